Context: an optimization exercise on an open-source flow, tuned for small area. The choices shown serve that exercise and are no tape-out recipe.
Where RTL was checked, it was by simulation tests only, not by an equivalence proof against the original.
Runs are listed by start time; runs that overlapped did not see each other's results, and the first one shown may already differ from the original design.
Some runs may be left out. An edit can pass the tests and still lose a function that they never use.
No functional check of the RTL was part of run 1.
Power and IR drop assume default switching activity.

[config.mk]
export PLATFORM = sky130hd
export DESIGN_NAME = processor_core_top
export DESIGN_NICKNAME = processor_core_top
export VERILOG_FILES = /design/flow/design.v
export SDC_FILE = /design/flow/constraint.sdc
export NUM_CORES = 4
export LEC_CHECK = 0
export CAP_MARGIN = 20
export CORE_MARGIN = 2
export CORE_UTILIZATION = 40
export SLEW_MARGIN = 20
export SYNTH_HIERARCHICAL = 1
export SYNTH_MINIMUM_KEEP_SIZE = 0
[constraint.sdc]
create_clock -name core_clock -period 10.0 [get_ports {clk}]
set_input_delay 2.0000 -clock core_clock [delete_from_list [all_inputs] [get_ports {clk}]]
set_output_delay 2.0000 -clock core_clock [all_outputs]
set_load 0.01 [all_outputs]
[design.v]
module pc_rf_wbit (
    input  logic e, input logic x,
    input  logic w, input logic y,
    input  logic h, input logic q,
    output logic d
);
    assign d = (e & x) | (w & y) | (h & q);
endmodule
module pc_rf_rbit (
    input  logic [15:0] sn,
    input  logic [15:0] d,
    input  logic        lv,
    output logic        on
);
    assign on = ~(lv & (&(sn | d)));
endmodule
module pc_mux2i (
    input  logic s, input logic a0, input logic a1,
    output logic y
);
    assign y = ~(s ? a1 : a0);
endmodule
module pc_shmask (
    input  logic el, input logic gl, input logic er, input logic gr, input logic z,
    input  logic rot, input logic fill,
    output logic opn
);
    logic keep;
    assign keep = (el & gl) | (er & gr) | z;
    assign opn  = ~(keep ? rot : fill);
endmodule
module pc_lut2 (
    input  logic a, input logic b, input logic [3:0] t,
    output logic y
);
    assign y = t[{b, a}];
endmodule
module pc_cblk4 (
    input  logic [3:0] p,
    input  logic [3:0] g,
    input  logic       ci,
    output logic [3:0] s,
    output logic       bg,
    output logic       bp
);
    logic [4:0] lc;
    logic [3:0] pp;
    assign lc[0] = 1'b0;
    assign pp[0] = 1'b1;
    for (genvar j = 0; j < 4; j++) begin : g_b
        assign lc[j+1] = g[j] | (p[j] & lc[j]);
        if (j > 0) begin : g_pp
            assign pp[j] = pp[j-1] & p[j-1];
        end
        assign s[j] = p[j] ^ (lc[j] | (pp[j] & ci));
    end
    assign bg = lc[4];
    assign bp = pp[3] & p[3];
endmodule
module pc_alu (
    input  logic [31:0] rn_n,      
    input  logic [31:0] rm_n,      
    input  logic [3:0]  opcode,
    input  logic [4:0]  shamt,
    input  logic [1:0]  shtype,
    input  logic        c_in,
    output logic [31:0] res,
    output logic        arith,
    output logic        c_out,
    output logic        v_out
);
    logic lsl, lsr, asr, ror, sh0, rrx, rsh;
    assign sh0 = (shamt == 5'd0);
    assign lsl = (shtype == 2'b00);
    assign lsr = (shtype == 2'b01);
    assign asr = (shtype == 2'b10);
    assign ror = (shtype == 2'b11);
    assign rrx = ror && sh0;
    assign rsh = (lsr || asr) && !sh0;
    logic [4:0] amt;
    assign amt = lsl ? (5'd0 - shamt) : (rrx ? 5'd1 : shamt);
    logic [31:0] lv [6];
    assign lv[0] = rm_n;
    for (genvar k = 0; k < 5; k++) begin : g_lv
        for (genvar j = 0; j < 32; j++) begin : g_b
            pc_mux2i u (.s(amt[k]), .a0(lv[k][j]), .a1(lv[k][(j + (1 << k)) % 32]), .y(lv[k+1][j]));
        end
    end
    logic [31:0] rot;
    assign rot = lv[5];
    logic [7:0] eql, eqr, zk;
    logic [3:0] ge;
    logic       rm31, fill, fill31;
    assign rm31 = ~rm_n[31];
    for (genvar kk = 0; kk < 8; kk++) begin : g_k
        assign eql[kk] = lsl && (shamt[4:2] == 3'(kk));
        assign eqr[kk] = rsh && (shamt[4:2] == 3'(kk));
        assign zk[kk]  = (lsl && (3'(kk) > shamt[4:2])) || (rsh && (3'(7 - kk) > shamt[4:2]))
                         || ror;
    end
    for (genvar m = 0; m < 4; m++) begin : g_m
        assign ge[m] = (2'(m) >= shamt[1:0]);
    end
    logic z31;
    assign z31    = (lsl && (3'd7 > shamt[4:2])) || (ror && !sh0);
    assign fill   = asr && rm31;
    assign fill31 = rrx ? c_in : fill;
    logic [31:0] op2_n;
    for (genvar j = 0; j < 32; j++) begin : g_op2
        if (j == 31) begin : g_top
            pc_shmask u (.el(eql[7]), .gl(ge[3]), .er(eqr[0]), .gr(ge[0]), .z(z31),
                         .rot(rot[31]), .fill(fill31), .opn(op2_n[31]));
        end else begin : g_mid
            pc_shmask u (.el(eql[j / 4]), .gl(ge[j % 4]), .er(eqr[7 - j / 4]), .gr(ge[3 - j % 4]),
                         .z(zk[j / 4]), .rot(rot[j]), .fill(fill), .opn(op2_n[j]));
        end
    end
    logic sh_c;
    assign sh_c = lsl ? (sh0 ? c_in : rot[0]) : rot[31];
    logic [3:0] tp, tg;
    logic       cin;
    always_comb begin
        tg = 4'b0000;
        cin = 1'b0;
        arith = 1'b1;
        case (opcode)
            4'h0, 4'h8: begin tp = 4'b1000; arith = 1'b0; end            
            4'h1, 4'h9: begin tp = 4'b0110; arith = 1'b0; end            
            4'h2, 4'hA: begin tp = 4'b1001; tg = 4'b0010; cin = 1'b1; end  
            4'h3:       begin tp = 4'b1001; tg = 4'b0100; cin = 1'b1; end  
            4'h4, 4'hB: begin tp = 4'b0110; tg = 4'b1000; end            
            4'h5:       begin tp = 4'b0110; tg = 4'b1000; cin = c_in; end  
            4'h6:       begin tp = 4'b1001; tg = 4'b0010; cin = c_in; end  
            4'h7:       begin tp = 4'b1001; tg = 4'b0100; cin = c_in; end  
            4'hC:       begin tp = 4'b1110; arith = 1'b0; end            
            4'hD:       begin tp = 4'b1100; arith = 1'b0; end            
            4'hE:       begin tp = 4'b0010; arith = 1'b0; end            
            default:    begin tp = 4'b0011; arith = 1'b0; end            
        endcase
    end
    logic [3:0] tpx, tgx;
    assign tpx = {tp[0], tp[1], tp[2], tp[3]};
    assign tgx = {tg[0], tg[1], tg[2], tg[3]};
    logic [31:0] p, g;
    for (genvar j = 0; j < 32; j++) begin : g_pg
        pc_lut2 up (.a(rn_n[j]), .b(op2_n[j]), .t(tpx), .y(p[j]));
        pc_lut2 ug (.a(rn_n[j]), .b(op2_n[j]), .t(tgx), .y(g[j]));
    end
    logic [8:0] bc;
    logic [7:0] bg, bp;
    assign bc[0] = cin;
    for (genvar k = 0; k < 8; k++) begin : g_blk
        pc_cblk4 u (.p(p[4*k +: 4]), .g(g[4*k +: 4]), .ci(bc[k]), .s(res[4*k +: 4]),
                    .bg(bg[k]), .bp(bp[k]));
        assign bc[k+1] = bg[k] | (bp[k] & bc[k]);
    end
    logic c31;
    assign c31 = g[30] | (p[30] & (res[30] ^ p[30]));
    assign c_out = arith ? bc[8] : sh_c;
    assign v_out = bc[8] ^ c31;
endmodule
module processor_core_top (
    input  logic        clk,
    input  logic        rst_n,
    input  logic [31:0] if_instr,
    input  logic        if_instr_valid,
    input  logic        ext_wr_valid,
    input  logic [3:0]  ext_wr_addr,
    input  logic [31:0] ext_wr_data,
    output logic [31:0] result,
    output logic        result_valid,
    output logic [3:0]  flags
);
    logic [31:0] r_regs [16];
    logic [15:0] r_live;
    logic [3:0]  r_flags;
    logic [31:0] r_result;
    logic        r_result_valid;
    logic [3:0]  w_cond, w_opcode, w_rn_idx, w_rd_idx, w_rm_idx;
    logic [2:0]  w_class;
    logic        w_s, w_bit4;
    logic        w_n, w_z, w_c, w_v;
    assign w_cond    = if_instr[31:28];
    assign w_class   = if_instr[27:25];
    assign w_opcode  = if_instr[24:21];
    assign w_s       = if_instr[20];
    assign w_rn_idx  = if_instr[19:16];
    assign w_rd_idx  = if_instr[15:12];
    assign w_rm_idx  = if_instr[3:0];
    assign w_bit4    = if_instr[4];
    assign {w_n, w_z, w_c, w_v} = r_flags;
    logic [15:0] w_rn_seln, w_rm_seln;
    logic [31:0] w_rn_n, w_rm_n;
    logic        w_rn_live, w_rm_live;
    always_comb begin
        for (int i = 0; i < 16; i++) begin
            w_rn_seln[i] = !(w_rn_idx == 4'(i));
            w_rm_seln[i] = !(w_rm_idx == 4'(i));
        end
    end
    assign w_rn_live = r_live[w_rn_idx];
    assign w_rm_live = r_live[w_rm_idx];
    for (genvar b = 0; b < 32; b++) begin : g_rd
        logic [15:0] col;
        for (genvar i = 0; i < 16; i++) begin : g_col
            assign col[i] = r_regs[i][b];
        end
        pc_rf_rbit u_rn (.sn(w_rn_seln), .d(col), .lv(w_rn_live), .on(w_rn_n[b]));
        pc_rf_rbit u_rm (.sn(w_rm_seln), .d(col), .lv(w_rm_live), .on(w_rm_n[b]));
    end
    logic w_cond_pass;
    always_comb begin
        case (w_cond)
            4'h0: w_cond_pass = w_z;
            4'h1: w_cond_pass = !w_z;
            4'h2: w_cond_pass = w_c;
            4'h3: w_cond_pass = !w_c;
            4'h4: w_cond_pass = w_n;
            4'h5: w_cond_pass = !w_n;
            4'h6: w_cond_pass = w_v;
            4'h7: w_cond_pass = !w_v;
            4'h8: w_cond_pass = w_c && !w_z;
            4'h9: w_cond_pass = !w_c || w_z;
            4'hA: w_cond_pass = (w_n == w_v);
            4'hB: w_cond_pass = (w_n != w_v);
            4'hC: w_cond_pass = !w_z && (w_n == w_v);
            4'hD: w_cond_pass = w_z || (w_n != w_v);
            4'hE: w_cond_pass = 1'b1;
            default: w_cond_pass = 1'b0;
        endcase
    end
    logic [31:0] w_alu;
    logic        w_arith, w_c_new, w_v_new;
    pc_alu u_alu (
        .rn_n(w_rn_n), .rm_n(w_rm_n), .opcode(w_opcode), .shamt(if_instr[11:7]),
        .shtype(if_instr[6:5]), .c_in(w_c),
        .res(w_alu), .arith(w_arith), .c_out(w_c_new), .v_out(w_v_new)
    );
    logic w_is_cmp, w_exec, w_wb;
    assign w_is_cmp = (w_opcode[3:2] == 2'b10);
    assign w_exec   = if_instr_valid && (w_class == 3'b000) && !w_bit4 && w_cond_pass
                      && (!w_is_cmp || w_s);
    assign w_wb     = w_exec && !w_is_cmp;
    logic [15:0] w_ext_hit, w_wb_hit, w_hold;
    always_comb begin
        for (int i = 0; i < 16; i++) begin
            w_ext_hit[i] = ext_wr_valid && (ext_wr_addr == 4'(i));
            w_wb_hit[i]  = w_wb && (w_rd_idx == 4'(i)) && !w_ext_hit[i];
            w_hold[i]    = !w_ext_hit[i] && !w_wb_hit[i];
        end
    end
    for (genvar i = 0; i < 16; i++) begin : g_reg
        logic [31:0] nxt;
        for (genvar b = 0; b < 32; b++) begin : g_bit
            pc_rf_wbit u_w (
                .e(w_ext_hit[i]), .x(ext_wr_data[b]),
                .w(w_wb_hit[i]),  .y(w_alu[b]),
                .h(w_hold[i]),    .q(r_regs[i][b]),
                .d(nxt[b])
            );
        end
        always_ff @(posedge clk) r_regs[i] <= nxt;
    end
    always_ff @(posedge clk or negedge rst_n) begin
        if (!rst_n) r_live <= 16'd0;
        else        r_live <= r_live | (w_ext_hit | w_wb_hit);
    end
    always_ff @(posedge clk or negedge rst_n) begin
        if (!rst_n) begin
            r_flags        <= 4'b0000;
            r_result       <= 32'd0;
            r_result_valid <= 1'b0;
        end else begin
            r_result_valid <= w_exec;
            if (w_exec) r_result <= w_alu;
            if (w_exec && w_s) begin
                r_flags[3] <= w_alu[31];
                r_flags[2] <= (w_alu == 32'd0);
                r_flags[1] <= w_c_new;
                r_flags[0] <= w_arith ? w_v_new : w_v;
            end
        end
    end
    assign result       = r_result;
    assign result_valid = r_result_valid;
    assign flags        = r_flags;
endmodule
[run.sh]
#!/bin/bash
# synth_recipe.tcl (not shown) runs the flow's synth.tcl, then flattens the netlist and writes it again
# the make line also repeats each setting of config.mk as NAME=value (left out here)
make -C /OpenROAD-flow-scripts/flow DESIGN_CONFIG=/design/flow/config.mk WORK_HOME=/design/flow/orfs CLKGATE_MAP_FILE= SYNTH_SCRIPT=/design/flow/synth_recipe.tcl finish
==> out/qor.log, run 1 <==
qor: outcome.run_status complete, no violations
qor: layout.finalInstanceArea 37500 sq um
qor: synthesis.seq_area_frac_synth 37.3%
qor: sta.tightestPinTransition 1.27 ns
qor: critical_path.cp.required 10.49 ns
qor: synthesis.yosysWarnings 12
qor: layout.synthToLayoutAreaGrowth 20.9%
qor: cts.cts_hold_buffers 0
qor: cts.htree_num_levels 3
qor: power.power.share.switching 38.2%
qor: synthesis.synthTopCellsByCount inv_1, a222oi_1, dfxtp_1, o22ai_1, nor2_1
qor: critical_path.critPathMostFrequentCell mux2i_1
qor: power.seq_power_share 34.9%
qor: floorplanning.row_count 102
qor: sta.slew_headroom 15.1%
qor: cts.cts_tree built
qor: job.cap_viol_max_count 0
qor: critical_path.crit_path_top_delay_cell mux4_2
qor: sta.clock.fmax 111 MHz
qor: floorplanning.die_y 282 um
qor: floorplanning.io-pin-count 109
qor: detailed_routing.detailedRoute.firstPassIterationCount 13
qor: global_routing.initial_antenna_violation_count 6
qor: sta.min_clock_period_post_route 8.98 ns
qor: power.max-vdd-ir-drop 156 uV
qor: power.pwr-share-comb 36.4%
qor: global_routing.overall_fraction_of_global_route_tracks_in_use 37.7%
qor: placed_design.placedInstanceArea 35100 sq um
qor: synthesis.netlist.top_cell.by_area dfxtp_1
qor: detailed_routing.vias 34000
qor: cts.clock_latency 0.63 ns
qor: detailed_routing.finalWirelength 155000 um
qor: sta.report.final.slew_viol_count 0
qor: floorplanning.die_w 282 um
qor: critical_path.max_stage_delay 0.85 ns
qor: cts.cts_resized 0
qor: placed_design.place.detailed.hpwl 92800 um
qor: synthesis.synth_area_per_cell 9.51 sq um
qor: detailed_routing.routedWlPerCell 33.1 um
qor: sta.whs 0.492 ns
qor: critical_path.critPathKind in2reg
qor: placed_design.gp_congestion 1.06
qor: synthesis.synth_enable_flop_cells 0
qor: min_path.worstHoldPathType reg2reg
qor: global_routing.wire_length_of_the_first_global_routing_pass 220000 um
qor: critical_path.startpoint_type input port
qor: synthesis.synthesis.instances 3261
qor: detailed_routing.drc_errors 0
qor: floorplanning.floorplan.initialDensity 40.2%
qor: power.power.share.clock 28.6%
qor: layout.final_layout_size_suffix_gt1_share 14.4%
qor: sta.setup_tns 0 ns
qor: placed_design.placement.io_buffers 108
qor: global_routing.largest_net_degree_at_the_start_of_global_routing 38
qor: power.internal_power_component 5.70 mW
qor: critical_path.worst_r2r_path_depth 28
qor: detailed_routing.detail-route-antenna-nets 0
qor: power.static-leakage-power 16.8 nW
qor: layout.multiInputGateArea 18000 sq um
qor: floorplanning.die_area 79800 sq um
qor: power.power_density_relative_to_cell_area 246 nW/um^2
qor: critical_path.setup_crit_end_kind flop
qor: layout.finalNetCount 3688
qor: cts.post-cts-setup-buffer-count 0
qor: synthesis.synth_cell_type_count 73
qor: synthesis.synth-async-reset-ratio 9.38%
qor: cts.clkTransAtPathRegs 0.06 ns
qor: sta.fin_worst_skew 0.0262 ns
qor: cts.cts_root_buffer clkbuf_16
qor: global_routing.via_count_of_the_first_global_routing_pass 32000
qor: synthesis.ys_seq_elements 565
qor: min_path.depth_of_the_worst_hold_timing_path 1
qor: cts.cts_inserted_buffers 66
qor: sta.rsz_0062_raised_after_global_routing no
qor: power.net-switching-power 3.53 mW
qor: sta.final_setup_viols 0
qor: synthesis.netlist_area 31000 sq um
qor: synthesis.ys_top_cells_by_area dfxtp_1, a222oi_1, o22ai_1
qor: sta.hold_viol 0
qor: layout.fillCellCount 7367
qor: layout.final-seq-area 11600 sq um
qor: synthesis.yosysTopAreaCellShare 33.1%
qor: detailed_routing.via_per_inst 7.25
qor: critical_path.critPathMaxFanout 32
qor: floorplanning.core_region_area 77100 sq um
qor: cts.cts-root-to-sink-buffers 3
qor: detailed_routing.drt_first_iter_violations 8378
qor: synthesis.ys_dominant_reg_cell dfxtp_1
qor: synthesis.synth_most_common_cell inv_1
qor: critical_path.cp_data_arrival_time 9.47 ns
qor: sta.finalCritPeriodShare 89.8%
qor: cts.number_of_clock_sinks 565
qor: global_routing.grt.overflow.total 0
[Yosys stat by module (local to each module, per instance)]
| module | flip-flops and latches | cells inside | copies in the design | cell area [sq um] |
|---|---|---|---|---|
| processor_core_top | 565 | 859 | 1 | 13800 |
| pc_shmask | 0 | 2 | 32 | 25.0 |
| pc_mux2i | 0 | 1 | 160 | 10.0 |
| pc_rf_rbit | 0 | 13 | 64 | 72.6 |
| pc_cblk4 | 0 | 15 | 8 | 108 |
| pc_rf_wbit | 0 | 2 | 512 | 13.8 |
| pc_alu | 0 | 138 | 1 | 815 |
| pc_lut2 | 0 | 1 | 64 | 22.5 |
[area by class of cell]
type	count	area share, %
clock buffers	94	5.26
well taps	1040	3.47
flip-flops and latches	565	30.9
inverters	524	5.25
clock inverters	25	0.991
diodes	1	0.00668
multi-input cells	2184	48.1
repair buffers	260	6.05
[registers in the layout, indices dropped and copies added (netlist names)]
name and count:
r_live 16, r_result 32, r_result_valid 1, r_regs 512, r_flags 4
[stage by stage]
step / utilization (%) / setup slack, ns / std cells / power [mW]
CTS: 48.6 / 1.26 / 4692 / 9.13
global placement: 45.6 / 0.655 / 4573 / 6.48
global route: 48.6 / 0.661 / 4693 / 9.58
detailed placement: 45.6 / 0.653 / 4573 / 6.50
floorplan: - / 0.305 / 3307 / 5.17
finish: 48.6 / 1.02 / 4693 / 9.23
[layer usage]
| layer | GRT usage, % | vias to the layer above | wire length (um) |
|---|---|---|---|
| met5 | 0.977 | - | 156 |
| met4 | 25.0 | 10 | 11500 |
| met3 | 11.5 | 672 | 24400 |
| met2 | 53.9 | 2932 | 62400 |
| met1 | 48.7 | 16200 | 56600 |
| li1 | - | 14200 | - |
[worst max-delay path: cells and delay by family]
kind	cells	cell delay, ns
AND/OR/NAND/NOR	6	1.11
AO/OA/AOI/OAI	10	1.94
multiplexers	9	3.30
buffers and inverters	2	0.76
XOR/XNOR	2	0.30
[power groups by stage]
stage                     combinational (mW)  sequential, mW  clock [mW]
after CTS                               3.26            3.21        2.65
after global placement                  3.24            3.24           0
final                                   3.36            3.22        2.64
after detailed placement                3.25            3.25           0
after global routing                    3.54            3.29        2.75
after floorplan                         1.99            3.18           0
[cells by family after synthesis]
logic type,count (synthesis),synth area share (%)
DFF,565,37.3
other,2,0.0242
AOI/OAI and AO/OA,1199,31.5
adders and majority gates,15,0.605
buffers and inverters,558,7.02
xor gates and xnor gates,29,0.819
and+or+nand+nor,587,9.37
muxes,306,13.4
[cell usage in the layout, fill, tap and decap left out, drive strengths merged, types with 8 or more instances in the layout]
cell type	n
ha	15
dfxtp	512
o22ai	450
a221oi	33
buf	153
a211oi	9
xor2	19
o21bai	8
conb	48
nor4	83
mux2i	196
nand2b	13
clkbuf	94
a21oi	45
clkdlybuf4s50	107
nor2	222
nor3	76
a211o	13
nor2b	12
dfrtp	53
bufinv	8
inv	528
and4	8
clkinv	11
nand3	86
xnor2	10
mux2	36
a222oi	512
mux4	74
o21ai	94
nand2	55
[final timing paths]
path | from | end | slack [ns]
max in group asynchronous | rst_n | r_result[7] | 7.72
min in group asynchronous | rst_n | r_result[25] | 1.31
worst min-delay path | r_live[7] | r_live[7] | 0.49
worst max register to register | r_live[1] | r_flags[0] | 2.93
worst max-delay path | if_instr[0] | r_flags[0] | 1.02
worst min register to register | r_live[7] | r_live[7] | 0.49
==> inputs of run 2 (changes only) <==
--- a/design.v
+++ b/design.v
@@ -6,13 +6,23 @@
 );
     assign d = (e & x) | (w & y) | (h & q);
 endmodule
+module pc_o22ai (
+    input  logic a, input logic b, input logic c, input logic d,
+    output logic y
+);
+    assign y = ~((a | b) & (c | d));
+endmodule
 module pc_rf_rbit (
     input  logic [15:0] sn,
     input  logic [15:0] d,
     input  logic        lv,
     output logic        on
 );
-    assign on = ~(lv & (&(sn | d)));
+    logic [7:0] y;
+    for (genvar k = 0; k < 8; k++) begin : g_t
+        pc_o22ai u (.a(sn[2*k]), .b(d[2*k]), .c(sn[2*k+1]), .d(d[2*k+1]), .y(y[k]));
+    end
+    assign on = ~(lv & ~(|y[3:0]) & ~(|y[7:4]));
 endmodule
 module pc_mux2i (
     input  logic s, input logic a0, input logic a1,
@@ -20,14 +30,32 @@
 );
     assign y = ~(s ? a1 : a0);
 endmodule
-module pc_shmask (
-    input  logic el, input logic gl, input logic er, input logic gr, input logic z,
-    input  logic rot, input logic fill,
-    output logic opn
-);
-    logic keep;
-    assign keep = (el & gl) | (er & gr) | z;
-    assign opn  = ~(keep ? rot : fill);
+module pc_o21ai (
+    input  logic a1, input logic a2, input logic b1,
+    output logic y
+);
+    assign y = ~((a1 | a2) & b1);
+endmodule
+module pc_oh4 (
+    input  logic [3:0] sn,
+    input  logic [3:0] d,
+    output logic       y
+);
+    assign y = &(sn | d);
+endmodule
+module pc_mux2x2 (
+    input  logic       s,
+    input  logic [1:0] a0,
+    input  logic [1:0] a1,
+    output logic [1:0] y
+);
+    assign y = s ? a1 : a0;
+endmodule
+module pc_nor2 (
+    input  logic a, input logic b,
+    output logic y
+);
+    assign y = ~(a | b);
 endmodule
 module pc_lut2 (
     input  logic a, input logic b, input logic [3:0] t,
@@ -41,7 +69,8 @@
     input  logic       ci,
     output logic [3:0] s,
     output logic       bg,
-    output logic       bp
+    output logic       bp,
+    output logic       c3
 );
     logic [4:0] lc;
     logic [3:0] pp;
@@ -56,6 +85,7 @@
     end
     assign bg = lc[4];
     assign bp = pp[3] & p[3];
+    assign c3 = lc[3] | (pp[3] & ci);
 endmodule
 module pc_alu (
     input  logic [31:0] rn_n,      
@@ -79,85 +109,102 @@
     assign rsh = (lsr || asr) && !sh0;
     logic [4:0] amt;
     assign amt = lsl ? (5'd0 - shamt) : (rrx ? 5'd1 : shamt);
-    logic [31:0] lv [6];
-    assign lv[0] = rm_n;
-    for (genvar k = 0; k < 5; k++) begin : g_lv
-        for (genvar j = 0; j < 32; j++) begin : g_b
-            pc_mux2i u (.s(amt[k]), .a0(lv[k][j]), .a1(lv[k][(j + (1 << k)) % 32]), .y(lv[k+1][j]));
+    logic [3:0] s1n, s2n;
+    for (genvar v = 0; v < 4; v++) begin : g_sel
+        assign s1n[v] = !(amt[1:0] == 2'(v));
+        assign s2n[v] = !(amt[3:2] == 2'(v));
+    end
+    logic [31:0] st1, st2, rot;
+    for (genvar j = 0; j < 32; j++) begin : g_rot
+        pc_oh4 u1 (.sn(s1n), .d({rm_n[(j + 3) % 32], rm_n[(j + 2) % 32], rm_n[(j + 1) % 32], rm_n[j]}),
+                   .y(st1[j]));
+        pc_oh4 u2 (.sn(s2n), .d({st1[(j + 12) % 32], st1[(j + 8) % 32], st1[(j + 4) % 32], st1[j]}),
+                   .y(st2[j]));
+        pc_mux2i u3 (.s(amt[4]), .a0(st2[j]), .a1(st2[(j + 16) % 32]), .y(rot[j]));
+    end
+    logic [4:0] ra;
+    logic [2:0] th;
+    logic [1:0] tl;
+    assign ra = 5'd0 - shamt;
+    assign th = lsl ? shamt[4:2] : ra[4:2];
+    assign tl = lsl ? shamt[1:0] : ra[1:0];
+    logic [7:0] ka, kb;
+    logic [3:0] kc;
+    always_comb begin
+        for (int kk = 0; kk < 8; kk++) begin
+            if (lsl) begin
+                ka[kk] = 3'(kk) > th;
+                kb[kk] = 3'(kk) == th;
+            end else if (rsh) begin
+                ka[kk] = 3'(kk) < th;
+                kb[kk] = 3'(kk) == th;
+            end else if (rrx) begin
+                ka[kk] = (kk != 7);
+                kb[kk] = (kk == 7);
+            end else begin
+                ka[kk] = ror;
+                kb[kk] = 1'b0;
+            end
+        end
+        for (int m = 0; m < 4; m++) begin
+            if (lsl)      kc[m] = 2'(m) >= tl;
+            else if (rsh) kc[m] = 2'(m) < tl;
+            else          kc[m] = (m != 3);
         end
     end
-    logic [31:0] rot;
-    assign rot = lv[5];
-    logic [7:0] eql, eqr, zk;
-    logic [3:0] ge;
-    logic       rm31, fill, fill31;
-    assign rm31 = ~rm_n[31];
-    for (genvar kk = 0; kk < 8; kk++) begin : g_k
-        assign eql[kk] = lsl && (shamt[4:2] == 3'(kk));
-        assign eqr[kk] = rsh && (shamt[4:2] == 3'(kk));
-        assign zk[kk]  = (lsl && (3'(kk) > shamt[4:2])) || (rsh && (3'(7 - kk) > shamt[4:2]))
-                         || ror;
-    end
-    for (genvar m = 0; m < 4; m++) begin : g_m
-        assign ge[m] = (2'(m) >= shamt[1:0]);
-    end
-    logic z31;
-    assign z31    = (lsl && (3'd7 > shamt[4:2])) || (ror && !sh0);
+    logic rm31, fill, fill31;
+    assign rm31   = ~rm_n[31];
     assign fill   = asr && rm31;
     assign fill31 = rrx ? c_in : fill;
-    logic [31:0] op2_n;
+    logic [31:0] keep, op2_n;
     for (genvar j = 0; j < 32; j++) begin : g_op2
-        if (j == 31) begin : g_top
-            pc_shmask u (.el(eql[7]), .gl(ge[3]), .er(eqr[0]), .gr(ge[0]), .z(z31),
-                         .rot(rot[31]), .fill(fill31), .opn(op2_n[31]));
-        end else begin : g_mid
-            pc_shmask u (.el(eql[j / 4]), .gl(ge[j % 4]), .er(eqr[7 - j / 4]), .gr(ge[3 - j % 4]),
-                         .z(zk[j / 4]), .rot(rot[j]), .fill(fill), .opn(op2_n[j]));
-        end
+        pc_o21ai uk (.a1(!kb[j / 4]), .a2(!kc[j % 4]), .b1(!ka[j / 4]), .y(keep[j]));
+        pc_mux2i um (.s(keep[j]), .a0((j == 31) ? fill31 : fill), .a1(rot[j]), .y(op2_n[j]));
     end
     logic sh_c;
     assign sh_c = lsl ? (sh0 ? c_in : rot[0]) : rot[31];
-    logic [3:0] tp, tg;
-    logic       cin;
+    logic [3:0] tp;
+    logic       cin, ia;
     always_comb begin
-        tg = 4'b0000;
         cin = 1'b0;
         arith = 1'b1;
+        ia = 1'b0;
         case (opcode)
             4'h0, 4'h8: begin tp = 4'b1000; arith = 1'b0; end            
             4'h1, 4'h9: begin tp = 4'b0110; arith = 1'b0; end            
-            4'h2, 4'hA: begin tp = 4'b1001; tg = 4'b0010; cin = 1'b1; end  
-            4'h3:       begin tp = 4'b1001; tg = 4'b0100; cin = 1'b1; end  
-            4'h4, 4'hB: begin tp = 4'b0110; tg = 4'b1000; end            
-            4'h5:       begin tp = 4'b0110; tg = 4'b1000; cin = c_in; end  
-            4'h6:       begin tp = 4'b1001; tg = 4'b0010; cin = c_in; end  
-            4'h7:       begin tp = 4'b1001; tg = 4'b0100; cin = c_in; end  
+            4'h2, 4'hA: begin tp = 4'b1001; cin = 1'b1; end             
+            4'h3:       begin tp = 4'b1001; cin = 1'b1; ia = 1'b1; end  
+            4'h4, 4'hB: begin tp = 4'b0110; end                         
+            4'h5:       begin tp = 4'b0110; cin = c_in; end             
+            4'h6:       begin tp = 4'b1001; cin = c_in; end             
+            4'h7:       begin tp = 4'b1001; cin = c_in; ia = 1'b1; end  
             4'hC:       begin tp = 4'b1110; arith = 1'b0; end            
             4'hD:       begin tp = 4'b1100; arith = 1'b0; end            
             4'hE:       begin tp = 4'b0010; arith = 1'b0; end            
             default:    begin tp = 4'b0011; arith = 1'b0; end            
         endcase
     end
-    logic [3:0] tpx, tgx;
+    logic [3:0] tpx;
     assign tpx = {tp[0], tp[1], tp[2], tp[3]};
-    assign tgx = {tg[0], tg[1], tg[2], tg[3]};
-    logic [31:0] p, g;
+    logic u0, u1;
+    assign u0 = arith && !ia;
+    assign u1 = arith && ia;
+    logic [31:0] p, g, an;
     for (genvar j = 0; j < 32; j++) begin : g_pg
-        pc_lut2 up (.a(rn_n[j]), .b(op2_n[j]), .t(tpx), .y(p[j]));
-        pc_lut2 ug (.a(rn_n[j]), .b(op2_n[j]), .t(tgx), .y(g[j]));
+        pc_lut2  up (.a(rn_n[j]), .b(op2_n[j]), .t(tpx), .y(p[j]));
+        pc_mux2i ua (.s(rn_n[j]), .a0(u0), .a1(u1), .y(an[j]));
+        pc_nor2  ug (.a(p[j]), .b(an[j]), .y(g[j]));
     end
     logic [8:0] bc;
-    logic [7:0] bg, bp;
+    logic [7:0] bg, bp, bc3;
     assign bc[0] = cin;
     for (genvar k = 0; k < 8; k++) begin : g_blk
         pc_cblk4 u (.p(p[4*k +: 4]), .g(g[4*k +: 4]), .ci(bc[k]), .s(res[4*k +: 4]),
-                    .bg(bg[k]), .bp(bp[k]));
+                    .bg(bg[k]), .bp(bp[k]), .c3(bc3[k]));
         assign bc[k+1] = bg[k] | (bp[k] & bc[k]);
     end
-    logic c31;
-    assign c31 = g[30] | (p[30] & (res[30] ^ p[30]));
     assign c_out = arith ? bc[8] : sh_c;
-    assign v_out = bc[8] ^ c31;
+    assign v_out = bc[8] ^ bc3[7];    
 endmodule
 module processor_core_top (
     input  logic        clk,
@@ -194,12 +241,12 @@
     logic        w_rn_live, w_rm_live;
     always_comb begin
         for (int i = 0; i < 16; i++) begin
-            w_rn_seln[i] = !(w_rn_idx == 4'(i));
-            w_rm_seln[i] = !(w_rm_idx == 4'(i));
+            w_rn_seln[i] = !((w_rn_idx == 4'(i)) && r_live[i]);
+            w_rm_seln[i] = !((w_rm_idx == 4'(i)) && r_live[i]);
         end
     end
-    assign w_rn_live = r_live[w_rn_idx];
-    assign w_rm_live = r_live[w_rm_idx];
+    assign w_rn_live = !(&w_rn_seln);
+    assign w_rm_live = !(&w_rm_seln);
     for (genvar b = 0; b < 32; b++) begin : g_rd
         logic [15:0] col;
         for (genvar i = 0; i < 16; i++) begin : g_col
@@ -265,6 +312,11 @@
         if (!rst_n) r_live <= 16'd0;
         else        r_live <= r_live | (w_ext_hit | w_wb_hit);
     end
+    logic [31:0] w_result_nxt;
+    for (genvar b = 0; b < 16; b++) begin : g_res
+        pc_mux2x2 u_m (.s(w_exec), .a0(r_result[2*b +: 2]), .a1(w_alu[2*b +: 2]),
+                       .y(w_result_nxt[2*b +: 2]));
+    end
     always_ff @(posedge clk or negedge rst_n) begin
         if (!rst_n) begin
             r_flags        <= 4'b0000;
@@ -272,7 +324,7 @@
             r_result_valid <= 1'b0;
         end else begin
             r_result_valid <= w_exec;
-            if (w_exec) r_result <= w_alu;
+            r_result       <= w_result_nxt;
             if (w_exec && w_s) begin
                 r_flags[3] <= w_alu[31];
                 r_flags[2] <= (w_alu == 32'd0);
--- a/config.mk
+++ b/config.mk
@@ -5,9 +5,10 @@
 export SDC_FILE = /design/flow/constraint.sdc
 export NUM_CORES = 4
 export LEC_CHECK = 0
-export CAP_MARGIN = 20
+export CAP_MARGIN = 0
 export CORE_MARGIN = 2
 export CORE_UTILIZATION = 40
-export SLEW_MARGIN = 20
+export CTS_BUF_LIST = sky130_fd_sc_hd__clkbuf_4 sky130_fd_sc_hd__clkbuf_8
+export SLEW_MARGIN = 0
 export SYNTH_HIERARCHICAL = 1
 export SYNTH_MINIMUM_KEEP_SIZE = 0
==> run 2 against run 1 <==
Against the previous run:
- die area shrank 3.5%
- register-to-register slack lost 0.56 ns
- sequential cell count is the same
- synthesized cell count grew 0.98%
- combinational power shrank 13%
- maximum frequency shrank 1.3%
- still clean on timing, DRC and antenna
- hold slack gained 0.012 ns
- core utilization grew 0.32 points
- via count grew 2.0%
- highest routed layer unchanged
- first-iteration DRC count shrank 9.2%
==> out/qor.log, run 2 <==
qor: cts.cts-root-to-sink-buffers 3
qor: cts.htree_num_levels 3
qor: synthesis.ys_seq_elements 565
qor: layout.finalNetCount 3717
qor: power.internal_power_component 5.31 mW
qor: synthesis.yosysWarnings 10
qor: power.seq_power_share 37.5%
qor: floorplanning.row_count 100
qor: sta.layout_setup_ws 0.905 ns
qor: floorplanning.core_region_area 74200 sq um
qor: detailed_routing.vias 34700
qor: sta.final_setup_viols 0
qor: power.static-leakage-power 15.9 nW
qor: global_routing.via_count_of_the_first_global_routing_pass 32300
qor: global_routing.initial_antenna_violation_count 1
qor: power.pwr-share-comb 34.2%
qor: min_path.worstHoldPathType reg2reg
qor: synthesis.ys_top_cells_by_area dfxtp_1, a222oi_1, o22ai_1
qor: critical_path.critPathKind in2reg
qor: layout.synthToLayoutAreaGrowth 21.4%
qor: cts.cts_root_buffer clkbuf_8
qor: critical_path.cp_data_arrival_time 9.75 ns
qor: sta.hold_viol 0
qor: power.power.share.switching 38.0%
qor: cts.post-cts-setup-buffer-count 0
qor: layout.largest_register_ff_count 512
qor: layout.biggestRegsByFlops r_regs (512), r_result (32), r_live (16)
qor: global_routing.overall_fraction_of_global_route_tracks_in_use 37.6%
qor: cts.cts_tree built
qor: floorplanning.floorplan.initialDensity 40.3%
qor: synthesis.synth_area_per_cell 9.09 sq um
qor: sta.fin_worst_skew 0.0408 ns
qor: synthesis.synth_most_common_cell o22ai_1
qor: critical_path.setup_crit_end_kind flop
qor: power.p_total 8.57 mW
qor: layout.final_cells 4682
qor: synthesis.ys_dominant_reg_cell dfxtp_1
qor: synthesis.synth-async-reset-ratio 9.38%
qor: placed_design.placement.io_buffers 108
qor: critical_path.cp.required 10.66 ns
qor: sta.clock.fmax 110 MHz
qor: layout.final_layout_size_suffix_gt1_share 14.5%
qor: power.power.share.clock 28.3%
qor: layout.largest-register r_regs
qor: synthesis.seq_area_frac_synth 38.7%
qor: placed_design.placedCellCount 4498
qor: cts.clkTransAtPathRegs 0.07 ns
qor: cts.number_of_clock_sinks 565
qor: layout.finalInstanceArea 36300 sq um
qor: critical_path.critPathMaxFanout 18
qor: layout.final-seq-area 11600 sq um
qor: placed_design.placedInstanceArea 34100 sq um
qor: global_routing.wire_length_of_the_first_global_routing_pass 217000 um
qor: sta.slew_headroom 10.7%
qor: detailed_routing.finalWirelength 152000 um
qor: critical_path.max_stage_delay 0.76 ns
qor: sta.setup_tns 0 ns
qor: job.cap_viol_max_count 0
qor: layout.layout.cells.most_common o22ai_1
qor: detailed_routing.routedWlPerCell 32.5 um
qor: placed_design.place_worst_setup_slack 0.444 ns
qor: power.max-vdd-ir-drop 106 uV
qor: power.net-switching-power 3.25 mW
qor: synthesis.synthTopCellsByCount o22ai_1, inv_1, a222oi_1, dfxtp_1, nor2_1
qor: cts.cts_resized 0
qor: layout.fillCellCount 7146
qor: sta.report.final.slew_viol_count 0
qor: power.power_density_relative_to_cell_area 236 nW/um^2
qor: synthesis.yosysTopAreaCellShare 34.3%
qor: synthesis.netlist_area 29900 sq um
qor: detailed_routing.drt_first_iter_violations 7610
qor: global_routing.largest_net_degree_at_the_start_of_global_routing 60
qor: detailed_routing.via_per_inst 7.41
qor: floorplanning.die_area 77000 sq um
qor: synthesis.synth_cell_type_count 73
qor: sta.min_clock_period_post_route 9.09 ns
qor: critical_path.startpoint_type input port
qor: cts.cts_hold_buffers 0
qor: floorplanning.die_w 278 um
qor: sta.finalCritPeriodShare 90.9%
qor: placed_design.place.detailed.hpwl 92300 um
qor: synthesis.synth_enable_flop_cells 0
qor: placed_design.gp_congestion 1.06
qor: detailed_routing.detail-route-antenna-nets 0
qor: outcome.run_status complete, no violations
qor: synthesis.synthesis.instances 3293
qor: layout.layout_common_cells o22ai_1, inv_1, a222oi_1, dfxtp_1, nor2_1
qor: detailed_routing.detailedRoute.firstPassIterationCount 15
qor: cts.clock_latency 0.76 ns
qor: floorplanning.die_y 278 um
qor: layout.multiInputGateArea 16900 sq um
qor: sta.tightestPinTransition 1.33 ns
qor: floorplanning.io-pin-count 109
qor: cts.cts_inserted_buffers 99
qor: critical_path.crit_path_top_delay_cell clkdlybuf4s50_1
qor: synthesis.netlist.top_cell.by_area dfxtp_1
qor: sta.rsz_0062_raised_after_global_routing no
qor: detailed_routing.drc_errors 0
qor: global_routing.grt.overflow.total 0
## run 2: cell types whose count changed after synthesis, sizes merged, moves of 13 or more
cell	previous run	this run
nand3	86	35
o22ai	450	643
nand2	55	31
nand4	5	77
a221oi	33	0
and4b	1	14
o21ai	94	64
nor3	76	13
mux4	74	34
a31oi	5	19
nor2	222	289
mux2i	196	101
## run 2: kinds of logic after synthesis
kind of cell    count (synthesis)  share of synthesized area, %
xor+xnor                       31                         0.907
flops                         565                          38.7
mux                           175                          7.44
simple gates                  608                          10.4
buf+inv                       554                          7.07
compound gates               1345                          34.9
fa+ha+maj                      15                         0.627
## run 2: power groups by stage
stage | logic (mW) | clock network (mW) | registers (mW)
4_1_cts | 2.84 | 2.44 | 3.20
2_1_floorplan | 1.73 | 0 | 3.18
3_3_place_gp | 2.82 | 0 | 3.23
5_1_grt | 3.10 | 2.53 | 3.28
3_5_place_dp | 2.83 | 0 | 3.24
6_report | 2.93 | 2.42 | 3.21
## run 2: metrics by stage
| step | hold slack, ns | util (%) |
|---|---|---|
| final | 0.504 | 49.0 |
| after global routing | 0.520 | 48.9 |
| after CTS | 0.504 | 48.9 |
| after detailed placement | 0.490 | 45.9 |
| after global placement | 0.485 | 45.9 |
| after floorplan | 0.471 | - |
## run 2: layout make-up
cell class              count  area share, %
flip-flops and latches    565           31.9
well taps                 969           3.34
clock buffers             164           5.58
inverters                 524           5.42
repair buffers            266           6.75
multi-input cells        2174           46.4
clock inverters            17          0.596
diodes                      3         0.0207
## run 2: critical path, delay by kind of cell
kind,cells,cell delay (ns)
adder cells (fa/ha/maj),1,0.46
multiplexers,3,0.81
AO/OA/AOI/OAI,11,2.77
buffers and inverters,2,1.25
AND/OR/NAND/NOR,10,2.43
## run 2: worst paths after layout
check | from | to | slack [ns] | cells past startpoint
setup / recovery | if_instr[3] | r_flags[2] | 0.91 | 27
hold / removal | r_result[3] | r_result[3] | 0.50 | 1
setup reg to reg | r_live[0] | r_flags[2] | 2.37 | 24
hold reg to reg | r_result[3] | r_result[3] | 0.50 | 1
max in group asynchronous | rst_n | r_live[4] | 7.76 | 2
min in group asynchronous | rst_n | r_flags[2] | 1.21 | 1
## run 2: Yosys stat by module (local to each module, per instance), a selection
module | copies in the design | cell area [sq um] | flops+latches | cells
pc_rf_rbit | 64 | 20.0 | 0 | 4
pc_alu | 1 | 972 | 0 | 161
pc_o21ai | 32 | 5.00 | 0 | 1
pc_o22ai | 512 | 6.26 | 0 | 1
pc_mux2x2 | 16 | 22.5 | 0 | 2
pc_oh4 | 64 | 16.3 | 0 | 3
pc_cblk4 | 8 | 108 | 0 | 15
pc_lut2 | 32 | 22.5 | 0 | 1
pc_mux2i | 96 | 10.0 | 0 | 1
pc_rf_wbit | 512 | 13.8 | 0 | 2
## run 2: layer usage
metal | up-vias | track usage, % | part of all wire (%)
met3 | 640 | 12.4 | 15
met4 | 2 | 23.1 | 6.7
met5 | - | 0.375 | 0.026
li1 | 14500 | - | -
met1 | 16600 | 47.2 | 37
met2 | 2906 | 55.9 | 42
==> inputs of run 3 (changes only) <==
--- a/design.v
+++ b/design.v
@@ -2,9 +2,9 @@
     input  logic e, input logic x,
     input  logic w, input logic y,
     input  logic h, input logic q,
-    output logic d
+    output logic dn
 );
-    assign d = (e & x) | (w & y) | (h & q);
+    assign dn = ~((e & x) | (w & y) | (h & q));
 endmodule
 module pc_o22ai (
     input  logic a, input logic b, input logic c, input logic d,
@@ -24,6 +24,12 @@
     end
     assign on = ~(lv & ~(|y[3:0]) & ~(|y[7:4]));
 endmodule
+module pc_any16 (
+    input  logic [15:0] sn,
+    output logic        y
+);
+    assign y = ~(&sn);
+endmodule
 module pc_mux2i (
     input  logic s, input logic a0, input logic a1,
     output logic y
@@ -90,6 +96,8 @@
 module pc_alu (
     input  logic [31:0] rn_n,      
     input  logic [31:0] rm_n,      
+    input  logic        pn,
+    input  logic        pm,
     input  logic [3:0]  opcode,
     input  logic [4:0]  shamt,
     input  logic [1:0]  shtype,
@@ -153,16 +161,19 @@
         end
     end
     logic rm31, fill, fill31;
-    assign rm31   = ~rm_n[31];
-    assign fill   = asr && rm31;
-    assign fill31 = rrx ? c_in : fill;
+    logic fillx, fill31x;
+    assign rm31    = ~rm_n[31] ^ pm;
+    assign fill    = asr && rm31;
+    assign fill31  = rrx ? c_in : fill;
+    assign fillx   = fill ^ pm;
+    assign fill31x = fill31 ^ pm;
     logic [31:0] keep, op2_n;
     for (genvar j = 0; j < 32; j++) begin : g_op2
         pc_o21ai uk (.a1(!kb[j / 4]), .a2(!kc[j % 4]), .b1(!ka[j / 4]), .y(keep[j]));
-        pc_mux2i um (.s(keep[j]), .a0((j == 31) ? fill31 : fill), .a1(rot[j]), .y(op2_n[j]));
+        pc_mux2i um (.s(keep[j]), .a0((j == 31) ? fill31x : fillx), .a1(rot[j]), .y(op2_n[j]));
     end
     logic sh_c;
-    assign sh_c = lsl ? (sh0 ? c_in : rot[0]) : rot[31];
+    assign sh_c = lsl ? (sh0 ? c_in : rot[0] ^ pm) : rot[31] ^ pm;
     logic [3:0] tp;
     logic       cin, ia;
     always_comb begin
@@ -185,10 +196,14 @@
         endcase
     end
     logic [3:0] tpx;
-    assign tpx = {tp[0], tp[1], tp[2], tp[3]};
+    always_comb begin
+        for (int i = 0; i < 4; i++) begin
+            tpx[i] = tp[{~i[1] ^ pm, ~i[0] ^ pn}];
+        end
+    end
     logic u0, u1;
-    assign u0 = arith && !ia;
-    assign u1 = arith && ia;
+    assign u0 = arith && !(ia ^ pn);
+    assign u1 = arith && (ia ^ pn);
     logic [31:0] p, g, an;
     for (genvar j = 0; j < 32; j++) begin : g_pg
         pc_lut2  up (.a(rn_n[j]), .b(op2_n[j]), .t(tpx), .y(p[j]));
@@ -220,6 +235,7 @@
 );
     logic [31:0] r_regs [16];
     logic [15:0] r_live;
+    logic        r_par;
     logic [3:0]  r_flags;
     logic [31:0] r_result;
     logic        r_result_valid;
@@ -245,8 +261,8 @@
             w_rm_seln[i] = !((w_rm_idx == 4'(i)) && r_live[i]);
         end
     end
-    assign w_rn_live = !(&w_rn_seln);
-    assign w_rm_live = !(&w_rm_seln);
+    pc_any16 u_rn_live (.sn(w_rn_seln), .y(w_rn_live));
+    pc_any16 u_rm_live (.sn(w_rm_seln), .y(w_rm_live));
     for (genvar b = 0; b < 32; b++) begin : g_rd
         logic [15:0] col;
         for (genvar i = 0; i < 16; i++) begin : g_col
@@ -278,8 +294,11 @@
     end
     logic [31:0] w_alu;
     logic        w_arith, w_c_new, w_v_new;
+    logic w_pn, w_pm;
+    assign w_pn = w_rn_live && r_par;
+    assign w_pm = w_rm_live && r_par;
     pc_alu u_alu (
-        .rn_n(w_rn_n), .rm_n(w_rm_n), .opcode(w_opcode), .shamt(if_instr[11:7]),
+        .rn_n(w_rn_n), .rm_n(w_rm_n), .pn(w_pn), .pm(w_pm), .opcode(w_opcode), .shamt(if_instr[11:7]),
         .shtype(if_instr[6:5]), .c_in(w_c),
         .res(w_alu), .arith(w_arith), .c_out(w_c_new), .v_out(w_v_new)
     );
@@ -296,21 +315,29 @@
             w_hold[i]    = !w_ext_hit[i] && !w_wb_hit[i];
         end
     end
+    logic [31:0] w_ext_x, w_alu_x;
+    assign w_ext_x = ext_wr_data ^ {32{r_par}};
+    assign w_alu_x = w_alu ^ {32{r_par}};
     for (genvar i = 0; i < 16; i++) begin : g_reg
         logic [31:0] nxt;
         for (genvar b = 0; b < 32; b++) begin : g_bit
             pc_rf_wbit u_w (
-                .e(w_ext_hit[i]), .x(ext_wr_data[b]),
-                .w(w_wb_hit[i]),  .y(w_alu[b]),
+                .e(w_ext_hit[i]), .x(w_ext_x[b]),
+                .w(w_wb_hit[i]),  .y(w_alu_x[b]),
                 .h(w_hold[i]),    .q(r_regs[i][b]),
-                .d(nxt[b])
+                .dn(nxt[b])
             );
         end
         always_ff @(posedge clk) r_regs[i] <= nxt;
     end
     always_ff @(posedge clk or negedge rst_n) begin
-        if (!rst_n) r_live <= 16'd0;
-        else        r_live <= r_live | (w_ext_hit | w_wb_hit);
+        if (!rst_n) begin
+            r_live <= 16'd0;
+            r_par  <= 1'b0;
+        end else begin
+            r_live <= r_live | (w_ext_hit | w_wb_hit);
+            r_par  <= !r_par;
+        end
     end
     logic [31:0] w_result_nxt;
     for (genvar b = 0; b < 16; b++) begin : g_res
==> run 3 against run 2 <==
Against the previous run:
- now fails the layout checks on max-capacitance violations, max-slew violations
- combinational power up 59%
- clock power down 5%
- synthesized area down 3.5%
- die area down 3.5%
- highest routed layer unchanged
==> out/qor.log, run 3 <==
qor: detailed_routing.routedWlPerCell 38.4 um
qor: critical_path.worst_r2r_endpoint r_flags[2]
qor: cts.cts_tree built
qor: synthesis.synthMuxAreaShare 7.52%
qor: sta.report.final.slew_viol_count 17
qor: power.power_density_relative_to_cell_area 298 nW/um^2
qor: sta.min_clock_period_post_route 9.70 ns
qor: synthesis.synth_enable_flop_cells 0
qor: synthesis.yosysTopAreaCellShare 35.5%
qor: synthesis.synth_compound_gate_area_share 36.8%
qor: placed_design.placement.io_buffers 108
qor: global_routing.global_route.usage.met1 50.1%
qor: layout.largest-register r_regs
qor: sta.fin_worst_skew 0.0593 ns
qor: detailed_routing.finalWirelength 164000 um
qor: cts.cts_resized 0
qor: critical_path.setup.reg_to_reg.worst_slack 1.95 ns
qor: layout.layout.cells.most_common o22ai_1
qor: floorplanning.die_area 74300 sq um
qor: floorplanning.die_w 273 um
qor: power.max-vdd-ir-drop 185 uV
qor: floorplanning.floorplan.initialDensity 40.4%
qor: cts.post-cts-setup-buffer-count 0
qor: critical_path.max_stage_delay 1.22 ns
qor: min_path.depth_of_the_worst_hold_timing_path 1
qor: synthesis.ys_top_cells_by_area dfxtp_1, a222oi_1, o22ai_1
qor: min_path.worstHoldPathType reg2reg
qor: synthesis.synth_area_per_cell 9.93 sq um
qor: synthesis.synth-async-reset-ratio 9.54%
qor: floorplanning.io-pin-count 109
qor: critical_path.critPathKind in2reg
qor: global_routing.grt.overflow.total 0
qor: cts.clock_latency 0.76 ns
qor: sta.final_setup_viols 0
qor: cts.htree_num_levels 3
qor: layout.final-seq-area 11600 sq um
qor: layout.biggestRegsByFlops r_regs (512), r_result (32), r_live (16)
qor: layout.finish.utilization 48.6%
qor: detailed_routing.via_per_inst 8.20
qor: synthesis.post_synth_xor_area_fraction 3.00%
qor: placed_design.place.detailed.hpwl 92100 um
qor: cts.cts_hold_buffers 0
qor: power.static-leakage-power 12.1 nW
qor: cts.cts-root-to-sink-buffers 3
qor: layout.layout_common_cells o22ai_1, a222oi_1, dfxtp_1
qor: layout.final_layout_size_suffix_gt1_share 15.7%
qor: global_routing.via_count_of_the_first_global_routing_pass 33300
qor: placed_design.gp_congestion 0.991
qor: sta.setup_tns 0 ns
qor: critical_path.critPathMaxFanout 21
qor: job.cap_viol_max_count 2
qor: outcome.violatedChecks max-capacitance violations, max-slew violations
qor: synthesis.netlist.top_cell.by_area dfxtp_1
qor: global_routing.overall_fraction_of_global_route_tracks_in_use 42.1%
qor: synthesis.yosys.area_share.adder 0.650%
qor: critical_path.critical_path.reg2reg.startpoint r_live[15]
qor: synthesis.combinational_family_with_the_most_area_after_synthesis compound AO/OA/AOI/OAI gates
qor: synthesis.basic_gate_share_of_the_synthesized_area_counting_and_or_nand_and_nor_cells 10.7%
qor: critical_path.worst_r2r_path_depth 28
qor: global_routing.largest_net_degree_at_the_start_of_global_routing 55
qor: min_path.holdPathEnd r_regs[11][28]
qor: synthesis.synthesis.instances 2906
qor: critical_path.crit_path_top_delay_cell nor4_1
qor: critical_path.setup_crit_end_kind flop
qor: sta.finalCritPeriodShare 97.0%
qor: cts.cts_root_buffer clkbuf_8
qor: layout.largest_register_ff_count 512
qor: floorplanning.row_count 98
qor: sta.slew_headroom -4.45%
qor: synthesis.synth_most_common_cell o22ai_1
qor: floorplanning.die_y 273 um
qor: floorplanning.core_region_area 71500 sq um
qor: detailed_routing.vias 35000
qor: global_routing.grtUsageMet2 60.4%
qor: detailed_routing.detail-route-antenna-nets 0
qor: layout.multiInputGateArea 17300 sq um
qor: cts.cts_inserted_buffers 97
qor: critical_path.critPathMostFrequentCell nor2_1
qor: sta.hold_viol 0
qor: synthesis.ys_dominant_reg_cell dfxtp_1
qor: synthesis.yosysWarnings 10
qor: synthesis.synthTopCellsByCount o22ai_1, a222oi_1, dfxtp_1, nor2_1, mux2i_1
qor: global_routing.initial_antenna_violation_count 7
qor: outcome.run_status finished with violations
qor: sta.tightestPinTransition 1.56 ns
qor: detailed_routing.drc_errors 0
qor: critical_path.cp.required 10.67 ns
qor: layout.synthToLayoutAreaGrowth 20.3%
qor: layout.finalNetCount 3324
qor: detailed_routing.detailedRoute.firstPassIterationCount 19
qor: critical_path.cp_data_arrival_time 10.37 ns
qor: synthesis.synth_cell_type_count 75
qor: global_routing.gr-usage-met3 16.9%
qor: global_routing.wire_length_of_the_first_global_routing_pass 230000 um
qor: sta.whs 0.482 ns
qor: detailed_routing.drt_first_iter_violations 8866
qor: cts.number_of_clock_sinks 566
qor: synthesis.ys_seq_elements 566
qor: critical_path.startpoint_type input port
qor: sta.rsz_0062_raised_after_global_routing no
qor: min_path.worst_hold_startpoint r_regs[11][28]
qor: synthesis.seq_area_frac_synth 40.2%
qor: layout.fillCellCount 6623
qor: global_routing.grt-busiest-layer met2
qor: cts.clkTransAtPathRegs 0.06 ns
qor: sta.clock.fmax 103 MHz
qor: synthesis.netlist_area 28900 sq um
[run 3: cell count changes in the layout (fill, tap and decap cells not counted), sizes merged, moves of 14 or more]
cell | previous run | this run
a31oi | 19 | 5
and4b | 14 | 0
inv | 527 | 35
o31a | 1 | 16
o31ai | 4 | 22
nor2 | 289 | 306
xor2 | 18 | 81
[run 3: worst max-delay path by stage]
stage,startpoint,slack (ns),cells past startpoint,to
6_report,if_instr[0],0.30,30,r_flags[2]
5_1_grt,if_instr[0],0.21,28,r_regs[14][31]
4_1_cts,if_instr[0],1.17,30,r_flags[2]
3_3_place_gp,if_instr[0],0.51,30,r_flags[2]
3_5_place_dp,if_instr[0],0.43,30,r_flags[2]
2_1_floorplan,if_instr[16],0.59,22,r_regs[15][31]
[run 3: worst max-delay path, delay by kind of cell]
family                     cells  cell delay [ns]
adders and majority gates      1             0.16
buffers and inverters          4             1.44
xor gates and xnor gates       1             0.12
and+or+nand+nor               14             4.17
AOI/OAI and AO/OA              6             1.39
muxes                          4             0.99
[run 3: final cells by class]
| type | instances | area share [%] |
|---|---|---|
| inverter | 31 | 0.335 |
| antenna | 7 | 0.0504 |
| clock buffer | 155 | 5.71 |
| sequential | 566 | 33.4 |
| tap | 950 | 3.42 |
| multi-input combinational | 2265 | 49.9 |
| timing repair buffer | 276 | 6.84 |
| clock inverter | 16 | 0.357 |
[run 3: Yosys stat by module, one instance, submodules excluded, a selection]
module,cells inside,area (sq um),times used,flip-flops and latches
pc_any16,5,32.5,2,0
pc_rf_rbit,4,20.0,64,0
pc_mux2x2,2,22.5,16,0
processor_core_top,875,13700,1,566
pc_o21ai,1,5.00,32,0
pc_o22ai,1,6.26,512,0
pc_rf_wbit,1,10.0,512,0
[run 3: report_power, final]
part           switching [mW]  internal [mW]  total, mW
Sequential              0.491           2.91       3.40
Clock                    1.04           1.26       2.29
Combinational            3.04           1.62       4.66
Total                    4.56           5.79       10.3
[run 3: cell families (layout without fill, tap and decap cells)]
kind of cell / count (synthesis) / in the layout
adder cells (fa/ha/maj): 15 / 15
AO/OA/AOI/OAI: 1359 / 1359
AND/OR/NAND/NOR: 621 / 621
multiplexers: 172 / 172
XOR/XNOR: 98 / 98
flip-flops: 566 / 566
other: 0 / 7
buffers and inverters: 75 / 478
[run 3: routing by layer]
metal  wire length (um)  part of all wire (%)
met4              16400                    10
met1              55700                    34
met2              65800                    40
met5                 42                 0.026
met3              25800                    16
[run 3: through the flow]
step	worst slack (ns)	area (sq um)	std cells	power, mW
finish	0.300	34700	4266	10.3
global placement	0.510	32600	4088	7.73
global route	0.207	34700	4260	10.7
CTS	1.17	34700	4259	10.1
detailed placement	0.434	32600	4088	7.89
floorplan	0.593	28900	2906	5.92
==> inputs of run 4 (changes only) <==
--- a/design.v
+++ b/design.v
@@ -57,6 +57,24 @@
 );
     assign y = s ? a1 : a0;
 endmodule
+module pc_nor3 (
+    input  logic a, input logic b, input logic c,
+    output logic y
+);
+    assign y = ~(a | b | c);
+endmodule
+module pc_nand3 (
+    input  logic a, input logic b, input logic c,
+    output logic y
+);
+    assign y = ~(a & b & c);
+endmodule
+module pc_or2b (
+    input  logic a, input logic bn,
+    output logic y
+);
+    assign y = a | ~bn;
+endmodule
 module pc_nor2 (
     input  logic a, input logic b,
     output logic y
@@ -93,6 +111,33 @@
     assign bp = pp[3] & p[3];
     assign c3 = lc[3] | (pp[3] & ci);
 endmodule
+module pc_keepdec (
+    input  logic [4:0] shamt,
+    input  logic       lsl, input logic rsh, input logic ror, input logic rrx, input logic sh0,
+    output logic [7:0] kan,
+    output logic [7:0] kbn,
+    output logic [3:0] kcn
+);
+    logic [7:0] gt, eq, ka, kb;
+    logic [3:0] ge, kc;
+    assign kan = ~ka;
+    assign kbn = ~kb;
+    assign kcn = ~kc;
+    for (genvar kk = 0; kk < 8; kk++) begin : g_th
+        assign gt[kk] = 3'(kk) > shamt[4:2];
+        assign eq[kk] = 3'(kk) == shamt[4:2];
+    end
+    for (genvar m = 0; m < 4; m++) begin : g_tl
+        assign ge[m] = 2'(m) >= shamt[1:0];
+    end
+    for (genvar kk = 0; kk < 8; kk++) begin : g_k
+        assign ka[kk] = (lsl && gt[kk]) || (rsh && gt[7 - kk]) || (ror && !(kk == 7 && sh0));
+        assign kb[kk] = (lsl && eq[kk]) || (rsh && eq[7 - kk]) || (rrx && kk == 7);
+    end
+    for (genvar m = 0; m < 4; m++) begin : g_m
+        assign kc[m] = (lsl && ge[m]) || (rsh && ge[3 - m]) || (rrx && m != 3);
+    end
+endmodule
 module pc_alu (
     input  logic [31:0] rn_n,      
     input  logic [31:0] rm_n,      
@@ -130,36 +175,10 @@
                    .y(st2[j]));
         pc_mux2i u3 (.s(amt[4]), .a0(st2[j]), .a1(st2[(j + 16) % 32]), .y(rot[j]));
     end
-    logic [4:0] ra;
-    logic [2:0] th;
-    logic [1:0] tl;
-    assign ra = 5'd0 - shamt;
-    assign th = lsl ? shamt[4:2] : ra[4:2];
-    assign tl = lsl ? shamt[1:0] : ra[1:0];
-    logic [7:0] ka, kb;
-    logic [3:0] kc;
-    always_comb begin
-        for (int kk = 0; kk < 8; kk++) begin
-            if (lsl) begin
-                ka[kk] = 3'(kk) > th;
-                kb[kk] = 3'(kk) == th;
-            end else if (rsh) begin
-                ka[kk] = 3'(kk) < th;
-                kb[kk] = 3'(kk) == th;
-            end else if (rrx) begin
-                ka[kk] = (kk != 7);
-                kb[kk] = (kk == 7);
-            end else begin
-                ka[kk] = ror;
-                kb[kk] = 1'b0;
-            end
-        end
-        for (int m = 0; m < 4; m++) begin
-            if (lsl)      kc[m] = 2'(m) >= tl;
-            else if (rsh) kc[m] = 2'(m) < tl;
-            else          kc[m] = (m != 3);
-        end
-    end
+    logic [7:0] kan, kbn;
+    logic [3:0] kcn;
+    pc_keepdec u_kd (.shamt(shamt), .lsl(lsl), .rsh(rsh), .ror(ror), .rrx(rrx), .sh0(sh0),
+                     .kan(kan), .kbn(kbn), .kcn(kcn));
     logic rm31, fill, fill31;
     logic fillx, fill31x;
     assign rm31    = ~rm_n[31] ^ pm;
@@ -169,7 +188,7 @@
     assign fill31x = fill31 ^ pm;
     logic [31:0] keep, op2_n;
     for (genvar j = 0; j < 32; j++) begin : g_op2
-        pc_o21ai uk (.a1(!kb[j / 4]), .a2(!kc[j % 4]), .b1(!ka[j / 4]), .y(keep[j]));
+        pc_o21ai uk (.a1(kbn[j / 4]), .a2(kcn[j % 4]), .b1(kan[j / 4]), .y(keep[j]));
         pc_mux2i um (.s(keep[j]), .a0((j == 31) ? fill31x : fillx), .a1(rot[j]), .y(op2_n[j]));
     end
     logic sh_c;
@@ -252,14 +271,19 @@
     assign w_rm_idx  = if_instr[3:0];
     assign w_bit4    = if_instr[4];
     assign {w_n, w_z, w_c, w_v} = r_flags;
+    logic [3:0] w_rn_lo, w_rn_hi, w_rm_lo, w_rm_hi;
+    for (genvar v = 0; v < 4; v++) begin : g_pre_r
+        assign w_rn_lo[v] = (w_rn_idx[1:0] == 2'(v));
+        assign w_rn_hi[v] = (w_rn_idx[3:2] == 2'(v));
+        assign w_rm_lo[v] = (w_rm_idx[1:0] == 2'(v));
+        assign w_rm_hi[v] = (w_rm_idx[3:2] == 2'(v));
+    end
     logic [15:0] w_rn_seln, w_rm_seln;
     logic [31:0] w_rn_n, w_rm_n;
     logic        w_rn_live, w_rm_live;
-    always_comb begin
-        for (int i = 0; i < 16; i++) begin
-            w_rn_seln[i] = !((w_rn_idx == 4'(i)) && r_live[i]);
-            w_rm_seln[i] = !((w_rm_idx == 4'(i)) && r_live[i]);
-        end
+    for (genvar i = 0; i < 16; i++) begin : g_rsel
+        pc_nand3 u_n (.a(w_rn_lo[i % 4]), .b(w_rn_hi[i / 4]), .c(r_live[i]), .y(w_rn_seln[i]));
+        pc_nand3 u_m (.a(w_rm_lo[i % 4]), .b(w_rm_hi[i / 4]), .c(r_live[i]), .y(w_rm_seln[i]));
     end
     pc_any16 u_rn_live (.sn(w_rn_seln), .y(w_rn_live));
     pc_any16 u_rm_live (.sn(w_rm_seln), .y(w_rm_live));
@@ -307,13 +331,19 @@
     assign w_exec   = if_instr_valid && (w_class == 3'b000) && !w_bit4 && w_cond_pass
                       && (!w_is_cmp || w_s);
     assign w_wb     = w_exec && !w_is_cmp;
-    logic [15:0] w_ext_hit, w_wb_hit, w_hold;
-    always_comb begin
-        for (int i = 0; i < 16; i++) begin
-            w_ext_hit[i] = ext_wr_valid && (ext_wr_addr == 4'(i));
-            w_wb_hit[i]  = w_wb && (w_rd_idx == 4'(i)) && !w_ext_hit[i];
-            w_hold[i]    = !w_ext_hit[i] && !w_wb_hit[i];
-        end
+    logic [3:0] w_ea_lon, w_ea_hin, w_rd_lon, w_rd_hin;
+    for (genvar v = 0; v < 4; v++) begin : g_pre_w
+        assign w_ea_lon[v] = !(ext_wr_valid && (ext_wr_addr[1:0] == 2'(v)));
+        assign w_ea_hin[v] = !(ext_wr_addr[3:2] == 2'(v));
+        assign w_rd_lon[v] = !(w_wb && (w_rd_idx[1:0] == 2'(v)));
+        assign w_rd_hin[v] = !(w_rd_idx[3:2] == 2'(v));
+    end
+    logic [15:0] w_ext_hit, w_wb_hit, w_hold, w_live_nxt;
+    for (genvar i = 0; i < 16; i++) begin : g_wsel
+        pc_nor2 u_e (.a(w_ea_lon[i % 4]), .b(w_ea_hin[i / 4]), .y(w_ext_hit[i]));
+        pc_nor3 u_w (.a(w_ext_hit[i]), .b(w_rd_lon[i % 4]), .c(w_rd_hin[i / 4]), .y(w_wb_hit[i]));
+        pc_nor2 u_h (.a(w_ext_hit[i]), .b(w_wb_hit[i]), .y(w_hold[i]));
+        pc_or2b u_l (.a(r_live[i]), .bn(w_hold[i]), .y(w_live_nxt[i]));
     end
     logic [31:0] w_ext_x, w_alu_x;
     assign w_ext_x = ext_wr_data ^ {32{r_par}};
@@ -335,7 +365,7 @@
             r_live <= 16'd0;
             r_par  <= 1'b0;
         end else begin
-            r_live <= r_live | (w_ext_hit | w_wb_hit);
+            r_live <= w_live_nxt;
             r_par  <= !r_par;
         end
     end
==> flow/run.sh (new file) <==
#!/bin/bash
# Layout flow: the standard synthesis and ORFS steps (standard.sh), with
#  - combinational cells swapped to their smallest drive strength after
#    synthesis (the flow's repair steps upsize what timing and slew need),
#  - small port buffers,
#  - a clock tree of small buffers without dummy loads.
# Each tool's output goes to its own log in this folder.
set -euo pipefail
here=$(pwd)
res=$here/orfs/results/$FLOW_PLATFORM/processor_core_top/base
export BUFFER_PORTS_ARGS="-buffer_cell sky130_fd_sc_hd__buf_1"
export CTS_ARGS="-sink_clustering_enable -repair_clock_nets -dont_use_dummy_load -buf_list {sky130_fd_sc_hd__clkbuf_8} -sink_clustering_size 16 -sink_clustering_max_diameter 60"
bash standard.sh synth > synth.log 2>&1
SYNTH_ODB=$res/1_synth.odb DONT_USE_CELLS="" openroad -no_init -exit flow/downsize.tcl > downsize.log 2>&1
touch $res/1_synth.sdc
bash standard.sh > layout.log 2>&1
==> flow/downsize.tcl (new file) <==
# Swap every combinational cell of the synthesized netlist to the smallest
# cell of the same function (same name stem, any drive strength). The flow's
# own timing and design repair then upsizes what the layout needs.
# Flip-flops, tie cells and tap/fill cells are left alone.
read_db $::env(SYNTH_ODB)
set db [ord::get_db]
set block [[$db getChip] getBlock]
set libs [$db getLibs]
array set stems {}
foreach lib $libs {
  foreach m [$lib getMasters] {
    set n [$m getName]
    if {[regexp {^(sky130_fd_sc_hd__[a-z0-9]+)_([0-9]+)$} $n -> stem drive]} {
      lappend stems($stem) [list $m $drive [expr {[$m getWidth] * [$m getHeight]}]]
    }
  }
}
set dont_use [split $::env(DONT_USE_CELLS)]
set swapped 0
set saved 0
foreach inst [$block getInsts] {
  set m [$inst getMaster]
  set n [$m getName]
  if {![regexp {^(sky130_fd_sc_hd__[a-z0-9]+)_([0-9]+)$} $n -> stem drive]} { continue }
  if {[regexp {__(df|edf|sdf|sedf|dl|conb|tap|fill|decap|clk|lpflow|probe)} $n]} { continue }
  set area [expr {[$m getWidth] * [$m getHeight]}]
  set best $m
  set bestarea $area
  set bestdrive $drive
  foreach c $stems($stem) {
    lassign $c cm cd ca
    if {[lsearch -exact $dont_use [$cm getName]] >= 0} { continue }
    if {$ca < $bestarea || ($ca == $bestarea && $cd > $bestdrive)} {
      set best $cm; set bestarea $ca; set bestdrive $cd
    }
  }
  if {$best ne $m} {
    $inst swapMaster $best
    incr swapped
    set saved [expr {$saved + $area - $bestarea}]
  }
}
puts "downsize: swapped $swapped instances, saved [expr {$saved / 1e6}] um^2"
write_db $::env(SYNTH_ODB)
==> standard.sh (new file) <==
#!/bin/bash
# synth_recipe.tcl (not shown) runs the flow's synth.tcl, then flattens the netlist and writes it again
# the make line also repeats each setting of config.mk as NAME=value (left out here)
make -C /OpenROAD-flow-scripts/flow DESIGN_CONFIG=/design/flow/config.mk WORK_HOME=/design/flow/orfs CLKGATE_MAP_FILE= SYNTH_SCRIPT=/design/flow/synth_recipe.tcl "${@:-finish}"
==> config.mk (replaced) <==
export PLATFORM = sky130hd
export DESIGN_NAME = processor_core_top
export DESIGN_NICKNAME = processor_core_top
export VERILOG_FILES = /design/flow/design.v
export SDC_FILE = /design/flow/constraint.sdc
export NUM_CORES = 4
export LEC_CHECK = 0
export CAP_MARGIN = 20
export CORE_MARGIN = 2
export CORE_UTILIZATION = 40
export SLEW_MARGIN = 20
export SYNTH_HIERARCHICAL = 1
export SYNTH_MINIMUM_KEEP_SIZE = 0
removed: run.sh
==> run 4 against run 3 <==
Against the previous run:
- now clean on timing, DRC and antenna
- critical path depth is 2 lower
- via count decreased by 4.6%
- setup slack gained 0.82 ns
- maximum frequency rose by 9.2%
- synthesized cell count is 2.4% lower
==> out/qor.log, run 4 <==
qor: critical_path.max_stage_delay 1.19 ns
qor: layout.finalInstanceArea 32200 sq um
qor: layout.layout_common_cells o22ai_1, a222oi_1, dfxtp_1
qor: cts.clkTransAtPathRegs 0.10 ns
qor: floorplanning.die_w 269 um
qor: critical_path.critPathTopFamily simple AND/OR/NAND/NOR gates
qor: cts.clock_latency 0.72 ns
qor: global_routing.grt.overflow.total 0
qor: critical_path.cp_data_arrival_time 9.43 ns
qor: sta.report.final.slew_viol_count 0
qor: sta.finalCritPeriodShare 88.8%
qor: cts.number_of_clock_sinks 566
qor: synthesis.synth_area_per_cell 9.93 sq um
qor: detailed_routing.vias 33400
qor: cts.htree_num_levels 2
qor: critical_path.setup.reg_to_reg.worst_slack 2.35 ns
qor: critical_path.cp.required 10.56 ns
qor: min_path.worstHoldPathType reg2reg
qor: critical_path.startpoint_type input port
qor: sta.tightestPinTransition 1.41 ns
qor: detailed_routing.via_per_inst 8.26
qor: placed_design.placement.io_buffers 108
qor: detailed_routing.drt_first_iter_violations 9168
qor: placed_design.placedInstanceArea 31300 sq um
qor: detailed_routing.drc_errors 0
qor: sta.fin_worst_skew 0.108 ns
qor: layout.fillCellCount 6670
qor: global_routing.largest_net_degree_at_the_start_of_global_routing 55
qor: cts.cts_hold_buffers 0
qor: cts.cts_root_buffer clkbuf_8
qor: floorplanning.row_count 97
qor: layout.synthToLayoutAreaGrowth 14.4%
qor: critical_path.critPathKind in2reg
qor: floorplanning.io-pin-count 109
qor: sta.hold_viol 0
qor: critical_path.critPathMaxFanout 32
qor: global_routing.overall_fraction_of_global_route_tracks_in_use 39.7%
qor: global_routing.initial_antenna_violation_count 3
qor: detailed_routing.detail-route-antenna-nets 0
qor: placed_design.place.detailed.hpwl 91800 um
qor: job.cap_viol_max_count 0
qor: layout.largest-register r_regs
qor: synthesis.synthesis.instances 2835
qor: cts.cts_tree built
qor: sta.slew_headroom 4.98%
qor: detailed_routing.finalWirelength 152000 um
qor: sta.rsz_0062_raised_after_global_routing no
qor: synthesis.netlist_area 28100 sq um
qor: sta.min_clock_period_post_route 8.88 ns
qor: cts.post-cts-setup-buffer-count 0
qor: synthesis.yosysWarnings 10
qor: floorplanning.core_region_area 69900 sq um
qor: power.power_density_relative_to_cell_area 283 nW/um^2
qor: global_routing.via_count_of_the_first_global_routing_pass 31900
qor: critical_path.crit_path_top_delay_cell nor4_1
qor: floorplanning.die_area 72500 sq um
qor: floorplanning.floorplan.initialDensity 40.3%
qor: layout.biggestRegsByFlops r_regs (512), r_result (32), r_live (16)
qor: critical_path.setup_crit_end_kind flop
qor: power.static-leakage-power 10.8 nW
qor: detailed_routing.routedWlPerCell 37.6 um
qor: cts.cts_inserted_buffers 47
qor: detailed_routing.detailedRoute.firstPassIterationCount 19
qor: layout.layout.cells.most_common o22ai_1
qor: floorplanning.die_y 269 um
qor: outcome.run_status complete, no violations
qor: critical_path.critical_path.n_buffers_inverters 3
qor: cts.cts-root-to-sink-buffers 3
qor: power.max-vdd-ir-drop 225 uV
qor: placed_design.gp_congestion 0.986
qor: sta.clock.fmax 113 MHz
qor: layout.largest_register_ff_count 512
qor: layout.final_layout_size_suffix_gt1_share 13.2%
qor: sta.final_setup_viols 0
qor: cts.cts_resized 0
qor: sta.setup_tns 0 ns
qor: global_routing.wire_length_of_the_first_global_routing_pass 216000 um
qor: layout.finalNetCount 3186
[run 4: cell type report]
class | count | area [sq um] | share of cell area [%]
antenna | 2 | 5.00 | 0.0155
clock buffer | 47 | 647 | 2.01
inverter | 13 | 48.8 | 0.152
multi-input combinational | 2226 | 17200 | 53.4
sequential | 566 | 11600 | 36.0
tap | 940 | 1180 | 3.65
timing repair buffer | 247 | 1510 | 4.69
[run 4: per-stage QoR]
step | std cells | power (mW) | util [%] | setup WS (ns) | hold slack (ns)
6_report | 4041 | 9.10 | 46.1 | 1.12 | 0.487
3_3_place_gp | 3984 | 7.56 | 44.5 | 0.396 | 0.466
5_1_grt | 4040 | 9.40 | 46.0 | 0.519 | 0.502
2_1_floorplan | 2835 | 5.91 | - | 0.949 | 0.458
4_1_cts | 4038 | 8.86 | 45.7 | 1.41 | 0.489
3_5_place_dp | 3991 | 7.69 | 44.8 | 0.748 | 0.473
[run 4: worst reg2reg max path, cell delays in order, from the launching register on]
cell and delay [ns]:
dfrtp_1 0.45, nand3_2 0.10, buf_4 0.57, o22ai_1 0.17, nor4_1 1.19, nand4_1 0.42, o22ai_1 0.24, nor2_1 0.16
o22ai_1 0.22, nor2_1 0.13, mux2i_1 0.27, mux2i_1 0.14, mux4_2 0.38, nor2_1 0.20, a21oi_1 0.11, o21ai_1 0.39
o21ai_1 0.18, nand2b_1 0.13, o311ai_1 0.17, a21oi_1 0.31, a21o_1 0.18, a211oi_1 0.09, o21bai_1 0.28, xor2_1 0.42
xor2_1 0.12, buf_4 0.23, a222oi_1 0.27
[run 4: final timing paths]
kind                       cells after the start           from              to
setup / recovery                              28    if_instr[0]   r_regs[9][31]
hold / removal                                 1  r_regs[3][26]   r_regs[3][26]
setup reg to reg                              26     r_live[10]   r_regs[9][31]
hold reg to reg                                1  r_regs[3][26]   r_regs[3][26]
max in group asynchronous                      2          rst_n           r_par
min in group asynchronous                      2          rst_n  r_result_valid
[run 4: power by group]
| group | internal [mW] | switching (mW) |
|---|---|---|
| Clock | 0.419 | 0.792 |
| Combinational | 1.45 | 3.02 |
| Sequential | 2.92 | 0.495 |
[run 4: layer usage]
layer  vias up  routed length (um)  global-route usage, %
met1     15900               52000                   48.8
li1      13300                   -                      -
met5         -                  36                  0.526
met4         2               13000                   28.0
met2      3312               61000                   55.8
met3       866               26100                   16.2
==> inputs of run 5 (changes only) <==
--- a/design.v
+++ b/design.v
@@ -87,6 +87,24 @@
 );
     assign y = t[{b, a}];
 endmodule
+module pc_a21o (
+    input  logic a1, input logic a2, input logic b1,
+    output logic y
+);
+    assign y = (a1 & a2) | b1;
+endmodule
+module pc_and2 (
+    input  logic a, input logic b,
+    output logic y
+);
+    assign y = a & b;
+endmodule
+module pc_xor2 (
+    input  logic a, input logic b,
+    output logic y
+);
+    assign y = a ^ b;
+endmodule
 module pc_cblk4 (
     input  logic [3:0] p,
     input  logic [3:0] g,
@@ -96,20 +114,25 @@
     output logic       bp,
     output logic       c3
 );
-    logic [4:0] lc;
-    logic [3:0] pp;
-    assign lc[0] = 1'b0;
-    assign pp[0] = 1'b1;
-    for (genvar j = 0; j < 4; j++) begin : g_b
-        assign lc[j+1] = g[j] | (p[j] & lc[j]);
-        if (j > 0) begin : g_pp
-            assign pp[j] = pp[j-1] & p[j-1];
-        end
-        assign s[j] = p[j] ^ (lc[j] | (pp[j] & ci));
-    end
+    logic [4:1] lc;
+    logic [3:1] c;
+    logic [3:2] pp;
+    assign lc[1] = g[0];
+    pc_a21o  u_l2 (.a1(p[1]), .a2(lc[1]), .b1(g[1]), .y(lc[2]));
+    pc_a21o  u_l3 (.a1(p[2]), .a2(lc[2]), .b1(g[2]), .y(lc[3]));
+    pc_a21o  u_l4 (.a1(p[3]), .a2(lc[3]), .b1(g[3]), .y(lc[4]));
+    pc_and2  u_p2 (.a(p[0]), .b(p[1]), .y(pp[2]));
+    pc_and2  u_p3 (.a(pp[2]), .b(p[2]), .y(pp[3]));
+    pc_and2  u_p4 (.a(pp[3]), .b(p[3]), .y(bp));
+    pc_a21o  u_c1 (.a1(p[0]), .a2(ci), .b1(lc[1]), .y(c[1]));
+    pc_a21o  u_c2 (.a1(pp[2]), .a2(ci), .b1(lc[2]), .y(c[2]));
+    pc_a21o  u_c3 (.a1(pp[3]), .a2(ci), .b1(lc[3]), .y(c[3]));
+    pc_xor2  u_s0 (.a(p[0]), .b(ci), .y(s[0]));
+    pc_xor2  u_s1 (.a(p[1]), .b(c[1]), .y(s[1]));
+    pc_xor2  u_s2 (.a(p[2]), .b(c[2]), .y(s[2]));
+    pc_xor2  u_s3 (.a(p[3]), .b(c[3]), .y(s[3]));
     assign bg = lc[4];
-    assign bp = pp[3] & p[3];
-    assign c3 = lc[3] | (pp[3] & ci);
+    assign c3 = c[3];
 endmodule
 module pc_keepdec (
     input  logic [4:0] shamt,
==> run 5 against run 4 <==
Against the previous run:
- critical path type unchanged
- maximum frequency is 2.2% higher
- synthesized area barely moved
- global-route usage is essentially flat
- via count rose by 0.41%
- core utilization is 0.15 points lower
- design area fell by 0.32%
- count of clock-buffer cells in the layout unchanged
- combinational power rose by 0.9%
==> out/qor.log, run 5 <==
qor: power.p_total 9.16 mW
qor: synthesis.ys_area 28400 sq um
qor: critical_path.critPathKind in2reg
qor: global_routing.initial_antenna_violation_count 1
qor: cts.htree_num_levels 2
qor: placed_design.placedInstanceArea 31200 sq um
qor: synthesis.synth_enable_flop_cells 0
qor: synthesis.ys_top_cells_by_area dfxtp_1, a222oi_1, o22ai_1
qor: sta.setup_tns 0 ns
qor: power.seq_power_share 37.5%
qor: detailed_routing.drc_errors 0
qor: critical_path.worst_setup_path_startpoint if_instr[1]
qor: power.power_density_relative_to_cell_area 285 nW/um^2
qor: outcome.run_status complete, no violations
qor: floorplanning.floorplan.initialDensity 40.3%
qor: cts.cts_inserted_buffers 47
qor: synthesis.synthesis.instances 2819
qor: layout.synthToLayoutAreaGrowth 14.0%
qor: detailed_routing.detailedRoute.firstPassIterationCount 15
qor: layout.finalNetCount 3166
qor: detailed_routing.vias 33500
qor: placed_design.place.detailed.hpwl 88600 um
qor: synthesis.seq_area_frac_synth 40.8%
qor: critical_path.worst_r2r_path_depth 25
qor: job.cap_viol_max_count 0
qor: cts.cts_root_buffer clkbuf_8
qor: critical_path.cp.required 10.52 ns
qor: synthesis.ys_dominant_reg_cell dfxtp_1
qor: power.power.share.switching 47.3%
qor: synthesis.synth_most_common_cell o22ai_1
qor: critical_path.worst_r2r_endpoint r_flags[2]
qor: sta.final_setup_viols 0
qor: power.power.share.clock 13.3%
qor: global_routing.overall_fraction_of_global_route_tracks_in_use 39.7%
qor: sta.clock.fmax 115 MHz
qor: floorplanning.die_area 72500 sq um
qor: power.pwr-share-comb 49.2%
qor: synthesis.synth-async-reset-ratio 9.54%
qor: synthesis.netlist.top_cell.by_area dfxtp_1
qor: layout.biggestRegsByFlops r_regs (512), r_result (32), r_live (16)
qor: sta.rsz_0062_raised_after_global_routing no
qor: sta.tightestPinTransition 1.18 ns
qor: sta.report.final.slew_viol_count 0
qor: cts.cts_resized 0
qor: critical_path.critPathTopFamily compound AO/OA/AOI/OAI gates
qor: power.max-vdd-ir-drop 281 uV
qor: critical_path.setup.reg_to_reg.worst_slack 2.52 ns
qor: power.internal_power_component 4.82 mW
qor: cts.clock_latency 0.75 ns
qor: power.static-leakage-power 11.2 nW
qor: cts.cts-root-to-sink-buffers 3
qor: synthesis.synth_area_per_cell 9.99 sq um
qor: detailed_routing.detail-route-antenna-nets 0
qor: critical_path.crit_path_top_delay_cell nand4_1
qor: detailed_routing.drt_first_iter_violations 8709
qor: layout.layout_common_cells o22ai_1, a222oi_1, dfxtp_1
qor: sta.min_clock_period_post_route 8.69 ns
qor: min_path.worst_hold_startpoint r_regs[3][20]
qor: layout.fillCellCount 6699
qor: synthesis.synth_cell_type_count 67
qor: global_routing.grt.overflow.total 0
qor: min_path.holdPathEnd r_regs[3][20]
qor: critical_path.setup_crit_end_kind flop
qor: detailed_routing.via_per_inst 8.32
qor: cts.post-cts-setup-buffer-count 0
qor: synthesis.synthTopCellsByCount o22ai_1, a222oi_1, dfxtp_1, nor2_1, mux2i_1
qor: min_path.worstHoldPathType reg2reg
qor: synthesis.yosysTopAreaCellShare 36.1%
qor: floorplanning.core_region_area 69900 sq um
qor: synthesis.yosysWarnings 10
qor: critical_path.max_stage_delay 0.79 ns
qor: detailed_routing.routedWlPerCell 37.9 um
qor: floorplanning.die_y 269 um
qor: cts.clkTransAtPathRegs 0.06 ns
qor: sta.slew_headroom 21.0%
qor: critical_path.critPathMostFrequentCell a21o_1
qor: cts.number_of_clock_sinks 566
qor: global_routing.largest_net_degree_at_the_start_of_global_routing 55
qor: critical_path.startpoint_type input port
qor: floorplanning.row_count 97
qor: min_path.depth_of_the_worst_hold_timing_path 1
qor: sta.finalCritPeriodShare 86.9%
qor: global_routing.wire_length_of_the_first_global_routing_pass 216000 um
qor: floorplanning.die_w 269 um
qor: sta.hold_viol 0
qor: global_routing.via_count_of_the_first_global_routing_pass 31800
qor: cts.cts_hold_buffers 0
qor: critical_path.cp_data_arrival_time 9.21 ns
qor: critical_path.critical_path.reg2reg.startpoint r_live[10]
qor: detailed_routing.finalWirelength 153000 um
qor: layout.largest-register r_regs
qor: power.net-switching-power 4.34 mW
qor: placed_design.placement.io_buffers 108
qor: sta.whs 0.485 ns
qor: synthesis.netlist_area 28200 sq um
qor: synthesis.ys_seq_elements 566
qor: critical_path.critPathMaxFanout 32
qor: cts.cts_tree built
qor: floorplanning.io-pin-count 109
qor: sta.fin_worst_skew 0.138 ns
qor: layout.final_layout_size_suffix_gt1_share 12.5%
qor: layout.finalInstanceArea 32100 sq um
qor: critical_path.critical_path.n_buffers_inverters 2
qor: layout.layout.cells.most_common o22ai_1
qor: placed_design.gp_congestion 0.989
qor: layout.largest_register_ff_count 512
run 5: cell count changes in the layout (fill, tap and decap cells not counted), sizes merged, moves of 8 or more:
cell	change
nor2	-24
a21oi	-16
a21o	+48
xor2	+16
and2	+24
o21ai	-16
ha	-8
a211oi	-8
and4	-8
nand2	-8
o21bai	-8
xnor2	-8
run 5: final cells by class:
type	instances	area [sq um]	share of cell area [%]
Multi-Input combinational cell	2210	17100	53.2
Sequential cell	566	11600	36.2
Timing Repair Buffer	251	1530	4.75
Tap cell	940	1180	3.67
Clock buffer	47	647	2.02
Inverter	13	48.8	0.152
Antenna cell	2	5.00	0.0156
run 5: cells by family after synthesis:
group | count (synthesis) | synth area share [%]
AO/OA/AOI/OAI | 1316 | 36.3
AND/OR/NAND/NOR | 613 | 11.0
flip-flops | 566 | 40.8
multiplexers | 173 | 7.68
XOR/XNOR | 103 | 3.17
buffers and inverters | 43 | 0.841
adder cells (fa/ha/maj) | 5 | 0.220
run 5: power groups by stage:
stage | clock network [mW] | logic (mW) | registers [mW]
floorplan | 0 | 2.55 | 3.36
global placement | 0 | 4.19 | 3.42
detailed placement | 0 | 4.28 | 3.46
CTS | 1.21 | 4.29 | 3.41
global route | 1.29 | 4.65 | 3.51
finish | 1.22 | 4.51 | 3.43
run 5: routing by layer:
metal | vias to the layer above | GRT usage [%] | part of all wire [%]
met4 | 0 | 28.4 | 9.1
met5 | - | 0 | 0
met3 | 932 | 16.3 | 18
met2 | 3378 | 55.3 | 39
li1 | 13200 | - | -
met1 | 16000 | 49.1 | 34
run 5: worst max-delay path by stage:
stage / endpoint / depth (start not counted)
4_1_cts: r_flags[2] / 29
5_1_grt: r_flags[2] / 28
6_report: r_flags[2] / 27
2_1_floorplan: r_regs[12][31] / 23
3_5_place_dp: r_flags[2] / 29
3_3_place_gp: r_flags[2] / 29
run 5: metrics by stage:
step | util, % | instances | setup WS [ns]
2_1_floorplan | - | 2819 | 0.854
3_3_place_gp | 44.6 | 3978 | 1.12
3_5_place_dp | 44.7 | 3979 | 0.974
4_1_cts | 45.6 | 4026 | 1.59
5_1_grt | 45.9 | 4028 | 1.07
6_report | 45.9 | 4029 | 1.31
run 5: per-module statistics from Yosys (local to each module, per instance), a selection:
| module | flip-flops and latches | cells inside | cell area, sq um |
|---|---|---|---|
| pc_a21o | 0 | 1 | 7.51 |
| pc_alu | 0 | 127 | 845 |
| pc_any16 | 0 | 5 | 32.5 |
| pc_keepdec | 0 | 52 | 333 |
| pc_lut2 | 0 | 1 | 22.5 |
| pc_mux2x2 | 0 | 2 | 22.5 |
| pc_nand3 | 0 | 1 | 5.00 |
| pc_nor2 | 0 | 1 | 3.75 |
| pc_o22ai | 0 | 1 | 6.26 |
| pc_rf_rbit | 0 | 4 | 20.0 |
| pc_rf_wbit | 0 | 1 | 10.0 |
| pc_xor2 | 0 | 1 | 8.76 |
| processor_core_top | 566 | 734 | 12900 |
run 5: worst reg2reg max path: stages (launching register included):
cell	delay, ns
dfrtp_1	0.44
nand3_2	0.11
buf_4	0.56
o22ai_1	0.18
nor4_1	0.38
nand4_1	0.79
o22ai_1	0.42
nor2_1	0.14
o22ai_1	0.15
nor2_1	0.10
mux2i_1	0.29
mux2i_1	0.18
mux4_2	0.34
nor2_1	0.07
a21o_1	0.17
a21o_1	0.17
a21o_1	0.20
o311ai_1	0.67
a21oi_1	0.32
a21o_1	0.30
a21o_1	0.18
xor2_1	0.52
nor4_1	0.12
nand4_1	0.20
nor2_1	0.06
mux2_2	0.26
==> inputs of run 6 (changes only) <==
--- a/config.mk
+++ b/config.mk
@@ -5,9 +5,9 @@
 export SDC_FILE = /design/flow/constraint.sdc
 export NUM_CORES = 4
 export LEC_CHECK = 0
-export CAP_MARGIN = 20
+export CAP_MARGIN = 10
 export CORE_MARGIN = 2
 export CORE_UTILIZATION = 40
-export SLEW_MARGIN = 20
+export SLEW_MARGIN = 10
 export SYNTH_HIERARCHICAL = 1
 export SYNTH_MINIMUM_KEEP_SIZE = 0
==> run 6 against run 5 <==
Against the previous run:
- still clean
- design area down 0.53%
- sequential cell count is the same
- via count fell by 0.79%
- sequential share of layout area up 0.19 points
- count of clock-buffer cells in the layout did not move
- synthesized area did not move
- critical path type unchanged
==> out/qor.log, run 6 <==
qor: cts.post-cts-setup-buffer-count 0
qor: critical_path.worst_r2r_path_depth 25
qor: critical_path.startpoint_type input port
qor: detailed_routing.drc_errors 0
qor: sta.report.final.slew_viol_count 0
qor: cts.cts_root_buffer clkbuf_8
qor: detailed_routing.routedWlPerCell 37.8 um
qor: synthesis.synth_most_common_cell o22ai_1
qor: placed_design.gp_congestion 0.989
qor: min_path.worstHoldPathType reg2reg
qor: floorplanning.row_count 97
qor: synthesis.synth_enable_flop_cells 0
qor: cts.cts-root-to-sink-buffers 3
qor: critical_path.critPathMaxFanout 32
qor: cts.cts_tree built
qor: critical_path.crit_end r_flags[2]
qor: cts.number_of_clock_sinks 566
qor: layout.layout.cells.most_common o22ai_1
qor: sta.min_clock_period_post_route 8.82 ns
qor: placed_design.placement.io_buffers 108
qor: sta.slew_headroom 9.41%
qor: critical_path.worst_r2r_endpoint r_flags[2]
qor: global_routing.grt-busiest-layer met2
qor: floorplanning.core_region_area 69900 sq um
qor: cts.clock_latency 0.74 ns
qor: layout.largest_register_ff_count 512
qor: sta.hold_viol 0
qor: synthesis.ys_dominant_reg_cell dfxtp_1
qor: global_routing.gr-usage-met3 16.6%
qor: sta.fin_worst_skew 0.112 ns
qor: floorplanning.floorplan.initialDensity 40.3%
qor: sta.clock.fmax 113 MHz
qor: floorplanning.io-pin-count 109
qor: detailed_routing.detailedRoute.firstPassIterationCount 17
qor: detailed_routing.finalWirelength 152000 um
qor: global_routing.largest_net_degree_at_the_start_of_global_routing 55
qor: layout.finalInstanceArea 31900 sq um
qor: sta.layout_setup_ws 1.18 ns
qor: critical_path.critPathKind in2reg
qor: synthesis.ys_seq_elements 566
qor: synthesis.seq_area_frac_synth 40.8%
qor: power.p_total 9.13 mW
qor: synthesis.netlist.top_cell.by_area dfxtp_1
qor: layout.final_cells 4029
qor: cts.cts_inserted_buffers 47
qor: cts.cts_resized 0
qor: floorplanning.die_w 269 um
qor: detailed_routing.drt_first_iter_violations 8499
qor: layout.final_layout_size_suffix_gt1_share 11.8%
qor: critical_path.setup.reg_to_reg.worst_slack 2.55 ns
qor: global_routing.grt.overflow.total 0
qor: critical_path.setup_crit_end_kind flop
qor: layout.finalNetCount 3166
qor: global_routing.overall_fraction_of_global_route_tracks_in_use 39.7%
qor: global_routing.wire_length_of_the_first_global_routing_pass 216000 um
qor: layout.largest-register r_regs
qor: outcome.run_status complete, no violations
qor: synthesis.ys_area 28400 sq um
qor: placed_design.place.detailed.hpwl 88700 um
qor: sta.setup_tns 0 ns
qor: layout.fillCellCount 6795
qor: power.power_density_relative_to_cell_area 286 nW/um^2
qor: floorplanning.die_y 269 um
qor: detailed_routing.via_per_inst 8.26
qor: critical_path.critical_path.reg2reg.startpoint r_live[10]
qor: synthesis.synth_area_per_cell 9.99 sq um
qor: synthesis.netlist_area 28200 sq um
qor: critical_path.cp.required 10.53 ns
qor: job.cap_viol_max_count 0
qor: layout.synthToLayoutAreaGrowth 13.4%
qor: global_routing.global_route.usage.met1 48.8%
qor: power.max-vdd-ir-drop 316 uV
qor: critical_path.cp_data_arrival_time 9.36 ns
qor: layout.biggestRegsByFlops r_regs (512), r_result (32), r_live (16)
qor: synthesis.synthTopCellsByCount o22ai_1, a222oi_1, dfxtp_1, nor2_1, mux2i_1
qor: sta.whs 0.488 ns
qor: synthesis.ys_top_cells_by_area dfxtp_1, a222oi_1, o22ai_1
qor: detailed_routing.detail-route-antenna-nets 0
qor: critical_path.worst_setup_path_startpoint if_instr[9]
qor: synthesis.yosysTopAreaCellShare 36.1%
qor: global_routing.initial_antenna_violation_count 1
qor: cts.cts_hold_buffers 0
qor: placed_design.placedInstanceArea 31200 sq um
qor: layout.finish.utilization 45.7%
qor: placed_design.place_worst_setup_slack 0.975 ns
qor: global_routing.grtUsageMet2 56.2%
qor: power.static-leakage-power 11.1 nW
qor: sta.rsz_0062_raised_after_global_routing no
qor: cts.clkTransAtPathRegs 0.10 ns
qor: detailed_routing.vias 33300
qor: synthesis.synth-async-reset-ratio 9.54%
qor: synthesis.yosysWarnings 10
qor: synthesis.synthesis.instances 2819
qor: sta.tightestPinTransition 1.35 ns
qor: synthesis.synth_cell_type_count 67
qor: floorplanning.die_area 72500 sq um
qor: placed_design.placedCellCount 3978
qor: global_routing.via_count_of_the_first_global_routing_pass 32000
qor: sta.final_setup_viols 0
qor: sta.finalCritPeriodShare 88.2%
qor: layout.layout_common_cells o22ai_1, a222oi_1, dfxtp_1
qor: cts.htree_num_levels 2
## run 6: power by group
group / internal (mW) / total, mW / switching, mW
registers: 2.92 / 3.43 / 0.506
clock network: 0.419 / 1.20 / 0.785
logic: 1.48 / 4.50 / 3.02
## run 6: layer usage
metal  part of all wire [%]  wire length (um)  vias up
met3                     18             27100      933
met5                      0                 0        -
met1                     34             51800    15800
li1                       -                 -    13200
met2                     39             59800     3324
met4                    9.0             13700        0
## run 6: layout make-up
class	instances	area [sq um]	share of cell area, %
Multi-Input combinational cell	2210	16900	53.0
Sequential cell	566	11600	36.4
Timing Repair Buffer	251	1520	4.75
Tap cell	940	1180	3.68
Clock buffer	47	647	2.03
Inverter	13	48.8	0.153
Antenna cell	2	5.00	0.0157
## run 6: modules after synthesis (local to each module, per instance), a selection
module,cells inside,times used,cell area [sq um],flip-flops and latches
pc_mux2i,1,96,10.0,0
pc_keepdec,52,1,333,0
pc_nor3,1,16,10.0,0
pc_alu,127,1,845,0
pc_oh4,3,64,16.3,0
pc_rf_rbit,4,64,20.0,0
pc_any16,5,2,32.5,0
pc_o22ai,1,512,6.26,0
pc_rf_wbit,1,512,10.0,0
pc_o21ai,1,32,5.00,0
pc_or2b,1,16,6.26,0
## run 6: worst max-delay path, cell delays in order
cell      delay, ns
buf_1          0.55
nor3b_1        0.15
ha_1           0.28
nand2_1        0.21
inv_2          0.13
o31ai_1        0.30
nand2_1        0.74
o22ai_1        0.46
nor2_1         0.16
o22ai_1        0.16
nor2_1         0.11
mux2i_1        0.29
mux2i_1        0.19
mux4_2         0.35
nor2_1         0.07
a21o_1         0.17
a21o_1         0.17
a21o_1         0.20
o311ai_1       0.71
a21oi_1        0.32
a21o_1         0.31
a21o_1         0.18
xor2_1         0.49
nor4_1         0.12
nand4_1        0.20
nor2_1         0.06
mux2_2         0.26
## run 6: worst min-delay path by stage
stage                     depth (start not counted)            end  slack (ns)          start
after CTS                                         1  r_regs[7][29]        0.48  r_regs[7][29]
after global placement                            1  r_regs[0][15]        0.47  r_regs[0][15]
after detailed placement                          1   r_regs[2][7]        0.47   r_regs[2][7]
after global routing                              1  r_regs[7][29]        0.50  r_regs[7][29]
final                                             1  r_regs[9][14]        0.49  r_regs[9][14]
after floorplan                                   1      r_live[0]        0.46      r_live[0]
## run 6: cells by family (layout without fill, tap and decap cells)
| logic type | Yosys count | after routing | share of synthesized area [%] |
|---|---|---|---|
| mux | 173 | 173 | 7.68 |
| xor+xnor | 103 | 103 | 3.17 |
| buf+inv | 43 | 311 | 0.841 |
| other cells | 0 | 2 | 0 |
| compound gates | 1316 | 1316 | 36.3 |
| simple gates | 613 | 613 | 11.0 |
| fa+ha+maj | 5 | 5 | 0.220 |
| flops | 566 | 566 | 40.8 |
==> inputs of run 7 (changes only) <==
--- a/flow/run.sh
+++ b/flow/run.sh
@@ -9,7 +9,7 @@
 here=$(pwd)
 res=$here/orfs/results/$FLOW_PLATFORM/processor_core_top/base
 export BUFFER_PORTS_ARGS="-buffer_cell sky130_fd_sc_hd__buf_1"
-export CTS_ARGS="-sink_clustering_enable -repair_clock_nets -dont_use_dummy_load -buf_list {sky130_fd_sc_hd__clkbuf_8} -sink_clustering_size 16 -sink_clustering_max_diameter 60"
+export CTS_ARGS="-sink_clustering_enable -repair_clock_nets -dont_use_dummy_load -buf_list {sky130_fd_sc_hd__clkbuf_4} -sink_clustering_size 10 -sink_clustering_max_diameter 50"
 bash standard.sh synth > synth.log 2>&1
 SYNTH_ODB=$res/1_synth.odb DONT_USE_CELLS="" openroad -no_init -exit flow/downsize.tcl > downsize.log 2>&1
 touch $res/1_synth.sdc
--- a/config.mk
+++ b/config.mk
@@ -5,9 +5,9 @@
 export SDC_FILE = /design/flow/constraint.sdc
 export NUM_CORES = 4
 export LEC_CHECK = 0
-export CAP_MARGIN = 10
+export CAP_MARGIN = 20
 export CORE_MARGIN = 2
 export CORE_UTILIZATION = 40
-export SLEW_MARGIN = 10
+export SLEW_MARGIN = 20
 export SYNTH_HIERARCHICAL = 1
 export SYNTH_MINIMUM_KEEP_SIZE = 0
==> run 7 against run 6 <==
Against the previous run:
- still clean on timing, DRC and antenna
- core utilization is 0.12 points higher
- clock power down 4%
- sequential power about the same
- die area unchanged
- total power down 0.39%
- sequential share of layout area fell by 0.097 points
- setup slack gained 0.32 ns
- hold slack gained 0.0020 ns
- non-clock buffer count did not move
- maximum frequency up 3.8%
- register-to-register slack lost 0.08 ns
- synthesized area is the same
- critical endpoint is now r_regs[11][29]
- largest cell class unchanged
==> out/qor.log, run 7 <==
qor: outcome.run_status complete, no violations
qor: detailed_routing.via_per_inst 8.29
qor: detailed_routing.vias 33700
qor: synthesis.yosysTopAreaCellShare 36.1%
qor: sta.report.final.slew_viol_count 0
qor: detailed_routing.routedWlPerCell 37.8 um
qor: layout.final_layout_size_suffix_gt1_share 13.3%
qor: sta.rsz_0062_raised_after_global_routing no
qor: power.static-leakage-power 11.2 nW
qor: synthesis.synthesis.instances 2819
qor: detailed_routing.detailedRoute.firstPassIterationCount 15
qor: critical_path.critPathKind in2reg
qor: layout.layout.cells.most_common o22ai_1
qor: cts.clkTransAtPathRegs 0.11 ns
qor: job.cap_viol_max_count 0
qor: critical_path.setup.reg_to_reg.worst_slack 2.47 ns
qor: cts.clock_latency 0.95 ns
qor: synthesis.ys_top_cells_by_area dfxtp_1, a222oi_1, o22ai_1
qor: cts.cts_resized 0
qor: sta.layout_setup_ws 1.49 ns
qor: cts.cts_tree built
qor: layout.layout_common_cells o22ai_1, a222oi_1, dfxtp_1
qor: cts.htree_num_levels 3
qor: detailed_routing.detail-route-antenna-nets 0
qor: critical_path.cp_data_arrival_time 9.23 ns
qor: global_routing.initial_antenna_violation_count 3
qor: placed_design.place_worst_setup_slack 0.974 ns
qor: critical_path.setup_crit_end_kind flop
qor: global_routing.via_count_of_the_first_global_routing_pass 32100
qor: synthesis.seq_area_frac_synth 40.8%
qor: floorplanning.die_area 72500 sq um
qor: layout.biggestRegsByFlops r_regs (512), r_result (32), r_live (16)
qor: cts.cts_inserted_buffers 74
qor: global_routing.overall_fraction_of_global_route_tracks_in_use 39.9%
qor: synthesis.netlist.top_cell.by_area dfxtp_1
qor: floorplanning.row_count 97
qor: critical_path.cp.required 10.72 ns
qor: detailed_routing.drt_first_iter_violations 8498
qor: power.max-vdd-ir-drop 278 uV
qor: global_routing.largest_net_degree_at_the_start_of_global_routing 55
qor: critical_path.startpoint_type input port
qor: critical_path.max_stage_delay 0.80 ns
qor: layout.synthToLayoutAreaGrowth 13.7%
qor: layout.largest_register_ff_count 512
qor: critical_path.critPathMaxFanout 32
qor: cts.number_of_clock_sinks 566
qor: sta.final_setup_viols 0
qor: floorplanning.io-pin-count 109
qor: sta.clock.fmax 118 MHz
qor: floorplanning.die_w 269 um
qor: sta.tightestPinTransition 1.19 ns
qor: synthesis.ys_dominant_reg_cell dfxtp_1
qor: cts.post-cts-setup-buffer-count 0
qor: synthesis.netlist_area 28200 sq um
qor: min_path.worstHoldPathType reg2reg
qor: detailed_routing.drc_errors 0
qor: synthesis.synth-async-reset-ratio 9.54%
qor: cts.cts_hold_buffers 0
qor: placed_design.gp_congestion 0.989
qor: synthesis.synthTopCellsByCount o22ai_1, a222oi_1, dfxtp_1, nor2_1, mux2i_1
qor: synthesis.synth_area_per_cell 9.99 sq um
qor: sta.setup_tns 0 ns
qor: layout.finalNetCount 3193
qor: sta.finalCritPeriodShare 85.1%
qor: floorplanning.floorplan.initialDensity 40.3%
qor: synthesis.synth_cell_type_count 67
qor: cts.cts-root-to-sink-buffers 3
qor: sta.slew_headroom 20.4%
qor: sta.fin_worst_skew 0.176 ns
qor: layout.fillCellCount 6716
qor: sta.min_clock_period_post_route 8.51 ns
qor: synthesis.synth_enable_flop_cells 0
qor: floorplanning.core_region_area 69900 sq um
qor: cts.cts_root_buffer clkbuf_4
qor: placed_design.placement.io_buffers 108
qor: placed_design.place.detailed.hpwl 88600 um
qor: sta.hold_viol 0
qor: critical_path.critPathMostFrequentCell a21o_1
qor: global_routing.wire_length_of_the_first_global_routing_pass 217000 um
qor: floorplanning.die_y 269 um
qor: global_routing.grt.overflow.total 0
qor: synthesis.ys_area 28400 sq um
qor: detailed_routing.finalWirelength 153000 um
qor: synthesis.synth_most_common_cell o22ai_1
qor: layout.finish.utilization 45.8%
qor: power.p_total 9.10 mW
qor: sta.whs 0.490 ns
qor: power.power_density_relative_to_cell_area 284 nW/um^2
qor: critical_path.critical_path.n_buffers_inverters 3
qor: layout.largest-register r_regs
qor: synthesis.ys_seq_elements 566
qor: critical_path.critPathTopFamily compound AO/OA/AOI/OAI gates
qor: synthesis.yosysWarnings 10
qor: critical_path.crit_path_top_delay_cell nand4_1
-- run 7: changes by cell type in the layout (fill, tap and decap cells not counted), sizes merged --
cell,previous run,this run
clkbuf,48,75
diode,2,4
-- run 7: report_power, final --
group | total (mW) | leakage, nW | switching (mW) | internal (mW)
Sequential | 3.43 | 4.98 | 0.508 | 2.92
Clock | 1.15 | 0.340 | 0.808 | 0.340
Combinational | 4.52 | 5.87 | 3.04 | 1.48
Total | 9.10 | 11.2 | 4.35 | 4.74
-- run 7: modules after synthesis, one instance, submodules excluded, a selection --
module,flip-flops and latches,cells,area (sq um)
processor_core_top,566,734,12900
pc_alu,0,127,845
pc_any16,0,5,32.5
pc_rf_rbit,0,4,20.0
pc_nor3,0,1,10.0
pc_a21o,0,1,7.51
pc_or2b,0,1,6.26
-- run 7: routing by layer --
| layer | vias up | wire length (um) | track usage [%] |
|---|---|---|---|
| met5 | - | 17 | 0.395 |
| met4 | 2 | 13800 | 29.3 |
| met3 | 965 | 27100 | 16.7 |
| met2 | 3397 | 60100 | 55.4 |
| met1 | 16000 | 52500 | 49.1 |
| li1 | 13300 | - | - |
-- run 7: cell type report --
| cell class | count | area (sq um) | share of cell area (%) |
|---|---|---|---|
| multi-input combinational | 2210 | 17100 | 53.4 |
| inverter | 13 | 48.8 | 0.152 |
| timing repair buffer | 251 | 1530 | 4.77 |
| antenna | 4 | 10.0 | 0.0313 |
| tap | 940 | 1180 | 3.67 |
| clock buffer | 74 | 556 | 1.74 |
| sequential | 566 | 11600 | 36.3 |
-- run 7: final timing paths --
path / from / to / depth (start not counted)
min in group asynchronous: rst_n / r_result[18] / 2
hold reg to reg: r_regs[9][14] / r_regs[9][14] / 1
setup / recovery: if_instr[1] / r_regs[11][29] / 26
setup reg to reg: r_live[10] / r_regs[11][29] / 24
max in group asynchronous: rst_n / r_par / 2
hold / removal: r_regs[9][14] / r_regs[9][14] / 1
-- run 7: cell families (layout without fill, tap and decap cells) --
| group | after synthesis | count (layout) | share of synthesized area (%) |
|---|---|---|---|
| adders and majority gates | 5 | 5 | 0.220 |
| xor gates and xnor gates | 103 | 103 | 3.17 |
| DFF | 566 | 566 | 40.8 |
| AOI/OAI and AO/OA | 1316 | 1316 | 36.3 |
| other | 0 | 4 | 0 |
| muxes | 173 | 173 | 7.68 |
| buffers and inverters | 43 | 338 | 0.841 |
| and+or+nand+nor | 613 | 613 | 11.0 |
-- run 7: through the flow --
stage,std cells,cell area [sq um]
finish,4058,32000
CTS,4053,31800
detailed placement,3979,31200
global placement,3978,31200
global route,4057,32000
floorplan,2819,28200
==> inputs of run 8 (changes only) <==
--- a/flow/run.sh
+++ b/flow/run.sh
@@ -9,7 +9,7 @@
 here=$(pwd)
 res=$here/orfs/results/$FLOW_PLATFORM/processor_core_top/base
 export BUFFER_PORTS_ARGS="-buffer_cell sky130_fd_sc_hd__buf_1"
-export CTS_ARGS="-sink_clustering_enable -repair_clock_nets -dont_use_dummy_load -buf_list {sky130_fd_sc_hd__clkbuf_4} -sink_clustering_size 10 -sink_clustering_max_diameter 50"
+export CTS_ARGS="-sink_clustering_enable -repair_clock_nets -dont_use_dummy_load -buf_list {sky130_fd_sc_hd__clkbuf_8} -sink_clustering_size 16 -sink_clustering_max_diameter 80"
 bash standard.sh synth > synth.log 2>&1
 SYNTH_ODB=$res/1_synth.odb DONT_USE_CELLS="" openroad -no_init -exit flow/downsize.tcl > downsize.log 2>&1
 touch $res/1_synth.sdc
==> run 8 against run 7 <==
Against the previous run:
- still clean
- combinational power about the same
- total power up 0.22%
- wire length down 0.53%
- register-to-register slack better by 0.03 ns
- synthesized area unchanged
- largest cell class unchanged
- largest power group unchanged
==> out/qor.log, run 8 <==
qor: critical_path.setup_crit_end_kind flop
qor: cts.cts-root-to-sink-buffers 3
qor: cts.clkTransAtPathRegs 0.09 ns
qor: floorplanning.die_y 269 um
qor: detailed_routing.wirelength_met1 52700 um
qor: floorplanning.floorplan.initialDensity 40.3%
qor: layout.final_layout_size_suffix_gt1_share 12.4%
qor: power.power.share.clock 12.8%
qor: cts.number_of_clock_sinks 566
qor: detailed_routing.via_per_inst 8.29
qor: critical_path.cp_data_arrival_time 9.23 ns
qor: synthesis.ys_top_cells_by_area dfxtp_1, a222oi_1, o22ai_1
qor: cts.clock_latency 0.75 ns
qor: placed_design.place.detailed.hpwl 88600 um
qor: sta.tightestPinTransition 1.18 ns
qor: power.net-switching-power 4.33 mW
qor: floorplanning.core_region_area 69900 sq um
qor: power.power_density_relative_to_cell_area 285 nW/um^2
qor: synthesis.synth_cell_type_count 67
qor: synthesis.yosysTopAreaCellShare 36.1%
qor: cts.cts_root_buffer clkbuf_8
qor: detailed_routing.dr_wl_met3 26700 um
qor: critical_path.critical_path.n_buffers_inverters 2
qor: sta.min_clock_period_post_route 8.71 ns
qor: cts.cts_inserted_buffers 43
qor: critical_path.crit_path_top_delay_cell nand4_1
qor: critical_path.max_stage_delay 0.81 ns
qor: layout.layout_common_cells o22ai_1, a222oi_1, dfxtp_1
qor: power.pwr-share-comb 49.5%
qor: job.cap_viol_max_count 0
qor: power.static-leakage-power 11.2 nW
qor: synthesis.synth-async-reset-ratio 9.54%
qor: layout.fillCellCount 6691
qor: critical_path.startpoint_type input port
qor: detailed_routing.vias 33400
qor: critical_path.critPathMostFrequentCell a21o_1
qor: layout.layout.cells.most_common o22ai_1
qor: detailed_routing.drt_first_iter_violations 8600
qor: layout.finalNetCount 3162
qor: sta.final_setup_viols 0
qor: layout.largest-register r_regs
qor: min_path.worstHoldPathType reg2reg
qor: synthesis.synthesis.instances 2819
qor: outcome.run_status complete, no violations
qor: cts.cts_hold_buffers 0
qor: floorplanning.die_area 72500 sq um
qor: global_routing.largest_net_degree_at_the_start_of_global_routing 55
qor: power.internal_power_component 4.79 mW
qor: floorplanning.io-pin-count 109
qor: detailed_routing.routedWlPerCell 37.9 um
qor: sta.setup_tns 0 ns
qor: power.max-vdd-ir-drop 297 uV
qor: layout.biggestRegsByFlops r_regs (512), r_result (32), r_live (16)
qor: global_routing.wire_length_of_the_first_global_routing_pass 216000 um
qor: synthesis.synth_most_common_cell o22ai_1
qor: critical_path.critPathMaxFanout 32
qor: global_routing.grt.overflow.total 0
qor: power.power.share.switching 47.5%
qor: cts.htree_num_levels 2
qor: synthesis.ys_dominant_reg_cell dfxtp_1
qor: synthesis.synthTopCellsByCount o22ai_1, a222oi_1, dfxtp_1, nor2_1, mux2i_1
qor: detailed_routing.detailedRoute.firstPassIterationCount 17
qor: critical_path.critPathTopFamily compound AO/OA/AOI/OAI gates
qor: detailed_routing.detail-route-antenna-nets 0
qor: synthesis.synth_area_per_cell 9.99 sq um
qor: global_routing.initial_antenna_violation_count 1
qor: cts.cts_tree built
qor: synthesis.synth_enable_flop_cells 0
qor: global_routing.via_count_of_the_first_global_routing_pass 31800
qor: synthesis.yosysWarnings 10
qor: power.p_total 9.12 mW
qor: critical_path.cp.required 10.52 ns
qor: sta.clock.fmax 115 MHz
qor: power.seq_power_share 37.6%
qor: layout.largest_register_ff_count 512
qor: sta.fin_worst_skew 0.158 ns
qor: detailed_routing.topRoutingLayerUsed met4
qor: synthesis.netlist_area 28200 sq um
qor: detailed_routing.met2_wirelength_from_detailed_routing 60100 um
qor: floorplanning.row_count 97
qor: sta.finalCritPeriodShare 87.1%
qor: placed_design.gp_congestion 0.989
qor: synthesis.seq_area_frac_synth 40.8%
qor: sta.rsz_0062_raised_after_global_routing no
qor: floorplanning.die_w 269 um
qor: detailed_routing.finalWirelength 153000 um
qor: placed_design.placement.io_buffers 108
qor: synthesis.ys_seq_elements 566
qor: critical_path.critPathKind in2reg
qor: synthesis.ys_area 28400 sq um
qor: detailed_routing.drc_errors 0
qor: cts.cts_resized 0
qor: global_routing.overall_fraction_of_global_route_tracks_in_use 39.6%
qor: sta.report.final.slew_viol_count 0
qor: sta.slew_headroom 20.9%
qor: synthesis.netlist.top_cell.by_area dfxtp_1
qor: layout.synthToLayoutAreaGrowth 13.8%
qor: cts.post-cts-setup-buffer-count 0
qor: sta.hold_viol 0
## run 8: layer usage
layer	global-route usage [%]	vias up
met5	0	-
met4	28.1	0
met3	15.9	886
met2	55.3	3385
met1	49.4	15900
li1	-	13200
## run 8: layout make-up
type	count	area, sq um	share of cell area (%)
antenna	3	7.51	0.0234
timing repair buffer	251	1530	4.76
multi-input combinational	2210	17100	53.3
tap	940	1180	3.67
inverter	13	48.8	0.152
clock buffer	43	592	1.85
sequential	566	11600	36.2
## run 8: through the flow
| step | hold WS (ns) | instance area, sq um | cells | utilization [%] | worst slack, ns |
|---|---|---|---|---|---|
| 4_1_cts | 0.489 | 31800 | 4022 | 45.5 | 1.58 |
| 5_1_grt | 0.504 | 32000 | 4024 | 45.8 | 1.08 |
| 6_report | 0.492 | 32000 | 4026 | 45.8 | 1.29 |
| 2_1_floorplan | 0.458 | 28200 | 2819 | - | 0.854 |
| 3_5_place_dp | 0.473 | 31200 | 3979 | 44.7 | 0.974 |
| 3_3_place_gp | 0.466 | 31200 | 3978 | 44.6 | 1.12 |
## run 8: worst paths after layout
kind	from	end	slack (ns)	cells past startpoint
min in group asynchronous	rst_n	r_result[14]	1.49	2
hold reg to reg	r_regs[5][31]	r_regs[5][31]	0.49	1
hold / removal	r_regs[5][31]	r_regs[5][31]	0.49	1
max in group asynchronous	rst_n	r_par	7.92	2
setup reg to reg	r_live[10]	r_flags[2]	2.50	25
setup / recovery	if_instr[1]	r_flags[2]	1.29	27
## run 8: cell families after synthesis
logic type      synth area share [%]
compound gates                  36.3
simple gates                    11.0
buf+inv                        0.841
xor+xnor                        3.17
fa+ha+maj                      0.220
flops                           40.8
mux                             7.68
## run 8: modules after synthesis, one instance, submodules excluded, a selection
module              copies in the design  cells inside  flip-flops and latches  cell area, sq um
pc_xor2                               32             1                       0              8.76
pc_alu                                 1           127                       0               845
pc_nand3                              32             1                       0              5.00
pc_keepdec                             1            52                       0               333
pc_o22ai                             512             1                       0              6.26
pc_rf_wbit                           512             1                       0              10.0
pc_mux2x2                             16             2                       0              22.5
pc_and2                               24             1                       0              6.26
pc_o21ai                              32             1                       0              5.00
pc_lut2                               32             1                       0              22.5
processor_core_top                     1           734                     566             12900
pc_a21o                               48             1                       0              7.51
pc_nor2                               64             1                       0              3.75
## run 8: power by group through the flow
stage               clock, mW  sequential [mW]  combinational (mW)
floorplan                   0             3.36                2.55
global placement            0             3.42                4.19
detailed placement          0             3.46                4.28
CTS                      1.16             3.41                4.29
global route             1.24             3.51                4.65
finish                   1.17             3.43                4.52
==> inputs of run 9 (changes only) <==
--- a/design.v
+++ b/design.v
@@ -361,12 +361,18 @@
         assign w_rd_lon[v] = !(w_wb && (w_rd_idx[1:0] == 2'(v)));
         assign w_rd_hin[v] = !(w_rd_idx[3:2] == 2'(v));
     end
-    logic [15:0] w_ext_hit, w_wb_hit, w_hold, w_live_nxt;
+    logic [15:0] w_ext_hit [2];
+    logic [15:0] w_wb_hit [2];
+    logic [15:0] w_hold [2];
+    logic [15:0] w_live_nxt;
     for (genvar i = 0; i < 16; i++) begin : g_wsel
-        pc_nor2 u_e (.a(w_ea_lon[i % 4]), .b(w_ea_hin[i / 4]), .y(w_ext_hit[i]));
-        pc_nor3 u_w (.a(w_ext_hit[i]), .b(w_rd_lon[i % 4]), .c(w_rd_hin[i / 4]), .y(w_wb_hit[i]));
-        pc_nor2 u_h (.a(w_ext_hit[i]), .b(w_wb_hit[i]), .y(w_hold[i]));
-        pc_or2b u_l (.a(r_live[i]), .bn(w_hold[i]), .y(w_live_nxt[i]));
+        for (genvar hf = 0; hf < 2; hf++) begin : g_hf
+            pc_nor2 u_e (.a(w_ea_lon[i % 4]), .b(w_ea_hin[i / 4]), .y(w_ext_hit[hf][i]));
+            pc_nor3 u_w (.a(w_ext_hit[hf][i]), .b(w_rd_lon[i % 4]), .c(w_rd_hin[i / 4]),
+                         .y(w_wb_hit[hf][i]));
+            pc_nor2 u_h (.a(w_ext_hit[hf][i]), .b(w_wb_hit[hf][i]), .y(w_hold[hf][i]));
+        end
+        pc_or2b u_l (.a(r_live[i]), .bn(w_hold[0][i]), .y(w_live_nxt[i]));
     end
     logic [31:0] w_ext_x, w_alu_x;
     assign w_ext_x = ext_wr_data ^ {32{r_par}};
@@ -375,9 +381,9 @@
         logic [31:0] nxt;
         for (genvar b = 0; b < 32; b++) begin : g_bit
             pc_rf_wbit u_w (
-                .e(w_ext_hit[i]), .x(w_ext_x[b]),
-                .w(w_wb_hit[i]),  .y(w_alu_x[b]),
-                .h(w_hold[i]),    .q(r_regs[i][b]),
+                .e(w_ext_hit[b / 16][i]), .x(w_ext_x[b]),
+                .w(w_wb_hit[b / 16][i]),  .y(w_alu_x[b]),
+                .h(w_hold[b / 16][i]),    .q(r_regs[i][b]),
                 .dn(nxt[b])
             );
         end
==> run 9 against run 8 <==
Against the previous run:
- clock skew shrank 0.055 ns
- total power shrank 0.96%
- first-iteration DRC count shrank 1.4%
- critical path depth is the same
- maximum frequency shrank 3.2%
- hold slack lost 0.0048 ns
- synthesized area grew 0.71%
- largest power group unchanged
- combinational power shrank 2%
- count of clock-buffer cells in the layout grew 1
- sequential power is essentially flat
==> out/qor.log, run 9 <==
qor: critical_path.max_stage_delay 1.01 ns
qor: layout.layout_common_cells o22ai_1, a222oi_1, dfxtp_1
qor: detailed_routing.drt_first_iter_violations 8477
qor: layout.fillCellCount 6780
qor: outcome.run_status complete, no violations
qor: placed_design.place.detailed.hpwl 88000 um
qor: layout.largest-register r_regs
qor: critical_path.cp.required 10.60 ns
qor: power.static-leakage-power 11.4 nW
qor: critical_path.setup_crit_end_kind flop
qor: cts.cts_resized 0
qor: cts.number_of_clock_sinks 566
qor: critical_path.critPathMaxFanout 23
qor: sta.slew_headroom 14.7%
qor: sta.tightestPinTransition 1.27 ns
qor: layout.largest_register_ff_count 512
qor: floorplanning.floorplan.initialDensity 40.4%
qor: sta.whs 0.487 ns
qor: sta.finalCritPeriodShare 90.0%
qor: synthesis.yosysWarnings 13
qor: detailed_routing.via_per_inst 7.96
qor: critical_path.startpoint_type input port
qor: sta.layout_setup_ws 0.998 ns
qor: sta.rsz_0062_raised_after_global_routing no
qor: synthesis.synth_area_per_cell 9.89 sq um
qor: cts.cts_hold_buffers 0
qor: global_routing.via_count_of_the_first_global_routing_pass 30800
qor: power.max-vdd-ir-drop 194 uV
qor: cts.cts_root_buffer clkbuf_8
qor: layout.finish.utilization 46.0%
qor: critical_path.crit_path_top_delay_cell nor4_1
qor: cts.cts-root-to-sink-buffers 3
qor: critical_path.critPathKind in2reg
qor: floorplanning.die_y 270 um
qor: sta.setup_tns 0 ns
qor: detailed_routing.routedWlPerCell 33.9 um
qor: layout.biggestRegsByFlops r_regs (512), r_result (32), r_live (16)
qor: detailed_routing.drc_errors 0
qor: power.power_density_relative_to_cell_area 280 nW/um^2
qor: placed_design.placement.io_buffers 108
qor: cts.cts_tree built
qor: global_routing.wire_length_of_the_first_global_routing_pass 202000 um
qor: placed_design.gp_congestion 1.01
qor: synthesis.netlist_area 28400 sq um
qor: sta.fin_worst_skew 0.103 ns
qor: layout.finalNetCount 3253
qor: synthesis.synthesis.instances 2867
qor: cts.htree_num_levels 2
qor: detailed_routing.finalWirelength 139000 um
qor: floorplanning.io-pin-count 109
qor: detailed_routing.detail-route-antenna-nets 0
qor: cts.clock_latency 0.72 ns
qor: sta.clock.fmax 111 MHz
qor: sta.report.final.slew_viol_count 0
qor: floorplanning.die_area 73000 sq um
qor: job.cap_viol_max_count 0
qor: global_routing.initial_antenna_violation_count 3
qor: cts.clkTransAtPathRegs 0.10 ns
qor: sta.hold_viol 0
qor: detailed_routing.vias 32800
qor: layout.synthToLayoutAreaGrowth 13.8%
qor: layout.final_layout_size_suffix_gt1_share 12.7%
qor: global_routing.grt.overflow.total 0
qor: floorplanning.die_w 270 um
qor: cts.post-cts-setup-buffer-count 0
qor: detailed_routing.detailedRoute.firstPassIterationCount 12
qor: layout.multiInputGateArea 17000 sq um
qor: floorplanning.row_count 97
qor: sta.min_clock_period_post_route 9.00 ns
qor: placed_design.place_worst_setup_slack 0.796 ns
qor: layout.final-seq-area 11600 sq um
qor: cts.cts_inserted_buffers 44
qor: layout.layout.cells.most_common o22ai_1
qor: floorplanning.core_region_area 70100 sq um
qor: global_routing.largest_net_degree_at_the_start_of_global_routing 55
qor: min_path.worstHoldPathType reg2reg
qor: sta.final_setup_viols 0
qor: global_routing.overall_fraction_of_global_route_tracks_in_use 36.0%
qor: critical_path.cp_data_arrival_time 9.60 ns
run 9: layer usage:
metal	global-route usage, %	up-vias	wire length [um]
met5	0	-	13
met2	53.3	3031	58200
li1	-	13500	-
met1	46.8	15600	49600
met4	21.8	2	10200
met3	9.42	624	21400
run 9: layout make-up:
type,count,area share (%)
Antenna cell,2,0.0155
Clock buffer,44,1.88
Inverter,13,0.151
Multi-Input combinational cell,2258,52.7
Sequential cell,566,36.0
Tap cell,940,3.64
Timing Repair Buffer,293,5.69
run 9: final timing paths:
kind	slack [ns]	depth (start not counted)	from	end
setup / recovery	1.0	27	if_instr[0]	r_flags[2]
hold / removal	0.49	1	r_regs[15][9]	r_regs[15][9]
setup reg to reg	2.18	25	r_live[9]	r_flags[2]
hold reg to reg	0.49	1	r_regs[15][9]	r_regs[15][9]
max in group asynchronous	7.89	2	rst_n	r_par
min in group asynchronous	1.46	2	rst_n	r_live[6]
run 9: power breakdown:
| part | total (mW) | internal [mW] | switching [mW] |
|---|---|---|---|
| logic | 4.43 | 1.51 | 2.92 |
| clock network | 1.17 | 0.394 | 0.776 |
| registers | 3.43 | 2.92 | 0.507 |
run 9: critical path: cells and delay by family:
family | cells | cell delay, ns
buffers and inverters | 2 | 0.39
multiplexers | 4 | 1.15
AND/OR/NAND/NOR | 13 | 4.45
AO/OA/AOI/OAI | 7 | 1.34
XOR/XNOR | 1 | 0.24
run 9: through the flow:
step                instance area (sq um)  cells  total power, mW
finish                              32300   4116             9.03
global route                        32300   4116             9.37
CTS                                 32200   4112             8.87
detailed placement                  31600   4068             7.74
global placement                    31500   4068             7.61
floorplan                           28400   2867             5.91
==> inputs of run 10 (changes only) <==
--- a/design.v
+++ b/design.v
@@ -361,18 +361,12 @@
         assign w_rd_lon[v] = !(w_wb && (w_rd_idx[1:0] == 2'(v)));
         assign w_rd_hin[v] = !(w_rd_idx[3:2] == 2'(v));
     end
-    logic [15:0] w_ext_hit [2];
-    logic [15:0] w_wb_hit [2];
-    logic [15:0] w_hold [2];
-    logic [15:0] w_live_nxt;
+    logic [15:0] w_ext_hit, w_wb_hit, w_hold, w_live_nxt;
     for (genvar i = 0; i < 16; i++) begin : g_wsel
-        for (genvar hf = 0; hf < 2; hf++) begin : g_hf
-            pc_nor2 u_e (.a(w_ea_lon[i % 4]), .b(w_ea_hin[i / 4]), .y(w_ext_hit[hf][i]));
-            pc_nor3 u_w (.a(w_ext_hit[hf][i]), .b(w_rd_lon[i % 4]), .c(w_rd_hin[i / 4]),
-                         .y(w_wb_hit[hf][i]));
-            pc_nor2 u_h (.a(w_ext_hit[hf][i]), .b(w_wb_hit[hf][i]), .y(w_hold[hf][i]));
-        end
-        pc_or2b u_l (.a(r_live[i]), .bn(w_hold[0][i]), .y(w_live_nxt[i]));
+        pc_nor2 u_e (.a(w_ea_lon[i % 4]), .b(w_ea_hin[i / 4]), .y(w_ext_hit[i]));
+        pc_nor3 u_w (.a(w_ext_hit[i]), .b(w_rd_lon[i % 4]), .c(w_rd_hin[i / 4]), .y(w_wb_hit[i]));
+        pc_nor2 u_h (.a(w_ext_hit[i]), .b(w_wb_hit[i]), .y(w_hold[i]));
+        pc_or2b u_l (.a(r_live[i]), .bn(w_hold[i]), .y(w_live_nxt[i]));
     end
     logic [31:0] w_ext_x, w_alu_x;
     assign w_ext_x = ext_wr_data ^ {32{r_par}};
@@ -381,9 +375,9 @@
         logic [31:0] nxt;
         for (genvar b = 0; b < 32; b++) begin : g_bit
             pc_rf_wbit u_w (
-                .e(w_ext_hit[b / 16][i]), .x(w_ext_x[b]),
-                .w(w_wb_hit[b / 16][i]),  .y(w_alu_x[b]),
-                .h(w_hold[b / 16][i]),    .q(r_regs[i][b]),
+                .e(w_ext_hit[i]), .x(w_ext_x[b]),
+                .w(w_wb_hit[i]),  .y(w_alu_x[b]),
+                .h(w_hold[i]),    .q(r_regs[i][b]),
                 .dn(nxt[b])
             );
         end
--- a/config.mk
+++ b/config.mk
@@ -8,6 +8,7 @@
 export CAP_MARGIN = 20
 export CORE_MARGIN = 2
 export CORE_UTILIZATION = 40
+export PLACE_DENSITY = 0.72
 export SLEW_MARGIN = 20
 export SYNTH_HIERARCHICAL = 1
 export SYNTH_MINIMUM_KEEP_SIZE = 0
==> run 10 against run 9 <==
Against the previous run:
- clock power barely moved
- setup slack improved by 0.23 ns
- non-clock buffer count fell by 35
- register-to-register slack improved by 0.27 ns
- via count rose by 2.2%
- highest routed layer unchanged
- critical path type unchanged
- sequential power barely moved
- largest cell class unchanged
- largest power group unchanged
==> out/qor.log, run 10 <==
qor: sta.fin_worst_skew 0.108 ns
qor: critical_path.critPathMostFrequentCell a21o_1
qor: layout.biggestRegsByFlops r_regs (512), r_result (32), r_live (16)
qor: outcome.run_status complete, no violations
qor: synthesis.synthesis.instances 2819
qor: floorplanning.die_w 269 um
qor: sta.rsz_0062_raised_after_global_routing no
qor: layout.layout.cells.most_common o22ai_1
qor: layout.final_layout_size_suffix_gt1_share 12.8%
qor: critical_path.setup.reg_to_reg.worst_slack 2.45 ns
qor: sta.slew_headroom 19.3%
qor: synthesis.yosysWarnings 10
qor: synthesis.ys_top_cells_by_area dfxtp_1, a222oi_1, o22ai_1
qor: critical_path.crit_path_top_delay_cell or4_1
qor: synthesis.synth-async-reset-ratio 9.54%
qor: sta.clock.fmax 114 MHz
qor: detailed_routing.finalWirelength 145000 um
qor: critical_path.worst_r2r_endpoint r_regs[8][31]
qor: sta.final_setup_viols 0
qor: floorplanning.die_y 269 um
qor: synthesis.netlist_area 28200 sq um
qor: layout.finalNetCount 3168
qor: cts.cts-root-to-sink-buffers 3
qor: power.max-vdd-ir-drop 250 uV
qor: detailed_routing.detail-route-antenna-nets 0
qor: synthesis.ys_area 28400 sq um
qor: detailed_routing.routedWlPerCell 35.9 um
qor: synthesis.yosysTopAreaCellShare 36.1%
qor: cts.post-cts-setup-buffer-count 0
qor: layout.largest-register r_regs
qor: cts.cts_root_buffer clkbuf_8
qor: sta.min_clock_period_post_route 8.77 ns
qor: floorplanning.row_count 97
qor: layout.largest_register_ff_count 512
qor: global_routing.initial_antenna_violation_count 10
qor: sta.finalCritPeriodShare 87.7%
qor: floorplanning.core_region_area 69900 sq um
qor: critical_path.critPathMaxFanout 33
qor: sta.report.final.slew_viol_count 0
qor: floorplanning.floorplan.initialDensity 40.3%
qor: job.cap_viol_max_count 0
qor: global_routing.wire_length_of_the_first_global_routing_pass 206000 um
qor: critical_path.max_stage_delay 0.81 ns
qor: global_routing.overall_fraction_of_global_route_tracks_in_use 37.6%
qor: cts.cts_inserted_buffers 42
qor: cts.cts_tree built
qor: detailed_routing.via_per_inst 8.30
qor: critical_path.setup_crit_end_kind flop
qor: synthesis.synthTopCellsByCount o22ai_1, a222oi_1, dfxtp_1, nor2_1, mux2i_1
qor: sta.hold_viol 0
qor: critical_path.startpoint_type input port
qor: placed_design.gp_congestion 1.02
qor: critical_path.critPathKind in2reg
qor: synthesis.synth_cell_type_count 67
qor: synthesis.seq_area_frac_synth 40.8%
qor: layout.final_cells 4033
qor: placed_design.placedCellCount 3986
qor: critical_path.worst_r2r_path_depth 27
qor: global_routing.grt.overflow.total 0
qor: cts.clock_latency 0.74 ns
qor: detailed_routing.drt_first_iter_violations 9940
qor: critical_path.cp_data_arrival_time 9.25 ns
qor: floorplanning.io-pin-count 109
qor: power.static-leakage-power 11.2 nW
qor: cts.clkTransAtPathRegs 0.08 ns
qor: sta.setup_tns 0 ns
qor: synthesis.synth_most_common_cell o22ai_1
qor: layout.layout_common_cells o22ai_1, a222oi_1, dfxtp_1
qor: synthesis.ys_dominant_reg_cell dfxtp_1
qor: critical_path.worst_setup_path_startpoint if_instr[2]
qor: sta.whs 0.487 ns
qor: placed_design.placement.io_buffers 108
qor: detailed_routing.vias 33500
qor: min_path.worstHoldPathType reg2reg
qor: floorplanning.die_area 72500 sq um
qor: cts.cts_hold_buffers 0
qor: global_routing.largest_net_degree_at_the_start_of_global_routing 55
qor: critical_path.cp.required 10.48 ns
qor: cts.htree_num_levels 2
qor: detailed_routing.drc_errors 0
qor: detailed_routing.detailedRoute.firstPassIterationCount 17
qor: critical_path.crit_end r_regs[8][31]
qor: layout.synthToLayoutAreaGrowth 14.2%
qor: synthesis.netlist.top_cell.by_area dfxtp_1
qor: cts.cts_resized 0
qor: placed_design.place.detailed.hpwl 81900 um
qor: global_routing.via_count_of_the_first_global_routing_pass 30600
qor: synthesis.ys_seq_elements 566
qor: critical_path.critical_path.reg2reg.startpoint r_live[12]
qor: power.power_density_relative_to_cell_area 281 nW/um^2
qor: synthesis.synth_enable_flop_cells 0
qor: synthesis.synth_area_per_cell 9.99 sq um
qor: cts.number_of_clock_sinks 566
qor: sta.tightestPinTransition 1.20 ns
## run 10: through the flow
step,setup WS [ns],utilization [%],area (sq um),power (mW)
final,1.23,46.0,32200,9.03
after detailed placement,0.973,45.0,31400,7.63
after CTS,1.56,45.8,32000,8.71
after global routing,0.962,46.0,32100,9.29
after floorplan,0.854,-,28200,5.91
after global placement,0.888,44.8,31300,7.58
## run 10: cells by family (layout without fill, tap and decap cells)
| kind of cell | after synthesis | count (layout) | share of synthesized area, % |
|---|---|---|---|
| buffers and inverters | 43 | 313 | 0.841 |
| and+or+nand+nor | 613 | 613 | 11.0 |
| other | 0 | 4 | 0 |
| xor gates and xnor gates | 103 | 103 | 3.17 |
| AOI/OAI and AO/OA | 1316 | 1316 | 36.3 |
| muxes | 173 | 173 | 7.68 |
| adders and majority gates | 5 | 5 | 0.220 |
| DFF | 566 | 566 | 40.8 |
## run 10: worst max-delay path, delay by kind of cell
family          cells  cell delay, ns
compound gates     11            1.92
xor+xnor            2            0.71
simple gates        9            2.47
mux                 3            0.86
buf+inv             4            1.26
## run 10: how the worst min path moves through the flow
stage	startpoint	endpoint	cells past startpoint
6_report	r_regs[15][21]	r_regs[15][21]	1
5_1_grt	r_regs[3][30]	r_regs[3][30]	1
4_1_cts	r_regs[15][21]	r_regs[15][21]	1
3_5_place_dp	r_regs[14][0]	r_regs[14][0]	1
3_3_place_gp	r_regs[14][16]	r_regs[14][16]	1
2_1_floorplan	r_live[0]	r_live[0]	1
## run 10: where the power goes
group | internal [mW] | leakage [nW] | switching [mW]
combinational | 1.49 | 5.91 | 2.96
clock | 0.377 | 0.302 | 0.778
sequential | 2.92 | 4.98 | 0.494
total | 4.79 | 11.2 | 4.24
## run 10: cell type report
class | count | area, sq um
fillers | 6719 | 37800
diodes | 4 | 10.0
clock buffers | 42 | 578
multi-input cells | 2210 | 17100
repair buffers | 258 | 1600
inverters | 13 | 48.8
well taps | 940 | 1180
flip-flops and latches | 566 | 11600
## run 10: Yosys stat by module, one instance, submodules excluded, excerpt
module | flops+latches | cell area [sq um]
pc_alu | 0 | 845
pc_and2 | 0 | 6.26
pc_any16 | 0 | 32.5
pc_lut2 | 0 | 22.5
pc_mux2i | 0 | 10.0
pc_nand3 | 0 | 5.00
pc_nor2 | 0 | 3.75
pc_nor3 | 0 | 10.0
pc_o21ai | 0 | 5.00
pc_o22ai | 0 | 6.26
pc_oh4 | 0 | 16.3
pc_rf_rbit | 0 | 20.0
pc_rf_wbit | 0 | 10.0
pc_xor2 | 0 | 8.76
processor_core_top | 566 | 12900
## run 10: routing by layer
metal,track usage (%),wire length [um],vias up,share of wire (%)
met4,27.9,14400,8,10
met2,51.9,55900,3518,39
li1,-,-,13200,-
met3,17.9,26900,1092,19
met5,1.97,87,-,0.060
met1,45.0,47600,15600,33
==> inputs of run 11 (changes only) <==
--- a/config.mk
+++ b/config.mk
@@ -5,10 +5,9 @@
 export SDC_FILE = /design/flow/constraint.sdc
 export NUM_CORES = 4
 export LEC_CHECK = 0
-export CAP_MARGIN = 20
+export CAP_MARGIN = 15
 export CORE_MARGIN = 2
 export CORE_UTILIZATION = 40
-export PLACE_DENSITY = 0.72
-export SLEW_MARGIN = 20
+export SLEW_MARGIN = 15
 export SYNTH_HIERARCHICAL = 1
 export SYNTH_MINIMUM_KEEP_SIZE = 0
==> run 11 against run 10 <==
Against the previous run:
- still clean
- core utilization down 0.30 points
- first-iteration DRC count is 13% lower
- total power is 0.98% higher
- setup slack gained 0.0084 ns
- critical path type unchanged
- critical endpoint is now r_flags[2]
==> out/qor.log, run 11 <==
qor: global_routing.initial_antenna_violation_count 3
qor: synthesis.ys_top_cells_by_area dfxtp_1, a222oi_1, o22ai_1
qor: synthesis.synth_compound_gate_area_share 36.3%
qor: floorplanning.io-pin-count 109
qor: placed_design.gp_congestion 0.989
qor: power.power.share.clock 12.9%
qor: synthesis.synth_most_common_cell o22ai_1
qor: critical_path.cp_data_arrival_time 9.26 ns
qor: detailed_routing.detailedRoute.firstPassIterationCount 14
qor: power.power_density_relative_to_cell_area 285 nW/um^2
qor: floorplanning.core_region_area 69900 sq um
qor: min_path.worstHoldPathType reg2reg
qor: synthesis.netlist.top_cell.by_area dfxtp_1
qor: sta.min_clock_period_post_route 8.76 ns
qor: synthesis.yosysWarnings 10
qor: synthesis.synth_enable_flop_cells 0
qor: sta.setup_tns 0 ns
qor: synthesis.post_synth_xor_area_fraction 3.17%
qor: synthesis.synth_cell_type_count 67
qor: placed_design.place.detailed.hpwl 88700 um
qor: sta.finalCritPeriodShare 87.6%
qor: power.max-vdd-ir-drop 275 uV
qor: detailed_routing.routedWlPerCell 37.9 um
qor: sta.hold_viol 0
qor: sta.slew_headroom 9.13%
qor: layout.final-seq-area 11600 sq um
qor: detailed_routing.vias 33400
qor: sta.fin_worst_skew 0.137 ns
qor: synthesis.synthTopCellsByCount o22ai_1, a222oi_1, dfxtp_1, nor2_1, mux2i_1
qor: global_routing.largest_net_degree_at_the_start_of_global_routing 55
qor: cts.post-cts-setup-buffer-count 0
qor: cts.number_of_clock_sinks 566
qor: power.p_total 9.11 mW
qor: synthesis.seq_area_frac_synth 40.8%
qor: synthesis.synth-async-reset-ratio 9.54%
qor: cts.htree_num_levels 2
qor: critical_path.startpoint_type input port
qor: sta.rsz_0062_raised_after_global_routing no
qor: synthesis.ys_area 28400 sq um
qor: global_routing.overall_fraction_of_global_route_tracks_in_use 39.6%
qor: synthesis.yosysTopAreaCellShare 36.1%
qor: synthesis.basic_gate_share_of_the_synthesized_area_counting_and_or_nand_and_nor_cells 11.0%
qor: critical_path.critPathMaxFanout 32
qor: cts.cts_tree built
qor: synthesis.combinational_family_with_the_most_area_after_synthesis compound AO/OA/AOI/OAI gates
qor: synthesis.ys_seq_elements 566
qor: placed_design.placedInstanceArea 31200 sq um
qor: layout.finalInstanceArea 31900 sq um
qor: detailed_routing.detail-route-antenna-nets 0
qor: cts.cts_inserted_buffers 43
qor: floorplanning.die_y 269 um
qor: global_routing.wire_length_of_the_first_global_routing_pass 215000 um
qor: synthesis.ys_dominant_reg_cell dfxtp_1
qor: detailed_routing.drt_first_iter_violations 8610
qor: layout.layout.cells.most_common o22ai_1
qor: cts.cts_root_buffer clkbuf_8
qor: job.cap_viol_max_count 0
qor: synthesis.synth_area_per_cell 9.99 sq um
qor: sta.tightestPinTransition 1.36 ns
qor: synthesis.yosys.area_share.adder 0.220%
qor: layout.largest-register r_regs
qor: sta.final_setup_viols 0
qor: cts.cts_resized 0
qor: critical_path.max_stage_delay 0.86 ns
qor: layout.synthToLayoutAreaGrowth 13.4%
qor: detailed_routing.drc_errors 0
qor: power.power.share.switching 47.5%
qor: critical_path.critPathKind in2reg
qor: synthesis.synthMuxAreaShare 7.68%
qor: synthesis.netlist_area 28200 sq um
qor: global_routing.grt.overflow.total 0
qor: critical_path.critPathTopFamily simple AND/OR/NAND/NOR gates
qor: cts.cts-root-to-sink-buffers 3
qor: cts.clock_latency 0.72 ns
qor: layout.biggestRegsByFlops r_regs (512), r_result (32), r_live (16)
qor: outcome.run_status complete, no violations
qor: critical_path.crit_path_top_delay_cell nand2_1
qor: power.seq_power_share 37.7%
qor: critical_path.cp.required 10.50 ns
qor: placed_design.placement.io_buffers 108
qor: detailed_routing.finalWirelength 152000 um
qor: power.static-leakage-power 11.1 nW
qor: placed_design.placedCellCount 3978
qor: critical_path.setup_crit_end_kind flop
qor: layout.largest_register_ff_count 512
qor: sta.report.final.slew_viol_count 0
qor: critical_path.critical_path.n_buffers_inverters 3
qor: floorplanning.die_area 72500 sq um
qor: synthesis.synthesis.instances 2819
qor: layout.multiInputGateArea 17000 sq um
qor: layout.final_layout_size_suffix_gt1_share 12.0%
qor: layout.final_cells 4023
qor: power.pwr-share-comb 49.4%
qor: floorplanning.row_count 97
qor: floorplanning.floorplan.initialDensity 40.3%
qor: cts.clkTransAtPathRegs 0.10 ns
qor: power.net-switching-power 4.33 mW
qor: layout.finalNetCount 3160
qor: sta.clock.fmax 114 MHz
qor: power.internal_power_component 4.79 mW
qor: cts.cts_hold_buffers 0
qor: layout.layout_common_cells o22ai_1, a222oi_1, dfxtp_1
qor: layout.fillCellCount 6736
qor: detailed_routing.via_per_inst 8.29
qor: floorplanning.die_w 269 um
qor: global_routing.via_count_of_the_first_global_routing_pass 31700
## run 11: cell counts after synthesis
Identical to the previous run, type by type.
## run 11: cell type report
type	instances	area share (%)
tap	940	3.68
antenna	2	0.0157
sequential	566	36.3
clock buffer	43	1.85
inverter	13	0.153
multi-input combinational	2210	53.3
timing repair buffer	249	4.70
## run 11: kinds of logic (layout without fill, tap and decap cells)
| logic type | count (synthesis) | in the layout |
|---|---|---|
| AOI/OAI and AO/OA | 1316 | 1316 |
| adders and majority gates | 5 | 5 |
| DFF | 566 | 566 |
| xor gates and xnor gates | 103 | 103 |
| buffers and inverters | 43 | 305 |
| other | 0 | 2 |
| and+or+nand+nor | 613 | 613 |
| muxes | 173 | 173 |
## run 11: modules after synthesis, one instance, submodules excluded, a selection
module	flip-flops and latches	cell area [sq um]	times used
processor_core_top	566	12900	1
pc_alu	0	845	1
pc_keepdec	0	333	1
pc_any16	0	32.5	2
pc_lut2	0	22.5	32
pc_oh4	0	16.3	64
pc_rf_wbit	0	10.0	512
pc_mux2i	0	10.0	96
pc_xor2	0	8.76	32
pc_a21o	0	7.51	48
pc_or2b	0	6.26	16
pc_and2	0	6.26	24
pc_o21ai	0	5.00	32
pc_nor2	0	3.75	64
## run 11: worst paths after layout
check / start / endpoint / slack (ns) / cells after the start
min in group asynchronous: rst_n / r_result[14] / 1.44 / 2
max: if_instr[7] / r_flags[2] / 1.24 / 29
max in group asynchronous: rst_n / r_result[6] / 7.96 / 2
min reg2reg: r_regs[5][12] / r_regs[5][12] / 0.49 / 1
min: r_regs[5][12] / r_regs[5][12] / 0.49 / 1
max reg2reg: r_live[10] / r_flags[2] / 2.62 / 25
## run 11: layer usage
layer,wire (um),vias to the layer above,GRT usage [%]
met5,126,-,1.18
li1,-,13200,-
met3,26800,938,16.0
met4,13300,2,27.0
met1,52100,15900,49.1
met2,59900,3312,55.8
## run 11: power by group through the flow
stage	logic, mW	registers [mW]	clock network, mW
5_1_grt	4.64	3.51	1.24
2_1_floorplan	2.55	3.36	0
3_3_place_gp	4.19	3.42	0
4_1_cts	4.28	3.41	1.16
3_5_place_dp	4.27	3.46	0
6_report	4.51	3.43	1.17
## run 11: through the flow
stage | hold slack, ns | utilization, % | setup WS (ns)
2_1_floorplan | 0.458 | - | 0.854
3_3_place_gp | 0.466 | 44.6 | 1.12
3_5_place_dp | 0.473 | 44.6 | 0.988
4_1_cts | 0.487 | 45.5 | 1.60
5_1_grt | 0.504 | 45.7 | 0.692
6_report | 0.488 | 45.7 | 1.24
==> inputs of run 12 (changes only) <==
--- a/config.mk
+++ b/config.mk
@@ -5,9 +5,9 @@
 export SDC_FILE = /design/flow/constraint.sdc
 export NUM_CORES = 4
 export LEC_CHECK = 0
-export CAP_MARGIN = 15
+export CAP_MARGIN = 10
 export CORE_MARGIN = 2
 export CORE_UTILIZATION = 40
-export SLEW_MARGIN = 15
+export SLEW_MARGIN = 10
 export SYNTH_HIERARCHICAL = 1
 export SYNTH_MINIMUM_KEEP_SIZE = 0
==> run 12 against run 11 <==
Against the previous run:
- still clean
- count of clock-buffer cells in the layout unchanged
- sequential share of layout area up 0.094 points
- global-route usage rose by 0.15 points
- clock skew hardly changed
- total power is essentially flat
- highest routed layer unchanged
==> out/qor.log, run 12 <==
qor: synthesis.ys_dominant_reg_cell dfxtp_1
qor: cts.post-cts-setup-buffer-count 0
qor: layout.finish.utilization 45.6%
qor: critical_path.critPathMaxFanout 32
qor: floorplanning.core_region_area 69900 sq um
qor: detailed_routing.detailedRoute.firstPassIterationCount 17
qor: floorplanning.io-pin-count 109
qor: global_routing.via_count_of_the_first_global_routing_pass 31900
qor: synthesis.synth_cell_type_count 67
qor: min_path.worstHoldPathType reg2reg
qor: detailed_routing.detail-route-antenna-nets 0
qor: cts.clock_latency 0.73 ns
qor: cts.cts_root_buffer clkbuf_8
qor: floorplanning.die_y 269 um
qor: critical_path.cp_data_arrival_time 9.37 ns
qor: synthesis.yosysTopAreaCellShare 36.1%
qor: floorplanning.row_count 97
qor: synthesis.ys_area 28400 sq um
qor: synthesis.netlist.top_cell.by_area dfxtp_1
qor: sta.rsz_0062_raised_after_global_routing no
qor: cts.number_of_clock_sinks 566
qor: power.power_density_relative_to_cell_area 286 nW/um^2
qor: cts.cts_inserted_buffers 43
qor: sta.finalCritPeriodShare 88.5%
qor: global_routing.grt.overflow.total 0
qor: synthesis.seq_area_frac_synth 40.8%
qor: power.max-vdd-ir-drop 358 uV
qor: floorplanning.die_area 72500 sq um
qor: detailed_routing.vias 33200
qor: synthesis.synth_enable_flop_cells 0
qor: cts.cts_hold_buffers 0
qor: power.p_total 9.11 mW
qor: synthesis.synthTopCellsByCount o22ai_1, a222oi_1, dfxtp_1, nor2_1, mux2i_1
qor: placed_design.placement.io_buffers 108
qor: detailed_routing.routedWlPerCell 37.9 um
qor: detailed_routing.finalWirelength 152000 um
qor: floorplanning.die_w 269 um
qor: synthesis.ys_top_cells_by_area dfxtp_1, a222oi_1, o22ai_1
qor: sta.setup_tns 0 ns
qor: placed_design.place_worst_setup_slack 0.975 ns
qor: power.static-leakage-power 11.1 nW
qor: critical_path.startpoint_type input port
qor: synthesis.yosysWarnings 10
qor: global_routing.largest_net_degree_at_the_start_of_global_routing 55
qor: cts.htree_num_levels 2
qor: detailed_routing.drt_first_iter_violations 8555
qor: layout.final_layout_size_suffix_gt1_share 11.7%
qor: global_routing.initial_antenna_violation_count 1
qor: layout.final-seq-area 11600 sq um
qor: floorplanning.floorplan.initialDensity 40.3%
qor: critical_path.critPathKind in2reg
qor: global_routing.overall_fraction_of_global_route_tracks_in_use 39.7%
qor: layout.synthToLayoutAreaGrowth 13.1%
qor: layout.layout_common_cells o22ai_1, a222oi_1, dfxtp_1
qor: layout.layout.cells.most_common o22ai_1
qor: synthesis.ys_seq_elements 566
qor: sta.min_clock_period_post_route 8.85 ns
qor: synthesis.synth_most_common_cell o22ai_1
qor: layout.largest_register_ff_count 512
qor: cts.cts-root-to-sink-buffers 3
qor: sta.hold_viol 0
qor: sta.slew_headroom 10.1%
qor: cts.cts_tree built
qor: synthesis.synth_area_per_cell 9.99 sq um
qor: sta.fin_worst_skew 0.137 ns
qor: sta.final_setup_viols 0
qor: cts.clkTransAtPathRegs 0.10 ns
qor: sta.tightestPinTransition 1.34 ns
qor: layout.finalNetCount 3160
qor: placed_design.gp_congestion 0.989
qor: sta.layout_setup_ws 1.15 ns
qor: detailed_routing.via_per_inst 8.26
qor: layout.fillCellCount 6794
qor: placed_design.place.detailed.hpwl 88700 um
qor: layout.multiInputGateArea 16900 sq um
qor: sta.report.final.slew_viol_count 0
qor: detailed_routing.drc_errors 0
qor: critical_path.setup_crit_end_kind flop
qor: synthesis.synthesis.instances 2819
qor: critical_path.cp.required 10.51 ns
qor: layout.biggestRegsByFlops r_regs (512), r_result (32), r_live (16)
qor: layout.largest-register r_regs
qor: global_routing.wire_length_of_the_first_global_routing_pass 216000 um
qor: outcome.run_status complete, no violations
qor: cts.cts_resized 0
qor: job.cap_viol_max_count 0
qor: synthesis.netlist_area 28200 sq um
qor: synthesis.synth-async-reset-ratio 9.54%
qor: sta.clock.fmax 113 MHz
run 12: cell types whose count changed in the layout (fill, tap and decap cells not counted):
cell / delta
xor2_1: +11
xor2_2: -11
run 12: routing by layer:
layer	track usage [%]	vias up	wire length (um)
met5	1.51	-	133
met4	27.8	2	13200
met3	15.7	907	26400
met2	56.1	3330	60200
met1	49.2	15800	52400
li1	-	13200	-
run 12: report_power, final:
| group | total [mW] | internal (mW) | switching (mW) |
|---|---|---|---|
| Sequential | 3.43 | 2.92 | 0.508 |
| Clock | 1.17 | 0.386 | 0.787 |
| Combinational | 4.51 | 1.48 | 3.03 |
run 12: cell families after synthesis:
family / Yosys count / synth area share (%)
multiplexers: 173 / 7.68
flip-flops: 566 / 40.8
buffers and inverters: 43 / 0.841
AO/OA/AOI/OAI: 1316 / 36.3
adder cells (fa/ha/maj): 5 / 0.220
XOR/XNOR: 103 / 3.17
AND/OR/NAND/NOR: 613 / 11.0
run 12: metrics by stage:
stage	instances	instance area, sq um	hold WS [ns]
global route	4022	31900	0.505
CTS	4021	31800	0.487
detailed placement	3978	31200	0.474
floorplan	2819	28200	0.458
global placement	3978	31200	0.466
finish	4023	31900	0.488
run 12: final cells by class:
| type | count | share of cell area [%] |
|---|---|---|
| multi-input cells | 2210 | 53.1 |
| flip-flops and latches | 566 | 36.4 |
| repair buffers | 249 | 4.72 |
| well taps | 940 | 3.69 |
| clock buffers | 43 | 1.86 |
| inverters | 13 | 0.153 |
| diodes | 2 | 0.0157 |
run 12: path summary, 6_finish.rpt:
path	startpoint	end	slack [ns]	cells past startpoint
max	if_instr[9]	r_flags[2]	1.15	27
min	r_regs[5][4]	r_regs[5][4]	0.49	1
max reg2reg	r_live[10]	r_flags[2]	2.51	25
min reg2reg	r_regs[5][4]	r_regs[5][4]	0.49	1
max in group asynchronous	rst_n	r_par	7.94	2
min in group asynchronous	rst_n	r_result[14]	1.46	2
run 12: per-module statistics from Yosys (local to each module, per instance), excerpt:
module | flops+latches | cells inside | times used
processor_core_top | 566 | 734 | 1
pc_alu | 0 | 127 | 1
pc_keepdec | 0 | 52 | 1
pc_any16 | 0 | 5 | 2
pc_lut2 | 0 | 1 | 32
pc_rf_rbit | 0 | 4 | 64
pc_mux2i | 0 | 1 | 96
pc_xor2 | 0 | 1 | 32
pc_o22ai | 0 | 1 | 512
pc_nand3 | 0 | 1 | 32
pc_o21ai | 0 | 1 | 32
pc_nor2 | 0 | 1 | 64
run 12: worst max-delay path: stages:
cell	delay [ns]
buf_1	0.55
nor3b_1	0.15
ha_1	0.28
nand2_1	0.21
inv_2	0.14
o31ai_1	0.31
nand2_1	0.75
o22ai_1	0.46
nor2_1	0.15
o22ai_1	0.15
nor2_1	0.11
mux2i_1	0.29
mux2i_1	0.18
mux4_2	0.34
nor2_1	0.06
a21o_1	0.17
a21o_1	0.17
a21o_1	0.20
o311ai_1	0.73
a21oi_1	0.32
a21o_1	0.31
a21o_1	0.18
xor2_1	0.48
nor4_1	0.12
nand4_1	0.19
nor2_1	0.06
mux2_2	0.26
==> inputs of run 13 (changes only) <==
--- a/config.mk
+++ b/config.mk
@@ -5,9 +5,10 @@
 export SDC_FILE = /design/flow/constraint.sdc
 export NUM_CORES = 4
 export LEC_CHECK = 0
-export CAP_MARGIN = 10
+export CAP_MARGIN = 20
 export CORE_MARGIN = 2
 export CORE_UTILIZATION = 40
-export SLEW_MARGIN = 10
+export GPL_TIMING_DRIVEN = 0
+export SLEW_MARGIN = 20
 export SYNTH_HIERARCHICAL = 1
 export SYNTH_MINIMUM_KEEP_SIZE = 0
==> run 13 against run 12 <==
Against the previous run:
- now fails the layout checks on negative setup slack
- hold slack gained 0.00068 ns
- synthesized area is the same
- design area grew 6.9%
- cell count grew 0.97%
- largest cell class unchanged
==> out/qor.log, run 13 <==
qor: critical_path.cp.required 10.53 ns
qor: synthesis.synth-async-reset-ratio 9.54%
qor: synthesis.synth_area_per_cell 9.99 sq um
qor: sta.hold_viol 0
qor: critical_path.critPathMostFrequentCell a21o_1
qor: cts.cts-root-to-sink-buffers 3
qor: global_routing.overall_fraction_of_global_route_tracks_in_use 40.3%
qor: cts.cts_root_buffer clkbuf_8
qor: job.cap_viol_max_count 0
qor: sta.min_clock_period_post_route 10.20 ns
qor: synthesis.ys_area 28400 sq um
qor: floorplanning.die_w 269 um
qor: critical_path.critPathMaxFanout 33
qor: layout.layout_common_cells o22ai_1, a222oi_1, dfxtp_1
qor: sta.fin_worst_skew 0.0784 ns
qor: critical_path.critPathTopFamily simple AND/OR/NAND/NOR gates
qor: sta.tightestPinTransition 1.23 ns
qor: global_routing.grt.overflow.total 0
qor: layout.synthToLayoutAreaGrowth 20.9%
qor: sta.final_setup_viols 33
qor: detailed_routing.via_per_inst 8.44
qor: critical_path.critical_path.n_buffers_inverters 2
qor: placed_design.place.detailed.hpwl 101000 um
qor: layout.fillCellCount 6467
qor: sta.slew_headroom 17.8%
qor: outcome.run_status finished with violations
qor: layout.multiInputGateArea 17800 sq um
qor: synthesis.synthTopCellsByCount o22ai_1, a222oi_1, dfxtp_1, nor2_1, mux2i_1
qor: critical_path.setup_crit_end_kind flop
qor: global_routing.via_count_of_the_first_global_routing_pass 32500
qor: sta.layout_setup_ws -0.198 ns
qor: layout.largest_register_ff_count 512
qor: synthesis.yosysWarnings 10
qor: sta.finalCritPeriodShare 102%
qor: synthesis.ys_dominant_reg_cell dfxtp_1
qor: min_path.worstHoldPathType reg2reg
qor: synthesis.seq_area_frac_synth 40.8%
qor: synthesis.netlist.top_cell.by_area dfxtp_1
qor: synthesis.ys_seq_elements 566
qor: sta.clock.fmax 98.1 MHz
qor: synthesis.synth_cell_type_count 67
qor: layout.largest-register r_regs
qor: cts.cts_hold_buffers 0
qor: global_routing.largest_net_degree_at_the_start_of_global_routing 34
qor: floorplanning.io-pin-count 109
qor: floorplanning.die_area 72500 sq um
qor: detailed_routing.finalWirelength 159000 um
qor: detailed_routing.drt_first_iter_violations 9304
qor: floorplanning.die_y 269 um
qor: cts.post-cts-setup-buffer-count 0
qor: synthesis.synthesis.instances 2819
qor: cts.cts_inserted_buffers 42
qor: layout.biggestRegsByFlops r_regs (512), r_result (32), r_live (16)
qor: placed_design.gp_congestion 1.00
qor: critical_path.startpoint_type input port
qor: placed_design.placedInstanceArea 33000 sq um
qor: outcome.violatedChecks negative setup slack
qor: detailed_routing.detail-route-antenna-nets 0
qor: layout.finalNetCount 3198
qor: critical_path.max_stage_delay 0.79 ns
qor: power.static-leakage-power 11.8 nW
qor: synthesis.ys_top_cells_by_area dfxtp_1, a222oi_1, o22ai_1
qor: layout.final-seq-area 11600 sq um
qor: cts.number_of_clock_sinks 566
qor: synthesis.yosysTopAreaCellShare 36.1%
qor: layout.finish.utilization 48.7%
qor: critical_path.cp_data_arrival_time 10.72 ns
qor: cts.htree_num_levels 2
qor: critical_path.crit_path_top_delay_cell nand3_4
qor: power.power_density_relative_to_cell_area 265 nW/um^2
qor: detailed_routing.vias 34300
qor: synthesis.synth_most_common_cell o22ai_1
qor: cts.clock_latency 0.71 ns
qor: floorplanning.core_region_area 69900 sq um
qor: power.max-vdd-ir-drop 175 uV
qor: cts.cts_tree built
qor: detailed_routing.detailedRoute.firstPassIterationCount 23
qor: cts.clkTransAtPathRegs 0.11 ns
qor: detailed_routing.drc_errors 0
qor: global_routing.initial_antenna_violation_count 2
qor: layout.layout.cells.most_common o22ai_1
qor: floorplanning.floorplan.initialDensity 40.3%
qor: layout.finalInstanceArea 34000 sq um
qor: placed_design.placement.io_buffers 106
qor: synthesis.synth_enable_flop_cells 0
qor: global_routing.wire_length_of_the_first_global_routing_pass 220000 um
qor: layout.final_layout_size_suffix_gt1_share 14.7%
qor: floorplanning.row_count 97
qor: sta.report.final.slew_viol_count 0
qor: synthesis.netlist_area 28200 sq um
qor: critical_path.critPathKind in2reg
qor: detailed_routing.routedWlPerCell 39.3 um
## run 13: cell types whose count changed in the layout (fill, tap and decap cells not counted), moves of 29 or more
cell	delta
buf_16	+44
buf_4	-81
nand3_4	+29
xor2_1	-55
xor2_2	+54
## run 13: worst paths after layout
path / start / endpoint / slack [ns] / depth (start not counted)
worst max-delay path: if_instr[1] / r_regs[6][18] / -0.20 / 27
worst min-delay path: r_regs[7][30] / r_regs[7][30] / 0.49 / 1
worst max register to register: r_live[11] / r_regs[6][18] / 1.24 / 25
worst min register to register: r_regs[7][30] / r_regs[7][30] / 0.49 / 1
max in group asynchronous: rst_n / r_live[15] / 8.07 / 2
min in group asynchronous: rst_n / r_flags[2] / 1.32 / 1
## run 13: logic make-up (layout without fill, tap and decap cells)
kind of cell	Yosys count	after routing	share of synthesized area, %
flip-flops	566	566	40.8
AO/OA/AOI/OAI	1316	1316	36.3
AND/OR/NAND/NOR	613	621	11.0
XOR/XNOR	103	103	3.17
multiplexers	173	173	7.68
other	0	3	0
buffers and inverters	43	335	0.841
adder cells (fa/ha/maj)	5	5	0.220
## run 13: stage by stage
stage,setup TNS (ns),hold WS [ns],total power [mW],setup WS [ns],std cells
4_1_cts,0,0.485,8.62,0.0245,4051
5_1_grt,-0.438,0.497,9.24,-0.0762,4061
6_report,-2.33,0.488,9.02,-0.198,4062
2_1_floorplan,0,0.458,5.91,0.854,2819
3_5_place_dp,-158.35,0.473,7.48,-1.24,4009
3_3_place_gp,-2295.66,0.466,7.18,-5.08,3865
## run 13: power by group
| part | switching, mW | total, mW | internal (mW) | leakage [nW] |
|---|---|---|---|---|
| sequential | 0.525 | 3.45 | 2.92 | 4.98 |
| combinational | 3.04 | 4.40 | 1.36 | 6.55 |
| clock | 0.798 | 1.18 | 0.378 | 0.302 |
## run 13: metal layers
| metal | share of wire (%) | vias up | track usage, % |
|---|---|---|---|
| met5 | 0.088 | - | 0.197 |
| met4 | 10 | 6 | 27.8 |
| met3 | 17 | 1098 | 16.6 |
| met2 | 40 | 3545 | 58.3 |
| met1 | 33 | 16300 | 48.5 |
| li1 | - | 13300 | - |
## run 13: final cells by class
type / count / area share, %
Clock buffer: 42 / 1.70
Antenna cell: 3 / 0.0221
Tap cell: 940 / 3.45
Sequential cell: 566 / 34.1
Multi-Input combinational cell: 2218 / 52.3
Buffer: 30 / 0.353
Timing Repair Buffer: 250 / 7.96
Inverter: 13 / 0.143
## run 13: timing repair
action	4_1_cts	5_1_grt
cloned	0	8
endpoints found under the setup margin	81	163
pin swaps	0	14
resized for setup	6	15
## run 13: per-module statistics from Yosys, one instance, submodules excluded, excerpt
module | copies in the design | flops+latches | cells
pc_and2 | 24 | 0 | 1
pc_nor2 | 64 | 0 | 1
pc_lut2 | 32 | 0 | 1
pc_keepdec | 1 | 0 | 52
processor_core_top | 1 | 566 | 734
pc_o21ai | 32 | 0 | 1
pc_xor2 | 32 | 0 | 1
pc_o22ai | 512 | 0 | 1
pc_mux2x2 | 16 | 0 | 2
pc_nor3 | 16 | 0 | 1
pc_oh4 | 64 | 0 | 3
pc_any16 | 2 | 0 | 5
pc_a21o | 48 | 0 | 1
pc_nand3 | 32 | 0 | 1
pc_alu | 1 | 0 | 127
pc_rf_rbit | 64 | 0 | 4

## port drivers added, routing unchanged
The flow's constraints put no driver on any port. The routed layouts listed below were extracted and timed again, unchanged, in two steps.
Step 1, drivers: a clkbuf_16 drives clk and a buf_2 each remaining input, both assumed.
Step 2 times the ports against the registers' clock, not the clock port: input delays grow and output delays shrink by t, the midpoint of the rising clock arrivals with the driver on.
Slacks: no drivers / after step 1 / after step 2; pairs: no drivers / after step 1.
| run | t (ns) | setup WS [ns] | worst setup path at the end | clock arrival spread, ns |
|---|---|---|---|---|
| run 1 | 0.684 | 1.023 / 1.064 / 0.380 | input to register | 0.027 / 0.026 |
| run 2 | 0.808 | 0.905 / 0.951 / 0.142 | input to register | 0.040 / 0.041 |
| run 3 | 0.794 | 0.300 / 0.338 / -0.456 | input to register | 0.059 / 0.059 |
| run 4 | 0.730 | 1.121 / 1.154 / 0.424 | input to register | 0.107 / 0.108 |
| run 5 | 0.746 | 1.311 / 1.353 / 0.607 | input to register | 0.137 / 0.137 |
| run 6 | 0.740 | 1.176 / 1.210 / 0.470 | input to register | 0.112 / 0.112 |
| run 7 | 0.923 | 1.495 / 1.538 / 0.614 | input to register | 0.175 / 0.175 |
| run 8 | 0.733 | 1.290 / 1.332 / 0.599 | input to register | 0.158 / 0.158 |
| run 9 | 0.728 | 0.998 / 1.035 / 0.308 | input to register | 0.103 / 0.103 |
| run 10 | 0.748 | 1.232 / 1.269 / 0.521 | input to register | 0.108 / 0.108 |
| run 11 | 0.710 | 1.240 / 1.280 / 0.570 | input to register | 0.137 / 0.136 |
| run 12 | 0.723 | 1.148 / 1.183 / 0.460 | input to register | 0.137 / 0.136 |
| run 13 | 0.735 | -0.198 / -0.161 / -0.896 | input to register | 0.079 / 0.078 |
The setup slack of run 7, which loses most, moves by +0.043 ns with the drivers and by -0.881 ns with both steps.
